Background: an optimization exercise with open tools, aiming at small area, a short achievable clock period and few clock cycles per item. Do not read the settings as production practice. In this exercise RTL edits were held to simulation tests only and were not proved equivalent to the original. The runs stand in the order in which they began. Some may have run side by side, so a run need not build on the results above it, and the first need not be the original design. The series may have gaps, and a smaller design here may also do less where the tests do not look.

==> flow/design.v <==
package requant_pack_pkg;
  localparam int OUT_LANES = 4;
  localparam logic signed [31:0] INT32_MIN = 32'sh8000_0000;
  localparam logic signed [31:0] INT32_MAX = 32'sh7FFF_FFFF;
  localparam logic signed [63:0] NUDGE_POS = 64'sd1073741824;
  localparam logic signed [63:0] NUDGE_NEG = -64'sd1073741823;
  localparam logic signed [63:0] Q31_TRUNC = 64'sd2147483647;
  typedef struct packed {
    logic [31:0] multiplier;
    logic [5:0]  shift;
    logic [31:0] outOffset;
    logic [7:0]  actMin;
    logic [7:0]  actMax;
  } cfg_t;
  localparam cfg_t CFG_RESET = {32'h4000_0000, 6'd0, 32'd0, 8'h80, 8'h7F};
endpackage
module requant_core
(
  input  logic        clk,
  input  logic        reset,
  input  logic        i_en,
  input  logic        i_valid,
  input  logic [31:0] i_acc,
  input  logic [31:0] i_bias,
  input  logic        i_last,
  input  requant_pack_pkg::cfg_t i_cfg,
  output logic        o_valid,
  output logic        o_last,
  output logic [7:0]  o_data,
  output logic        o_busy
);
  logic [3:0]         r_valid;
  logic [3:0]         r_last;
  logic signed [31:0] r_x;
  logic signed [31:0] r_y;
  logic signed [31:0] r_z;
  logic [7:0]         r_q;
  logic signed [5:0]  w_shift;
  logic signed [31:0] w_mult;
  logic [31:0]        w_sum;
  logic [31:0]        w_x;
  logic signed [63:0] w_prod;
  logic signed [63:0] w_round;
  logic signed [63:0] w_trunc;
  logic signed [63:0] w_q31;
  logic signed [31:0] w_y;
  logic [5:0]         w_n;
  logic [63:0]        w_mask64;
  logic [31:0]        w_mask;
  logic [31:0]        w_rem;
  logic [31:0]        w_thr;
  logic signed [63:0] w_ext;
  logic signed [31:0] w_z;
  logic signed [31:0] w_off;
  logic signed [31:0] w_lo;
  logic signed [31:0] w_hi;
  logic signed [31:0] w_clampLo;
  logic signed [31:0] w_clamp;
  assign w_shift = $signed(i_cfg.shift);
  assign w_mult  = $signed(i_cfg.multiplier);
  assign w_sum = i_acc + i_bias;
  assign w_x   = (w_shift > 6'sd0) ? (w_sum << w_shift[4:0]) : w_sum;
  assign w_prod  = 64'(r_x) * 64'(w_mult);
  assign w_round = w_prod + ((w_prod >= 64'sd0) ? requant_pack_pkg::NUDGE_POS : requant_pack_pkg::NUDGE_NEG);
  assign w_trunc = (w_round < 64'sd0) ? (w_round + requant_pack_pkg::Q31_TRUNC) : w_round;
  assign w_q31   = w_trunc >>> 31;
  assign w_y     = (r_x == requant_pack_pkg::INT32_MIN && w_mult == requant_pack_pkg::INT32_MIN) ? requant_pack_pkg::INT32_MAX : w_q31[31:0];
  assign w_n      = 6'(-w_shift);
  assign w_mask64 = (64'd1 << w_n) - 64'd1;
  assign w_mask   = w_mask64[31:0];
  assign w_rem    = r_y & w_mask;
  assign w_thr    = {1'b0, w_mask[31:1]} + {31'd0, r_y[31]};
  assign w_ext    = 64'(r_y) >>> w_n;
  assign w_z      = (w_shift < 6'sd0) ? (w_ext[31:0] + {31'd0, (w_rem > w_thr)}) : r_y;
  assign w_off     = r_z + $signed(i_cfg.outOffset);
  assign w_lo      = 32'($signed(i_cfg.actMin));
  assign w_hi      = 32'($signed(i_cfg.actMax));
  assign w_clampLo = (w_off < w_lo) ? w_lo : w_off;
  assign w_clamp   = (w_clampLo > w_hi) ? w_hi : w_clampLo;
  always_ff @(posedge clk) begin
    if (!reset) begin
      r_valid <= '0;
      r_last  <= '0;
      r_x     <= '0;
      r_y     <= '0;
      r_z     <= '0;
      r_q     <= '0;
    end else if (i_en) begin
      r_valid <= {r_valid[2:0], i_valid};
      r_last  <= {r_last[2:0], i_valid & i_last};
      r_x     <= w_x;
      r_y     <= w_y;
      r_z     <= w_z;
      r_q     <= w_clamp[7:0];
    end
  end
  assign o_valid = r_valid[3];
  assign o_last  = r_last[3];
  assign o_data  = r_q;
  assign o_busy  = |r_valid;
endmodule
module requant_pack
#(
  parameter int OUT_LANES = requant_pack_pkg::OUT_LANES
) (
  input  logic               clk,
  input  logic               reset,
  input  logic               cfg_we,
  input  logic [31:0]        cfg_multiplier,
  input  logic [5:0]         cfg_shift,
  input  logic [31:0]        cfg_out_offset,
  input  logic [7:0]         cfg_act_min,
  input  logic [7:0]         cfg_act_max,
  input  logic               in_valid,
  output logic               in_ready,
  input  logic [31:0]        in_acc,
  input  logic [31:0]        in_bias,
  input  logic               in_last,
  output logic               out_valid,
  input  logic               out_ready,
  output logic [8*OUT_LANES-1:0] out_data,
  output logic [OUT_LANES-1:0]   out_keep,
  output logic               busy
);
  localparam int CNT_W = $clog2(OUT_LANES);
  requant_pack_pkg::cfg_t                   r_cfg;
  logic [CNT_W-1:0]       r_laneCnt;
  logic [8*OUT_LANES-1:0] r_data;
  logic [OUT_LANES-1:0]   r_keep;
  logic                   r_outValid;
  logic                   w_stall;
  logic                   w_accept;
  logic                   w_coreValid;
  logic                   w_coreLast;
  logic [7:0]             w_coreData;
  logic                   w_coreBusy;
  logic                   w_wordDone;
  logic [8*OUT_LANES-1:0] w_nextData;
  logic [OUT_LANES-1:0]   w_nextKeep;
  assign w_stall  = r_outValid && !out_ready;
  assign w_accept = in_valid && !w_stall;
  requant_core u_core (
    .clk     (clk),
    .reset   (reset),
    .i_en    (!w_stall),
    .i_valid (w_accept),
    .i_acc   (in_acc),
    .i_bias  (in_bias),
    .i_last  (in_last),
    .i_cfg   (r_cfg),
    .o_valid (w_coreValid),
    .o_last  (w_coreLast),
    .o_data  (w_coreData),
    .o_busy  (w_coreBusy)
  );
  assign busy = w_coreBusy || r_outValid || (r_laneCnt != '0);
  always_ff @(posedge clk) begin
    if (!reset) begin
      r_cfg <= requant_pack_pkg::CFG_RESET;
    end else if (cfg_we && !busy) begin
      r_cfg <= {cfg_multiplier, cfg_shift, cfg_out_offset, cfg_act_min, cfg_act_max};
    end
  end
  always_comb begin
    w_nextData = (r_laneCnt == '0) ? '0 : r_data;
    w_nextKeep = (r_laneCnt == '0) ? '0 : r_keep;
    for (int k = 0; k < OUT_LANES; k++) begin
      if (int'(r_laneCnt) == k) begin
        w_nextData[8*k +: 8] = w_coreData;
        w_nextKeep[k]        = 1'b1;
      end
    end
  end
  assign w_wordDone = w_coreLast || (int'(r_laneCnt) == OUT_LANES - 1);
  always_ff @(posedge clk) begin
    if (!reset) begin
      r_laneCnt  <= '0;
      r_data     <= '0;
      r_keep     <= '0;
      r_outValid <= 1'b0;
    end else if (!w_stall) begin
      if (w_coreValid) begin
        r_data     <= w_nextData;
        r_keep     <= w_nextKeep;
        r_outValid <= w_wordDone;
        r_laneCnt  <= w_wordDone ? '0 : r_laneCnt + 1'b1;
      end else begin
        r_outValid <= 1'b0;
      end
    end
  end
  assign in_ready  = !w_stall;
  assign out_valid = r_outValid;
  assign out_data  = r_data;
  assign out_keep  = r_keep;
endmodule
==> flow/run.sh <==
#!/bin/bash
# synth_recipe.tcl (not shown) runs the flow's synth.tcl, then flattens the netlist and writes it again
# the make line also repeats each setting of config.mk as NAME=value (left out here)
make -C /OpenROAD-flow-scripts/flow DESIGN_CONFIG=/design/flow/config.mk WORK_HOME=/design/flow/orfs CLKGATE_MAP_FILE= SYNTH_SCRIPT=/design/flow/synth_recipe.tcl finish
==> flow/config.mk <==
export PLATFORM = sky130hd
export DESIGN_NAME = requant_pack
export DESIGN_NICKNAME = requant_pack
export VERILOG_FILES = /design/flow/design.v
export SDC_FILE = /design/flow/constraint.sdc
export NUM_CORES = 4
export LEC_CHECK = 0
export CAP_MARGIN = 20
export CORE_MARGIN = 2
export CORE_UTILIZATION = 40
export SLEW_MARGIN = 20
==> flow/constraint.sdc <==
create_clock -name core_clock -period 13.0 [get_ports {clk}]
set_input_delay 2.6000 -clock core_clock [delete_from_list [all_inputs] [get_ports {clk}]]
set_output_delay 2.6000 -clock core_clock [all_outputs]
set_load 0.01 [all_outputs]
==> impl_table.tex, run 1 <==
\begin{tabular}{lr}
\hline
Metric & Value \\
\hline
\multicolumn{2}{l}{\textbf{Synth}} \\
\quad Most instantiated cells after synthesis & inv\_1 (1,089), fa\_1 (1,084), nand2\_1 (1,046) \\
\quad Seq/Total Area, Yosys & 0.0793 \\
\quad Synthesized instance count & $\sim$7,200 \\
\quad Cell types with the largest area share after synthesis & fa\_1 (36\%), dfxtp\_1 (7.9\%), ha\_1 (7.7\%) \\
\quad Top cell type by total area after synthesis & fa\_1 \\
\quad Top FF cell, synth & dfxtp\_1 \\
\quad Count of flip-flops with a built-in enable after synthesis & 0 \\
\quad Syn\_area\_per\_cell & 8.34 um2 \\
\quad Netlist area before placement & 0.0598 mm2 \\
\quad Synth warn & 2 \\
\quad Library cells used by synthesis & $\sim$120 \\
\quad Library cell with the highest instance count after synthesis & inv\_1 \\
\quad Ys async rst share & 0 \\
\quad Flops \& latches, synth & 237 \\
\quad Top-area cell type share of the netlist area & 0.363 \\
\multicolumn{2}{l}{\textbf{Final layout}} \\
\quad \# nets final & 8,813 \\
\quad Non-Filler Cell Area, Final & 0.0656 mm2 \\
\quad FF+latch area & around 0.0048 mm2 \\
\quad Share of post-route cells with drive strength above 1 & 0.0598 \\
\quad Non-Filler Instances & 9,156 \\
\quad Number of fill cells & between 10,000 and 15,000 \\
\quad Area growth from synthesis to layout & 9.60\% \\
\quad Post-Route Utilization & 0.442 \\
\quad Total area of multi-input combinational cells & 0.0495 mm2 \\
\multicolumn{2}{l}{\textbf{Timing}} \\
\quad Worst-margin pin slew & 1120 ps \\
\quad Max-slew violation count & 0 \\
\quad Final critical delay including setup and external delays & between 10,000 and 15,000 ps \\
\quad Final total negative setup slack & 0 ps \\
\quad Final hold viol count & 0 \\
\quad Final setup vio count & 0 \\
\quad Worst clock skew on the final layout & 20.1 ps \\
\quad Setup repair after global routing missed its margin & false \\
\quad Relative slew slack & 0.247 \\
\quad Maximum clock frequency & 80.8 MHz \\
\quad Final Cycle Share & 0.953 \\
\multicolumn{2}{l}{\textbf{Die}} \\
\quad Core Area & 0.148 mm2 \\
\quad I/O pins & just under 200 \\
\quad Cell row count & 141 \\
\quad Die span in y & about 390 um \\
\quad Die Area & 0.153 mm2 \\
\quad Die Span X & 391 um \\
\quad Initial cell density of the core & 0.404 \\
\multicolumn{2}{l}{\textbf{Critical path}} \\
\quad Critical path peak fanout & 29 \\
\quad Classification of the worst setup path & flop to flop \\
\quad Worst path most repeated cell & fa\_1 \\
\quad CP Data Arrival Time & 12,890 ps \\
\quad R2r setup slk & approximately 620 ps \\
\quad Kind of cell with the highest combined delay on the critical path & simple AND/OR/NAND/NOR gates \\
\quad Max stage delay on crit path & around 600 ps \\
\quad Critical path endpoint category & flop \\
\quad Worst path bufs/invs & 8 \\
\quad Startpoint class of the critical path & flop \\
\quad Library cell contributing the largest single delay on the critical path & or4\_1 \\
\quad Required arrival time at the worst endpoint & about 14,000 ps \\
\multicolumn{2}{l}{\textbf{Clocking}} \\
\quad Clock tree from TritonCTS & done \\
\quad Number of levels the H-tree was split into & 1 \\
\quad Num Clock Sinks & roughly 240 \\
\quad Buffers from clock root to sink, at most & 3 \\
\quad Clock network latency to the later pin of the worst-skew pair & 590 ps \\
\quad CTS Buf Count & 28 \\
\quad Master cell of the clock root buffer & clkbuf\_16 \\
\quad Clock slew seen by the registers of the worst setup and hold paths & approximately 70 ps \\
\multicolumn{2}{l}{\textbf{Global routing}} \\
\quad Total global-route track usage & 0.243 \\
\quad Pin count of the biggest net entering global routing & 85 \\
\quad Number of antenna violations at the first check in global routing & 8 \\
\quad Total congestion overflow after global routing & 0 \\
\quad Global-route wire length before repair & $\sim$300 mm \\
\quad Vias in the first global route & 51,700 \\
\multicolumn{2}{l}{\textbf{Route}} \\
\quad Routed wire length per instance & 20.2 um \\
\quad DRT antenna net count & 0 \\
\quad Routed Wire Length & approximately 180 mm \\
\quad Routed vias/inst & 5.45 \\
\quad Via Count & between 40,000 and 50,000 \\
\quad \# DRC & 0 \\
\quad Count of routing violations after the opening detailed-route iteration & 3,993 \\
\quad Detailed-routing iteration count for the pre-antenna-repair pass & 6 \\
\multicolumn{2}{l}{\textbf{Placed design}} \\
\quad Number of placed instances, taps included & 9,101 \\
\quad Routability congestion estimate & 0.981 \\
\quad Port bufs & just under 200 \\
\quad Instance area at placement & approximately 0.065 mm2 \\
\quad HPWL after detailed placement & approximately 150 mm \\
\multicolumn{2}{l}{\textbf{Run status}} \\
\quad Outcome & timing/DRC/antenna clean \\
\multicolumn{2}{l}{\textbf{Min path}} \\
\quad Class of the tightest hold or removal check & flop to flop \\
\multicolumn{2}{l}{\textbf{Job}} \\
\quad Max-cap violations & 0 \\
\hline
\end{tabular}
==> state kept, by name, summed over array words and instances, names as in the netlist <==
signal and flops:
u_core.r_q 8, u_core.r_last 4, u_core.r_x 32, u_core.r_valid 4
u_core.r_y 32, r_keep 4, r_laneCnt 2, u_core.r_z 32
r_outValid 1, r_data 32, r_cfg 86
==> cells by family after synthesis <==
kind of cell,count (synthesis),share of synthesized area
xor+xnor,259,0.0381
fa+ha+maj,1454,0.440
simple gates,2461,0.200
mux,126,0.0280
compound gates,1133,0.120
flops,237,0.0793
buf+inv,1501,0.0948
==> what timing repair did <==
| action | CTS | global route |
|---|---|---|
| setup buffers | 0 | 2 |
| hold buffers | 0 | 0 |
| resized for setup | 0 | 40 |
| setup endpoints to repair | 0 | 14 |
==> worst register-to-register path: cells and delay by family, from the launching register on <==
family | cells | cell delay [ps]
xor+xnor | 1 | 140
compound gates | 5 | 1150
flops | 1 | 450
simple gates | 22 | 5200
buf+inv | 8 | 780
fa+ha+maj | 10 | 4580
==> cells in the final DEF, fill, tap and decap left out, types with 23 or more instances in the layout <==
| cell | instances |
|---|---|
| inv_1 | 1085 |
| fa_1 | 1083 |
| a31oi_1 | 36 |
| nor2_1 | 319 |
| o21a_1 | 28 |
| nand3_1 | 114 |
| clkbuf_16 | 29 |
| xnor2_1 | 174 |
| clkdlybuf4s50_1 | 193 |
| a21o_1 | 85 |
| dfxtp_1 | 214 |
| a21oi_1 | 412 |
| mux2i_1 | 73 |
| mux4_2 | 31 |
| and2_1 | 556 |
| nand2b_1 | 45 |
| nor3_1 | 83 |
| buf_4 | 190 |
| o21ai_0 | 216 |
| o211ai_1 | 44 |
| xor2_1 | 81 |
| nand4_1 | 53 |
| or3_1 | 30 |
| a211oi_1 | 47 |
| nand2_1 | 1045 |
| nor2b_1 | 44 |
| o21bai_1 | 28 |
| nor4_1 | 39 |
| or2_2 | 23 |
| ha_1 | 370 |
| and3_1 | 28 |
| a22oi_1 | 23 |
==> area by class of cell <==
type,instances,area share
multi-input combinational,5433,0.755
sequential,237,0.0729
inverter,1093,0.0628
timing repair buffer,410,0.0583
tap,1930,0.0368
clock buffer,37,0.0121
clock inverter,14,0.00179
antenna,2,0.0000763
==> stage by stage <==
step / setup slack [ps] / hold WS (ps)
after CTS: 141 / 454
after detailed placement: 186 / 446
after floorplan: 120 / 432
after global routing: 6.85 / 475
after global placement: 352 / 439
final: 617 / 453
==> path summary, 6_finish.rpt <==
check,from,to,cells after the start
setup / recovery,r_cfg[72]$_SDFFE_PN0P_,u_core.r_y[29]$_SDFFE_PN0N_,46
hold / removal,r_data[25]$_SDFFE_PN0P_,r_data[25]$_SDFFE_PN0P_,2
setup reg to reg,r_cfg[72]$_SDFFE_PN0P_,u_core.r_y[29]$_SDFFE_PN0N_,46
hold reg to reg,r_data[25]$_SDFFE_PN0P_,r_data[25]$_SDFFE_PN0P_,2
==> routing by layer <==
metal | track usage | wire length [um] | vias to the layer above
li1 | - | - | 22900
met1 | 0.343 | 83400 | 25500
met2 | 0.403 | 86800 | 1322
met3 | 0.0255 | 9520 | 202
met4 | 0.0546 | 4860 | 2
met5 | 0 | 13 | -
Testbench counts, summed over its fixed seeds: cycles 8,466, items 8,178.
Power of run 1 is not shown: default switching activity piles up to over one toggle a cycle in this logic, so the estimate is an artifact.
## Run 2: large edit since run 1, in outline
flow/design.v: 196 -> 3618 lines; modules unchanged: 0
  requant_decode: new, 20 lines
  requant_stage_a: new, 7 lines
  requant_stage_b: new, 22 lines
  requant_stage_c: new, 41 lines
  requant_shr: new, 25 lines
  requant_stage_d: new, 21 lines
  requant_mul_hi: new, 2799 lines, shown in part
  requant_mul_lo: new, 472 lines
  requant_pack: edited, 95 -> 202 lines
  removed: requant_core
  code outside the modules changed too, not shown
==> module requant_decode as of run 2 <==
module requant_decode (
  input  logic [5:0]  i_shift,
  input  logic [3:0]  i_sp1h,
  input  logic [7:0]  i_sp4h,
  output logic [31:0] o_keepLow,     
  output logic [31:0] o_signSel,     
  output logic [63:0] o_stickyMask   
);
  logic [4:0] w_sp;
  logic [5:0] w_e;
  assign w_sp = i_shift[5] ? 5'd0 : i_shift[4:0];
  assign w_e  = 6'd31 - i_shift;
  always_comb begin
    for (int j = 0; j < 32; j++) begin
      o_keepLow[j] = (j <= 31 - int'(w_sp));
      o_signSel[j] = i_sp4h[(31 - j) / 4] && i_sp1h[(31 - j) % 4];
    end
    for (int j = 0; j < 64; j++) o_stickyMask[j] = (j >= 31) && (j <= int'(w_e) - 2);
  end
endmodule
==> module requant_stage_a as of run 2 <==
module requant_stage_a (
  input  logic [31:0] i_acc,
  input  logic [31:0] i_bias,
  output logic [31:0] o_s
);
  assign o_s = i_acc + i_bias;
endmodule
==> module requant_stage_b as of run 2 <==
module requant_stage_b (
  input  logic [31:0] i_s,
  input  logic [31:0] i_mult,
  input  logic [31:0] i_keepLow,
  input  logic [31:0] i_signSel,
  output logic [requant_pack_pkg::CS_BITS-1:0] o_cs,
  output logic        o_spec
);
  logic        w_sign;
  logic [31:0] w_x;
  assign w_sign = |(i_s & i_signSel);
  always_comb begin
    for (int j = 0; j < 32; j++) w_x[j] = i_keepLow[j] ? i_s[j] : w_sign;
  end
  assign o_spec = (i_mult == 32'h8000_0000) && w_sign
                  && ((i_s & i_keepLow & ~i_signSel) == 32'd0);
  requant_mul_hi u_mul (
    .x    (w_x),
    .m    (i_mult),
    .o_cs (o_cs)
  );
endmodule
==> module requant_stage_c as of run 2 <==
module requant_stage_c (
  input  logic [requant_pack_pkg::CS_BITS-1:0] i_cs,
  input  logic        i_spec,
  input  logic [5:0]  i_shift,
  input  logic [63:0] i_stickyMask,
  output logic [31:0] o_z0,
  output logic        o_rc
);
  logic        w_shNeg;
  logic [5:0]  w_e;
  logic [63:0] w_pa, w_pb;
  logic [63:0] w_q;
  logic [32:0] w_sh;            
  logic        w_g, w_sticky, w_ones, w_r, w_ylt0;
  assign w_shNeg = i_shift[5];
  assign w_e     = 6'd31 - i_shift;
  requant_mul_lo u_mul (
    .i_cs (i_cs),
    .p_a  (w_pa),
    .p_b  (w_pb)
  );
  assign w_q      = w_pa + w_pb;
  requant_shr u_shr (
    .i_q (w_q),
    .i_e (w_e),
    .o_y (w_sh)
  );
  assign w_g      = w_sh[0];
  assign w_sticky = |(w_q & i_stickyMask);
  assign w_ones   = &(w_q | ~i_stickyMask);
  assign w_r      = w_q[30];
  assign w_ylt0   = w_q[63] && !((&w_q[63:31]) && w_r);
  always_comb begin
    if (!w_shNeg)            o_rc = w_g;
    else if (w_ylt0 == w_r)  o_rc = w_g;
    else if (w_ylt0)         o_rc = w_g && w_sticky;
    else                     o_rc = w_g || w_ones;
    if (i_spec && (!w_shNeg || i_shift == 6'b100000)) o_rc = 1'b0;
  end
  assign o_z0 = (i_spec && !w_shNeg) ? 32'h7FFF_FFFF : w_sh[32:1];
endmodule
==> module requant_shr as of run 2 <==
module requant_shr (
  input  logic [63:0] i_q,
  input  logic [5:0]  i_e,
  output logic [32:0] o_y
);
  logic [96:0] w_l0;
  logic [64:0] w_l5, w_l4, w_l3, w_l2, w_l1, w_l0o;
  assign w_l0 = {{32{i_q[63]}}, i_q, 1'b0};
  always_comb begin
    w_l5 = '0; w_l4 = '0; w_l3 = '0; w_l2 = '0; w_l1 = '0; w_l0o = '0;
    for (int j = 0; j < 33 + 1 + 2 + 4 + 8 + 16; j++)         
      w_l5[j] = i_e[5] ? w_l0[j + 32] : w_l0[j];
    for (int j = 0; j < 33 + 1 + 2 + 4 + 8; j++)              
      w_l4[j] = i_e[4] ? w_l5[j + 16] : w_l5[j];
    for (int j = 0; j < 33 + 1 + 2 + 4; j++)                  
      w_l3[j] = i_e[3] ? w_l4[j + 8] : w_l4[j];
    for (int j = 0; j < 33 + 1 + 2; j++)                      
      w_l2[j] = i_e[2] ? w_l3[j + 4] : w_l3[j];
    for (int j = 0; j < 33 + 1; j++)                          
      w_l1[j] = i_e[1] ? w_l2[j + 2] : w_l2[j];
    for (int j = 0; j < 33; j++)                              
      w_l0o[j] = i_e[0] ? w_l1[j + 1] : w_l1[j];
  end
  assign o_y = w_l0o[32:0];
endmodule
==> module requant_stage_d as of run 2 <==
module requant_stage_d (
  input  logic [31:0] i_z0,
  input  logic        i_rc,
  input  logic [31:0] i_off,
  input  logic [7:0]  i_min,
  input  logic [7:0]  i_max,
  output logic [7:0]  o_res
);
  logic [32:0] w_sum;
  logic [31:0] w_w;
  logic        w_inRange;     
  logic        w_ltMin, w_gtMax, w_minGtMax, w_top;
  assign w_sum      = {i_z0, 1'b1} + {i_off, i_rc};
  assign w_w        = w_sum[32:1];
  assign w_inRange  = (&w_w[31:7]) || !(|w_w[31:7]);
  assign w_ltMin    = w_inRange ? ($signed(w_w[7:0]) < $signed(i_min)) : w_w[31];
  assign w_gtMax    = w_inRange ? ($signed(w_w[7:0]) > $signed(i_max)) : !w_w[31];
  assign w_minGtMax = $signed(i_min) > $signed(i_max);
  assign w_top      = w_ltMin ? w_minGtMax : w_gtMax;
  assign o_res      = w_top ? i_max : (w_ltMin ? i_min : w_w[7:0]);
endmodule
==> module requant_mul_hi as of run 2, first 112 of 2799 lines <==
module requant_mul_hi (
  input  logic [31:0] x,
  input  logic [31:0] m,
  output logic [231:0] o_cs
);
  logic [15:0] one, two, neg;
  logic pp0_0;
  logic pp0_1;
  logic pp0_2;
  logic pp0_3;
  logic pp0_4;
  logic pp0_5;
  logic pp0_6;
  logic pp0_7;
  logic pp0_8;
  logic pp0_9;
  logic pp0_10;
  logic pp0_11;
  logic pp0_12;
  logic pp0_13;
  logic pp0_14;
  logic pp0_15;
  logic pp0_16;
  logic pp0_17;
  logic pp0_18;
  logic pp0_19;
  logic pp0_20;
  logic pp0_21;
  logic pp0_22;
  logic pp0_23;
  logic pp0_24;
  logic pp0_25;
  logic pp0_26;
  logic pp0_27;
  logic pp0_28;
  logic pp0_29;
  logic pp0_30;
  logic pp0_31;
  logic pp0_32;
  logic pp1_0;
  logic pp1_1;
  logic pp1_2;
  logic pp1_3;
  logic pp1_4;
  logic pp1_5;
  logic pp1_6;
  logic pp1_7;
  logic pp1_8;
  logic pp1_9;
  logic pp1_10;
  logic pp1_11;
  logic pp1_12;
  logic pp1_13;
  logic pp1_14;
  logic pp1_15;
  logic pp1_16;
  logic pp1_17;
  logic pp1_18;
  logic pp1_19;
  logic pp1_20;
  logic pp1_21;
  logic pp1_22;
  logic pp1_23;
  logic pp1_24;
  logic pp1_25;
  logic pp1_26;
  logic pp1_27;
  logic pp1_28;
  logic pp1_29;
  logic pp1_30;
  logic pp1_31;
  logic pp1_32;
  logic pp2_0;
  logic pp2_1;
  logic pp2_2;
  logic pp2_3;
  logic pp2_4;
  logic pp2_5;
  logic pp2_6;
  logic pp2_7;
  logic pp2_8;
  logic pp2_9;
  logic pp2_10;
  logic pp2_11;
  logic pp2_12;
  logic pp2_13;
  logic pp2_14;
  logic pp2_15;
  logic pp2_16;
  logic pp2_17;
  logic pp2_18;
  logic pp2_19;
  logic pp2_20;
  logic pp2_21;
  logic pp2_22;
  logic pp2_23;
  logic pp2_24;
  logic pp2_25;
  logic pp2_26;
  logic pp2_27;
  logic pp2_28;
  logic pp2_29;
  logic pp2_30;
  logic pp2_31;
  logic pp2_32;
  logic pp3_0;
  logic pp3_1;
  logic pp3_2;
  logic pp3_3;
  logic pp3_4;
  logic pp3_5;
  logic pp3_6;
==> module requant_mul_lo as of run 2 <==
module requant_mul_lo (
  input  logic [231:0] i_cs,
  output logic [63:0] p_a,
  output logic [63:0] p_b
);
  logic s729;
  logic c730;
  logic s731;
  logic c732;
  logic s733;
  logic c734;
  logic s735;
  logic c736;
  logic s737;
  logic c738;
  logic s739;
  logic c740;
  logic s741;
  logic c742;
  logic s743;
  logic c744;
  logic s745;
  logic c746;
  logic s747;
  logic c748;
  logic s749;
  logic c750;
  logic s751;
  logic c752;
  logic s753;
  logic c754;
  logic s755;
  logic c756;
  logic s757;
  logic c758;
  logic s759;
  logic c760;
  logic s761;
  logic c762;
  logic s763;
  logic c764;
  logic s765;
  logic c766;
  logic s767;
  logic c768;
  logic s769;
  logic c770;
  logic s771;
  logic c772;
  logic s773;
  logic c774;
  logic s775;
  logic c776;
  logic s777;
  logic c778;
  logic s779;
  logic c780;
  logic s781;
  logic c782;
  logic s783;
  logic c784;
  logic s785;
  logic c786;
  logic s787;
  logic c788;
  logic s789;
  logic c790;
  logic s791;
  logic c792;
  logic s793;
  logic c794;
  logic s795;
  logic c796;
  logic s797;
  logic c798;
  logic s799;
  logic c800;
  logic s801;
  logic c802;
  logic s803;
  logic c804;
  logic s805;
  logic c806;
  logic s807;
  logic c808;
  logic s809;
  logic c810;
  logic s811;
  logic c812;
  logic s813;
  logic c814;
  logic s815;
  logic c816;
  logic s817;
  logic c818;
  logic s819;
  logic c820;
  logic s821;
  logic c822;
  logic s823;
  logic c824;
  logic s825;
  logic c826;
  logic s827;
  logic c828;
  logic s829;
  logic c830;
  logic s831;
  logic c832;
  logic s833;
  logic c834;
  logic s835;
  logic c836;
  logic s837;
  logic c838;
  logic s839;
  logic c840;
  logic s841;
  logic c842;
  logic s843;
  logic c844;
  logic s845;
  logic c846;
  logic s847;
  logic c848;
  logic s849;
  logic c850;
  logic s851;
  logic c852;
  logic s853;
  logic c854;
  logic s855;
  logic c856;
  logic s857;
  logic c858;
  logic s859;
  logic c860;
  logic s861;
  logic c862;
  logic s863;
  logic c864;
  logic s865;
  logic c866;
  logic s867;
  logic c868;
  logic s869;
  logic c870;
  logic s871;
  logic c872;
  logic s873;
  logic c874;
  logic s875;
  logic c876;
  logic s877;
  logic c878;
  logic s879;
  logic c880;
  logic s881;
  logic c882;
  logic s883;
  logic c884;
  logic s885;
  logic c886;
  logic s887;
  logic c888;
  logic s889;
  logic c890;
  logic s891;
  logic c892;
  logic s893;
  logic c894;
  logic s895;
  logic c896;
  logic s897;
  logic c898;
  logic s899;
  logic c900;
  logic s901;
  logic c902;
  logic s903;
  logic c904;
  logic s905;
  logic c906;
  logic s907;
  logic c908;
  logic s909;
  logic c910;
  logic s911;
  logic c912;
  logic s913;
  logic c914;
  logic s915;
  logic c916;
  logic s917;
  logic c918;
  logic s919;
  logic c920;
  logic s921;
  logic c922;
  logic s923;
  logic c924;
  logic s925;
  logic c926;
  logic s927;
  logic c928;
  logic s929;
  logic c930;
  logic s931;
  logic c932;
  logic s933;
  logic c934;
  logic s935;
  logic c936;
  logic s937;
  logic c938;
  logic s939;
  logic c940;
  logic s941;
  logic c942;
  logic s943;
  logic c944;
  logic s945;
  logic c946;
  logic s947;
  logic c948;
  logic s949;
  logic c950;
  logic s951;
  logic c952;
  logic s953;
  logic c954;
  logic s955;
  logic c956;
  logic s957;
  logic c958;
  logic s959;
  logic c960;
  assign s729 = i_cs[8] ^ i_cs[9];
  assign c730 = i_cs[8] & i_cs[9];
  assign s731 = i_cs[12] ^ i_cs[13];
  assign c732 = i_cs[12] & i_cs[13];
  assign s733 = i_cs[15] ^ i_cs[16] ^ i_cs[17];
  assign c734 = (i_cs[15] & i_cs[16]) | (i_cs[15] & i_cs[17]) | (i_cs[16] & i_cs[17]);
  assign s735 = i_cs[19] ^ i_cs[20] ^ i_cs[21];
  assign c736 = (i_cs[19] & i_cs[20]) | (i_cs[19] & i_cs[21]) | (i_cs[20] & i_cs[21]);
  assign s737 = i_cs[23] ^ i_cs[24] ^ i_cs[25];
  assign c738 = (i_cs[23] & i_cs[24]) | (i_cs[23] & i_cs[25]) | (i_cs[24] & i_cs[25]);
  assign s739 = i_cs[27] ^ i_cs[28] ^ i_cs[29];
  assign c740 = (i_cs[27] & i_cs[28]) | (i_cs[27] & i_cs[29]) | (i_cs[28] & i_cs[29]);
  assign s741 = i_cs[31] ^ i_cs[32] ^ i_cs[33];
  assign c742 = (i_cs[31] & i_cs[32]) | (i_cs[31] & i_cs[33]) | (i_cs[32] & i_cs[33]);
  assign s743 = i_cs[35] ^ i_cs[36] ^ i_cs[37];
  assign c744 = (i_cs[35] & i_cs[36]) | (i_cs[35] & i_cs[37]) | (i_cs[36] & i_cs[37]);
  assign s745 = i_cs[39] ^ i_cs[40] ^ i_cs[41];
  assign c746 = (i_cs[39] & i_cs[40]) | (i_cs[39] & i_cs[41]) | (i_cs[40] & i_cs[41]);
  assign s747 = i_cs[43] ^ i_cs[44] ^ i_cs[45];
  assign c748 = (i_cs[43] & i_cs[44]) | (i_cs[43] & i_cs[45]) | (i_cs[44] & i_cs[45]);
  assign s749 = i_cs[47] ^ i_cs[48] ^ i_cs[49];
  assign c750 = (i_cs[47] & i_cs[48]) | (i_cs[47] & i_cs[49]) | (i_cs[48] & i_cs[49]);
  assign s751 = i_cs[51] ^ i_cs[52] ^ i_cs[53];
  assign c752 = (i_cs[51] & i_cs[52]) | (i_cs[51] & i_cs[53]) | (i_cs[52] & i_cs[53]);
  assign s753 = i_cs[55] ^ i_cs[56] ^ i_cs[57];
  assign c754 = (i_cs[55] & i_cs[56]) | (i_cs[55] & i_cs[57]) | (i_cs[56] & i_cs[57]);
  assign s755 = i_cs[59] ^ i_cs[60] ^ i_cs[61];
  assign c756 = (i_cs[59] & i_cs[60]) | (i_cs[59] & i_cs[61]) | (i_cs[60] & i_cs[61]);
  assign s757 = i_cs[63] ^ i_cs[64] ^ i_cs[65];
  assign c758 = (i_cs[63] & i_cs[64]) | (i_cs[63] & i_cs[65]) | (i_cs[64] & i_cs[65]);
  assign s759 = i_cs[67] ^ i_cs[68] ^ i_cs[69];
  assign c760 = (i_cs[67] & i_cs[68]) | (i_cs[67] & i_cs[69]) | (i_cs[68] & i_cs[69]);
  assign s761 = i_cs[71] ^ i_cs[72] ^ i_cs[73];
  assign c762 = (i_cs[71] & i_cs[72]) | (i_cs[71] & i_cs[73]) | (i_cs[72] & i_cs[73]);
  assign s763 = i_cs[75] ^ i_cs[76] ^ i_cs[77];
  assign c764 = (i_cs[75] & i_cs[76]) | (i_cs[75] & i_cs[77]) | (i_cs[76] & i_cs[77]);
  assign s765 = i_cs[79] ^ i_cs[80] ^ i_cs[81];
  assign c766 = (i_cs[79] & i_cs[80]) | (i_cs[79] & i_cs[81]) | (i_cs[80] & i_cs[81]);
  assign s767 = i_cs[83] ^ i_cs[84] ^ i_cs[85];
  assign c768 = (i_cs[83] & i_cs[84]) | (i_cs[83] & i_cs[85]) | (i_cs[84] & i_cs[85]);
  assign s769 = i_cs[87] ^ i_cs[88] ^ i_cs[89];
  assign c770 = (i_cs[87] & i_cs[88]) | (i_cs[87] & i_cs[89]) | (i_cs[88] & i_cs[89]);
  assign s771 = i_cs[91] ^ i_cs[92] ^ i_cs[93];
  assign c772 = (i_cs[91] & i_cs[92]) | (i_cs[91] & i_cs[93]) | (i_cs[92] & i_cs[93]);
  assign s773 = i_cs[95] ^ i_cs[96] ^ i_cs[97];
  assign c774 = (i_cs[95] & i_cs[96]) | (i_cs[95] & i_cs[97]) | (i_cs[96] & i_cs[97]);
  assign s775 = i_cs[99] ^ i_cs[100] ^ i_cs[101];
  assign c776 = (i_cs[99] & i_cs[100]) | (i_cs[99] & i_cs[101]) | (i_cs[100] & i_cs[101]);
  assign s777 = i_cs[103] ^ i_cs[104] ^ i_cs[105];
  assign c778 = (i_cs[103] & i_cs[104]) | (i_cs[103] & i_cs[105]) | (i_cs[104] & i_cs[105]);
  assign s779 = i_cs[107] ^ i_cs[108] ^ i_cs[109];
  assign c780 = (i_cs[107] & i_cs[108]) | (i_cs[107] & i_cs[109]) | (i_cs[108] & i_cs[109]);
  assign s781 = i_cs[111] ^ i_cs[112] ^ i_cs[113];
  assign c782 = (i_cs[111] & i_cs[112]) | (i_cs[111] & i_cs[113]) | (i_cs[112] & i_cs[113]);
  assign s783 = i_cs[115] ^ i_cs[116] ^ i_cs[117];
  assign c784 = (i_cs[115] & i_cs[116]) | (i_cs[115] & i_cs[117]) | (i_cs[116] & i_cs[117]);
  assign s785 = i_cs[119] ^ i_cs[120] ^ i_cs[121];
  assign c786 = (i_cs[119] & i_cs[120]) | (i_cs[119] & i_cs[121]) | (i_cs[120] & i_cs[121]);
  assign s787 = i_cs[123] ^ i_cs[124] ^ i_cs[125];
  assign c788 = (i_cs[123] & i_cs[124]) | (i_cs[123] & i_cs[125]) | (i_cs[124] & i_cs[125]);
  assign s789 = i_cs[127] ^ i_cs[128] ^ i_cs[129];
  assign c790 = (i_cs[127] & i_cs[128]) | (i_cs[127] & i_cs[129]) | (i_cs[128] & i_cs[129]);
  assign s791 = i_cs[131] ^ i_cs[132] ^ i_cs[133];
  assign c792 = (i_cs[131] & i_cs[132]) | (i_cs[131] & i_cs[133]) | (i_cs[132] & i_cs[133]);
  assign s793 = i_cs[135] ^ i_cs[136] ^ i_cs[137];
  assign c794 = (i_cs[135] & i_cs[136]) | (i_cs[135] & i_cs[137]) | (i_cs[136] & i_cs[137]);
  assign s795 = i_cs[139] ^ i_cs[140] ^ i_cs[141];
  assign c796 = (i_cs[139] & i_cs[140]) | (i_cs[139] & i_cs[141]) | (i_cs[140] & i_cs[141]);
  assign s797 = i_cs[143] ^ i_cs[144] ^ i_cs[145];
  assign c798 = (i_cs[143] & i_cs[144]) | (i_cs[143] & i_cs[145]) | (i_cs[144] & i_cs[145]);
  assign s799 = i_cs[147] ^ i_cs[148] ^ i_cs[149];
  assign c800 = (i_cs[147] & i_cs[148]) | (i_cs[147] & i_cs[149]) | (i_cs[148] & i_cs[149]);
  assign s801 = i_cs[151] ^ i_cs[152] ^ i_cs[153];
  assign c802 = (i_cs[151] & i_cs[152]) | (i_cs[151] & i_cs[153]) | (i_cs[152] & i_cs[153]);
  assign s803 = i_cs[155] ^ i_cs[156] ^ i_cs[157];
  assign c804 = (i_cs[155] & i_cs[156]) | (i_cs[155] & i_cs[157]) | (i_cs[156] & i_cs[157]);
  assign s805 = i_cs[159] ^ i_cs[160] ^ i_cs[161];
  assign c806 = (i_cs[159] & i_cs[160]) | (i_cs[159] & i_cs[161]) | (i_cs[160] & i_cs[161]);
  assign s807 = i_cs[163] ^ i_cs[164] ^ i_cs[165];
  assign c808 = (i_cs[163] & i_cs[164]) | (i_cs[163] & i_cs[165]) | (i_cs[164] & i_cs[165]);
  assign s809 = i_cs[167] ^ i_cs[168] ^ i_cs[169];
  assign c810 = (i_cs[167] & i_cs[168]) | (i_cs[167] & i_cs[169]) | (i_cs[168] & i_cs[169]);
  assign s811 = i_cs[171] ^ i_cs[172] ^ i_cs[173];
  assign c812 = (i_cs[171] & i_cs[172]) | (i_cs[171] & i_cs[173]) | (i_cs[172] & i_cs[173]);
  assign s813 = i_cs[175] ^ i_cs[176] ^ i_cs[177];
  assign c814 = (i_cs[175] & i_cs[176]) | (i_cs[175] & i_cs[177]) | (i_cs[176] & i_cs[177]);
  assign s815 = i_cs[179] ^ i_cs[180] ^ i_cs[181];
  assign c816 = (i_cs[179] & i_cs[180]) | (i_cs[179] & i_cs[181]) | (i_cs[180] & i_cs[181]);
  assign s817 = i_cs[183] ^ i_cs[184] ^ i_cs[185];
  assign c818 = (i_cs[183] & i_cs[184]) | (i_cs[183] & i_cs[185]) | (i_cs[184] & i_cs[185]);
  assign s819 = i_cs[187] ^ i_cs[188] ^ i_cs[189];
  assign c820 = (i_cs[187] & i_cs[188]) | (i_cs[187] & i_cs[189]) | (i_cs[188] & i_cs[189]);
  assign s821 = i_cs[191] ^ i_cs[192] ^ i_cs[193];
  assign c822 = (i_cs[191] & i_cs[192]) | (i_cs[191] & i_cs[193]) | (i_cs[192] & i_cs[193]);
  assign s823 = i_cs[195] ^ i_cs[196] ^ i_cs[197];
  assign c824 = (i_cs[195] & i_cs[196]) | (i_cs[195] & i_cs[197]) | (i_cs[196] & i_cs[197]);
  assign s825 = i_cs[199] ^ i_cs[200] ^ i_cs[201];
  assign c826 = (i_cs[199] & i_cs[200]) | (i_cs[199] & i_cs[201]) | (i_cs[200] & i_cs[201]);
  assign s827 = i_cs[203] ^ i_cs[204] ^ i_cs[205];
  assign c828 = (i_cs[203] & i_cs[204]) | (i_cs[203] & i_cs[205]) | (i_cs[204] & i_cs[205]);
  assign s829 = i_cs[207] ^ i_cs[208] ^ i_cs[209];
  assign c830 = (i_cs[207] & i_cs[208]) | (i_cs[207] & i_cs[209]) | (i_cs[208] & i_cs[209]);
  assign s831 = i_cs[211] ^ i_cs[212] ^ i_cs[213];
  assign c832 = (i_cs[211] & i_cs[212]) | (i_cs[211] & i_cs[213]) | (i_cs[212] & i_cs[213]);
  assign s833 = i_cs[215] ^ i_cs[216] ^ i_cs[217];
  assign c834 = (i_cs[215] & i_cs[216]) | (i_cs[215] & i_cs[217]) | (i_cs[216] & i_cs[217]);
  assign s835 = i_cs[219] ^ i_cs[220] ^ 1'b1;
  assign c836 = (i_cs[219] & i_cs[220]) | (i_cs[219] & 1'b1) | (i_cs[220] & 1'b1);
  assign s837 = i_cs[222] ^ i_cs[223] ^ i_cs[224];
  assign c838 = (i_cs[222] & i_cs[223]) | (i_cs[222] & i_cs[224]) | (i_cs[223] & i_cs[224]);
  assign s839 = i_cs[226] ^ i_cs[227];
  assign c840 = i_cs[226] & i_cs[227];
  assign s841 = i_cs[3] ^ i_cs[4];
  assign c842 = i_cs[3] & i_cs[4];
  assign s843 = i_cs[6] ^ i_cs[7];
  assign c844 = i_cs[6] & i_cs[7];
  assign s845 = s729 ^ i_cs[10] ^ i_cs[11];
  assign c846 = (s729 & i_cs[10]) | (s729 & i_cs[11]) | (i_cs[10] & i_cs[11]);
  assign s847 = s731 ^ i_cs[14] ^ c730;
  assign c848 = (s731 & i_cs[14]) | (s731 & c730) | (i_cs[14] & c730);
  assign s849 = s733 ^ i_cs[18] ^ c732;
  assign c850 = (s733 & i_cs[18]) | (s733 & c732) | (i_cs[18] & c732);
  assign s851 = s735 ^ i_cs[22] ^ c734;
  assign c852 = (s735 & i_cs[22]) | (s735 & c734) | (i_cs[22] & c734);
  assign s853 = s737 ^ i_cs[26] ^ c736;
  assign c854 = (s737 & i_cs[26]) | (s737 & c736) | (i_cs[26] & c736);
  assign s855 = s739 ^ i_cs[30] ^ c738;
  assign c856 = (s739 & i_cs[30]) | (s739 & c738) | (i_cs[30] & c738);
  assign s857 = s741 ^ i_cs[34] ^ c740;
  assign c858 = (s741 & i_cs[34]) | (s741 & c740) | (i_cs[34] & c740);
  assign s859 = s743 ^ i_cs[38] ^ c742;
  assign c860 = (s743 & i_cs[38]) | (s743 & c742) | (i_cs[38] & c742);
  assign s861 = s745 ^ i_cs[42] ^ c744;
  assign c862 = (s745 & i_cs[42]) | (s745 & c744) | (i_cs[42] & c744);
  assign s863 = s747 ^ i_cs[46] ^ c746;
  assign c864 = (s747 & i_cs[46]) | (s747 & c746) | (i_cs[46] & c746);
  assign s865 = s749 ^ i_cs[50] ^ c748;
  assign c866 = (s749 & i_cs[50]) | (s749 & c748) | (i_cs[50] & c748);
  assign s867 = s751 ^ i_cs[54] ^ c750;
  assign c868 = (s751 & i_cs[54]) | (s751 & c750) | (i_cs[54] & c750);
  assign s869 = s753 ^ i_cs[58] ^ c752;
  assign c870 = (s753 & i_cs[58]) | (s753 & c752) | (i_cs[58] & c752);
  assign s871 = s755 ^ i_cs[62] ^ c754;
  assign c872 = (s755 & i_cs[62]) | (s755 & c754) | (i_cs[62] & c754);
  assign s873 = s757 ^ i_cs[66] ^ c756;
  assign c874 = (s757 & i_cs[66]) | (s757 & c756) | (i_cs[66] & c756);
  assign s875 = s759 ^ i_cs[70] ^ c758;
  assign c876 = (s759 & i_cs[70]) | (s759 & c758) | (i_cs[70] & c758);
  assign s877 = s761 ^ i_cs[74] ^ c760;
  assign c878 = (s761 & i_cs[74]) | (s761 & c760) | (i_cs[74] & c760);
  assign s879 = s763 ^ i_cs[78] ^ c762;
  assign c880 = (s763 & i_cs[78]) | (s763 & c762) | (i_cs[78] & c762);
  assign s881 = s765 ^ i_cs[82] ^ c764;
  assign c882 = (s765 & i_cs[82]) | (s765 & c764) | (i_cs[82] & c764);
  assign s883 = s767 ^ i_cs[86] ^ c766;
  assign c884 = (s767 & i_cs[86]) | (s767 & c766) | (i_cs[86] & c766);
  assign s885 = s769 ^ i_cs[90] ^ c768;
  assign c886 = (s769 & i_cs[90]) | (s769 & c768) | (i_cs[90] & c768);
  assign s887 = s771 ^ i_cs[94] ^ c770;
  assign c888 = (s771 & i_cs[94]) | (s771 & c770) | (i_cs[94] & c770);
  assign s889 = s773 ^ i_cs[98] ^ c772;
  assign c890 = (s773 & i_cs[98]) | (s773 & c772) | (i_cs[98] & c772);
  assign s891 = s775 ^ i_cs[102] ^ c774;
  assign c892 = (s775 & i_cs[102]) | (s775 & c774) | (i_cs[102] & c774);
  assign s893 = s777 ^ i_cs[106] ^ c776;
  assign c894 = (s777 & i_cs[106]) | (s777 & c776) | (i_cs[106] & c776);
  assign s895 = s779 ^ i_cs[110] ^ c778;
  assign c896 = (s779 & i_cs[110]) | (s779 & c778) | (i_cs[110] & c778);
  assign s897 = s781 ^ i_cs[114] ^ c780;
  assign c898 = (s781 & i_cs[114]) | (s781 & c780) | (i_cs[114] & c780);
  assign s899 = s783 ^ i_cs[118] ^ c782;
  assign c900 = (s783 & i_cs[118]) | (s783 & c782) | (i_cs[118] & c782);
  assign s901 = s785 ^ i_cs[122] ^ c784;
  assign c902 = (s785 & i_cs[122]) | (s785 & c784) | (i_cs[122] & c784);
  assign s903 = s787 ^ i_cs[126] ^ c786;
  assign c904 = (s787 & i_cs[126]) | (s787 & c786) | (i_cs[126] & c786);
  assign s905 = s789 ^ i_cs[130] ^ c788;
  assign c906 = (s789 & i_cs[130]) | (s789 & c788) | (i_cs[130] & c788);
  assign s907 = s791 ^ i_cs[134] ^ c790;
  assign c908 = (s791 & i_cs[134]) | (s791 & c790) | (i_cs[134] & c790);
  assign s909 = s793 ^ i_cs[138] ^ c792;
  assign c910 = (s793 & i_cs[138]) | (s793 & c792) | (i_cs[138] & c792);
  assign s911 = s795 ^ i_cs[142] ^ c794;
  assign c912 = (s795 & i_cs[142]) | (s795 & c794) | (i_cs[142] & c794);
  assign s913 = s797 ^ i_cs[146] ^ c796;
  assign c914 = (s797 & i_cs[146]) | (s797 & c796) | (i_cs[146] & c796);
  assign s915 = s799 ^ i_cs[150] ^ c798;
  assign c916 = (s799 & i_cs[150]) | (s799 & c798) | (i_cs[150] & c798);
  assign s917 = s801 ^ i_cs[154] ^ c800;
  assign c918 = (s801 & i_cs[154]) | (s801 & c800) | (i_cs[154] & c800);
  assign s919 = s803 ^ i_cs[158] ^ c802;
  assign c920 = (s803 & i_cs[158]) | (s803 & c802) | (i_cs[158] & c802);
  assign s921 = s805 ^ i_cs[162] ^ c804;
  assign c922 = (s805 & i_cs[162]) | (s805 & c804) | (i_cs[162] & c804);
  assign s923 = s807 ^ i_cs[166] ^ c806;
  assign c924 = (s807 & i_cs[166]) | (s807 & c806) | (i_cs[166] & c806);
  assign s925 = s809 ^ i_cs[170] ^ c808;
  assign c926 = (s809 & i_cs[170]) | (s809 & c808) | (i_cs[170] & c808);
  assign s927 = s811 ^ i_cs[174] ^ c810;
  assign c928 = (s811 & i_cs[174]) | (s811 & c810) | (i_cs[174] & c810);
  assign s929 = s813 ^ i_cs[178] ^ c812;
  assign c930 = (s813 & i_cs[178]) | (s813 & c812) | (i_cs[178] & c812);
  assign s931 = s815 ^ i_cs[182] ^ c814;
  assign c932 = (s815 & i_cs[182]) | (s815 & c814) | (i_cs[182] & c814);
  assign s933 = s817 ^ i_cs[186] ^ c816;
  assign c934 = (s817 & i_cs[186]) | (s817 & c816) | (i_cs[186] & c816);
  assign s935 = s819 ^ i_cs[190] ^ c818;
  assign c936 = (s819 & i_cs[190]) | (s819 & c818) | (i_cs[190] & c818);
  assign s937 = s821 ^ i_cs[194] ^ c820;
  assign c938 = (s821 & i_cs[194]) | (s821 & c820) | (i_cs[194] & c820);
  assign s939 = s823 ^ i_cs[198] ^ c822;
  assign c940 = (s823 & i_cs[198]) | (s823 & c822) | (i_cs[198] & c822);
  assign s941 = s825 ^ i_cs[202] ^ c824;
  assign c942 = (s825 & i_cs[202]) | (s825 & c824) | (i_cs[202] & c824);
  assign s943 = s827 ^ i_cs[206] ^ c826;
  assign c944 = (s827 & i_cs[206]) | (s827 & c826) | (i_cs[206] & c826);
  assign s945 = s829 ^ i_cs[210] ^ c828;
  assign c946 = (s829 & i_cs[210]) | (s829 & c828) | (i_cs[210] & c828);
  assign s947 = s831 ^ i_cs[214] ^ c830;
  assign c948 = (s831 & i_cs[214]) | (s831 & c830) | (i_cs[214] & c830);
  assign s949 = s833 ^ i_cs[218] ^ c832;
  assign c950 = (s833 & i_cs[218]) | (s833 & c832) | (i_cs[218] & c832);
  assign s951 = s835 ^ i_cs[221] ^ c834;
  assign c952 = (s835 & i_cs[221]) | (s835 & c834) | (i_cs[221] & c834);
  assign s953 = s837 ^ i_cs[225] ^ c836;
  assign c954 = (s837 & i_cs[225]) | (s837 & c836) | (i_cs[225] & c836);
  assign s955 = s839 ^ 1'b1 ^ c838;
  assign c956 = (s839 & 1'b1) | (s839 & c838) | (1'b1 & c838);
  assign s957 = i_cs[228] ^ i_cs[229] ^ c840;
  assign c958 = (i_cs[228] & i_cs[229]) | (i_cs[228] & c840) | (i_cs[229] & c840);
  assign s959 = i_cs[230] ^ 1'b1;
  assign c960 = i_cs[230] & 1'b1;
  assign p_a = {1'b1, i_cs[231], s959, s957, s955, s953, s951, s949, s947, s945, s943, s941, s939, s937, s935, s933, s931, s929, s927, s925, s923, s921, s919, s917, s915, s913, s911, s909, s907, s905, s903, s901, s899, s897, s895, s893, s891, s889, s887, s885, s883, s881, s879, s877, s875, s873, s871, s869, s867, s865, s863, s861, s859, s857, s855, s853, s851, s849, s847, s845, s843, s841, i_cs[2], i_cs[0]};
  assign p_b = {1'b0, c960, c958, c956, c954, c952, c950, c948, c946, c944, c942, c940, c938, c936, c934, c932, c930, c928, c926, c924, c922, c920, c918, c916, c914, c912, c910, c908, c906, c904, c902, c900, c898, c896, c894, c892, c890, c888, c886, c884, c882, c880, c878, c876, c874, c872, c870, c868, c866, c864, c862, c860, c858, c856, c854, c852, c850, c848, c846, c844, c842, i_cs[5], 1'b0, i_cs[1]};
endmodule
==> module requant_pack as of run 2 <==
module requant_pack
#(
  parameter int OUT_LANES = requant_pack_pkg::OUT_LANES
) (
  input  logic               clk,
  input  logic               reset,
  input  logic               cfg_we,
  input  logic [31:0]        cfg_multiplier,
  input  logic [5:0]         cfg_shift,
  input  logic [31:0]        cfg_out_offset,
  input  logic [7:0]         cfg_act_min,
  input  logic [7:0]         cfg_act_max,
  input  logic               in_valid,
  output logic               in_ready,
  input  logic [31:0]        in_acc,
  input  logic [31:0]        in_bias,
  input  logic               in_last,
  output logic               out_valid,
  input  logic               out_ready,
  output logic [8*OUT_LANES-1:0] out_data,
  output logic [OUT_LANES-1:0]   out_keep,
  output logic               busy
);
  logic [31:0] r_mult;
  logic [5:0]  r_shift;
  logic [3:0]  r_sp1h;        
  logic [7:0]  r_sp4h;        
  logic [4:0]  w_cfgSp;
  logic [31:0] r_off;
  logic [7:0]  r_min;
  logic [7:0]  r_max;
  logic [1:0]  r_inLane;      
  logic [1:0]  r_words;       
  logic        r_busy;
  logic        w_accept;
  logic        w_deliver;
  assign in_ready  = !((r_inLane == 2'd0) && r_words[1]);
  assign w_accept  = in_valid && in_ready;
  assign busy      = r_busy;
  assign w_cfgSp = cfg_shift[5] ? 5'd0 : cfg_shift[4:0];
  always_ff @(posedge clk) begin
    if (!reset) begin
      r_sp1h  <= 4'b0001;
      r_sp4h  <= 8'b0000_0001;
      r_mult  <= requant_pack_pkg::RST_MULT;
      r_shift <= requant_pack_pkg::RST_SHIFT;
      r_off   <= requant_pack_pkg::RST_OFF;
      r_min   <= requant_pack_pkg::RST_MIN;
      r_max   <= requant_pack_pkg::RST_MAX;
    end else if (cfg_we && !r_busy) begin
      r_sp1h  <= 4'b0001 << w_cfgSp[1:0];
      r_sp4h  <= 8'b0000_0001 << w_cfgSp[4:2];
      r_mult  <= cfg_multiplier;
      r_shift <= cfg_shift;
      r_off   <= cfg_out_offset;
      r_min   <= cfg_act_min;
      r_max   <= cfg_act_max;
    end
  end
  logic        w_startWord;
  logic [1:0]  w_wordsNext;
  assign w_startWord = w_accept && (r_inLane == 2'd0);
  assign w_wordsNext = r_words + {1'b0, w_startWord} - {1'b0, w_deliver};
  always_ff @(posedge clk) begin
    if (!reset) begin
      r_inLane <= 2'd0;
      r_words  <= 2'd0;
      r_busy   <= 1'b0;
    end else begin
      if (w_accept) r_inLane <= in_last ? 2'd0 : r_inLane + 2'd1;
      r_words <= w_wordsNext;
      r_busy  <= (w_wordsNext != 2'd0);
    end
  end
  localparam int CSB = requant_pack_pkg::CS_BITS;
  logic [31:0]     w_keepLow, w_signSel;
  logic [63:0]     w_stickyMask;
  logic [31:0]     w_s, r_s;
  logic [CSB-1:0]  w_cs, r_cs;
  logic            w_spec, r_specB;
  logic [31:0]     w_z0, r_z0;
  logic            w_rc, r_rc;
  logic [7:0]      w_res;
  logic            r_vA, r_lA, r_vB, r_lB;
  requant_decode u_dec (
    .i_shift      (r_shift),
    .i_sp1h       (r_sp1h),
    .i_sp4h       (r_sp4h),
    .o_keepLow    (w_keepLow),
    .o_signSel    (w_signSel),
    .o_stickyMask (w_stickyMask)
  );
  requant_stage_a u_a (
    .i_acc  (in_acc),
    .i_bias (in_bias),
    .o_s    (w_s)
  );
  requant_stage_b u_b (
    .i_s       (r_s),
    .i_mult    (r_mult),
    .i_keepLow (w_keepLow),
    .i_signSel (w_signSel),
    .o_cs      (w_cs),
    .o_spec    (w_spec)
  );
  requant_stage_c u_c (
    .i_cs         (r_cs),
    .i_spec       (r_specB),
    .i_shift      (r_shift),
    .i_stickyMask (w_stickyMask),
    .o_z0         (w_z0),
    .o_rc         (w_rc)
  );
  requant_stage_d u_d (
    .i_z0  (r_z0),
    .i_rc  (r_rc),
    .i_off (r_off),
    .i_min (r_min),
    .i_max (r_max),
    .o_res (w_res)
  );
  always_ff @(posedge clk) begin
    r_s     <= w_s;
    r_cs    <= w_cs;
    r_specB <= w_spec;
    r_z0    <= w_z0;
    r_rc    <= w_rc;
  end
  logic r_vC, r_lC;
  always_ff @(posedge clk) begin
    if (!reset) begin
      r_vA <= 1'b0; r_vB <= 1'b0; r_vC <= 1'b0;
    end else begin
      r_vA <= w_accept; r_vB <= r_vA; r_vC <= r_vB;
    end
    r_lA <= in_last; r_lB <= r_lA; r_lC <= r_lB;
  end
  logic [1:0]  r_outLane;
  logic [31:0] r_p;
  logic [3:0]  r_pKeep;
  logic        r_pFull;
  logic [31:0] r_o;
  logic [3:0]  r_oKeep;
  logic        r_oValid;
  logic        w_oFree;
  logic        w_close;
  logic [31:0] w_word;
  logic [3:0]  w_keep;
  assign w_deliver = r_oValid && out_ready;
  assign w_oFree   = !r_oValid || out_ready;
  assign w_close   = r_lC || (r_outLane == 2'd3);
  always_comb begin
    for (int k = 0; k < 4; k++) begin
      if (k < int'(r_outLane)) begin
        w_word[8*k +: 8] = r_p[8*k +: 8];
        w_keep[k]        = 1'b1;
      end else if (k == int'(r_outLane)) begin
        w_word[8*k +: 8] = w_res;
        w_keep[k]        = 1'b1;
      end else begin
        w_word[8*k +: 8] = 8'd0;
        w_keep[k]        = 1'b0;
      end
    end
  end
  always_ff @(posedge clk) begin
    if (!reset) begin
      r_outLane <= 2'd0;
      r_pFull   <= 1'b0;
      r_oValid  <= 1'b0;
    end else begin
      if (r_vC) r_outLane <= w_close ? 2'd0 : r_outLane + 2'd1;
      if (r_pFull) begin
        if (w_oFree) begin
          r_oValid <= 1'b1;
          r_pFull  <= 1'b0;
        end
      end else if (r_vC && w_close) begin
        if (w_oFree) r_oValid <= 1'b1;
        else         r_pFull  <= 1'b1;
      end else if (out_ready) begin
        r_oValid <= 1'b0;
      end
    end
    if (r_pFull) begin
      if (w_oFree) begin
        r_o     <= r_p;
        r_oKeep <= r_pKeep;
      end
    end else if (r_vC && w_close && w_oFree) begin
      r_o     <= w_word;
      r_oKeep <= w_keep;
    end
    if (r_vC && !(w_close && w_oFree && !r_pFull)) begin
      r_p     <= w_word;
      r_pKeep <= w_keep;
    end
  end
  assign out_valid = r_oValid;
  assign out_data  = r_o;
  assign out_keep  = r_oKeep;
endmodule
--- a/flow/config.mk
+++ b/flow/config.mk
@@ -11 +11,2 @@
 export SLEW_MARGIN = 20
+export SYNTH_HIERARCHICAL = 1
==> run 2 against run 1 <==
Still clean. Synthesized cell count fell by 13%. Register-to-register slack improved by 5700 ps. Sequential share of layout area rose by 11 points. Die area decreased by 7.4%. Setup slack improved by 5700 ps. Non-clock buffer count decreased by 101. Maximum frequency rose by 86%. Routed wire length rose by 13%. Worst hold slack worse by 130 ps. Clock skew grew 39 ps. Critical endpoint is now r_z0[5]$_DFF_P_. Highest routed layer unchanged.
==> impl_table.tex, run 2 <==
\begin{tabular}{lr}
\hline
Metric & Value \\
\hline
\multicolumn{2}{l}{\textbf{Min path}} \\
\quad Worst Hold Path Cells & 0 \\
\quad Worst min-delay path endpoint & r\_lC\$\_DFF\_P\_ \\
\quad Class of the tightest hold or removal check & flop to flop \\
\quad Start point of the worst min-delay path & r\_lB\$\_DFF\_P\_ \\
\multicolumn{2}{l}{\textbf{Critical path}} \\
\quad Kind of cell with the highest combined delay on the critical path & compound AO/OA/AOI/OAI gates \\
\quad Critical path peak fanout & 12 \\
\quad Critical path endpoint category & flop \\
\quad Ordered cell list for the critical path & fa\_1, fa\_1, ha\_1, a21oi\_1, o21ai\_1, a211oi\_1, nor2\_1, o41ai\_1, o41ai\_2, a31oi\_1, xor2\_1, inv\_1, mux4\_1, nand2\_1, nand3\_1, and2\_0, mux4\_2, nand2b\_1 \\
\quad Max stage delay on crit path & about 700 ps \\
\quad Required arrival time at the worst endpoint & $\sim$14,000 ps \\
\quad Classification of the worst setup path & flop to flop \\
\quad Worst setup path start & r\_cs[91]\$\_DFF\_P\_ \\
\quad Worst path most repeated cell & fa\_1 \\
\quad Worst path bufs/invs & 1 \\
\quad Library cell contributing the largest single delay on the critical path & mux4\_1 \\
\quad Startpoint class of the critical path & flop \\
\quad Reg-to-reg critical path endpoint & r\_z0[5]\$\_DFF\_P\_ \\
\quad CP Data Arrival Time & 7240 ps \\
\quad R2r setup slk & 6330 ps \\
\quad Count of cells along the worst register-to-register path & 18 \\
\quad Startpoint of the lowest-slack register-to-register path & r\_cs[91]\$\_DFF\_P\_ \\
\multicolumn{2}{l}{\textbf{Route}} \\
\quad Routed Wire Length & about 210 mm \\
\quad Routed wire length per instance & $\sim$27 um \\
\quad DRT antenna net count & 0 \\
\quad Via Count & around 47,000 \\
\quad Count of routing violations after the opening detailed-route iteration & 4,934 \\
\quad Routed vias/inst & approximately 6.2 \\
\quad Detailed-routing iteration count for the pre-antenna-repair pass & 9 \\
\quad \# DRC & 0 \\
\multicolumn{2}{l}{\textbf{Clocking}} \\
\quad Clock network latency to the later pin of the worst-skew pair & 690 ps \\
\quad Num Clock Sinks & $\sim$480 \\
\quad CTS Buf Count & 56 \\
\quad Clock slew seen by the registers of the worst setup and hold paths & 60 ps \\
\quad Clock tree from TritonCTS & done \\
\quad Post-CTS setup-driven buffer insertion count & 0 \\
\quad Post-CTS resize count & 0 \\
\quad Hold buffer count at cts & 0 \\
\quad Number of levels the H-tree was split into & 2 \\
\quad Master cell of the clock root buffer & clkbuf\_16 \\
\quad Buffers from clock root to sink, at most & 3 \\
\multicolumn{2}{l}{\textbf{Timing}} \\
\quad Worst clock skew on the final layout & 59.1 ps \\
\quad Setup repair after global routing missed its margin & false \\
\quad Max-slew violation count & 0 \\
\quad Final setup vio count & 0 \\
\quad Worst-margin pin slew & about 1200 ps \\
\quad Final Cycle Share & 0.513 \\
\quad Final hold viol count & 0 \\
\quad Final critical delay including setup and external delays & roughly 6700 ps \\
\quad Final total negative setup slack & 0 ps \\
\quad Relative slew slack & 0.196 \\
\quad Maximum clock frequency & 150 MHz \\
\multicolumn{2}{l}{\textbf{Run status}} \\
\quad Outcome & timing/DRC/antenna clean \\
\multicolumn{2}{l}{\textbf{Synth}} \\
\quad Syn\_area\_per\_cell & 8.89 um2 \\
\quad Synth warn & 11 \\
\quad Cell types with the largest area share after synthesis & fa\_1 (15\%), dfxtp\_1 (15\%), a22oi\_1 (6.2\%) \\
\quad Seq/Total Area, Yosys & 0.187 \\
\quad Top-area cell type share of the netlist area & 0.151 \\
\quad Library cells used by synthesis & 137 \\
\quad Top FF cell, synth & dfxtp\_1 \\
\quad Synthesized instance count & 6,230 \\
\quad Top cell type by total area after synthesis & fa\_1 \\
\quad Flops \& latches, synth & 482 \\
\quad Library cell with the highest instance count after synthesis & nand2\_1 \\
\quad Most instantiated cells after synthesis & nand2\_1 (495), a22oi\_1 (459), inv\_1 (444) \\
\quad Count of flip-flops with a built-in enable after synthesis & a little over 70 \\
\quad Ys async rst share & 0 \\
\quad Netlist area before placement & $\sim$0.055 mm2 \\
\multicolumn{2}{l}{\textbf{Global routing}} \\
\quad Total global-route track usage & 0.288 \\
\quad Pin count of the biggest net entering global routing & between 100 and 150 \\
\quad Global-route wire length before repair & roughly 310 mm \\
\quad Vias in the first global route & 47,200 \\
\quad Total congestion overflow after global routing & 0 \\
\quad Number of antenna violations at the first check in global routing & 7 \\
\multicolumn{2}{l}{\textbf{Die}} \\
\quad Initial cell density of the core & 0.403 \\
\quad Core Area & 0.137 mm2 \\
\quad I/O pins & between 150 and 200 \\
\quad Die Area & roughly 0.14 mm2 \\
\quad Die Span X & 376 um \\
\quad Die span in y & between 300 and 400 um \\
\quad Cell row count & 136 \\
\multicolumn{2}{l}{\textbf{Placed design}} \\
\quad Routability congestion estimate & slightly above 1 \\
\quad Port bufs & just under 200 \\
\quad HPWL after detailed placement & around 150 mm \\
\multicolumn{2}{l}{\textbf{Final layout}} \\
\quad Commonest non-fill, non-tap cell in the layout & nand2\_1 \\
\quad Commonest cells after routing, fill and taps aside & nand2\_1 (495), a22oi\_1 (459), inv\_1 (439) \\
\quad Flip-flop count of the largest register, all copies and words added & roughly 230 \\
\quad Share of post-route cells with drive strength above 1 & 0.0952 \\
\quad Register with the most flip-flops & r\_cs \\
\quad \# nets final & 6,563 \\
\quad Number of fill cells & 13,700 \\
\quad Area growth from synthesis to layout & 3.70\% \\
\multicolumn{2}{l}{\textbf{Job}} \\
\quad Max-cap violations & 0 \\
\hline
\end{tabular}
## run 2: worst max-delay path by stage
stage	endpoint	slack [ps]	depth (start not counted)
6_report	r_z0[5]$_DFF_P_	6330	18
5_1_grt	r_z0[5]$_DFF_P_	6140	18
4_1_cts	r_z0[5]$_DFF_P_	6490	18
3_5_place_dp	r_z0[5]$_DFF_P_	6510	18
3_3_place_gp	r_z0[5]$_DFF_P_	6570	18
2_1_floorplan	r_z0[9]$_DFF_P_	7350	22
## run 2: Yosys stat by module, one instance, submodules excluded
module           flops+latches  area, um2
requant_decode               0       1560
requant_stage_a              0       1740
requant_mul_hi               0      20300
requant_stage_b              0        950
requant_stage_d              0       2920
requant_pack               482      13200
requant_shr                  0       3740
requant_mul_lo               0       3310
requant_stage_c              0       7620
## run 2: per-layer routing
| layer | up-vias | track usage | part of all wire | routed length [um] |
|---|---|---|---|---|
| met1 | 23100 | 0.369 | 0.40 | 82800 |
| li1 | 20400 | - | - | - |
| met5 | - | 0.00103 | 0.00025 | 52 |
| met3 | 729 | 0.0609 | 0.096 | 20000 |
| met4 | 8 | 0.136 | 0.056 | 11700 |
| met2 | 2735 | 0.464 | 0.45 | 94300 |
## run 2: through the flow
stage	std cells	hold slack (ps)	worst slack (ps)	util	area, um2
floorplan	6261	310	7350	-	55500
global placement	7497	312	6570	0.404	55500
detailed placement	7497	312	6510	0.404	55500
CTS	7602	326	6490	0.417	57400
global route	7603	335	6140	0.417	57400
finish	7605	328	6330	0.418	57400
## run 2: area by class of cell
cell class / instances / area, um2 / share of cell area
multi-input combinational: 4458 / 38400 / 0.669
sequential: 482 / 10400 / 0.181
timing repair buffer: 309 / 2800 / 0.0488
tap: 1794 / 2240 / 0.0391
inverter: 454 / 1710 / 0.0297
clock buffer: 74 / 1580 / 0.0275
clock inverter: 31 / 302 / 0.00525
antenna: 3 / 7.51 / 0.000131
## run 2: cell families after synthesis
| kind of cell | count (synthesis) | share of synthesized area |
|---|---|---|
| adders and majority gates | 646 | 0.203 |
| xor gates and xnor gates | 627 | 0.100 |
| muxes | 238 | 0.0582 |
| DFF | 482 | 0.187 |
| other | 5 | 0.000339 |
| AOI/OAI and AO/OA | 1534 | 0.199 |
| and+or+nand+nor | 1377 | 0.128 |
| buffers and inverters | 1321 | 0.124 |
## run 2: worst register-to-register path, cell delays in order, from the launching register on
cell and delay, ps:
dfxtp_1 320, fa_1 580, fa_1 450, ha_1 480, a21oi_1 390, o21ai_1 210
a211oi_1 390, nor2_1 160, o41ai_1 630, o41ai_2 230, a31oi_1 260, xor2_1 350
inv_1 260, mux4_1 700, nand2_1 150, nand3_1 140, and2_0 250, mux4_2 450
nand2b_1 150
Testbench counts for the RTL of run 2, summed over its fixed seeds: cycles 8,418, items 8,178.
Power of run 2 is left out for the same reason.
==> run 3, diff against run 2 <==
--- a/flow/design.v
+++ b/flow/design.v
@@ -10,19 +10,9 @@
 module requant_decode (
-  input  logic [5:0]  i_shift,
-  input  logic [3:0]  i_sp1h,
-  input  logic [7:0]  i_sp4h,
+  input  logic [5:0]  i_e,
   output logic [31:0] o_keepLow,     
-  output logic [31:0] o_signSel,     
   output logic [63:0] o_stickyMask   
 );
-  logic [4:0] w_sp;
-  logic [5:0] w_e;
-  assign w_sp = i_shift[5] ? 5'd0 : i_shift[4:0];
-  assign w_e  = 6'd31 - i_shift;
   always_comb begin
-    for (int j = 0; j < 32; j++) begin
-      o_keepLow[j] = (j <= 31 - int'(w_sp));
-      o_signSel[j] = i_sp4h[(31 - j) / 4] && i_sp1h[(31 - j) % 4];
-    end
-    for (int j = 0; j < 64; j++) o_stickyMask[j] = (j >= 31) && (j <= int'(w_e) - 2);
+    for (int j = 0; j < 32; j++) o_keepLow[j] = i_e[5] || (j <= int'(i_e[4:0]));
+    for (int j = 0; j < 64; j++) o_stickyMask[j] = (j >= 31) && (j + 2 <= int'(i_e));
   end
@@ -40,3 +30,4 @@
   input  logic [31:0] i_keepLow,
-  input  logic [31:0] i_signSel,
+  input  logic [3:0]  i_sp1h,        
+  input  logic [7:0]  i_sp4h,        
   output logic [requant_pack_pkg::CS_BITS-1:0] o_cs,
@@ -44,5 +35,14 @@
 );
-  logic        w_sign;
+  logic        w_sign;             
+  logic [31:0] w_signSel;
+  logic [7:0]  w_grp;
   logic [31:0] w_x;
-  assign w_sign = |(i_s & i_signSel);
+  always_comb begin
+    for (int j = 0; j < 32; j++) w_signSel[j] = i_sp4h[(31 - j) / 4] && i_sp1h[(31 - j) % 4];
+    for (int b = 0; b < 8; b++) begin
+      w_grp[b] = 1'b0;
+      for (int a = 0; a < 4; a++) w_grp[b] = w_grp[b] | (i_sp1h[a] & i_s[31 - 4*b - a]);
+    end
+  end
+  assign w_sign = |(w_grp & i_sp4h);
   always_comb begin
@@ -51,3 +51,3 @@
   assign o_spec = (i_mult == 32'h8000_0000) && w_sign
-                  && ((i_s & i_keepLow & ~i_signSel) == 32'd0);
+                  && ((i_s & i_keepLow & ~w_signSel) == 32'd0);
   requant_mul_hi u_mul (
@@ -61,6 +61,7 @@
   input  logic        i_spec,
-  input  logic [5:0]  i_shift,
+  input  logic [5:0]  i_e,           
   input  logic [63:0] i_stickyMask,
-  output logic [31:0] o_z0,
-  output logic        o_rc
+  output logic [39:0] o_t,
+  output logic        o_rc1,
+  output logic        o_rc0
 );
@@ -70,6 +71,9 @@
   logic [63:0] w_q;
-  logic [32:0] w_sh;            
-  logic        w_g, w_sticky, w_ones, w_r, w_ylt0;
-  assign w_shNeg = i_shift[5];
-  assign w_e     = 6'd31 - i_shift;
+  logic [96:0] w_l0;
+  logic [63:0] w_l5;
+  logic [47:0] w_l4;
+  logic [39:0] w_l3;
+  logic        w_sticky, w_ones, w_r, w_ylt0, w_kill, w_ovr;
+  assign w_shNeg = i_e[5];
+  assign w_e     = i_e;
   requant_mul_lo u_mul (
@@ -79,9 +83,11 @@
   );
-  assign w_q      = w_pa + w_pb;
-  requant_shr u_shr (
-    .i_q (w_q),
-    .i_e (w_e),
-    .o_y (w_sh)
-  );
-  assign w_g      = w_sh[0];
+  assign w_q  = w_pa + w_pb;
+  assign w_l0 = {{32{w_q[63]}}, w_q, 1'b0};
+  always_comb begin
+    for (int j = 0; j < 64; j++) w_l5[j] = w_e[5] ? w_l0[j + 32] : w_l0[j];
+    for (int j = 0; j < 48; j++) w_l4[j] = w_e[4] ? w_l5[j + 16] : w_l5[j];
+    for (int j = 0; j < 40; j++) w_l3[j] = w_e[3] ? w_l4[j + 8]  : w_l4[j];
+  end
+  assign w_ovr = i_spec && !w_shNeg;
+  assign o_t   = w_l3 ^ {40{w_ovr}};
   assign w_sticky = |(w_q & i_stickyMask);
@@ -90,39 +96,24 @@
   assign w_ylt0   = w_q[63] && !((&w_q[63:31]) && w_r);
+  assign w_kill   = i_spec && (!w_shNeg || i_e == 6'd63);
   always_comb begin
-    if (!w_shNeg)            o_rc = w_g;
-    else if (w_ylt0 == w_r)  o_rc = w_g;
-    else if (w_ylt0)         o_rc = w_g && w_sticky;
-    else                     o_rc = w_g || w_ones;
-    if (i_spec && (!w_shNeg || i_shift == 6'b100000)) o_rc = 1'b0;
-  end
-  assign o_z0 = (i_spec && !w_shNeg) ? 32'h7FFF_FFFF : w_sh[32:1];
-endmodule
-module requant_shr (
-  input  logic [63:0] i_q,
-  input  logic [5:0]  i_e,
-  output logic [32:0] o_y
-);
-  logic [96:0] w_l0;
-  logic [64:0] w_l5, w_l4, w_l3, w_l2, w_l1, w_l0o;
-  assign w_l0 = {{32{i_q[63]}}, i_q, 1'b0};
-  always_comb begin
-    w_l5 = '0; w_l4 = '0; w_l3 = '0; w_l2 = '0; w_l1 = '0; w_l0o = '0;
-    for (int j = 0; j < 33 + 1 + 2 + 4 + 8 + 16; j++)         
-      w_l5[j] = i_e[5] ? w_l0[j + 32] : w_l0[j];
-    for (int j = 0; j < 33 + 1 + 2 + 4 + 8; j++)              
-      w_l4[j] = i_e[4] ? w_l5[j + 16] : w_l5[j];
-    for (int j = 0; j < 33 + 1 + 2 + 4; j++)                  
-      w_l3[j] = i_e[3] ? w_l4[j + 8] : w_l4[j];
-    for (int j = 0; j < 33 + 1 + 2; j++)                      
-      w_l2[j] = i_e[2] ? w_l3[j + 4] : w_l3[j];
-    for (int j = 0; j < 33 + 1; j++)                          
-      w_l1[j] = i_e[1] ? w_l2[j + 2] : w_l2[j];
-    for (int j = 0; j < 33; j++)                              
-      w_l0o[j] = i_e[0] ? w_l1[j + 1] : w_l1[j];
+    if (w_kill) begin
+      o_rc1 = 1'b0;
+      o_rc0 = 1'b0;
+    end else if (!w_shNeg || (w_ylt0 == w_r)) begin
+      o_rc1 = 1'b1;
+      o_rc0 = 1'b0;
+    end else if (w_ylt0) begin
+      o_rc1 = w_sticky;
+      o_rc0 = 1'b0;
+    end else begin
+      o_rc1 = 1'b1;
+      o_rc0 = w_ones;
+    end
   end
-  assign o_y = w_l0o[32:0];
 endmodule
 module requant_stage_d (
-  input  logic [31:0] i_z0,
-  input  logic        i_rc,
+  input  logic [39:0] i_t,
+  input  logic [2:0]  i_e,           
+  input  logic        i_rc1,
+  input  logic        i_rc0,
   input  logic [31:0] i_off,
@@ -132,2 +123,8 @@
 );
+  logic [2:0]  w_e;
+  logic [35:0] w_l2;
+  logic [33:0] w_l1;
+  logic [32:0] w_y;
+  logic [31:0] w_z0;
+  logic        w_rc;
   logic [32:0] w_sum;
@@ -136,3 +133,11 @@
   logic        w_ltMin, w_gtMax, w_minGtMax, w_top;
-  assign w_sum      = {i_z0, 1'b1} + {i_off, i_rc};
+  assign w_e = i_e;
+  always_comb begin
+    for (int j = 0; j < 36; j++) w_l2[j] = w_e[2] ? i_t[j + 4]  : i_t[j];
+    for (int j = 0; j < 34; j++) w_l1[j] = w_e[1] ? w_l2[j + 2] : w_l2[j];
+    for (int j = 0; j < 33; j++) w_y[j]  = w_e[0] ? w_l1[j + 1] : w_l1[j];
+  end
+  assign w_z0 = w_y[32:1];
+  assign w_rc = w_y[0] ? i_rc1 : i_rc0;
+  assign w_sum      = {w_z0, 1'b1} + {i_off, w_rc};
   assign w_w        = w_sum[32:1];
@@ -3440,3 +3445,3 @@
   logic [31:0] r_mult;
-  logic [5:0]  r_shift;
+  logic [5:0]  r_e;           
   logic [3:0]  r_sp1h;        
@@ -3461,3 +3466,3 @@
       r_mult  <= requant_pack_pkg::RST_MULT;
-      r_shift <= requant_pack_pkg::RST_SHIFT;
+      r_e     <= 6'd31 - requant_pack_pkg::RST_SHIFT;
       r_off   <= requant_pack_pkg::RST_OFF;
@@ -3469,3 +3474,3 @@
       r_mult  <= cfg_multiplier;
-      r_shift <= cfg_shift;
+      r_e     <= 6'd31 - cfg_shift;
       r_off   <= cfg_out_offset;
@@ -3491,3 +3496,3 @@
   localparam int CSB = requant_pack_pkg::CS_BITS;
-  logic [31:0]     w_keepLow, w_signSel;
+  logic [31:0]     w_keepLow;
   logic [63:0]     w_stickyMask;
@@ -3496,4 +3501,4 @@
   logic            w_spec, r_specB;
-  logic [31:0]     w_z0, r_z0;
-  logic            w_rc, r_rc;
+  logic [39:0]     w_t, r_t;
+  logic            w_rc1, r_rc1, w_rc0, r_rc0;
   logic [7:0]      w_res;
@@ -3501,7 +3506,4 @@
   requant_decode u_dec (
-    .i_shift      (r_shift),
-    .i_sp1h       (r_sp1h),
-    .i_sp4h       (r_sp4h),
+    .i_e          (r_e),
     .o_keepLow    (w_keepLow),
-    .o_signSel    (w_signSel),
     .o_stickyMask (w_stickyMask)
@@ -3517,3 +3519,4 @@
     .i_keepLow (w_keepLow),
-    .i_signSel (w_signSel),
+    .i_sp1h    (r_sp1h),
+    .i_sp4h    (r_sp4h),
     .o_cs      (w_cs),
@@ -3524,10 +3527,13 @@
     .i_spec       (r_specB),
-    .i_shift      (r_shift),
+    .i_e          (r_e),
     .i_stickyMask (w_stickyMask),
-    .o_z0         (w_z0),
-    .o_rc         (w_rc)
+    .o_t          (w_t),
+    .o_rc1        (w_rc1),
+    .o_rc0        (w_rc0)
   );
   requant_stage_d u_d (
-    .i_z0  (r_z0),
-    .i_rc  (r_rc),
+    .i_t     (r_t),
+    .i_e     (r_e[2:0]),
+    .i_rc1   (r_rc1),
+    .i_rc0   (r_rc0),
     .i_off (r_off),
@@ -3541,4 +3547,5 @@
     r_specB <= w_spec;
-    r_z0    <= w_z0;
-    r_rc    <= w_rc;
+    r_t     <= w_t;
+    r_rc1   <= w_rc1;
+    r_rc0   <= w_rc0;
   end
--- a/flow/config.mk
+++ b/flow/config.mk
@@ -9,3 +9,3 @@
 export CORE_MARGIN = 2
-export CORE_UTILIZATION = 40
+export CORE_UTILIZATION = 60
 export SLEW_MARGIN = 20
==> run 3 against run 2 <==
Critical path depth unchanged. Synthesized area decreased by 2.5%. Final cell count decreased by 11%. Sequential cell count increased by 9. Core utilization increased by 20 points. Non-clock buffer count decreased by 15. Die area decreased by 35%. Clock skew decreased by 17 ps. Cell area decreased by 3.6%. Critical endpoint is now r_o[16]$_DFFE_PP_.
==> impl_table.tex, run 3 <==
\begin{tabular}{lr}
\hline
Metric & Value \\
\hline
\multicolumn{2}{l}{\textbf{Final layout}} \\
\quad Register with the most flip-flops & r\_cs \\
\quad Antenna Diode Count & 0 \\
\quad Commonest non-fill, non-tap cell in the layout & nand2\_1 \\
\quad Regs by FF count & r\_cs x232, r\_t x40 \\
\quad Share of post-route cells with drive strength above 1 & 0.0855 \\
\quad Area growth from synthesis to layout & 2.52\% \\
\quad FF+latch area & between 0.01 and 0.015 mm2 \\
\quad Flip-flop count of the largest register, all copies and words added & between 200 and 250 \\
\quad Number of fill cells & 7,815 \\
\quad \# nets final & 6,377 \\
\quad Non-Filler Cell Area, Final & 0.0553 mm2 \\
\quad Commonest cells after routing, fill and taps aside & nand2\_1 (507), a22oi\_1 (459), xnor2\_1 (425) \\
\quad Total area of multi-input combinational cells & 0.0370 mm2 \\
\multicolumn{2}{l}{\textbf{Clocking}} \\
\quad Post-CTS setup-driven buffer insertion count & 0 \\
\quad CTS Buf Count & 56 \\
\quad Number of levels the H-tree was split into & 2 \\
\quad Clock tree from TritonCTS & done \\
\quad Post-CTS resize count & 0 \\
\quad Hold buffer count at cts & 0 \\
\quad Buffers from clock root to sink, at most & 3 \\
\quad Master cell of the clock root buffer & clkbuf\_16 \\
\quad Num Clock Sinks & 491 \\
\quad Clock network latency to the later pin of the worst-skew pair & 690 ps \\
\quad Clock slew seen by the registers of the worst setup and hold paths & around 70 ps \\
\multicolumn{2}{l}{\textbf{Die}} \\
\quad I/O pins & 195 \\
\quad Core Area & 0.0896 mm2 \\
\quad Die Area & 0.0924 mm2 \\
\quad Cell row count & 110 \\
\quad Die span in y & 304 um \\
\quad Die Span X & 304 um \\
\quad Initial cell density of the core & 0.602 \\
\multicolumn{2}{l}{\textbf{Critical path}} \\
\quad CP Data Arrival Time & 7460 ps \\
\quad Count of cells along the worst register-to-register path & 18 \\
\quad Max stage delay on crit path & between 800 and 900 ps \\
\quad Reg-to-reg critical path endpoint & r\_o[16]\$\_DFFE\_PP\_ \\
\quad Kind of cell with the highest combined delay on the critical path & compound AO/OA/AOI/OAI gates \\
\quad Critical path endpoint category & flop \\
\quad Library cell contributing the largest single delay on the critical path & a221oi\_1 \\
\quad R2r setup slk & 6070 ps \\
\quad Startpoint of the lowest-slack register-to-register path & r\_e[1]\$\_SDFFE\_PN1P\_ \\
\quad Critical path peak fanout & 38 \\
\quad Required arrival time at the worst endpoint & roughly 14,000 ps \\
\quad Classification of the worst setup path & flop to flop \\
\quad Startpoint class of the critical path & flop \\
\quad Ordered cell list for the critical path & buf\_4, mux2\_2, mux4\_2, ha\_1, a21oi\_1, o211ai\_1, a21o\_1, a221oi\_1, a21o\_1, nand4\_1, a2111o\_1, nor3\_2, nand3\_1, a2bb2oi\_1, a31oi\_1, nand2\_1, o21ai\_1, mux2\_2 \\
\quad Worst setup path start & r\_e[1]\$\_SDFFE\_PN1P\_ \\
\quad Worst path bufs/invs & 1 \\
\multicolumn{2}{l}{\textbf{Timing}} \\
\quad Final Cycle Share & 0.533 \\
\quad Maximum clock frequency & 144 MHz \\
\quad Worst-margin pin slew & 1210 ps \\
\quad Max-slew violation count & 0 \\
\quad Final critical delay including setup and external delays & 6930 ps \\
\quad Setup repair after global routing missed its margin & false \\
\quad Final hold viol count & 0 \\
\quad Relative slew slack & 0.191 \\
\quad Worst clock skew on the final layout & 41.8 ps \\
\quad Final total negative setup slack & 0 ps \\
\quad Final setup vio count & 0 \\
\multicolumn{2}{l}{\textbf{Global routing}} \\
\quad Vias in the first global route & roughly 45,000 \\
\quad Number of antenna violations at the first check in global routing & 1 \\
\quad Total congestion overflow after global routing & 0 \\
\quad Global-route wire length before repair & 287 mm \\
\quad Pin count of the biggest net entering global routing & 94 \\
\quad Total global-route track usage & 0.408 \\
\multicolumn{2}{l}{\textbf{Min path}} \\
\quad Start point of the worst min-delay path & r\_lA\$\_DFF\_P\_ \\
\quad Worst min-delay path endpoint & r\_lB\$\_DFF\_P\_ \\
\quad Worst Hold Path Cells & 0 \\
\quad Class of the tightest hold or removal check & flop to flop \\
\multicolumn{2}{l}{\textbf{Placed design}} \\
\quad Port bufs & $\sim$190 \\
\quad HPWL after detailed placement & 133 mm \\
\quad Instance area at placement & 0.0533 mm2 \\
\quad Routability congestion estimate & 1.04 \\
\multicolumn{2}{l}{\textbf{Route}} \\
\quad DRT antenna net count & 0 \\
\quad Routed wire length per instance & 28.3 um \\
\quad Routed vias/inst & 6.67 \\
\quad Via Count & 45,400 \\
\quad Routed Wire Length & 193 mm \\
\quad Detailed-routing iteration count for the pre-antenna-repair pass & 6 \\
\quad \# DRC & 0 \\
\quad Count of routing violations after the opening detailed-route iteration & around 4,700 \\
\multicolumn{2}{l}{\textbf{Job}} \\
\quad Max-cap violations & 0 \\
\multicolumn{2}{l}{\textbf{Synth}} \\
\quad Ys async rst share & 0 \\
\quad Synth warn & 11 \\
\quad Syn\_area\_per\_cell & 8.92 um2 \\
\quad Library cell with the highest instance count after synthesis & nand2\_1 \\
\quad Synthesized instance count & 6,050 \\
\quad Most instantiated cells after synthesis & nand2\_1 (507), a22oi\_1 (459), xnor2\_1 (425) \\
\quad Library cells used by synthesis & 128 \\
\quad Top FF cell, synth & dfxtp\_1 \\
\quad Flops \& latches, synth & 491 \\
\quad Top-area cell type share of the netlist area & 0.156 \\
\quad Count of flip-flops with a built-in enable after synthesis & 71 \\
\quad Seq/Total Area, Yosys & 0.195 \\
\quad Top cell type by total area after synthesis & dfxtp\_1 \\
\quad Netlist area before placement & 0.0540 mm2 \\
\quad Cell types with the largest area share after synthesis & dfxtp\_1 (16\%), fa\_1 (16\%), xnor2\_1 (6.9\%) \\
\multicolumn{2}{l}{\textbf{Run status}} \\
\quad Outcome & timing/DRC/antenna clean \\
\hline
\end{tabular}
[run 3: how the worst max path moves through the flow]
| stage | to | slack [ps] | cells past startpoint |
|---|---|---|---|
| 2_1_floorplan | r_o[31]$_DFFE_PP_ | 6980 | 23 |
| 3_3_place_gp | r_o[24]$_DFFE_PP_ | 6230 | 17 |
| 3_5_place_dp | r_o[16]$_DFFE_PP_ | 6190 | 18 |
| 4_1_cts | r_o[16]$_DFFE_PP_ | 6140 | 18 |
| 5_1_grt | r_o[16]$_DFFE_PP_ | 5690 | 18 |
| 6_report | r_o[16]$_DFFE_PP_ | 6070 | 18 |
[run 3: worst reg2reg max path: stages, from the launching register on]
cell	delay [ps]
dfxtp_2	680
buf_4	480
mux2_2	430
mux4_2	500
ha_1	400
a21oi_1	230
o211ai_1	170
a21o_1	190
a221oi_1	860
a21o_1	220
nand4_1	110
a2111o_1	430
nor3_2	380
nand3_1	510
a2bb2oi_1	290
a31oi_1	460
nand2_1	100
o21ai_1	180
mux2_2	190
[run 3: layout make-up]
class	instances	area share
Clock inverter	39	0.00862
Tap cell	1176	0.0266
Inverter	423	0.0287
Sequential cell	491	0.191
Timing Repair Buffer	294	0.0486
Clock buffer	66	0.0279
Multi-Input combinational cell	4312	0.669
[run 3: Yosys stat by module (local to each module, per instance), excerpt]
module	times used	area, um2	flip-flops and latches
requant_decode	1	842	0
requant_mul_lo	1	3310	0
requant_mul_hi	1	20400	0
requant_stage_a	1	1740	0
requant_pack	1	13400	491
requant_stage_b	1	1100	0
[run 3: per-layer routing]
layer,vias to the layer above,GRT usage,routed length (um)
met5,-,0.00517,72
met4,3,0.284,15900
met3,857,0.0946,21000
met2,2911,0.647,85600
met1,21900,0.493,70100
li1,19700,-,-
[run 3: per-stage QoR]
stage               instances  utilization  setup slack, ps  hold slack (ps)
floorplan                6083            -             6980              310
detailed placement       6696        0.595             6190              314
global placement         6696        0.595             6230              312
global route             6801        0.618             5690              337
finish                   6801        0.618             6070              328
CTS                      6801        0.617             6140              328
[run 3: kinds of logic (layout without fill, tap and decap cells)]
| group | Yosys count | after routing | synth area share |
|---|---|---|---|
| xor gates and xnor gates | 655 | 655 | 0.107 |
| AOI/OAI and AO/OA | 1548 | 1548 | 0.205 |
| buffers and inverters | 1280 | 822 | 0.124 |
| muxes | 220 | 220 | 0.0504 |
| DFF | 491 | 491 | 0.195 |
| and+or+nand+nor | 1208 | 1208 | 0.110 |
| adders and majority gates | 643 | 643 | 0.207 |
| other | 5 | 38 | 0.000348 |
Testbench counts for the RTL of run 3, summed over its fixed seeds: cycles 8,418, items 8,178.
Power of run 3 is left out for the same reason.
==> run 4, diff against run 3 <==
==> flow/flow/run.sh (new file) <==
#!/bin/bash
# Layout flow: the standard ORFS layout (standard.sh, unchanged synthesis), with the
# timing repair steps aiming at a setup slack of SETUP_SLACK_MARGIN ns at the design's
# clock period, so that gates on the critical paths get sized for a shorter achieved period.
# Each step's full output goes to a log file in the work folder.
set -euo pipefail
MARGIN=$(cat flow/margin.txt)
bash standard.sh synth > log_synth.txt 2>&1
bash standard.sh SETUP_SLACK_MARGIN=$MARGIN finish > log_layout.txt 2>&1
==> flow/flow/margin.txt (new file) <==
8
==> flow/standard.sh (new file) <==
#!/bin/bash
# synth_recipe.tcl (not shown) runs the flow's synth.tcl, then flattens the netlist and writes it again
# the make line also repeats each setting of config.mk as NAME=value (left out here)
make -C /OpenROAD-flow-scripts/flow DESIGN_CONFIG=/design/flow/config.mk WORK_HOME=/design/flow/orfs CLKGATE_MAP_FILE= SYNTH_SCRIPT=/design/flow/synth_recipe.tcl "${@:-finish}"
removed: flow/run.sh
==> run 4 against run 3 <==
Still clean on timing, DRC and antenna. Maximum frequency rose by 28%. Core utilization rose by 3.9 points. Sequential share of layout area fell by 1.1 points. Final cell count rose by 1.8%. Cell area rose by 6.3%. Clock-buffer cell count rose by 15.
==> impl_table.tex, run 4 <==
\begin{tabular}{lr}
\hline
Metric & Value \\
\hline
\multicolumn{2}{l}{\textbf{Timing}} \\
\quad Final total negative setup slack & 0 ps \\
\quad Final hold viol count & 0 \\
\quad Maximum clock frequency & 184 MHz \\
\quad Max-slew violation count & 0 \\
\quad Final Cycle Share & 0.418 \\
\quad Worst clock skew on the final layout & 55.8 ps \\
\quad Final critical delay including setup and external delays & between 5000 and 6000 ps \\
\quad Relative slew slack & 0.215 \\
\quad Worst-margin pin slew & 1170 ps \\
\quad Setup repair after global routing missed its margin & true \\
\quad Final setup vio count & 0 \\
\quad Worst slack on hold paths & 338 ps \\
\multicolumn{2}{l}{\textbf{Global routing}} \\
\quad Total congestion overflow after global routing & 0 \\
\quad Pin count of the biggest net entering global routing & between 90 and 100 \\
\quad Global-route wire length before repair & slightly below 300 mm \\
\quad Number of antenna violations at the first check in global routing & 3 \\
\quad Total global-route track usage & 0.422 \\
\quad Vias in the first global route & $\sim$47,000 \\
\multicolumn{2}{l}{\textbf{Synth}} \\
\quad Top cell type by total area after synthesis & dfxtp\_1 \\
\quad Synth warn & 11 \\
\quad Top FF cell, synth & dfxtp\_1 \\
\quad Syn\_area\_per\_cell & 8.92 um2 \\
\quad Cell types with the largest area share after synthesis & dfxtp\_1 (16\%), fa\_1 (16\%), xnor2\_1 (6.9\%) \\
\quad Most instantiated cells after synthesis & nand2\_1 (507), a22oi\_1 (459), xnor2\_1 (425) \\
\quad Synthesized instance count & 6,050 \\
\quad Count of flip-flops with a built-in enable after synthesis & 71 \\
\quad Library cell with the highest instance count after synthesis & nand2\_1 \\
\quad Ys async rst share & 0 \\
\quad Netlist area before placement & 0.0540 mm2 \\
\quad Library cells used by synthesis & approximately 130 \\
\quad Top-area cell type share of the netlist area & 0.156 \\
\quad Seq/Total Area, Yosys & 0.195 \\
\quad Flops \& latches, synth & 491 \\
\multicolumn{2}{l}{\textbf{Die}} \\
\quad I/O pins & 195 \\
\quad Core Area & about 0.09 mm2 \\
\quad Die Area & 0.0924 mm2 \\
\quad Cell row count & 110 \\
\quad Die span in y & 304 um \\
\quad Initial cell density of the core & 0.602 \\
\quad Die Span X & 304 um \\
\multicolumn{2}{l}{\textbf{Run status}} \\
\quad Outcome & timing/DRC/antenna clean \\
\multicolumn{2}{l}{\textbf{Clocking}} \\
\quad Num Clock Sinks & slightly below 500 \\
\quad Clock slew seen by the registers of the worst setup and hold paths & 60 ps \\
\quad Clock tree from TritonCTS & done \\
\quad Master cell of the clock root buffer & clkbuf\_16 \\
\quad Number of levels the H-tree was split into & 2 \\
\quad Clock network latency to the later pin of the worst-skew pair & 680 ps \\
\quad Buffers from clock root to sink, at most & 3 \\
\quad CTS Buf Count & 58 \\
\multicolumn{2}{l}{\textbf{Route}} \\
\quad Detailed-routing iteration count for the pre-antenna-repair pass & 8 \\
\quad Routed vias/inst & 6.78 \\
\quad DRT antenna net count & 0 \\
\quad Via Count & roughly 47,000 \\
\quad Count of routing violations after the opening detailed-route iteration & $\sim$5,600 \\
\quad \# DRC & 0 \\
\quad Routed Wire Length & 200 mm \\
\quad Routed wire length per instance & $\sim$29 um \\
\multicolumn{2}{l}{\textbf{Final layout}} \\
\quad Share of post-route cells with drive strength above 1 & 0.158 \\
\quad Commonest non-fill, non-tap cell in the layout & nand2\_1 \\
\quad Total area of multi-input combinational cells & 0.0392 mm2 \\
\quad \# nets final & 6,498 \\
\quad FF+latch area & 0.0106 mm2 \\
\quad Number of fill cells & between 7,000 and 8,000 \\
\quad Regs by FF count & r\_cs x232, r\_t x40 \\
\quad Area growth from synthesis to layout & 8.99\% \\
\quad Non-Filler Instances & about 6,900 \\
\quad Flip-flop count of the largest register, all copies and words added & $\sim$230 \\
\quad Commonest cells after routing, fill and taps aside & nand2\_1 (488), a22oi\_1 (458), fa\_1 (413) \\
\quad Register with the most flip-flops & r\_cs \\
\multicolumn{2}{l}{\textbf{Placed design}} \\
\quad Port bufs & 194 \\
\quad Routability congestion estimate & 1.01 \\
\quad HPWL after detailed placement & 135 mm \\
\quad Number of placed instances, taps included & 6,694 \\
\multicolumn{2}{l}{\textbf{Critical path}} \\
\quad Startpoint class of the critical path & flop \\
\quad CP Data Arrival Time & 5830 ps \\
\quad Classification of the worst setup path & flop to flop \\
\quad Critical path peak fanout & 15 \\
\quad Required arrival time at the worst endpoint & 13,400 ps \\
\quad Count of cells along the worst register-to-register path & 18 \\
\quad Critical path endpoint category & flop \\
\multicolumn{2}{l}{\textbf{Min path}} \\
\quad Worst Hold Path Cells & 0 \\
\quad Class of the tightest hold or removal check & flop to flop \\
\multicolumn{2}{l}{\textbf{Job}} \\
\quad Max-cap violations & 0 \\
\hline
\end{tabular}
## run 4: cell counts after synthesis
Identical to the previous run, type by type.
## run 4: Yosys stat by module (local to each module, per instance)
module	cells inside	times used	flip-flops and latches
requant_stage_c	1276	1	0
requant_stage_d	623	1	0
requant_stage_b	152	1	0
requant_pack	997	1	491
requant_decode	142	1	0
requant_mul_lo	270	1	0
requant_stage_a	241	1	0
requant_mul_hi	2349	1	0
## run 4: cells by family (layout without fill, tap and decap cells)
| family | after synthesis | in the layout | share of synthesized area |
|---|---|---|---|
| AOI/OAI and AO/OA | 1548 | 1548 | 0.205 |
| xor gates and xnor gates | 655 | 655 | 0.107 |
| adders and majority gates | 643 | 643 | 0.207 |
| buffers and inverters | 1280 | 937 | 0.124 |
| DFF | 491 | 491 | 0.195 |
| muxes | 220 | 220 | 0.0504 |
| other | 5 | 44 | 0.000348 |
| and+or+nand+nor | 1208 | 1211 | 0.110 |
## run 4: final timing paths
path	from	endpoint	slack, ps
worst max register to register	r_e[1]$_SDFFE_PN1P_	r_o[19]$_DFFE_PP_	7570
worst min register to register	r_lA$_DFF_P_	r_lB$_DFF_P_	340
worst max-delay path	r_e[1]$_SDFFE_PN1P_	r_o[19]$_DFFE_PP_	7570
worst min-delay path	r_lA$_DFF_P_	r_lB$_DFF_P_	340
## run 4: area by class of cell
cell class	count	area share
multi-input combinational	4315	0.667
sequential	491	0.180
timing repair buffer	410	0.0661
clock buffer	81	0.0284
inverter	423	0.0270
tap	1176	0.0250
clock inverter	23	0.00689
antenna	6	0.000255
## run 4: worst max-delay path, stage by stage (launching register included)
cell and delay [ps]:
dfxtp_4 390, bufbuf_16 310, mux2_2 370, mux4_2 520, ha_4 310, nand4_1 160, o211ai_1 160, a21oi_2 280
a211oi_2 100, o211a_1 270, o311a_1 370, nor3_4 410, nor3_2 160, a32oi_4 350, and3_4 390, a31oi_4 160
nand2_1 90, o21ai_1 80, mux2_2 280
## run 4: timing repair
item | in CTS | in global routing
setup buffers | 67 | 47
endpoints found under the setup margin | 153 | 141
pin swaps | 60 | 52
gates cloned | 6 | 1
resized for setup | 286 | 198
hold buffers | 0 | 0
## run 4: metrics by stage
| stage | area (um2) | setup WS, ps | util |
|---|---|---|---|
| 5_1_grt | 58800 | 7330 | 0.656 |
| 2_1_floorplan | 54400 | 7890 | - |
| 4_1_cts | 57600 | 7640 | 0.643 |
| 3_3_place_gp | 53500 | 6360 | 0.597 |
| 6_report | 58800 | 7570 | 0.657 |
| 3_5_place_dp | 53500 | 6330 | 0.597 |
## run 4: per-layer routing
metal / up-vias / part of all wire / track usage / wire length (um)
met5: - / 0 / 0 / 0
met4: 0 / 0.085 / 0.287 / 17000
met3: 1087 / 0.11 / 0.113 / 22900
met2: 3274 / 0.44 / 0.665 / 88900
met1: 22600 / 0.36 / 0.506 / 71400
li1: 20000 / - / - / -
Power of run 4 is left out for the same reason.
==> run 5, diff against run 4 <==
--- a/flow/design.v
+++ b/flow/design.v
@@ -11,3 +11,2 @@
   input  logic [5:0]  i_e,
-  output logic [31:0] o_keepLow,     
   output logic [63:0] o_stickyMask   
@@ -15,3 +14,2 @@
   always_comb begin
-    for (int j = 0; j < 32; j++) o_keepLow[j] = i_e[5] || (j <= int'(i_e[4:0]));
     for (int j = 0; j < 64; j++) o_stickyMask[j] = (j >= 31) && (j + 2 <= int'(i_e));
@@ -29,5 +27,6 @@
   input  logic [31:0] i_mult,
-  input  logic [31:0] i_keepLow,
   input  logic [3:0]  i_sp1h,        
   input  logic [7:0]  i_sp4h,        
+  input  logic [3:0]  i_le1,         
+  input  logic [7:0]  i_lt4,         
   output logic [requant_pack_pkg::CS_BITS-1:0] o_cs,
@@ -36,3 +35,4 @@
   logic        w_sign;             
-  logic [31:0] w_signSel;
+  logic [31:0] w_keepLow;          
+  logic [31:0] w_signSel;          
   logic [7:0]  w_grp;
@@ -40,3 +40,6 @@
   always_comb begin
-    for (int j = 0; j < 32; j++) w_signSel[j] = i_sp4h[(31 - j) / 4] && i_sp1h[(31 - j) % 4];
+    for (int j = 0; j < 32; j++) begin
+      w_signSel[j] = i_sp4h[(31 - j) / 4] && i_sp1h[(31 - j) % 4];
+      w_keepLow[j] = i_lt4[(31 - j) / 4] || (i_sp4h[(31 - j) / 4] && i_le1[(31 - j) % 4]);
+    end
     for (int b = 0; b < 8; b++) begin
@@ -48,6 +51,6 @@
   always_comb begin
-    for (int j = 0; j < 32; j++) w_x[j] = i_keepLow[j] ? i_s[j] : w_sign;
+    for (int j = 0; j < 32; j++) w_x[j] = w_keepLow[j] ? i_s[j] : w_sign;
   end
   assign o_spec = (i_mult == 32'h8000_0000) && w_sign
-                  && ((i_s & i_keepLow & ~w_signSel) == 32'd0);
+                  && ((i_s & w_keepLow & ~w_signSel) == 32'd0);
   requant_mul_hi u_mul (
@@ -63,3 +66,3 @@
   input  logic [63:0] i_stickyMask,
-  output logic [39:0] o_t,
+  output logic [35:0] o_t,
   output logic        o_rc1,
@@ -75,2 +78,3 @@
   logic [39:0] w_l3;
+  logic [35:0] w_l2;
   logic        w_sticky, w_ones, w_r, w_ylt0, w_kill, w_ovr;
@@ -89,5 +93,6 @@
     for (int j = 0; j < 40; j++) w_l3[j] = w_e[3] ? w_l4[j + 8]  : w_l4[j];
+    for (int j = 0; j < 36; j++) w_l2[j] = w_e[2] ? w_l3[j + 4]  : w_l3[j];
   end
   assign w_ovr = i_spec && !w_shNeg;
-  assign o_t   = w_l3 ^ {40{w_ovr}};
+  assign o_t   = w_l2 ^ {36{w_ovr}};
   assign w_sticky = |(w_q & i_stickyMask);
@@ -114,4 +119,4 @@
 module requant_stage_d (
-  input  logic [39:0] i_t,
-  input  logic [2:0]  i_e,           
+  input  logic [35:0] i_t,
+  input  logic [1:0]  i_e,           
   input  logic        i_rc1,
@@ -123,7 +128,5 @@
 );
-  logic [2:0]  w_e;
-  logic [35:0] w_l2;
   logic [33:0] w_l1;
   logic [32:0] w_y;
-  logic [31:0] w_z0;
+  logic [31:0] w_x;
   logic        w_rc;
@@ -131,15 +134,27 @@
   logic [31:0] w_w;
-  logic        w_inRange;     
+  logic [8:0]  w_lo7s;
+  logic [7:0]  w_lo7;        
+  logic [31:0] w_p;
+  logic        w_zero, w_ones, w_inRange;
   logic        w_ltMin, w_gtMax, w_minGtMax, w_top;
-  assign w_e = i_e;
   always_comb begin
-    for (int j = 0; j < 36; j++) w_l2[j] = w_e[2] ? i_t[j + 4]  : i_t[j];
-    for (int j = 0; j < 34; j++) w_l1[j] = w_e[1] ? w_l2[j + 2] : w_l2[j];
-    for (int j = 0; j < 33; j++) w_y[j]  = w_e[0] ? w_l1[j + 1] : w_l1[j];
+    for (int j = 0; j < 34; j++) w_l1[j] = i_e[1] ? i_t[j + 2]  : i_t[j];
+    for (int j = 0; j < 33; j++) w_y[j]  = i_e[0] ? w_l1[j + 1] : w_l1[j];
   end
-  assign w_z0 = w_y[32:1];
+  assign w_x  = w_y[32:1];
   assign w_rc = w_y[0] ? i_rc1 : i_rc0;
-  assign w_sum      = {w_z0, 1'b1} + {i_off, w_rc};
-  assign w_w        = w_sum[32:1];
-  assign w_inRange  = (&w_w[31:7]) || !(|w_w[31:7]);
+  assign w_sum  = {w_x, 1'b1} + {i_off, w_rc};
+  assign w_w    = w_sum[32:1];
+  assign w_lo7s = {1'b0, w_x[6:0], 1'b1} + {1'b0, i_off[6:0], w_rc};
+  assign w_lo7  = w_lo7s[8:1];
+  assign w_p   = w_x ^ i_off;
+  always_comb begin
+    w_zero = (w_p[7] == w_lo7[7]);
+    w_ones = (w_p[7] != w_lo7[7]);
+    for (int i = 8; i < 32; i++) begin
+      w_zero = w_zero && (w_p[i] == (w_x[i-1] | i_off[i-1]));
+      w_ones = w_ones && (w_p[i] != (w_x[i-1] & i_off[i-1]));
+    end
+  end
+  assign w_inRange  = w_zero || w_ones;
   assign w_ltMin    = w_inRange ? ($signed(w_w[7:0]) < $signed(i_min)) : w_w[31];
@@ -3448,2 +3463,4 @@
   logic [7:0]  r_sp4h;        
+  logic [3:0]  r_le1;         
+  logic [7:0]  r_lt4;         
   logic [4:0]  w_cfgSp;
@@ -3465,2 +3482,4 @@
       r_sp4h  <= 8'b0000_0001;
+      r_le1   <= 4'b1111;
+      r_lt4   <= 8'b1111_1110;
       r_mult  <= requant_pack_pkg::RST_MULT;
@@ -3473,2 +3492,4 @@
       r_sp4h  <= 8'b0000_0001 << w_cfgSp[4:2];
+      r_le1   <= 4'b1111 << w_cfgSp[1:0];
+      r_lt4   <= 8'b1111_1110 << w_cfgSp[4:2];
       r_mult  <= cfg_multiplier;
@@ -3496,3 +3517,2 @@
   localparam int CSB = requant_pack_pkg::CS_BITS;
-  logic [31:0]     w_keepLow;
   logic [63:0]     w_stickyMask;
@@ -3501,3 +3521,3 @@
   logic            w_spec, r_specB;
-  logic [39:0]     w_t, r_t;
+  logic [35:0]     w_t, r_t;
   logic            w_rc1, r_rc1, w_rc0, r_rc0;
@@ -3507,3 +3527,2 @@
     .i_e          (r_e),
-    .o_keepLow    (w_keepLow),
     .o_stickyMask (w_stickyMask)
@@ -3518,5 +3537,6 @@
     .i_mult    (r_mult),
-    .i_keepLow (w_keepLow),
     .i_sp1h    (r_sp1h),
     .i_sp4h    (r_sp4h),
+    .i_le1     (r_le1),
+    .i_lt4     (r_lt4),
     .o_cs      (w_cs),
@@ -3535,3 +3555,3 @@
     .i_t     (r_t),
-    .i_e     (r_e[2:0]),
+    .i_e     (r_e[1:0]),
     .i_rc1   (r_rc1),
==> run 5 against run 4 <==
First-iteration DRC count fell by 12%. Clock skew increased by 3.4 ps. Sequential share of layout area grew 0.70 points. Register-to-register slack gained 300 ps. Cell area decreased by 3.0%. Die area down 1.6%. Sequential cell count is 4 higher. Critical path type unchanged. Critical endpoint is now r_t[10]$_DFF_P_.
==> impl_table.tex, run 5 <==
\begin{tabular}{lr}
\hline
Metric & Value \\
\hline
\multicolumn{2}{l}{\textbf{Timing}} \\
\quad Final setup vio count & 0 \\
\quad Setup repair after global routing missed its margin & true \\
\quad Final critical-path setup slack & around 7900 ps \\
\quad Final hold viol count & 0 \\
\quad Final critical delay including setup and external delays & 5140 ps \\
\quad Max-slew violation count & 0 \\
\quad Worst-margin pin slew & 1140 ps \\
\quad Final total negative setup slack & 0 ps \\
\quad Worst clock skew on the final layout & 59.3 ps \\
\quad Final Cycle Share & 0.395 \\
\quad Maximum clock frequency & 195 MHz \\
\quad Relative slew slack & 0.239 \\
\quad Worst slack on hold paths & 323 ps \\
\multicolumn{2}{l}{\textbf{Clocking}} \\
\quad Buffers from clock root to sink, at most & 3 \\
\quad Hold buffer count at cts & 0 \\
\quad Clock tree from TritonCTS & done \\
\quad CTS Buf Count & 58 \\
\quad Clock network latency to the later pin of the worst-skew pair & roughly 700 ps \\
\quad Master cell of the clock root buffer & clkbuf\_16 \\
\quad Num Clock Sinks & about 500 \\
\quad Number of levels the H-tree was split into & 2 \\
\quad Clock slew seen by the registers of the worst setup and hold paths & 70 ps \\
\multicolumn{2}{l}{\textbf{Critical path}} \\
\quad Critical path peak fanout & 7 \\
\quad Library cell contributing the largest single delay on the critical path & fa\_2 \\
\quad CP Data Arrival Time & 5700 ps \\
\quad Startpoint class of the critical path & flop \\
\quad Startpoint of the lowest-slack register-to-register path & r\_cs[33]\$\_DFF\_P\_ \\
\quad Max stage delay on crit path & between 600 and 700 ps \\
\quad Classification of the worst setup path & flop to flop \\
\quad Ordered cell list for the critical path & fa\_1, fa\_2, ha\_4, a21o\_1, a21o\_1, a221o\_1, o31ai\_4, buf\_6, o21ai\_4, a2111oi\_4, xor2\_4, buf\_6, mux4\_2, mux2i\_2, nor2\_1, a21oi\_2, xnor2\_2 \\
\quad Worst setup path start & r\_cs[33]\$\_DFF\_P\_ \\
\quad Critical path endpoint category & flop \\
\quad Required arrival time at the worst endpoint & 13,560 ps \\
\multicolumn{2}{l}{\textbf{Placed design}} \\
\quad Routability congestion estimate & 1.04 \\
\quad Worst slack at placement & 7110 ps \\
\quad HPWL after detailed placement & 127 mm \\
\quad Port bufs & 194 \\
\multicolumn{2}{l}{\textbf{Die}} \\
\quad Cell row count & 109 \\
\quad Die Area & roughly 0.09 mm2 \\
\quad I/O pins & around 200 \\
\quad Initial cell density of the core & 0.603 \\
\quad Core Area & 0.0881 mm2 \\
\quad Die Span X & 301 um \\
\quad Die span in y & 301 um \\
\multicolumn{2}{l}{\textbf{Global routing}} \\
\quad Total congestion overflow after global routing & 0 \\
\quad Number of antenna violations at the first check in global routing & 3 \\
\quad Global-route wire length before repair & 276 mm \\
\quad Total global-route track usage & 0.403 \\
\quad Pin count of the biggest net entering global routing & between 90 and 100 \\
\quad Vias in the first global route & between 40,000 and 50,000 \\
\multicolumn{2}{l}{\textbf{Route}} \\
\quad Routed wire length per instance & 27.6 um \\
\quad Routed vias/inst & 6.49 \\
\quad DRT antenna net count & 0 \\
\quad Detailed-routing iteration count for the pre-antenna-repair pass & 9 \\
\quad Count of routing violations after the opening detailed-route iteration & $\sim$5,000 \\
\quad \# DRC & 0 \\
\quad Via Count & around 44,000 \\
\quad Routed Wire Length & 186 mm \\
\multicolumn{2}{l}{\textbf{Final layout}} \\
\quad Area growth from synthesis to layout & 7.48\% \\
\quad Flip-flop count of the largest register, all copies and words added & about 230 \\
\quad Commonest non-fill, non-tap cell in the layout & inv\_1 \\
\quad Antenna Diode Count & 0 \\
\quad Post-Route Utilization & 0.648 \\
\quad \# nets final & 6,367 \\
\quad Share of post-route cells with drive strength above 1 & 0.143 \\
\quad Commonest cells after routing, fill and taps aside & inv\_1 (493), a22oi\_1 (467), nand2\_1 (449) \\
\quad Register with the most flip-flops & r\_cs \\
\quad Regs by FF count & r\_cs x232, r\_t x36 \\
\multicolumn{2}{l}{\textbf{Synth}} \\
\quad Synthesized instance count & 5,932 \\
\quad Synth warn & 11 \\
\quad Netlist area before placement & between 0.05 and 0.06 mm2 \\
\quad Syn\_area\_per\_cell & 8.95 um2 \\
\multicolumn{2}{l}{\textbf{Run status}} \\
\quad Outcome & timing/DRC/antenna clean \\
\multicolumn{2}{l}{\textbf{Min path}} \\
\quad Start point of the worst min-delay path & r\_lB\$\_DFF\_P\_ \\
\quad Class of the tightest hold or removal check & flop to flop \\
\multicolumn{2}{l}{\textbf{Job}} \\
\quad Max-cap violations & 0 \\
\hline
\end{tabular}
[run 5: cell count changes in the layout (fill, tap and decap cells not counted), moves of 19 or more]
cell	previous run	this run
o21ai_1	50	27
nor2_1	165	195
mux2i_1	82	46
nor3_1	61	33
nand2_1	488	449
ha_1	155	187
buf_6	34	7
buf_4	170	149
a21o_1	62	32
a21boi_0	29	63
mux2_4	24	5
inv_1	412	493
a21boi_1	75	28
xnor2_1	409	436
[run 5: final timing paths]
path | end | cells after the start | slack (ps)
min | r_lC$_DFF_P_ | 0 | 320
max | r_t[10]$_DFF_P_ | 17 | 7860
min reg2reg | r_lC$_DFF_P_ | 0 | 320
max reg2reg | r_t[10]$_DFF_P_ | 17 | 7860
[run 5: final cells by class]
cell class / instances / area (um2)
Fill cell: 7490 / 31000
Sequential cell: 495 / 10600
Timing Repair inverter: 1 / 5.00
Tap cell: 1165 / 1460
Multi-Input combinational cell: 4114 / 37600
Clock buffer: 83 / 1730
Inverter: 501 / 1880
Timing Repair Buffer: 361 / 3410
Clock inverter: 25 / 365
[run 5: stage by stage]
| step | cell area (um2) | instances |
|---|---|---|
| after CTS | 55600 | 6695 |
| after floorplan | 53200 | 5968 |
| final | 57100 | 6745 |
| after global routing | 57100 | 6745 |
| after detailed placement | 52700 | 6566 |
| after global placement | 52700 | 6566 |
[run 5: worst max-delay path: cells and delay by family, from the launching register on]
| kind | cells | cell delay, ps |
|---|---|---|
| flops | 1 | 320 |
| xor+xnor | 2 | 360 |
| compound gates | 7 | 1760 |
| buf+inv | 2 | 330 |
| simple gates | 1 | 90 |
| fa+ha+maj | 3 | 1390 |
| mux | 2 | 760 |
[run 5: timing repair]
action,CTS,global route
gates cloned,2,2
pin swaps,16,60
gates resized for setup,130,214
setup buffers,19,47
setup endpoints to repair,164,125
[run 5: per-layer routing]
layer,up-vias,share of wire,GRT usage
met3,681,0.12,0.122
li1,19000,-,-
met4,6,0.059,0.202
met5,-,0.00020,0.00106
met2,2733,0.44,0.625
met1,21300,0.38,0.509
Testbench counts for the RTL of run 5, summed over its fixed seeds: cycles 8,418, items 8,178.
Power of run 5 is left out for the same reason.
==> run 6, diff against run 5 <==
--- a/flow/design.v
+++ b/flow/design.v
@@ -17,2 +17,33 @@
 endmodule
+module requant_skl #(
+  parameter int N = 32
+) (
+  input  logic [N-1:0] a,
+  input  logic [N-1:0] b,
+  input  logic         cin,
+  output logic [N-1:0] s,
+  output logic [N-1:0] o_c
+);
+  localparam int L = $clog2(N);
+  logic [N-1:0] w_g [0:L];
+  logic [N-1:0] w_p [0:L];
+  logic [N-1:0] w_p0;
+  assign w_p0      = a ^ b;
+  assign w_p[0]    = w_p0;
+  assign w_g[0][0] = (a[0] & b[0]) | (w_p0[0] & cin);
+  assign w_g[0][N-1:1] = a[N-1:1] & b[N-1:1];
+  for (genvar l = 0; l < L; l++) begin : g_lvl
+    for (genvar i = 0; i < N; i++) begin : g_bit
+      if (((i >> l) & 1) == 1) begin : g_comb
+        assign w_g[l+1][i] = w_g[l][i] | (w_p[l][i] & w_g[l][((i >> l) << l) - 1]);
+        assign w_p[l+1][i] = w_p[l][i] & w_p[l][((i >> l) << l) - 1];
+      end else begin : g_pass
+        assign w_g[l+1][i] = w_g[l][i];
+        assign w_p[l+1][i] = w_p[l][i];
+      end
+    end
+  end
+  assign o_c = {w_g[L][N-2:0], cin};
+  assign s   = w_p0 ^ o_c;
+endmodule
 module requant_stage_a (
@@ -22,3 +53,10 @@
 );
-  assign o_s = i_acc + i_bias;
+  logic [31:0] w_c;
+  requant_skl #(.N(32)) u_add (
+    .a   (i_acc),
+    .b   (i_bias),
+    .cin (1'b0),
+    .s   (o_s),
+    .o_c (w_c)
+  );
 endmodule
@@ -87,3 +125,10 @@
   );
-  assign w_q  = w_pa + w_pb;
+  logic [63:0] w_qc;
+  requant_skl #(.N(64)) u_add (
+    .a   (w_pa),
+    .b   (w_pb),
+    .cin (1'b0),
+    .s   (w_q),
+    .o_c (w_qc)
+  );
   assign w_l0 = {{32{w_q[63]}}, w_q, 1'b0};
@@ -132,6 +177,4 @@
   logic        w_rc;
-  logic [32:0] w_sum;
   logic [31:0] w_w;
-  logic [8:0]  w_lo7s;
-  logic [7:0]  w_lo7;        
+  logic [31:0] w_c;          
   logic [31:0] w_p;
@@ -145,10 +188,13 @@
   assign w_rc = w_y[0] ? i_rc1 : i_rc0;
-  assign w_sum  = {w_x, 1'b1} + {i_off, w_rc};
-  assign w_w    = w_sum[32:1];
-  assign w_lo7s = {1'b0, w_x[6:0], 1'b1} + {1'b0, i_off[6:0], w_rc};
-  assign w_lo7  = w_lo7s[8:1];
+  requant_skl #(.N(32)) u_add (
+    .a   (w_x),
+    .b   (i_off),
+    .cin (w_rc),
+    .s   (w_w),
+    .o_c (w_c)
+  );
   assign w_p   = w_x ^ i_off;
   always_comb begin
-    w_zero = (w_p[7] == w_lo7[7]);
-    w_ones = (w_p[7] != w_lo7[7]);
+    w_zero = (w_p[7] == w_c[7]);
+    w_ones = (w_p[7] != w_c[7]);
     for (int i = 8; i < 32; i++) begin
--- a/flow/config.mk
+++ b/flow/config.mk
@@ -9,3 +9,3 @@
 export CORE_MARGIN = 2
-export CORE_UTILIZATION = 60
+export CORE_UTILIZATION = 70
 export SLEW_MARGIN = 20
==> run 6 against run 5 <==
Via count down 8.6%. Global-route usage grew 2.6 points. Cell area decreased by 6.6%. Maximum frequency increased by 1.1%. Synthesized cell count down 9.2%. Critical endpoint is now r_o[16]$_DFFE_PP_. Highest routed layer unchanged.
==> impl_table.tex, run 6 <==
\begin{tabular}{lr}
\hline
Metric & Value \\
\hline
\multicolumn{2}{l}{\textbf{Run status}} \\
\quad Outcome & timing/DRC/antenna clean \\
\multicolumn{2}{l}{\textbf{Timing}} \\
\quad Maximum clock frequency & 197 MHz \\
\quad Final critical delay including setup and external delays & roughly 5000 ps \\
\quad Worst clock skew on the final layout & around 70 ps \\
\quad Final total negative setup slack & 0 ps \\
\quad Max-slew violation count & 0 \\
\quad Final hold viol count & 0 \\
\quad Worst-margin pin slew & 1140 ps \\
\quad Final Cycle Share & 0.391 \\
\quad Final setup vio count & 0 \\
\quad Final critical-path setup slack & 7920 ps \\
\quad Relative slew slack & 0.239 \\
\quad Setup repair after global routing missed its margin & true \\
\multicolumn{2}{l}{\textbf{Route}} \\
\quad Via Count & around 40,000 \\
\quad Routed vias/inst & 6.65 \\
\quad Count of routing violations after the opening detailed-route iteration & 4,859 \\
\quad Routed Wire Length & 163 mm \\
\quad Detailed-routing iteration count for the pre-antenna-repair pass & 9 \\
\quad \# DRC & 0 \\
\quad Routed wire length per instance & 27.1 um \\
\quad DRT antenna net count & 0 \\
\multicolumn{2}{l}{\textbf{Critical path}} \\
\quad Count of cells along the worst register-to-register path & 22 \\
\quad Required arrival time at the worst endpoint & roughly 13,000 ps \\
\quad Startpoint class of the critical path & flop \\
\quad Classification of the worst setup path & flop to flop \\
\quad Critical path endpoint category & flop \\
\quad Critical path peak fanout & 8 \\
\quad CP Data Arrival Time & 5470 ps \\
\multicolumn{2}{l}{\textbf{Final layout}} \\
\quad Regs by FF count & r\_cs x232, r\_t x36 \\
\quad Register with the most flip-flops & r\_cs \\
\quad Commonest non-fill, non-tap cell in the layout & inv\_1 \\
\quad Post-Route Utilization & 0.747 \\
\quad \# nets final & roughly 5,900 \\
\quad Commonest cells after routing, fill and taps aside & inv\_1 (514), a22oi\_1 (462), fa\_1 (426) \\
\quad Non-Filler Cell Area, Final & 0.0533 mm2 \\
\quad Number of fill cells & 5,322 \\
\quad Share of post-route cells with drive strength above 1 & 0.124 \\
\quad Flip-flop count of the largest register, all copies and words added & 232 \\
\quad Area growth from synthesis to layout & 5.65\% \\
\multicolumn{2}{l}{\textbf{Global routing}} \\
\quad Pin count of the biggest net entering global routing & 62 \\
\quad Vias in the first global route & 40,000 \\
\quad Total congestion overflow after global routing & 0 \\
\quad Global-route wire length before repair & about 240 mm \\
\quad Total global-route track usage & 0.429 \\
\quad Number of antenna violations at the first check in global routing & 3 \\
\multicolumn{2}{l}{\textbf{Die}} \\
\quad Initial cell density of the core & 0.707 \\
\quad Die Span X & 272 um \\
\quad Die Area & 0.0742 mm2 \\
\quad Die span in y & 272 um \\
\quad Core Area & 0.0714 mm2 \\
\quad I/O pins & a little under 200 \\
\quad Cell row count & 98 \\
\multicolumn{2}{l}{\textbf{Clocking}} \\
\quad Master cell of the clock root buffer & clkbuf\_16 \\
\quad Clock network latency to the later pin of the worst-skew pair & about 670 ps \\
\quad Clock tree from TritonCTS & done \\
\quad Buffers from clock root to sink, at most & 3 \\
\quad Num Clock Sinks & about 500 \\
\quad CTS Buf Count & 55 \\
\quad Clock slew seen by the registers of the worst setup and hold paths & roughly 60 ps \\
\quad Number of levels the H-tree was split into & 2 \\
\multicolumn{2}{l}{\textbf{Placed design}} \\
\quad Instance area at placement & 0.0500 mm2 \\
\quad Port bufs & 194 \\
\quad Routability congestion estimate & 0.977 \\
\quad HPWL after detailed placement & 105 mm \\
\quad Worst slack at placement & 7170 ps \\
\multicolumn{2}{l}{\textbf{Job}} \\
\quad Max-cap violations & 0 \\
\multicolumn{2}{l}{\textbf{Synth}} \\
\quad Netlist area before placement & 0.0504 mm2 \\
\quad Synth warn & 17 \\
\quad Syn\_area\_per\_cell & 9.36 um2 \\
\quad Synthesized instance count & 5,385 \\
\multicolumn{2}{l}{\textbf{Min path}} \\
\quad Worst Hold Path Cells & 0 \\
\quad Class of the tightest hold or removal check & flop to flop \\
\hline
\end{tabular}
run 6: per-stage QoR:
| step | hold WS [ps] | std cells |
|---|---|---|
| 2_1_floorplan | 310 | 5422 |
| 3_5_place_dp | 314 | 5875 |
| 5_1_grt | 342 | 6017 |
| 4_1_cts | 328 | 5992 |
| 3_3_place_gp | 314 | 5874 |
| 6_report | 328 | 6017 |
run 6: final cells by class:
type / count / area [um2] / area share
antenna: 1 / 2.50 / 0.0000470
inverter: 522 / 1960 / 0.0368
clock inverter: 22 / 225 / 0.00423
clock buffer: 79 / 1570 / 0.0295
timing repair buffer: 331 / 3150 / 0.0591
multi-input combinational: 3617 / 34500 / 0.648
sequential: 495 / 10600 / 0.200
tap: 950 / 1190 / 0.0223
run 6: what timing repair did:
item                       4_1_cts  5_1_grt
setup endpoints to repair      166      152
gates resized for setup         60      169
setup buffers                   12       20
cloned                           4        4
hold buffers                     0        0
pin swaps                        5       27
run 6: path summary, 6_finish.rpt:
path | from | endpoint | slack, ps
setup reg to reg | r_e[1]$_SDFFE_PN1P_ | r_o[16]$_DFFE_PP_ | 7920
setup / recovery | r_e[1]$_SDFFE_PN1P_ | r_o[16]$_DFFE_PP_ | 7920
hold / removal | r_lB$_DFF_P_ | r_lC$_DFF_P_ | 330
hold reg to reg | r_lB$_DFF_P_ | r_lC$_DFF_P_ | 330
run 6: routing by layer:
metal	wire length [um]	track usage
met4	12900	0.262
met1	57400	0.519
met5	13	0
met3	21600	0.148
met2	71000	0.660
run 6: worst max-delay path, stage by stage (launching register included):
cell	delay [ps]
dfxtp_4	350
buf_12	90
mux4_2	500
mux2_2	290
inv_2	50
fa_2	160
inv_1	60
fa_2	370
a21o_1	190
a21o_1	180
fa_2	600
ha_1	270
a21o_1	180
nand2_1	110
a31oi_4	120
o221ai_2	90
o21ai_2	90
mux2i_4	170
buf_12	190
mux2_4	340
nand2_2	70
o21ai_2	60
mux2_4	280
Testbench counts for the RTL of run 6, summed over its fixed seeds: cycles 8,418, items 8,178.
Power of run 6 is left out for the same reason.
==> run 7, diff against run 6 <==
--- a/flow/design.v
+++ b/flow/design.v
@@ -2,3 +2,3 @@
   localparam int OUT_LANES = 4;
-  localparam int CS_BITS = 232;
+  localparam int CS_BITS = 180;
   localparam logic [31:0] RST_MULT  = 32'h4000_0000;
@@ -32,4 +32,3 @@
   assign w_p[0]    = w_p0;
-  assign w_g[0][0] = (a[0] & b[0]) | (w_p0[0] & cin);
-  assign w_g[0][N-1:1] = a[N-1:1] & b[N-1:1];
+  assign w_g[0]    = a & b;
   for (genvar l = 0; l < L; l++) begin : g_lvl
@@ -45,5 +44,20 @@
   end
-  assign o_c = {w_g[L][N-2:0], cin};
+  assign o_c = {w_g[L][N-2:0] | (w_p[L][N-2:0] & {(N-1){cin}}), cin};
   assign s   = w_p0 ^ o_c;
 endmodule
+module requant_spdec (
+  input  logic [3:0]  i_sp1h,        
+  input  logic [7:0]  i_sp4h,        
+  input  logic [3:0]  i_le1,         
+  input  logic [7:0]  i_lt4,         
+  output logic [31:0] o_keepLow,
+  output logic [31:0] o_signSel
+);
+  always_comb begin
+    for (int j = 0; j < 32; j++) begin
+      o_signSel[j] = i_sp4h[(31 - j) / 4] && i_sp1h[(31 - j) % 4];
+      o_keepLow[j] = i_lt4[(31 - j) / 4] || (i_sp4h[(31 - j) / 4] && i_le1[(31 - j) % 4]);
+    end
+  end
+endmodule
 module requant_stage_a (
@@ -51,5 +65,15 @@
   input  logic [31:0] i_bias,
-  output logic [31:0] o_s
+  input  logic [31:0] i_keepLow,
+  input  logic [31:0] i_signSel,
+  output logic [31:0] o_s,
+  output logic        o_sign
 );
   logic [31:0] w_c;
+  logic [31:0] w_p, w_low;
+  logic [31:0] w_g1, w_p1;
+  logic [15:0] w_g2, w_p2;
+  logic [7:0]  w_g3, w_p3;
+  logic [3:0]  w_g4, w_p4;
+  logic [1:0]  w_g5, w_p5;
+  logic        w_ck;
   requant_skl #(.N(32)) u_add (
@@ -61,2 +85,26 @@
   );
+  assign w_p   = i_acc ^ i_bias;
+  assign w_low = i_keepLow & ~i_signSel;            
+  assign w_g1  = i_acc & i_bias & w_low;
+  assign w_p1  = w_p | ~w_low;
+  always_comb begin
+    for (int i = 0; i < 16; i++) begin
+      w_g2[i] = w_g1[2*i+1] | (w_p1[2*i+1] & w_g1[2*i]);
+      w_p2[i] = w_p1[2*i+1] & w_p1[2*i];
+    end
+    for (int i = 0; i < 8; i++) begin
+      w_g3[i] = w_g2[2*i+1] | (w_p2[2*i+1] & w_g2[2*i]);
+      w_p3[i] = w_p2[2*i+1] & w_p2[2*i];
+    end
+    for (int i = 0; i < 4; i++) begin
+      w_g4[i] = w_g3[2*i+1] | (w_p3[2*i+1] & w_g3[2*i]);
+      w_p4[i] = w_p3[2*i+1] & w_p3[2*i];
+    end
+    for (int i = 0; i < 2; i++) begin
+      w_g5[i] = w_g4[2*i+1] | (w_p4[2*i+1] & w_g4[2*i]);
+      w_p5[i] = w_p4[2*i+1] & w_p4[2*i];
+    end
+  end
+  assign w_ck   = w_g5[1] | (w_p5[1] & w_g5[0]);
+  assign o_sign = (|(w_p & i_signSel)) ^ w_ck;
 endmodule
@@ -64,7 +112,6 @@
   input  logic [31:0] i_s,
+  input  logic        i_sign,        
   input  logic [31:0] i_mult,
-  input  logic [3:0]  i_sp1h,        
-  input  logic [7:0]  i_sp4h,        
-  input  logic [3:0]  i_le1,         
-  input  logic [7:0]  i_lt4,         
+  input  logic [31:0] i_keepLow,     
+  input  logic [31:0] i_signSel,     
   output logic [requant_pack_pkg::CS_BITS-1:0] o_cs,
@@ -72,18 +119,9 @@
 );
-  logic        w_sign;             
-  logic [31:0] w_keepLow;          
-  logic [31:0] w_signSel;          
-  logic [7:0]  w_grp;
+  logic        w_sign;
+  logic [31:0] w_keepLow;
+  logic [31:0] w_signSel;
   logic [31:0] w_x;
-  always_comb begin
-    for (int j = 0; j < 32; j++) begin
-      w_signSel[j] = i_sp4h[(31 - j) / 4] && i_sp1h[(31 - j) % 4];
-      w_keepLow[j] = i_lt4[(31 - j) / 4] || (i_sp4h[(31 - j) / 4] && i_le1[(31 - j) % 4]);
-    end
-    for (int b = 0; b < 8; b++) begin
-      w_grp[b] = 1'b0;
-      for (int a = 0; a < 4; a++) w_grp[b] = w_grp[b] | (i_sp1h[a] & i_s[31 - 4*b - a]);
-    end
-  end
-  assign w_sign = |(w_grp & i_sp4h);
+  assign w_sign    = i_sign;
+  assign w_keepLow = i_keepLow;
+  assign w_signSel = i_signSel;
   always_comb begin
@@ -182,2 +220,3 @@
   logic        w_ltMin, w_gtMax, w_minGtMax, w_top;
+  logic [7:0]  w_resIn, w_resNeg;
   always_comb begin
@@ -205,7 +244,9 @@
   assign w_inRange  = w_zero || w_ones;
-  assign w_ltMin    = w_inRange ? ($signed(w_w[7:0]) < $signed(i_min)) : w_w[31];
-  assign w_gtMax    = w_inRange ? ($signed(w_w[7:0]) > $signed(i_max)) : !w_w[31];
+  assign w_ltMin    = $signed(w_w[7:0]) < $signed(i_min);
+  assign w_gtMax    = $signed(w_w[7:0]) > $signed(i_max);
   assign w_minGtMax = $signed(i_min) > $signed(i_max);
   assign w_top      = w_ltMin ? w_minGtMax : w_gtMax;
-  assign o_res      = w_top ? i_max : (w_ltMin ? i_min : w_w[7:0]);
+  assign w_resIn    = w_top ? i_max : (w_ltMin ? i_min : w_w[7:0]);
+  assign w_resNeg   = w_minGtMax ? i_max : i_min;
+  assign o_res      = w_inRange ? w_resIn : (w_w[31] ? w_resNeg : i_max);
 endmodule
@@ -214,3 +255,3 @@
   input  logic [31:0] m,
-  output logic [231:0] o_cs
+  output logic [179:0] o_cs
 );
@@ -1473,2 +1514,114 @@
   logic c728;
+  logic s729;
+  logic c730;
+  logic s731;
+  logic c732;
+  logic s733;
+  logic c734;
+  logic s735;
+  logic c736;
+  logic s737;
+  logic c738;
+  logic s739;
+  logic c740;
+  logic s741;
+  logic c742;
+  logic s743;
+  logic c744;
+  logic s745;
+  logic c746;
+  logic s747;
+  logic c748;
+  logic s749;
+  logic c750;
+  logic s751;
+  logic c752;
+  logic s753;
+  logic c754;
+  logic s755;
+  logic c756;
+  logic s757;
+  logic c758;
+  logic s759;
+  logic c760;
+  logic s761;
+  logic c762;
+  logic s763;
+  logic c764;
+  logic s765;
+  logic c766;
+  logic s767;
+  logic c768;
+  logic s769;
+  logic c770;
+  logic s771;
+  logic c772;
+  logic s773;
+  logic c774;
+  logic s775;
+  logic c776;
+  logic s777;
+  logic c778;
+  logic s779;
+  logic c780;
+  logic s781;
+  logic c782;
+  logic s783;
+  logic c784;
+  logic s785;
+  logic c786;
+  logic s787;
+  logic c788;
+  logic s789;
+  logic c790;
+  logic s791;
+  logic c792;
+  logic s793;
+  logic c794;
+  logic s795;
+  logic c796;
+  logic s797;
+  logic c798;
+  logic s799;
+  logic c800;
+  logic s801;
+  logic c802;
+  logic s803;
+  logic c804;
+  logic s805;
+  logic c806;
+  logic s807;
+  logic c808;
+  logic s809;
+  logic c810;
+  logic s811;
+  logic c812;
+  logic s813;
+  logic c814;
+  logic s815;
+  logic c816;
+  logic s817;
+  logic c818;
+  logic s819;
+  logic c820;
+  logic s821;
+  logic c822;
+  logic s823;
+  logic c824;
+  logic s825;
+  logic c826;
+  logic s827;
+  logic c828;
+  logic s829;
+  logic c830;
+  logic s831;
+  logic c832;
+  logic s833;
+  logic c834;
+  logic s835;
+  logic c836;
+  logic s837;
+  logic c838;
+  logic s839;
+  logic c840;
   assign one[0] = m[0] ^ 1'b0;
@@ -2777,2 +2930,114 @@
   assign c728 = pp13_31 & pp14_29;
+  assign s729 = pp0_4 ^ pp1_2;
+  assign c730 = pp0_4 & pp1_2;
+  assign s731 = pp0_5 ^ pp1_3;
+  assign c732 = pp0_5 & pp1_3;
+  assign s733 = s529 ^ pp2_2 ^ pp3_0;
+  assign c734 = (s529 & pp2_2) | (s529 & pp3_0) | (pp2_2 & pp3_0);
+  assign s735 = s531 ^ pp2_3 ^ pp3_1;
+  assign c736 = (s531 & pp2_3) | (s531 & pp3_1) | (pp2_3 & pp3_1);
+  assign s737 = s533 ^ s535 ^ neg[4];
+  assign c738 = (s533 & s535) | (s533 & neg[4]) | (s535 & neg[4]);
+  assign s739 = s537 ^ s539 ^ c534;
+  assign c740 = (s537 & s539) | (s537 & c534) | (s539 & c534);
+  assign s741 = s541 ^ s543 ^ c538;
+  assign c742 = (s541 & s543) | (s541 & c538) | (s543 & c538);
+  assign s743 = s545 ^ s547 ^ c542;
+  assign c744 = (s545 & s547) | (s545 & c542) | (s547 & c542);
+  assign s745 = s549 ^ s551 ^ c546;
+  assign c746 = (s549 & s551) | (s549 & c546) | (s551 & c546);
+  assign s747 = s553 ^ s555 ^ c550;
+  assign c748 = (s553 & s555) | (s553 & c550) | (s555 & c550);
+  assign s749 = s557 ^ s559 ^ c554;
+  assign c750 = (s557 & s559) | (s557 & c554) | (s559 & c554);
+  assign s751 = s561 ^ s563 ^ c558;
+  assign c752 = (s561 & s563) | (s561 & c558) | (s563 & c558);
+  assign s753 = s565 ^ s567 ^ c562;
+  assign c754 = (s565 & s567) | (s565 & c562) | (s567 & c562);
+  assign s755 = s569 ^ s571 ^ c566;
+  assign c756 = (s569 & s571) | (s569 & c566) | (s571 & c566);
+  assign s757 = s573 ^ s575 ^ c570;
+  assign c758 = (s573 & s575) | (s573 & c570) | (s575 & c570);
+  assign s759 = s577 ^ s579 ^ c574;
+  assign c760 = (s577 & s579) | (s577 & c574) | (s579 & c574);
+  assign s761 = s581 ^ s583 ^ c578;
+  assign c762 = (s581 & s583) | (s581 & c578) | (s583 & c578);
+  assign s763 = s585 ^ s587 ^ c582;
+  assign c764 = (s585 & s587) | (s585 & c582) | (s587 & c582);
+  assign s765 = s589 ^ s591 ^ c586;
+  assign c766 = (s589 & s591) | (s589 & c586) | (s591 & c586);
+  assign s767 = s593 ^ s595 ^ c590;
+  assign c768 = (s593 & s595) | (s593 & c590) | (s595 & c590);
+  assign s769 = s597 ^ s599 ^ c594;
+  assign c770 = (s597 & s599) | (s597 & c594) | (s599 & c594);
+  assign s771 = s601 ^ s603 ^ c598;
+  assign c772 = (s601 & s603) | (s601 & c598) | (s603 & c598);
+  assign s773 = s605 ^ s607 ^ c602;
+  assign c774 = (s605 & s607) | (s605 & c602) | (s607 & c602);
+  assign s775 = s609 ^ s611 ^ c606;
+  assign c776 = (s609 & s611) | (s609 & c606) | (s611 & c606);
+  assign s777 = s613 ^ s615 ^ c610;
+  assign c778 = (s613 & s615) | (s613 & c610) | (s615 & c610);
+  assign s779 = s617 ^ s619 ^ c614;
+  assign c780 = (s617 & s619) | (s617 & c614) | (s619 & c614);
+  assign s781 = s621 ^ s623 ^ c618;
+  assign c782 = (s621 & s623) | (s621 & c618) | (s623 & c618);
+  assign s783 = s625 ^ s627 ^ c622;
+  assign c784 = (s625 & s627) | (s625 & c622) | (s627 & c622);
+  assign s785 = s629 ^ s631 ^ c626;
+  assign c786 = (s629 & s631) | (s629 & c626) | (s631 & c626);
+  assign s787 = s633 ^ s635 ^ c630;
+  assign c788 = (s633 & s635) | (s633 & c630) | (s635 & c630);
+  assign s789 = s637 ^ s639 ^ c634;
+  assign c790 = (s637 & s639) | (s637 & c634) | (s639 & c634);
+  assign s791 = s641 ^ s643 ^ c638;
+  assign c792 = (s641 & s643) | (s641 & c638) | (s643 & c638);
+  assign s793 = s645 ^ s647 ^ c642;
+  assign c794 = (s645 & s647) | (s645 & c642) | (s647 & c642);
+  assign s795 = s649 ^ s651 ^ c646;
+  assign c796 = (s649 & s651) | (s649 & c646) | (s651 & c646);
+  assign s797 = s653 ^ s655 ^ c650;
+  assign c798 = (s653 & s655) | (s653 & c650) | (s655 & c650);
+  assign s799 = s657 ^ s659 ^ c654;
+  assign c800 = (s657 & s659) | (s657 & c654) | (s659 & c654);
+  assign s801 = s661 ^ s663 ^ c658;
+  assign c802 = (s661 & s663) | (s661 & c658) | (s663 & c658);
+  assign s803 = s665 ^ s667 ^ c662;
+  assign c804 = (s665 & s667) | (s665 & c662) | (s667 & c662);
+  assign s805 = s669 ^ s671 ^ c666;
+  assign c806 = (s669 & s671) | (s669 & c666) | (s671 & c666);
+  assign s807 = s673 ^ s675 ^ c670;
+  assign c808 = (s673 & s675) | (s673 & c670) | (s675 & c670);
+  assign s809 = s677 ^ s679 ^ c674;
+  assign c810 = (s677 & s679) | (s677 & c674) | (s679 & c674);
+  assign s811 = s681 ^ s683 ^ c678;
+  assign c812 = (s681 & s683) | (s681 & c678) | (s683 & c678);
+  assign s813 = s685 ^ s687 ^ c682;
+  assign c814 = (s685 & s687) | (s685 & c682) | (s687 & c682);
+  assign s815 = s689 ^ s691 ^ c686;
+  assign c816 = (s689 & s691) | (s689 & c686) | (s691 & c686);
+  assign s817 = s693 ^ s695 ^ c690;
+  assign c818 = (s693 & s695) | (s693 & c690) | (s695 & c690);
+  assign s819 = s697 ^ s699 ^ c694;
+  assign c820 = (s697 & s699) | (s697 & c694) | (s699 & c694);
+  assign s821 = s701 ^ s703 ^ c698;
+  assign c822 = (s701 & s703) | (s701 & c698) | (s703 & c698);
+  assign s823 = s705 ^ s707 ^ c702;
+  assign c824 = (s705 & s707) | (s705 & c702) | (s707 & c702);
+  assign s825 = s709 ^ s711 ^ c706;
+  assign c826 = (s709 & s711) | (s709 & c706) | (s711 & c706);
+  assign s827 = s713 ^ s715 ^ c710;
+  assign c828 = (s713 & s715) | (s713 & c710) | (s715 & c710);
+  assign s829 = s717 ^ s719 ^ c714;
+  assign c830 = (s717 & s719) | (s717 & c714) | (s719 & c714);
+  assign s831 = s721 ^ s723 ^ c718;
+  assign c832 = (s721 & s723) | (s721 & c718) | (s723 & c718);
+  assign s833 = s725 ^ pp15_26 ^ c722;
+  assign c834 = (s725 & pp15_26) | (s725 & c722) | (pp15_26 & c722);
+  assign s835 = s727 ^ pp15_27 ^ 1'b1;
+  assign c836 = (s727 & pp15_27) | (s727 & 1'b1) | (pp15_27 & 1'b1);
+  assign s837 = pp13_32 ^ pp14_30 ^ pp15_28;
+  assign c838 = (pp13_32 & pp14_30) | (pp13_32 & pp15_28) | (pp14_30 & pp15_28);
+  assign s839 = pp14_31 ^ pp15_29;
+  assign c840 = pp14_31 & pp15_29;
   assign o_cs[0] = pp0_0;
@@ -2785,229 +3050,177 @@
   assign o_cs[7] = pp1_1;
-  assign o_cs[8] = pp0_4;
-  assign o_cs[9] = pp1_2;
-  assign o_cs[10] = pp2_0;
-  assign o_cs[11] = neg[2];
-  assign o_cs[12] = pp0_5;
-  assign o_cs[13] = pp1_3;
-  assign o_cs[14] = pp2_1;
-  assign o_cs[15] = s529;
-  assign o_cs[16] = pp2_2;
-  assign o_cs[17] = pp3_0;
-  assign o_cs[18] = neg[3];
-  assign o_cs[19] = s531;
-  assign o_cs[20] = pp2_3;
-  assign o_cs[21] = pp3_1;
-  assign o_cs[22] = c530;
-  assign o_cs[23] = s533;
-  assign o_cs[24] = s535;
-  assign o_cs[25] = neg[4];
-  assign o_cs[26] = c532;
-  assign o_cs[27] = s537;
-  assign o_cs[28] = s539;
-  assign o_cs[29] = c534;
-  assign o_cs[30] = c536;
-  assign o_cs[31] = s541;
-  assign o_cs[32] = s543;
-  assign o_cs[33] = c538;
-  assign o_cs[34] = c540;
-  assign o_cs[35] = s545;
-  assign o_cs[36] = s547;
-  assign o_cs[37] = c542;
-  assign o_cs[38] = c544;
-  assign o_cs[39] = s549;
-  assign o_cs[40] = s551;
-  assign o_cs[41] = c546;
-  assign o_cs[42] = c548;
-  assign o_cs[43] = s553;
-  assign o_cs[44] = s555;
-  assign o_cs[45] = c550;
-  assign o_cs[46] = c552;
-  assign o_cs[47] = s557;
-  assign o_cs[48] = s559;
-  assign o_cs[49] = c554;
-  assign o_cs[50] = c556;
-  assign o_cs[51] = s561;
-  assign o_cs[52] = s563;
-  assign o_cs[53] = c558;
-  assign o_cs[54] = c560;
-  assign o_cs[55] = s565;
-  assign o_cs[56] = s567;
-  assign o_cs[57] = c562;
-  assign o_cs[58] = c564;
-  assign o_cs[59] = s569;
-  assign o_cs[60] = s571;
-  assign o_cs[61] = c566;
-  assign o_cs[62] = c568;
-  assign o_cs[63] = s573;
-  assign o_cs[64] = s575;
-  assign o_cs[65] = c570;
-  assign o_cs[66] = c572;
-  assign o_cs[67] = s577;
-  assign o_cs[68] = s579;
-  assign o_cs[69] = c574;
-  assign o_cs[70] = c576;
-  assign o_cs[71] = s581;
-  assign o_cs[72] = s583;
-  assign o_cs[73] = c578;
-  assign o_cs[74] = c580;
-  assign o_cs[75] = s585;
-  assign o_cs[76] = s587;
-  assign o_cs[77] = c582;
-  assign o_cs[78] = c584;
-  assign o_cs[79] = s589;
-  assign o_cs[80] = s591;
-  assign o_cs[81] = c586;
-  assign o_cs[82] = c588;
-  assign o_cs[83] = s593;
-  assign o_cs[84] = s595;
-  assign o_cs[85] = c590;
-  assign o_cs[86] = c592;
-  assign o_cs[87] = s597;
-  assign o_cs[88] = s599;
-  assign o_cs[89] = c594;
-  assign o_cs[90] = c596;
-  assign o_cs[91] = s601;
-  assign o_cs[92] = s603;
-  assign o_cs[93] = c598;
-  assign o_cs[94] = c600;
-  assign o_cs[95] = s605;
-  assign o_cs[96] = s607;
-  assign o_cs[97] = c602;
-  assign o_cs[98] = c604;
-  assign o_cs[99] = s609;
-  assign o_cs[100] = s611;
-  assign o_cs[101] = c606;
-  assign o_cs[102] = c608;
-  assign o_cs[103] = s613;
-  assign o_cs[104] = s615;
-  assign o_cs[105] = c610;
-  assign o_cs[106] = c612;
-  assign o_cs[107] = s617;
-  assign o_cs[108] = s619;
-  assign o_cs[109] = c614;
-  assign o_cs[110] = c616;
-  assign o_cs[111] = s621;
-  assign o_cs[112] = s623;
-  assign o_cs[113] = c618;
-  assign o_cs[114] = c620;
-  assign o_cs[115] = s625;
-  assign o_cs[116] = s627;
-  assign o_cs[117] = c622;
-  assign o_cs[118] = c624;
-  assign o_cs[119] = s629;
-  assign o_cs[120] = s631;
-  assign o_cs[121] = c626;
-  assign o_cs[122] = c628;
-  assign o_cs[123] = s633;
-  assign o_cs[124] = s635;
-  assign o_cs[125] = c630;
-  assign o_cs[126] = c632;
-  assign o_cs[127] = s637;
-  assign o_cs[128] = s639;
-  assign o_cs[129] = c634;
-  assign o_cs[130] = c636;
-  assign o_cs[131] = s641;
-  assign o_cs[132] = s643;
-  assign o_cs[133] = c638;
-  assign o_cs[134] = c640;
-  assign o_cs[135] = s645;
-  assign o_cs[136] = s647;
-  assign o_cs[137] = c642;
-  assign o_cs[138] = c644;
-  assign o_cs[139] = s649;
-  assign o_cs[140] = s651;
-  assign o_cs[141] = c646;
-  assign o_cs[142] = c648;
-  assign o_cs[143] = s653;
-  assign o_cs[144] = s655;
-  assign o_cs[145] = c650;
-  assign o_cs[146] = c652;
-  assign o_cs[147] = s657;
-  assign o_cs[148] = s659;
-  assign o_cs[149] = c654;
-  assign o_cs[150] = c656;
-  assign o_cs[151] = s661;
-  assign o_cs[152] = s663;
-  assign o_cs[153] = c658;
-  assign o_cs[154] = c660;
-  assign o_cs[155] = s665;
-  assign o_cs[156] = s667;
-  assign o_cs[157] = c662;
-  assign o_cs[158] = c664;
-  assign o_cs[159] = s669;
-  assign o_cs[160] = s671;
-  assign o_cs[161] = c666;
-  assign o_cs[162] = c668;
-  assign o_cs[163] = s673;
-  assign o_cs[164] = s675;
-  assign o_cs[165] = c670;
-  assign o_cs[166] = c672;
-  assign o_cs[167] = s677;
-  assign o_cs[168] = s679;
-  assign o_cs[169] = c674;
-  assign o_cs[170] = c676;
-  assign o_cs[171] = s681;
-  assign o_cs[172] = s683;
-  assign o_cs[173] = c678;
-  assign o_cs[174] = c680;
-  assign o_cs[175] = s685;
-  assign o_cs[176] = s687;
-  assign o_cs[177] = c682;
-  assign o_cs[178] = c684;
-  assign o_cs[179] = s689;
-  assign o_cs[180] = s691;
-  assign o_cs[181] = c686;
-  assign o_cs[182] = c688;
-  assign o_cs[183] = s693;
-  assign o_cs[184] = s695;
-  assign o_cs[185] = c690;
-  assign o_cs[186] = c692;
-  assign o_cs[187] = s697;
-  assign o_cs[188] = s699;
-  assign o_cs[189] = c694;
-  assign o_cs[190] = c696;
-  assign o_cs[191] = s701;
-  assign o_cs[192] = s703;
-  assign o_cs[193] = c698;
-  assign o_cs[194] = c700;
-  assign o_cs[195] = s705;
-  assign o_cs[196] = s707;
-  assign o_cs[197] = c702;
-  assign o_cs[198] = c704;
-  assign o_cs[199] = s709;
-  assign o_cs[200] = s711;
-  assign o_cs[201] = c706;
-  assign o_cs[202] = c708;
-  assign o_cs[203] = s713;
-  assign o_cs[204] = s715;
-  assign o_cs[205] = c710;
-  assign o_cs[206] = c712;
-  assign o_cs[207] = s717;
-  assign o_cs[208] = s719;
-  assign o_cs[209] = c714;
-  assign o_cs[210] = c716;
-  assign o_cs[211] = s721;
-  assign o_cs[212] = s723;
-  assign o_cs[213] = c718;
-  assign o_cs[214] = c720;
-  assign o_cs[215] = s725;
-  assign o_cs[216] = pp15_26;
-  assign o_cs[217] = c722;
-  assign o_cs[218] = c724;
-  assign o_cs[219] = s727;
-  assign o_cs[220] = pp15_27;
-  assign o_cs[221] = c726;
-  assign o_cs[222] = pp13_32;
-  assign o_cs[223] = pp14_30;
-  assign o_cs[224] = pp15_28;
-  assign o_cs[225] = c728;
-  assign o_cs[226] = pp14_31;
-  assign o_cs[227] = pp15_29;
-  assign o_cs[228] = pp14_32;
-  assign o_cs[229] = pp15_30;
-  assign o_cs[230] = pp15_31;
-  assign o_cs[231] = pp15_32;
+  assign o_cs[8] = s729;
+  assign o_cs[9] = pp2_0;
+  assign o_cs[10] = neg[2];
+  assign o_cs[11] = s731;
+  assign o_cs[12] = pp2_1;
+  assign o_cs[13] = c730;
+  assign o_cs[14] = s733;
+  assign o_cs[15] = neg[3];
+  assign o_cs[16] = c732;
+  assign o_cs[17] = s735;
+  assign o_cs[18] = c530;
+  assign o_cs[19] = c734;
+  assign o_cs[20] = s737;
+  assign o_cs[21] = c532;
+  assign o_cs[22] = c736;
+  assign o_cs[23] = s739;
+  assign o_cs[24] = c536;
+  assign o_cs[25] = c738;
+  assign o_cs[26] = s741;
+  assign o_cs[27] = c540;
+  assign o_cs[28] = c740;
+  assign o_cs[29] = s743;
+  assign o_cs[30] = c544;
+  assign o_cs[31] = c742;
+  assign o_cs[32] = s745;
+  assign o_cs[33] = c548;
+  assign o_cs[34] = c744;
+  assign o_cs[35] = s747;
+  assign o_cs[36] = c552;
+  assign o_cs[37] = c746;
+  assign o_cs[38] = s749;
+  assign o_cs[39] = c556;
+  assign o_cs[40] = c748;
+  assign o_cs[41] = s751;
+  assign o_cs[42] = c560;
+  assign o_cs[43] = c750;
+  assign o_cs[44] = s753;
+  assign o_cs[45] = c564;
+  assign o_cs[46] = c752;
+  assign o_cs[47] = s755;
+  assign o_cs[48] = c568;
+  assign o_cs[49] = c754;
+  assign o_cs[50] = s757;
+  assign o_cs[51] = c572;
+  assign o_cs[52] = c756;
+  assign o_cs[53] = s759;
+  assign o_cs[54] = c576;
+  assign o_cs[55] = c758;
+  assign o_cs[56] = s761;
+  assign o_cs[57] = c580;
+  assign o_cs[58] = c760;
+  assign o_cs[59] = s763;
+  assign o_cs[60] = c584;
+  assign o_cs[61] = c762;
+  assign o_cs[62] = s765;
+  assign o_cs[63] = c588;
+  assign o_cs[64] = c764;
+  assign o_cs[65] = s767;
+  assign o_cs[66] = c592;
+  assign o_cs[67] = c766;
+  assign o_cs[68] = s769;
+  assign o_cs[69] = c596;
+  assign o_cs[70] = c768;
+  assign o_cs[71] = s771;
+  assign o_cs[72] = c600;
+  assign o_cs[73] = c770;
+  assign o_cs[74] = s773;
+  assign o_cs[75] = c604;
+  assign o_cs[76] = c772;
+  assign o_cs[77] = s775;
+  assign o_cs[78] = c608;
+  assign o_cs[79] = c774;
+  assign o_cs[80] = s777;
+  assign o_cs[81] = c612;
+  assign o_cs[82] = c776;
+  assign o_cs[83] = s779;
+  assign o_cs[84] = c616;
+  assign o_cs[85] = c778;
+  assign o_cs[86] = s781;
+  assign o_cs[87] = c620;
+  assign o_cs[88] = c780;
+  assign o_cs[89] = s783;
+  assign o_cs[90] = c624;
+  assign o_cs[91] = c782;
+  assign o_cs[92] = s785;
+  assign o_cs[93] = c628;
+  assign o_cs[94] = c784;
+  assign o_cs[95] = s787;
+  assign o_cs[96] = c632;
+  assign o_cs[97] = c786;
+  assign o_cs[98] = s789;
+  assign o_cs[99] = c636;
+  assign o_cs[100] = c788;
+  assign o_cs[101] = s791;
+  assign o_cs[102] = c640;
+  assign o_cs[103] = c790;
+  assign o_cs[104] = s793;
+  assign o_cs[105] = c644;
+  assign o_cs[106] = c792;
+  assign o_cs[107] = s795;
+  assign o_cs[108] = c648;
+  assign o_cs[109] = c794;
+  assign o_cs[110] = s797;
+  assign o_cs[111] = c652;
+  assign o_cs[112] = c796;
+  assign o_cs[113] = s799;
+  assign o_cs[114] = c656;
+  assign o_cs[115] = c798;
+  assign o_cs[116] = s801;
+  assign o_cs[117] = c660;
+  assign o_cs[118] = c800;
+  assign o_cs[119] = s803;
+  assign o_cs[120] = c664;
+  assign o_cs[121] = c802;
+  assign o_cs[122] = s805;
+  assign o_cs[123] = c668;
+  assign o_cs[124] = c804;
+  assign o_cs[125] = s807;
+  assign o_cs[126] = c672;
+  assign o_cs[127] = c806;
+  assign o_cs[128] = s809;
+  assign o_cs[129] = c676;
+  assign o_cs[130] = c808;
+  assign o_cs[131] = s811;
+  assign o_cs[132] = c680;
+  assign o_cs[133] = c810;
+  assign o_cs[134] = s813;
+  assign o_cs[135] = c684;
+  assign o_cs[136] = c812;
+  assign o_cs[137] = s815;
+  assign o_cs[138] = c688;
+  assign o_cs[139] = c814;
+  assign o_cs[140] = s817;
+  assign o_cs[141] = c692;
+  assign o_cs[142] = c816;
+  assign o_cs[143] = s819;
+  assign o_cs[144] = c696;
+  assign o_cs[145] = c818;
+  assign o_cs[146] = s821;
+  assign o_cs[147] = c700;
+  assign o_cs[148] = c820;
+  assign o_cs[149] = s823;
+  assign o_cs[150] = c704;
+  assign o_cs[151] = c822;
+  assign o_cs[152] = s825;
+  assign o_cs[153] = c708;
+  assign o_cs[154] = c824;
+  assign o_cs[155] = s827;
+  assign o_cs[156] = c712;
+  assign o_cs[157] = c826;
+  assign o_cs[158] = s829;
+  assign o_cs[159] = c716;
+  assign o_cs[160] = c828;
+  assign o_cs[161] = s831;
+  assign o_cs[162] = c720;
+  assign o_cs[163] = c830;
+  assign o_cs[164] = s833;
+  assign o_cs[165] = c724;
+  assign o_cs[166] = c832;
+  assign o_cs[167] = s835;
+  assign o_cs[168] = c726;
+  assign o_cs[169] = c834;
+  assign o_cs[170] = s837;
+  assign o_cs[171] = c728;
+  assign o_cs[172] = c836;
+  assign o_cs[173] = s839;
+  assign o_cs[174] = c838;
+  assign o_cs[175] = pp14_32;
+  assign o_cs[176] = pp15_30;
+  assign o_cs[177] = c840;
+  assign o_cs[178] = pp15_31;
+  assign o_cs[179] = pp15_32;
 endmodule
 module requant_mul_lo (
-  input  logic [231:0] i_cs,
+  input  logic [179:0] i_cs,
   output logic [63:0] p_a,
@@ -3015,114 +3228,2 @@
 );
-  logic s729;
-  logic c730;
-  logic s731;
-  logic c732;
-  logic s733;
-  logic c734;
-  logic s735;
-  logic c736;
-  logic s737;
-  logic c738;
-  logic s739;
-  logic c740;
-  logic s741;
-  logic c742;
-  logic s743;
-  logic c744;
-  logic s745;
-  logic c746;
-  logic s747;
-  logic c748;
-  logic s749;
-  logic c750;
-  logic s751;
-  logic c752;
-  logic s753;
-  logic c754;
-  logic s755;
-  logic c756;
-  logic s757;
-  logic c758;
-  logic s759;
-  logic c760;
-  logic s761;
-  logic c762;
-  logic s763;
-  logic c764;
-  logic s765;
-  logic c766;
-  logic s767;
-  logic c768;
-  logic s769;
-  logic c770;
-  logic s771;
-  logic c772;
-  logic s773;
-  logic c774;
-  logic s775;
-  logic c776;
-  logic s777;
-  logic c778;
-  logic s779;
-  logic c780;
-  logic s781;
-  logic c782;
-  logic s783;
-  logic c784;
-  logic s785;
-  logic c786;
-  logic s787;
-  logic c788;
-  logic s789;
-  logic c790;
-  logic s791;
-  logic c792;
-  logic s793;
-  logic c794;
-  logic s795;
-  logic c796;
-  logic s797;
-  logic c798;
-  logic s799;
-  logic c800;
-  logic s801;
-  logic c802;
-  logic s803;
-  logic c804;
-  logic s805;
-  logic c806;
-  logic s807;
-  logic c808;
-  logic s809;
-  logic c810;
-  logic s811;
-  logic c812;
-  logic s813;
-  logic c814;
-  logic s815;
-  logic c816;
-  logic s817;
-  logic c818;
-  logic s819;
-  logic c820;
-  logic s821;
-  logic c822;
-  logic s823;
-  logic c824;
-  logic s825;
-  logic c826;
-  logic s827;
-  logic c828;
-  logic s829;
-  logic c830;
-  logic s831;
-  logic c832;
-  logic s833;
-  logic c834;
-  logic s835;
-  logic c836;
-  logic s837;
-  logic c838;
-  logic s839;
-  logic c840;
   logic s841;
@@ -3247,114 +3348,2 @@
   logic c960;
-  assign s729 = i_cs[8] ^ i_cs[9];
-  assign c730 = i_cs[8] & i_cs[9];
-  assign s731 = i_cs[12] ^ i_cs[13];
-  assign c732 = i_cs[12] & i_cs[13];
-  assign s733 = i_cs[15] ^ i_cs[16] ^ i_cs[17];
-  assign c734 = (i_cs[15] & i_cs[16]) | (i_cs[15] & i_cs[17]) | (i_cs[16] & i_cs[17]);
-  assign s735 = i_cs[19] ^ i_cs[20] ^ i_cs[21];
-  assign c736 = (i_cs[19] & i_cs[20]) | (i_cs[19] & i_cs[21]) | (i_cs[20] & i_cs[21]);
-  assign s737 = i_cs[23] ^ i_cs[24] ^ i_cs[25];
-  assign c738 = (i_cs[23] & i_cs[24]) | (i_cs[23] & i_cs[25]) | (i_cs[24] & i_cs[25]);
-  assign s739 = i_cs[27] ^ i_cs[28] ^ i_cs[29];
-  assign c740 = (i_cs[27] & i_cs[28]) | (i_cs[27] & i_cs[29]) | (i_cs[28] & i_cs[29]);
-  assign s741 = i_cs[31] ^ i_cs[32] ^ i_cs[33];
-  assign c742 = (i_cs[31] & i_cs[32]) | (i_cs[31] & i_cs[33]) | (i_cs[32] & i_cs[33]);
-  assign s743 = i_cs[35] ^ i_cs[36] ^ i_cs[37];
-  assign c744 = (i_cs[35] & i_cs[36]) | (i_cs[35] & i_cs[37]) | (i_cs[36] & i_cs[37]);
-  assign s745 = i_cs[39] ^ i_cs[40] ^ i_cs[41];
-  assign c746 = (i_cs[39] & i_cs[40]) | (i_cs[39] & i_cs[41]) | (i_cs[40] & i_cs[41]);
-  assign s747 = i_cs[43] ^ i_cs[44] ^ i_cs[45];
-  assign c748 = (i_cs[43] & i_cs[44]) | (i_cs[43] & i_cs[45]) | (i_cs[44] & i_cs[45]);
-  assign s749 = i_cs[47] ^ i_cs[48] ^ i_cs[49];
-  assign c750 = (i_cs[47] & i_cs[48]) | (i_cs[47] & i_cs[49]) | (i_cs[48] & i_cs[49]);
-  assign s751 = i_cs[51] ^ i_cs[52] ^ i_cs[53];
-  assign c752 = (i_cs[51] & i_cs[52]) | (i_cs[51] & i_cs[53]) | (i_cs[52] & i_cs[53]);
-  assign s753 = i_cs[55] ^ i_cs[56] ^ i_cs[57];
-  assign c754 = (i_cs[55] & i_cs[56]) | (i_cs[55] & i_cs[57]) | (i_cs[56] & i_cs[57]);
-  assign s755 = i_cs[59] ^ i_cs[60] ^ i_cs[61];
-  assign c756 = (i_cs[59] & i_cs[60]) | (i_cs[59] & i_cs[61]) | (i_cs[60] & i_cs[61]);
-  assign s757 = i_cs[63] ^ i_cs[64] ^ i_cs[65];
-  assign c758 = (i_cs[63] & i_cs[64]) | (i_cs[63] & i_cs[65]) | (i_cs[64] & i_cs[65]);
-  assign s759 = i_cs[67] ^ i_cs[68] ^ i_cs[69];
-  assign c760 = (i_cs[67] & i_cs[68]) | (i_cs[67] & i_cs[69]) | (i_cs[68] & i_cs[69]);
-  assign s761 = i_cs[71] ^ i_cs[72] ^ i_cs[73];
-  assign c762 = (i_cs[71] & i_cs[72]) | (i_cs[71] & i_cs[73]) | (i_cs[72] & i_cs[73]);
-  assign s763 = i_cs[75] ^ i_cs[76] ^ i_cs[77];
-  assign c764 = (i_cs[75] & i_cs[76]) | (i_cs[75] & i_cs[77]) | (i_cs[76] & i_cs[77]);
-  assign s765 = i_cs[79] ^ i_cs[80] ^ i_cs[81];
-  assign c766 = (i_cs[79] & i_cs[80]) | (i_cs[79] & i_cs[81]) | (i_cs[80] & i_cs[81]);
-  assign s767 = i_cs[83] ^ i_cs[84] ^ i_cs[85];
-  assign c768 = (i_cs[83] & i_cs[84]) | (i_cs[83] & i_cs[85]) | (i_cs[84] & i_cs[85]);
-  assign s769 = i_cs[87] ^ i_cs[88] ^ i_cs[89];
-  assign c770 = (i_cs[87] & i_cs[88]) | (i_cs[87] & i_cs[89]) | (i_cs[88] & i_cs[89]);
-  assign s771 = i_cs[91] ^ i_cs[92] ^ i_cs[93];
-  assign c772 = (i_cs[91] & i_cs[92]) | (i_cs[91] & i_cs[93]) | (i_cs[92] & i_cs[93]);
-  assign s773 = i_cs[95] ^ i_cs[96] ^ i_cs[97];
-  assign c774 = (i_cs[95] & i_cs[96]) | (i_cs[95] & i_cs[97]) | (i_cs[96] & i_cs[97]);
-  assign s775 = i_cs[99] ^ i_cs[100] ^ i_cs[101];
-  assign c776 = (i_cs[99] & i_cs[100]) | (i_cs[99] & i_cs[101]) | (i_cs[100] & i_cs[101]);
-  assign s777 = i_cs[103] ^ i_cs[104] ^ i_cs[105];
-  assign c778 = (i_cs[103] & i_cs[104]) | (i_cs[103] & i_cs[105]) | (i_cs[104] & i_cs[105]);
-  assign s779 = i_cs[107] ^ i_cs[108] ^ i_cs[109];
-  assign c780 = (i_cs[107] & i_cs[108]) | (i_cs[107] & i_cs[109]) | (i_cs[108] & i_cs[109]);
-  assign s781 = i_cs[111] ^ i_cs[112] ^ i_cs[113];
-  assign c782 = (i_cs[111] & i_cs[112]) | (i_cs[111] & i_cs[113]) | (i_cs[112] & i_cs[113]);
-  assign s783 = i_cs[115] ^ i_cs[116] ^ i_cs[117];
-  assign c784 = (i_cs[115] & i_cs[116]) | (i_cs[115] & i_cs[117]) | (i_cs[116] & i_cs[117]);
-  assign s785 = i_cs[119] ^ i_cs[120] ^ i_cs[121];
-  assign c786 = (i_cs[119] & i_cs[120]) | (i_cs[119] & i_cs[121]) | (i_cs[120] & i_cs[121]);
-  assign s787 = i_cs[123] ^ i_cs[124] ^ i_cs[125];
-  assign c788 = (i_cs[123] & i_cs[124]) | (i_cs[123] & i_cs[125]) | (i_cs[124] & i_cs[125]);
-  assign s789 = i_cs[127] ^ i_cs[128] ^ i_cs[129];
-  assign c790 = (i_cs[127] & i_cs[128]) | (i_cs[127] & i_cs[129]) | (i_cs[128] & i_cs[129]);
-  assign s791 = i_cs[131] ^ i_cs[132] ^ i_cs[133];
-  assign c792 = (i_cs[131] & i_cs[132]) | (i_cs[131] & i_cs[133]) | (i_cs[132] & i_cs[133]);
-  assign s793 = i_cs[135] ^ i_cs[136] ^ i_cs[137];
-  assign c794 = (i_cs[135] & i_cs[136]) | (i_cs[135] & i_cs[137]) | (i_cs[136] & i_cs[137]);
-  assign s795 = i_cs[139] ^ i_cs[140] ^ i_cs[141];
-  assign c796 = (i_cs[139] & i_cs[140]) | (i_cs[139] & i_cs[141]) | (i_cs[140] & i_cs[141]);
-  assign s797 = i_cs[143] ^ i_cs[144] ^ i_cs[145];
-  assign c798 = (i_cs[143] & i_cs[144]) | (i_cs[143] & i_cs[145]) | (i_cs[144] & i_cs[145]);
-  assign s799 = i_cs[147] ^ i_cs[148] ^ i_cs[149];
-  assign c800 = (i_cs[147] & i_cs[148]) | (i_cs[147] & i_cs[149]) | (i_cs[148] & i_cs[149]);
-  assign s801 = i_cs[151] ^ i_cs[152] ^ i_cs[153];
-  assign c802 = (i_cs[151] & i_cs[152]) | (i_cs[151] & i_cs[153]) | (i_cs[152] & i_cs[153]);
-  assign s803 = i_cs[155] ^ i_cs[156] ^ i_cs[157];
-  assign c804 = (i_cs[155] & i_cs[156]) | (i_cs[155] & i_cs[157]) | (i_cs[156] & i_cs[157]);
-  assign s805 = i_cs[159] ^ i_cs[160] ^ i_cs[161];
-  assign c806 = (i_cs[159] & i_cs[160]) | (i_cs[159] & i_cs[161]) | (i_cs[160] & i_cs[161]);
-  assign s807 = i_cs[163] ^ i_cs[164] ^ i_cs[165];
-  assign c808 = (i_cs[163] & i_cs[164]) | (i_cs[163] & i_cs[165]) | (i_cs[164] & i_cs[165]);
-  assign s809 = i_cs[167] ^ i_cs[168] ^ i_cs[169];
-  assign c810 = (i_cs[167] & i_cs[168]) | (i_cs[167] & i_cs[169]) | (i_cs[168] & i_cs[169]);
-  assign s811 = i_cs[171] ^ i_cs[172] ^ i_cs[173];
-  assign c812 = (i_cs[171] & i_cs[172]) | (i_cs[171] & i_cs[173]) | (i_cs[172] & i_cs[173]);
-  assign s813 = i_cs[175] ^ i_cs[176] ^ i_cs[177];
-  assign c814 = (i_cs[175] & i_cs[176]) | (i_cs[175] & i_cs[177]) | (i_cs[176] & i_cs[177]);
-  assign s815 = i_cs[179] ^ i_cs[180] ^ i_cs[181];
-  assign c816 = (i_cs[179] & i_cs[180]) | (i_cs[179] & i_cs[181]) | (i_cs[180] & i_cs[181]);
-  assign s817 = i_cs[183] ^ i_cs[184] ^ i_cs[185];
-  assign c818 = (i_cs[183] & i_cs[184]) | (i_cs[183] & i_cs[185]) | (i_cs[184] & i_cs[185]);
-  assign s819 = i_cs[187] ^ i_cs[188] ^ i_cs[189];
-  assign c820 = (i_cs[187] & i_cs[188]) | (i_cs[187] & i_cs[189]) | (i_cs[188] & i_cs[189]);
-  assign s821 = i_cs[191] ^ i_cs[192] ^ i_cs[193];
-  assign c822 = (i_cs[191] & i_cs[192]) | (i_cs[191] & i_cs[193]) | (i_cs[192] & i_cs[193]);
-  assign s823 = i_cs[195] ^ i_cs[196] ^ i_cs[197];
-  assign c824 = (i_cs[195] & i_cs[196]) | (i_cs[195] & i_cs[197]) | (i_cs[196] & i_cs[197]);
-  assign s825 = i_cs[199] ^ i_cs[200] ^ i_cs[201];
-  assign c826 = (i_cs[199] & i_cs[200]) | (i_cs[199] & i_cs[201]) | (i_cs[200] & i_cs[201]);
-  assign s827 = i_cs[203] ^ i_cs[204] ^ i_cs[205];
-  assign c828 = (i_cs[203] & i_cs[204]) | (i_cs[203] & i_cs[205]) | (i_cs[204] & i_cs[205]);
-  assign s829 = i_cs[207] ^ i_cs[208] ^ i_cs[209];
-  assign c830 = (i_cs[207] & i_cs[208]) | (i_cs[207] & i_cs[209]) | (i_cs[208] & i_cs[209]);
-  assign s831 = i_cs[211] ^ i_cs[212] ^ i_cs[213];
-  assign c832 = (i_cs[211] & i_cs[212]) | (i_cs[211] & i_cs[213]) | (i_cs[212] & i_cs[213]);
-  assign s833 = i_cs[215] ^ i_cs[216] ^ i_cs[217];
-  assign c834 = (i_cs[215] & i_cs[216]) | (i_cs[215] & i_cs[217]) | (i_cs[216] & i_cs[217]);
-  assign s835 = i_cs[219] ^ i_cs[220] ^ 1'b1;
-  assign c836 = (i_cs[219] & i_cs[220]) | (i_cs[219] & 1'b1) | (i_cs[220] & 1'b1);
-  assign s837 = i_cs[222] ^ i_cs[223] ^ i_cs[224];
-  assign c838 = (i_cs[222] & i_cs[223]) | (i_cs[222] & i_cs[224]) | (i_cs[223] & i_cs[224]);
-  assign s839 = i_cs[226] ^ i_cs[227];
-  assign c840 = i_cs[226] & i_cs[227];
   assign s841 = i_cs[3] ^ i_cs[4];
@@ -3363,119 +3352,119 @@
   assign c844 = i_cs[6] & i_cs[7];
-  assign s845 = s729 ^ i_cs[10] ^ i_cs[11];
-  assign c846 = (s729 & i_cs[10]) | (s729 & i_cs[11]) | (i_cs[10] & i_cs[11]);
-  assign s847 = s731 ^ i_cs[14] ^ c730;
-  assign c848 = (s731 & i_cs[14]) | (s731 & c730) | (i_cs[14] & c730);
-  assign s849 = s733 ^ i_cs[18] ^ c732;
-  assign c850 = (s733 & i_cs[18]) | (s733 & c732) | (i_cs[18] & c732);
-  assign s851 = s735 ^ i_cs[22] ^ c734;
-  assign c852 = (s735 & i_cs[22]) | (s735 & c734) | (i_cs[22] & c734);
-  assign s853 = s737 ^ i_cs[26] ^ c736;
-  assign c854 = (s737 & i_cs[26]) | (s737 & c736) | (i_cs[26] & c736);
-  assign s855 = s739 ^ i_cs[30] ^ c738;
-  assign c856 = (s739 & i_cs[30]) | (s739 & c738) | (i_cs[30] & c738);
-  assign s857 = s741 ^ i_cs[34] ^ c740;
-  assign c858 = (s741 & i_cs[34]) | (s741 & c740) | (i_cs[34] & c740);
-  assign s859 = s743 ^ i_cs[38] ^ c742;
-  assign c860 = (s743 & i_cs[38]) | (s743 & c742) | (i_cs[38] & c742);
-  assign s861 = s745 ^ i_cs[42] ^ c744;
-  assign c862 = (s745 & i_cs[42]) | (s745 & c744) | (i_cs[42] & c744);
-  assign s863 = s747 ^ i_cs[46] ^ c746;
-  assign c864 = (s747 & i_cs[46]) | (s747 & c746) | (i_cs[46] & c746);
-  assign s865 = s749 ^ i_cs[50] ^ c748;
-  assign c866 = (s749 & i_cs[50]) | (s749 & c748) | (i_cs[50] & c748);
-  assign s867 = s751 ^ i_cs[54] ^ c750;
-  assign c868 = (s751 & i_cs[54]) | (s751 & c750) | (i_cs[54] & c750);
-  assign s869 = s753 ^ i_cs[58] ^ c752;
-  assign c870 = (s753 & i_cs[58]) | (s753 & c752) | (i_cs[58] & c752);
-  assign s871 = s755 ^ i_cs[62] ^ c754;
-  assign c872 = (s755 & i_cs[62]) | (s755 & c754) | (i_cs[62] & c754);
-  assign s873 = s757 ^ i_cs[66] ^ c756;
-  assign c874 = (s757 & i_cs[66]) | (s757 & c756) | (i_cs[66] & c756);
-  assign s875 = s759 ^ i_cs[70] ^ c758;
-  assign c876 = (s759 & i_cs[70]) | (s759 & c758) | (i_cs[70] & c758);
-  assign s877 = s761 ^ i_cs[74] ^ c760;
-  assign c878 = (s761 & i_cs[74]) | (s761 & c760) | (i_cs[74] & c760);
-  assign s879 = s763 ^ i_cs[78] ^ c762;
-  assign c880 = (s763 & i_cs[78]) | (s763 & c762) | (i_cs[78] & c762);
-  assign s881 = s765 ^ i_cs[82] ^ c764;
-  assign c882 = (s765 & i_cs[82]) | (s765 & c764) | (i_cs[82] & c764);
-  assign s883 = s767 ^ i_cs[86] ^ c766;
-  assign c884 = (s767 & i_cs[86]) | (s767 & c766) | (i_cs[86] & c766);
-  assign s885 = s769 ^ i_cs[90] ^ c768;
-  assign c886 = (s769 & i_cs[90]) | (s769 & c768) | (i_cs[90] & c768);
-  assign s887 = s771 ^ i_cs[94] ^ c770;
-  assign c888 = (s771 & i_cs[94]) | (s771 & c770) | (i_cs[94] & c770);
-  assign s889 = s773 ^ i_cs[98] ^ c772;
-  assign c890 = (s773 & i_cs[98]) | (s773 & c772) | (i_cs[98] & c772);
-  assign s891 = s775 ^ i_cs[102] ^ c774;
-  assign c892 = (s775 & i_cs[102]) | (s775 & c774) | (i_cs[102] & c774);
-  assign s893 = s777 ^ i_cs[106] ^ c776;
-  assign c894 = (s777 & i_cs[106]) | (s777 & c776) | (i_cs[106] & c776);
-  assign s895 = s779 ^ i_cs[110] ^ c778;
-  assign c896 = (s779 & i_cs[110]) | (s779 & c778) | (i_cs[110] & c778);
-  assign s897 = s781 ^ i_cs[114] ^ c780;
-  assign c898 = (s781 & i_cs[114]) | (s781 & c780) | (i_cs[114] & c780);
-  assign s899 = s783 ^ i_cs[118] ^ c782;
-  assign c900 = (s783 & i_cs[118]) | (s783 & c782) | (i_cs[118] & c782);
-  assign s901 = s785 ^ i_cs[122] ^ c784;
-  assign c902 = (s785 & i_cs[122]) | (s785 & c784) | (i_cs[122] & c784);
-  assign s903 = s787 ^ i_cs[126] ^ c786;
-  assign c904 = (s787 & i_cs[126]) | (s787 & c786) | (i_cs[126] & c786);
-  assign s905 = s789 ^ i_cs[130] ^ c788;
-  assign c906 = (s789 & i_cs[130]) | (s789 & c788) | (i_cs[130] & c788);
-  assign s907 = s791 ^ i_cs[134] ^ c790;
-  assign c908 = (s791 & i_cs[134]) | (s791 & c790) | (i_cs[134] & c790);
-  assign s909 = s793 ^ i_cs[138] ^ c792;
-  assign c910 = (s793 & i_cs[138]) | (s793 & c792) | (i_cs[138] & c792);
-  assign s911 = s795 ^ i_cs[142] ^ c794;
-  assign c912 = (s795 & i_cs[142]) | (s795 & c794) | (i_cs[142] & c794);
-  assign s913 = s797 ^ i_cs[146] ^ c796;
-  assign c914 = (s797 & i_cs[146]) | (s797 & c796) | (i_cs[146] & c796);
-  assign s915 = s799 ^ i_cs[150] ^ c798;
-  assign c916 = (s799 & i_cs[150]) | (s799 & c798) | (i_cs[150] & c798);
-  assign s917 = s801 ^ i_cs[154] ^ c800;
-  assign c918 = (s801 & i_cs[154]) | (s801 & c800) | (i_cs[154] & c800);
-  assign s919 = s803 ^ i_cs[158] ^ c802;
-  assign c920 = (s803 & i_cs[158]) | (s803 & c802) | (i_cs[158] & c802);
-  assign s921 = s805 ^ i_cs[162] ^ c804;
-  assign c922 = (s805 & i_cs[162]) | (s805 & c804) | (i_cs[162] & c804);
-  assign s923 = s807 ^ i_cs[166] ^ c806;
-  assign c924 = (s807 & i_cs[166]) | (s807 & c806) | (i_cs[166] & c806);
-  assign s925 = s809 ^ i_cs[170] ^ c808;
-  assign c926 = (s809 & i_cs[170]) | (s809 & c808) | (i_cs[170] & c808);
-  assign s927 = s811 ^ i_cs[174] ^ c810;
-  assign c928 = (s811 & i_cs[174]) | (s811 & c810) | (i_cs[174] & c810);
-  assign s929 = s813 ^ i_cs[178] ^ c812;
-  assign c930 = (s813 & i_cs[178]) | (s813 & c812) | (i_cs[178] & c812);
-  assign s931 = s815 ^ i_cs[182] ^ c814;
-  assign c932 = (s815 & i_cs[182]) | (s815 & c814) | (i_cs[182] & c814);
-  assign s933 = s817 ^ i_cs[186] ^ c816;
-  assign c934 = (s817 & i_cs[186]) | (s817 & c816) | (i_cs[186] & c816);
-  assign s935 = s819 ^ i_cs[190] ^ c818;
-  assign c936 = (s819 & i_cs[190]) | (s819 & c818) | (i_cs[190] & c818);
-  assign s937 = s821 ^ i_cs[194] ^ c820;
-  assign c938 = (s821 & i_cs[194]) | (s821 & c820) | (i_cs[194] & c820);
-  assign s939 = s823 ^ i_cs[198] ^ c822;
-  assign c940 = (s823 & i_cs[198]) | (s823 & c822) | (i_cs[198] & c822);
-  assign s941 = s825 ^ i_cs[202] ^ c824;
-  assign c942 = (s825 & i_cs[202]) | (s825 & c824) | (i_cs[202] & c824);
-  assign s943 = s827 ^ i_cs[206] ^ c826;
-  assign c944 = (s827 & i_cs[206]) | (s827 & c826) | (i_cs[206] & c826);
-  assign s945 = s829 ^ i_cs[210] ^ c828;
-  assign c946 = (s829 & i_cs[210]) | (s829 & c828) | (i_cs[210] & c828);
-  assign s947 = s831 ^ i_cs[214] ^ c830;
-  assign c948 = (s831 & i_cs[214]) | (s831 & c830) | (i_cs[214] & c830);
-  assign s949 = s833 ^ i_cs[218] ^ c832;
-  assign c950 = (s833 & i_cs[218]) | (s833 & c832) | (i_cs[218] & c832);
-  assign s951 = s835 ^ i_cs[221] ^ c834;
-  assign c952 = (s835 & i_cs[221]) | (s835 & c834) | (i_cs[221] & c834);
-  assign s953 = s837 ^ i_cs[225] ^ c836;
-  assign c954 = (s837 & i_cs[225]) | (s837 & c836) | (i_cs[225] & c836);
-  assign s955 = s839 ^ 1'b1 ^ c838;
-  assign c956 = (s839 & 1'b1) | (s839 & c838) | (1'b1 & c838);
-  assign s957 = i_cs[228] ^ i_cs[229] ^ c840;
-  assign c958 = (i_cs[228] & i_cs[229]) | (i_cs[228] & c840) | (i_cs[229] & c840);
-  assign s959 = i_cs[230] ^ 1'b1;
-  assign c960 = i_cs[230] & 1'b1;
-  assign p_a = {1'b1, i_cs[231], s959, s957, s955, s953, s951, s949, s947, s945, s943, s941, s939, s937, s935, s933, s931, s929, s927, s925, s923, s921, s919, s917, s915, s913, s911, s909, s907, s905, s903, s901, s899, s897, s895, s893, s891, s889, s887, s885, s883, s881, s879, s877, s875, s873, s871, s869, s867, s865, s863, s861, s859, s857, s855, s853, s851, s849, s847, s845, s843, s841, i_cs[2], i_cs[0]};
+  assign s845 = i_cs[8] ^ i_cs[9] ^ i_cs[10];
+  assign c846 = (i_cs[8] & i_cs[9]) | (i_cs[8] & i_cs[10]) | (i_cs[9] & i_cs[10]);
+  assign s847 = i_cs[11] ^ i_cs[12] ^ i_cs[13];
+  assign c848 = (i_cs[11] & i_cs[12]) | (i_cs[11] & i_cs[13]) | (i_cs[12] & i_cs[13]);
+  assign s849 = i_cs[14] ^ i_cs[15] ^ i_cs[16];
+  assign c850 = (i_cs[14] & i_cs[15]) | (i_cs[14] & i_cs[16]) | (i_cs[15] & i_cs[16]);
+  assign s851 = i_cs[17] ^ i_cs[18] ^ i_cs[19];
+  assign c852 = (i_cs[17] & i_cs[18]) | (i_cs[17] & i_cs[19]) | (i_cs[18] & i_cs[19]);
+  assign s853 = i_cs[20] ^ i_cs[21] ^ i_cs[22];
+  assign c854 = (i_cs[20] & i_cs[21]) | (i_cs[20] & i_cs[22]) | (i_cs[21] & i_cs[22]);
+  assign s855 = i_cs[23] ^ i_cs[24] ^ i_cs[25];
+  assign c856 = (i_cs[23] & i_cs[24]) | (i_cs[23] & i_cs[25]) | (i_cs[24] & i_cs[25]);
+  assign s857 = i_cs[26] ^ i_cs[27] ^ i_cs[28];
+  assign c858 = (i_cs[26] & i_cs[27]) | (i_cs[26] & i_cs[28]) | (i_cs[27] & i_cs[28]);
+  assign s859 = i_cs[29] ^ i_cs[30] ^ i_cs[31];
+  assign c860 = (i_cs[29] & i_cs[30]) | (i_cs[29] & i_cs[31]) | (i_cs[30] & i_cs[31]);
+  assign s861 = i_cs[32] ^ i_cs[33] ^ i_cs[34];
+  assign c862 = (i_cs[32] & i_cs[33]) | (i_cs[32] & i_cs[34]) | (i_cs[33] & i_cs[34]);
+  assign s863 = i_cs[35] ^ i_cs[36] ^ i_cs[37];
+  assign c864 = (i_cs[35] & i_cs[36]) | (i_cs[35] & i_cs[37]) | (i_cs[36] & i_cs[37]);
+  assign s865 = i_cs[38] ^ i_cs[39] ^ i_cs[40];
+  assign c866 = (i_cs[38] & i_cs[39]) | (i_cs[38] & i_cs[40]) | (i_cs[39] & i_cs[40]);
+  assign s867 = i_cs[41] ^ i_cs[42] ^ i_cs[43];
+  assign c868 = (i_cs[41] & i_cs[42]) | (i_cs[41] & i_cs[43]) | (i_cs[42] & i_cs[43]);
+  assign s869 = i_cs[44] ^ i_cs[45] ^ i_cs[46];
+  assign c870 = (i_cs[44] & i_cs[45]) | (i_cs[44] & i_cs[46]) | (i_cs[45] & i_cs[46]);
+  assign s871 = i_cs[47] ^ i_cs[48] ^ i_cs[49];
+  assign c872 = (i_cs[47] & i_cs[48]) | (i_cs[47] & i_cs[49]) | (i_cs[48] & i_cs[49]);
+  assign s873 = i_cs[50] ^ i_cs[51] ^ i_cs[52];
+  assign c874 = (i_cs[50] & i_cs[51]) | (i_cs[50] & i_cs[52]) | (i_cs[51] & i_cs[52]);
+  assign s875 = i_cs[53] ^ i_cs[54] ^ i_cs[55];
+  assign c876 = (i_cs[53] & i_cs[54]) | (i_cs[53] & i_cs[55]) | (i_cs[54] & i_cs[55]);
+  assign s877 = i_cs[56] ^ i_cs[57] ^ i_cs[58];
+  assign c878 = (i_cs[56] & i_cs[57]) | (i_cs[56] & i_cs[58]) | (i_cs[57] & i_cs[58]);
+  assign s879 = i_cs[59] ^ i_cs[60] ^ i_cs[61];
+  assign c880 = (i_cs[59] & i_cs[60]) | (i_cs[59] & i_cs[61]) | (i_cs[60] & i_cs[61]);
+  assign s881 = i_cs[62] ^ i_cs[63] ^ i_cs[64];
+  assign c882 = (i_cs[62] & i_cs[63]) | (i_cs[62] & i_cs[64]) | (i_cs[63] & i_cs[64]);
+  assign s883 = i_cs[65] ^ i_cs[66] ^ i_cs[67];
+  assign c884 = (i_cs[65] & i_cs[66]) | (i_cs[65] & i_cs[67]) | (i_cs[66] & i_cs[67]);
+  assign s885 = i_cs[68] ^ i_cs[69] ^ i_cs[70];
+  assign c886 = (i_cs[68] & i_cs[69]) | (i_cs[68] & i_cs[70]) | (i_cs[69] & i_cs[70]);
+  assign s887 = i_cs[71] ^ i_cs[72] ^ i_cs[73];
+  assign c888 = (i_cs[71] & i_cs[72]) | (i_cs[71] & i_cs[73]) | (i_cs[72] & i_cs[73]);
+  assign s889 = i_cs[74] ^ i_cs[75] ^ i_cs[76];
+  assign c890 = (i_cs[74] & i_cs[75]) | (i_cs[74] & i_cs[76]) | (i_cs[75] & i_cs[76]);
+  assign s891 = i_cs[77] ^ i_cs[78] ^ i_cs[79];
+  assign c892 = (i_cs[77] & i_cs[78]) | (i_cs[77] & i_cs[79]) | (i_cs[78] & i_cs[79]);
+  assign s893 = i_cs[80] ^ i_cs[81] ^ i_cs[82];
+  assign c894 = (i_cs[80] & i_cs[81]) | (i_cs[80] & i_cs[82]) | (i_cs[81] & i_cs[82]);
+  assign s895 = i_cs[83] ^ i_cs[84] ^ i_cs[85];
+  assign c896 = (i_cs[83] & i_cs[84]) | (i_cs[83] & i_cs[85]) | (i_cs[84] & i_cs[85]);
+  assign s897 = i_cs[86] ^ i_cs[87] ^ i_cs[88];
+  assign c898 = (i_cs[86] & i_cs[87]) | (i_cs[86] & i_cs[88]) | (i_cs[87] & i_cs[88]);
+  assign s899 = i_cs[89] ^ i_cs[90] ^ i_cs[91];
+  assign c900 = (i_cs[89] & i_cs[90]) | (i_cs[89] & i_cs[91]) | (i_cs[90] & i_cs[91]);
+  assign s901 = i_cs[92] ^ i_cs[93] ^ i_cs[94];
+  assign c902 = (i_cs[92] & i_cs[93]) | (i_cs[92] & i_cs[94]) | (i_cs[93] & i_cs[94]);
+  assign s903 = i_cs[95] ^ i_cs[96] ^ i_cs[97];
+  assign c904 = (i_cs[95] & i_cs[96]) | (i_cs[95] & i_cs[97]) | (i_cs[96] & i_cs[97]);
+  assign s905 = i_cs[98] ^ i_cs[99] ^ i_cs[100];
+  assign c906 = (i_cs[98] & i_cs[99]) | (i_cs[98] & i_cs[100]) | (i_cs[99] & i_cs[100]);
+  assign s907 = i_cs[101] ^ i_cs[102] ^ i_cs[103];
+  assign c908 = (i_cs[101] & i_cs[102]) | (i_cs[101] & i_cs[103]) | (i_cs[102] & i_cs[103]);
+  assign s909 = i_cs[104] ^ i_cs[105] ^ i_cs[106];
+  assign c910 = (i_cs[104] & i_cs[105]) | (i_cs[104] & i_cs[106]) | (i_cs[105] & i_cs[106]);
+  assign s911 = i_cs[107] ^ i_cs[108] ^ i_cs[109];
+  assign c912 = (i_cs[107] & i_cs[108]) | (i_cs[107] & i_cs[109]) | (i_cs[108] & i_cs[109]);
+  assign s913 = i_cs[110] ^ i_cs[111] ^ i_cs[112];
+  assign c914 = (i_cs[110] & i_cs[111]) | (i_cs[110] & i_cs[112]) | (i_cs[111] & i_cs[112]);
+  assign s915 = i_cs[113] ^ i_cs[114] ^ i_cs[115];
+  assign c916 = (i_cs[113] & i_cs[114]) | (i_cs[113] & i_cs[115]) | (i_cs[114] & i_cs[115]);
+  assign s917 = i_cs[116] ^ i_cs[117] ^ i_cs[118];
+  assign c918 = (i_cs[116] & i_cs[117]) | (i_cs[116] & i_cs[118]) | (i_cs[117] & i_cs[118]);
+  assign s919 = i_cs[119] ^ i_cs[120] ^ i_cs[121];
+  assign c920 = (i_cs[119] & i_cs[120]) | (i_cs[119] & i_cs[121]) | (i_cs[120] & i_cs[121]);
+  assign s921 = i_cs[122] ^ i_cs[123] ^ i_cs[124];
+  assign c922 = (i_cs[122] & i_cs[123]) | (i_cs[122] & i_cs[124]) | (i_cs[123] & i_cs[124]);
+  assign s923 = i_cs[125] ^ i_cs[126] ^ i_cs[127];
+  assign c924 = (i_cs[125] & i_cs[126]) | (i_cs[125] & i_cs[127]) | (i_cs[126] & i_cs[127]);
+  assign s925 = i_cs[128] ^ i_cs[129] ^ i_cs[130];
+  assign c926 = (i_cs[128] & i_cs[129]) | (i_cs[128] & i_cs[130]) | (i_cs[129] & i_cs[130]);
+  assign s927 = i_cs[131] ^ i_cs[132] ^ i_cs[133];
+  assign c928 = (i_cs[131] & i_cs[132]) | (i_cs[131] & i_cs[133]) | (i_cs[132] & i_cs[133]);
+  assign s929 = i_cs[134] ^ i_cs[135] ^ i_cs[136];
+  assign c930 = (i_cs[134] & i_cs[135]) | (i_cs[134] & i_cs[136]) | (i_cs[135] & i_cs[136]);
+  assign s931 = i_cs[137] ^ i_cs[138] ^ i_cs[139];
+  assign c932 = (i_cs[137] & i_cs[138]) | (i_cs[137] & i_cs[139]) | (i_cs[138] & i_cs[139]);
+  assign s933 = i_cs[140] ^ i_cs[141] ^ i_cs[142];
+  assign c934 = (i_cs[140] & i_cs[141]) | (i_cs[140] & i_cs[142]) | (i_cs[141] & i_cs[142]);
+  assign s935 = i_cs[143] ^ i_cs[144] ^ i_cs[145];
+  assign c936 = (i_cs[143] & i_cs[144]) | (i_cs[143] & i_cs[145]) | (i_cs[144] & i_cs[145]);
+  assign s937 = i_cs[146] ^ i_cs[147] ^ i_cs[148];
+  assign c938 = (i_cs[146] & i_cs[147]) | (i_cs[146] & i_cs[148]) | (i_cs[147] & i_cs[148]);
+  assign s939 = i_cs[149] ^ i_cs[150] ^ i_cs[151];
+  assign c940 = (i_cs[149] & i_cs[150]) | (i_cs[149] & i_cs[151]) | (i_cs[150] & i_cs[151]);
+  assign s941 = i_cs[152] ^ i_cs[153] ^ i_cs[154];
+  assign c942 = (i_cs[152] & i_cs[153]) | (i_cs[152] & i_cs[154]) | (i_cs[153] & i_cs[154]);
+  assign s943 = i_cs[155] ^ i_cs[156] ^ i_cs[157];
+  assign c944 = (i_cs[155] & i_cs[156]) | (i_cs[155] & i_cs[157]) | (i_cs[156] & i_cs[157]);
+  assign s945 = i_cs[158] ^ i_cs[159] ^ i_cs[160];
+  assign c946 = (i_cs[158] & i_cs[159]) | (i_cs[158] & i_cs[160]) | (i_cs[159] & i_cs[160]);
+  assign s947 = i_cs[161] ^ i_cs[162] ^ i_cs[163];
+  assign c948 = (i_cs[161] & i_cs[162]) | (i_cs[161] & i_cs[163]) | (i_cs[162] & i_cs[163]);
+  assign s949 = i_cs[164] ^ i_cs[165] ^ i_cs[166];
+  assign c950 = (i_cs[164] & i_cs[165]) | (i_cs[164] & i_cs[166]) | (i_cs[165] & i_cs[166]);
+  assign s951 = i_cs[167] ^ i_cs[168] ^ i_cs[169];
+  assign c952 = (i_cs[167] & i_cs[168]) | (i_cs[167] & i_cs[169]) | (i_cs[168] & i_cs[169]);
+  assign s953 = i_cs[170] ^ i_cs[171] ^ i_cs[172];
+  assign c954 = (i_cs[170] & i_cs[171]) | (i_cs[170] & i_cs[172]) | (i_cs[171] & i_cs[172]);
+  assign s955 = i_cs[173] ^ 1'b1 ^ i_cs[174];
+  assign c956 = (i_cs[173] & 1'b1) | (i_cs[173] & i_cs[174]) | (1'b1 & i_cs[174]);
+  assign s957 = i_cs[175] ^ i_cs[176] ^ i_cs[177];
+  assign c958 = (i_cs[175] & i_cs[176]) | (i_cs[175] & i_cs[177]) | (i_cs[176] & i_cs[177]);
+  assign s959 = i_cs[178] ^ 1'b1;
+  assign c960 = i_cs[178] & 1'b1;
+  assign p_a = {1'b1, i_cs[179], s959, s957, s955, s953, s951, s949, s947, s945, s943, s941, s939, s937, s935, s933, s931, s929, s927, s925, s923, s921, s919, s917, s915, s913, s911, s909, s907, s905, s903, s901, s899, s897, s895, s893, s891, s889, s887, s885, s883, s881, s879, s877, s875, s873, s871, s869, s867, s865, s863, s861, s859, s857, s855, s853, s851, s849, s847, s845, s843, s841, i_cs[2], i_cs[0]};
   assign p_b = {1'b0, c960, c958, c956, c954, c952, c950, c948, c946, c944, c942, c940, c938, c936, c934, c932, c930, c928, c926, c924, c922, c920, c918, c916, c914, c912, c910, c908, c906, c904, c902, c900, c898, c896, c894, c892, c890, c888, c886, c884, c882, c880, c878, c876, c874, c872, c870, c868, c866, c864, c862, c860, c858, c856, c854, c852, c850, c848, c846, c844, c842, i_cs[5], 1'b0, i_cs[1]};
@@ -3565,2 +3554,4 @@
   logic [31:0]     w_s, r_s;
+  logic            w_sign, r_sign;
+  logic [31:0]     w_keepLow, w_signSel;
   logic [CSB-1:0]  w_cs, r_cs;
@@ -3575,6 +3566,17 @@
   );
+  requant_spdec u_spdec (
+    .i_sp1h    (r_sp1h),
+    .i_sp4h    (r_sp4h),
+    .i_le1     (r_le1),
+    .i_lt4     (r_lt4),
+    .o_keepLow (w_keepLow),
+    .o_signSel (w_signSel)
+  );
   requant_stage_a u_a (
-    .i_acc  (in_acc),
-    .i_bias (in_bias),
-    .o_s    (w_s)
+    .i_acc     (in_acc),
+    .i_bias    (in_bias),
+    .i_keepLow (w_keepLow),
+    .i_signSel (w_signSel),
+    .o_s       (w_s),
+    .o_sign    (w_sign)
   );
@@ -3582,7 +3584,6 @@
     .i_s       (r_s),
+    .i_sign    (r_sign),
     .i_mult    (r_mult),
-    .i_sp1h    (r_sp1h),
-    .i_sp4h    (r_sp4h),
-    .i_le1     (r_le1),
-    .i_lt4     (r_lt4),
+    .i_keepLow (w_keepLow),
+    .i_signSel (w_signSel),
     .o_cs      (w_cs),
@@ -3611,2 +3612,3 @@
     r_s     <= w_s;
+    r_sign  <= w_sign;
     r_cs    <= w_cs;
==> flow/flow/run.sh (replaced) <==
#!/bin/bash
# Layout flow: the standard ORFS layout (standard.sh) with two changes.
#  1. After the standard synthesis, fixinv.py removes inverters between full adders: a full
#     adder is self-dual, so an adder fed with complemented inputs gives complemented outputs;
#     choosing each adder's polarity lets most inverters go. Registers are not touched and the
#     logic function is unchanged. If the script fails, the standard netlist is kept.
#  2. The timing repair steps aim at a setup slack of SETUP_SLACK_MARGIN (flow/margin.txt) ns
#     at the design's clock period, so gates on the critical paths get sized for a shorter
#     achieved period.
# Each step's full output goes to a log file in the work folder.
set -euo pipefail
MARGIN=$(cat flow/margin.txt)
R=orfs/results/sky130hd/requant_pack/base
bash standard.sh synth > log_synth.txt 2>&1
cp $R/1_2_yosys.v 1_2_yosys_standard.v
if ! python3 flow/fixinv.py 1_2_yosys_standard.v 1_2_yosys_fixinv.v > log_fixinv.txt 2>&1; then
  cp 1_2_yosys_standard.v 1_2_yosys_fixinv.v
fi
cp 1_2_yosys_fixinv.v $R/1_2_yosys.v
bash standard.sh SETUP_SLACK_MARGIN=$MARGIN finish > log_layout.txt 2>&1
==> flow/flow/fixinv.py (new file) <==
#!/usr/bin/env python3
"""Remove inverters around full adders in a flat Yosys netlist of sky130hd cells.

A full adder is self-dual: FA(~a,~b,~c) = (~sum, ~cout). Each FA gets a polarity flag; an FA
with flag 1 is fed the complements of its logical inputs and its output nets carry the
complements of its logical outputs. The flags are chosen greedily to minimise the number of
nets that need an inverted copy; every inverter whose output is not a port is then removed
and one inverter per net that still needs an inverted copy is added. The logic function of
the netlist is unchanged and no register is touched.
usage: fixinv.py IN.v OUT.v"""
import re
import sys

OUTPINS = {"X", "Y", "Q", "Q_N", "COUT", "SUM", "HI", "LO"}
src, dst = sys.argv[1], sys.argv[2]
lines = open(src).read().split("\n")

# nets named in assign statements (aliases): cells touching them are left alone
def base(net):
    b = net.strip()
    if b.startswith("\\"):
        b = b[1:]
    return b.split("[")[0].split(" ")[0].strip()
assign_bases = set()
for l in lines:
    if re.match(r"\s*assign\b", l):
        for tok in re.findall(r"\\\S+|[A-Za-z_][A-Za-z0-9_$.]*", l[l.index("assign") + 6:]):
            assign_bases.add(base(tok))

# ports
ports = set()
for l in lines:
    m = re.match(r"\s*(input|output)\s+(\[[^\]]*\]\s*)?(\S+?)\s*;", l)
    if m:
        ports.add(m.group(3))

def is_port(net):
    base = net.strip()
    if base.startswith("\\"):
        base = base[1:]
    base = base.split("[")[0].strip()
    return base in ports

# instances
insts = []   # dict(type, name, pins: list[(pin, net)], start, end)
i = 0
start_re = re.compile(r"\s*(sky130_fd_sc_hd__\w+)\s+(\S+)\s*\($")
pin_re = re.compile(r"\s*\.(\w+)\((.*)\),?$")
while i < len(lines):
    m = start_re.match(lines[i])
    if m:
        j = i + 1
        pins = []
        while not lines[j].strip().startswith(");"):
            pm = pin_re.match(lines[j])
            assert pm, lines[j]
            pins.append((pm.group(1), pm.group(2)))
            j += 1
        insts.append(dict(type=m.group(1), name=m.group(2), pins=pins, start=i, end=j))
        i = j + 1
    else:
        i += 1

def isinv(t):
    return re.match(r"sky130_fd_sc_hd__(clk)?inv_\d+$", t) is not None

def isfa(t):
    return re.match(r"sky130_fd_sc_hd__fa_\d+$", t) is not None

driver = {}
for k, c in enumerate(insts):
    for p, n in c["pins"]:
        if p in OUTPINS:
            driver[n] = (k, p)

def touches_assign(c):
    return any(base(n) in assign_bases for p, n in c["pins"])

removable = set()
for k, c in enumerate(insts):
    if isinv(c["type"]):
        y = dict(c["pins"])["Y"]
        if not is_port(y) and not touches_assign(c):
            removable.add(k)

def root(net):
    par = 0
    seen = 0
    while net in driver and driver[net][0] in removable:
        net = dict(insts[driver[net][0]]["pins"])["A"]
        par ^= 1
        seen += 1
        assert seen < 1000
    return net, par

# loads: (inst, pin index, root net, parity)
loads = []
for k, c in enumerate(insts):
    if k in removable:
        continue
    for idx, (p, n) in enumerate(c["pins"]):
        if p in OUTPINS:
            continue
        r, par = root(n)
        loads.append((k, idx, r, par))

fa_ids = [k for k, c in enumerate(insts) if isfa(c["type"]) and not touches_assign(c)]
flag = {k: 0 for k in fa_ids}

fa_set = set(fa_ids)
def src_fa(r):
    d = driver.get(r)
    if d is not None and d[0] in fa_set:
        return d[0]
    return None

by_root = {}
for ld in loads:
    by_root.setdefault(ld[2], []).append(ld)
roots_of_fa = {k: set() for k in fa_ids}
for r, lds in by_root.items():
    s = src_fa(r)
    if s is not None:
        roots_of_fa[s].add(r)
    for (k, idx, rr, par) in lds:
        if k in flag:
            roots_of_fa[k].add(r)

def need(ld):
    k, idx, r, par = ld
    s = src_fa(r)
    return par ^ (flag[k] if k in flag else 0) ^ (flag[s] if s is not None else 0)

def cost_root(r):
    return 1 if any(need(ld) for ld in by_root[r]) else 0

def total():
    return sum(cost_root(r) for r in by_root)

before_inv = len(removable)
c0 = total()
improved = True
rounds = 0
while improved and rounds < 50:
    improved = False
    rounds += 1
    for k in fa_ids:
        rs = roots_of_fa[k]
        old = sum(cost_root(r) for r in rs)
        flag[k] ^= 1
        new = sum(cost_root(r) for r in rs)
        if new < old:
            improved = True
        else:
            flag[k] ^= 1
import random, math
rng = random.Random(1)
cur = total()
best = cur
bestflag = dict(flag)
T = 1.0
for it in range(200000):
    k = fa_ids[rng.randrange(len(fa_ids))]
    rs = roots_of_fa[k]
    old = sum(cost_root(r) for r in rs)
    flag[k] ^= 1
    new = sum(cost_root(r) for r in rs)
    d = new - old
    if d <= 0 or rng.random() < math.exp(-d / T):
        cur += d
        if cur < best:
            best = cur
            bestflag = dict(flag)
    else:
        flag[k] ^= 1
    T = max(0.05, 1.0 * (1 - it / 150000))
flag = bestflag
c1 = total()

# rewrite
newnet = {}
out = []
extra_wires = []
extra_cells = []
for r, lds in by_root.items():
    if any(need(ld) for ld in lds):
        nm = f"fixinv_n{len(newnet)}"
        newnet[r] = nm
        extra_wires.append(f"  wire {nm};")
        extra_cells += [f"  sky130_fd_sc_hd__inv_1 fixinv_{len(newnet)} (",
                        f"    .A({r}),", f"    .Y({nm})", "  );"]
pinsub = {}
for ld in loads:
    k, idx, r, par = ld
    pinsub[(k, idx)] = newnet[r] if need(ld) else r

skip = set()
for k in removable:
    for ln in range(insts[k]["start"], insts[k]["end"] + 1):
        skip.add(ln)
lineof = {}
for k, c in enumerate(insts):
    if k in removable:
        continue
    for idx in range(len(c["pins"])):
        lineof[c["start"] + 1 + idx] = (k, idx)

endmod = max(i for i, l in enumerate(lines) if l.strip() == "endmodule")
firstinst = min(c["start"] for c in insts)
for ln, l in enumerate(lines):
    if ln == firstinst:
        out += extra_wires
    if ln == endmod:
        out += extra_cells
    if ln in skip:
        continue
    if ln in lineof and lineof[ln] in pinsub:
        k, idx = lineof[ln]
        p, n = insts[k]["pins"][idx]
        comma = "," if l.rstrip().endswith(",") else ""
        l = f"    .{p}({pinsub[(k, idx)]}){comma}"
    out.append(l)
open(dst, "w").write("\n".join(out))
nflip = sum(flag.values())
print(f"fixinv: {len(fa_ids)} FA, {nflip} flipped; inverters {before_inv} removable -> {len(newnet)} added "
      f"(cost all-zero flags {c0}, after search {c1}, {rounds} rounds)")

==> flow/flow/margin.txt (replaced) <==
8.5
==> run 7 against run 6 <==
Still clean on timing, DRC and antenna. Setup slack gained 230 ps. Register-to-register slack improved by 230 ps. Die area is 1.9% lower. Clock-buffer cell count fell by 11. Via count grew 4.3%. Cell area grew 3.2%. Core utilization rose by 3.8 points. Synthesized cell count shrank 1.6%. Non-clock buffer count up 84. Critical path depth is 5 lower. Largest cell class unchanged.
==> impl_table.tex, run 7 <==
\begin{tabular}{lr}
\hline
Metric & Value \\
\hline
\multicolumn{2}{l}{\textbf{Timing}} \\
\quad Final critical-path setup slack & 8150 ps \\
\quad Final critical delay including setup and external delays & 4850 ps \\
\quad Final Cycle Share & 0.373 \\
\quad Setup repair after global routing missed its margin & true \\
\quad Worst-margin pin slew & 1150 ps \\
\quad Worst clock skew on the final layout & between 40 and 50 ps \\
\quad Relative slew slack & 0.232 \\
\quad Final hold viol count & 0 \\
\quad Final setup vio count & 0 \\
\quad Final total negative setup slack & 0 ps \\
\quad Maximum clock frequency & between 200 and 250 MHz \\
\quad Max-slew violation count & 0 \\
\multicolumn{2}{l}{\textbf{Route}} \\
\quad Routed Wire Length & 169 mm \\
\quad Routed wire length per instance & 27.8 um \\
\quad Via Count & 41,700 \\
\quad Count of routing violations after the opening detailed-route iteration & 6,200 \\
\quad Routed vias/inst & 6.86 \\
\quad DRT antenna net count & 0 \\
\quad Detailed-routing iteration count for the pre-antenna-repair pass & 10 \\
\quad \# DRC & 0 \\
\multicolumn{2}{l}{\textbf{Critical path}} \\
\quad Ordered cell list for the critical path & bufbuf\_16, mux2\_2, nor2\_1, a21oi\_1, ha\_1, and3\_1, and3\_1, a221o\_1, a311oi\_2, a31oi\_2, a211oi\_2, nand2\_1, mux2\_4, a221o\_1, nand2\_1, o21ai\_1, mux2\_4 \\
\quad R2r setup slk & roughly 8100 ps \\
\quad Critical path peak fanout & 12 \\
\quad Count of cells along the worst register-to-register path & 17 \\
\quad Startpoint of the lowest-slack register-to-register path & r\_e[0]\$\_SDFFE\_PN1P\_ \\
\quad Critical path endpoint category & flop \\
\quad Startpoint class of the critical path & flop \\
\quad Required arrival time at the worst endpoint & 13,400 ps \\
\quad Max stage delay on crit path & about 450 ps \\
\quad Reg-to-reg critical path endpoint & r\_o[19]\$\_DFFE\_PP\_ \\
\quad CP Data Arrival Time & 5250 ps \\
\quad Classification of the worst setup path & flop to flop \\
\quad Library cell contributing the largest single delay on the critical path & ha\_1 \\
\multicolumn{2}{l}{\textbf{Run status}} \\
\quad Outcome & timing/DRC/antenna clean \\
\multicolumn{2}{l}{\textbf{Clocking}} \\
\quad Num Clock Sinks & 444 \\
\quad Clock slew seen by the registers of the worst setup and hold paths & 60 ps \\
\quad Master cell of the clock root buffer & clkbuf\_16 \\
\quad CTS Buf Count & 52 \\
\quad Clock tree from TritonCTS & done \\
\quad Buffers from clock root to sink, at most & 3 \\
\quad Number of levels the H-tree was split into & 2 \\
\quad Clock network latency to the later pin of the worst-skew pair & 650 ps \\
\multicolumn{2}{l}{\textbf{Die}} \\
\quad Die Area & 0.0728 mm2 \\
\quad Initial cell density of the core & 0.706 \\
\quad Die span in y & 270 um \\
\quad I/O pins & between 150 and 200 \\
\quad Core Area & 0.0700 mm2 \\
\quad Die Span X & between 200 and 300 um \\
\quad Cell row count & 97 \\
\multicolumn{2}{l}{\textbf{Final layout}} \\
\quad Share of post-route cells with drive strength above 1 & 0.152 \\
\quad Register with the most flip-flops & r\_cs \\
\quad Commonest non-fill, non-tap cell in the layout & a22oi\_1 \\
\quad Commonest cells after routing, fill and taps aside & a22oi\_1 (494), fa\_1 (417), nand2\_1 (393) \\
\quad Regs by FF count & r\_cs x180, r\_t x36 \\
\quad Non-Filler Instances & 6,078 \\
\quad Post-Route Utilization & 0.785 \\
\quad Number of fill cells & 4,696 \\
\quad Area growth from synthesis to layout & 11.1\% \\
\quad Flip-flop count of the largest register, all copies and words added & 180 \\
\quad \# nets final & 5,969 \\
\multicolumn{2}{l}{\textbf{Global routing}} \\
\quad Number of antenna violations at the first check in global routing & 7 \\
\quad Global-route wire length before repair & 246 mm \\
\quad Vias in the first global route & between 40,000 and 50,000 \\
\quad Total global-route track usage & 0.439 \\
\quad Pin count of the biggest net entering global routing & 119 \\
\quad Total congestion overflow after global routing & 0 \\
\multicolumn{2}{l}{\textbf{Placed design}} \\
\quad Routability congestion estimate & 1.00 \\
\quad Number of placed instances, taps included & 5,853 \\
\quad Port bufs & 194 \\
\quad Worst slack at placement & 7640 ps \\
\quad HPWL after detailed placement & about 110 mm \\
\multicolumn{2}{l}{\textbf{Min path}} \\
\quad Worst min-delay path endpoint & r\_lB\$\_DFF\_P\_ \\
\quad Class of the tightest hold or removal check & flop to flop \\
\quad Start point of the worst min-delay path & r\_lA\$\_DFF\_P\_ \\
\quad Worst Hold Path Cells & 0 \\
\multicolumn{2}{l}{\textbf{Synth}} \\
\quad Netlist area before placement & 0.0495 mm2 \\
\quad Syn\_area\_per\_cell & 9.33 um2 \\
\quad Synth warn & 19 \\
\quad Synthesized instance count & 5,301 \\
\multicolumn{2}{l}{\textbf{Job}} \\
\quad Max-cap violations & 0 \\
\hline
\end{tabular}
==> run 7: stage by stage <==
step	hold WS, ps	cell area [um2]
after CTS	310	52700
after global routing	318	55000
after global placement	311	49700
after floorplan	310	49800
final	321	55000
after detailed placement	312	49700
==> run 7: area by class of cell <==
type,instances,area (um2),area share
inverters,359,1360,0.0247
diodes,5,12.5,0.000228
well taps,940,1180,0.0214
flip-flops and latches,444,9660,0.176
multi-input cells,3818,36600,0.665
clock inverters,29,334,0.00608
clock buffers,68,1440,0.0262
repair buffers,415,4410,0.0803
==> run 7: timing repair <==
item,in CTS,in global routing
hold buffers,0,0
pin swaps,42,88
gates resized for setup,195,306
setup buffers,36,75
setup endpoints to repair,153,176
gates cloned,5,7
==> run 7: worst max-delay path, delay by kind of cell, from the launching register on <==
family	cells	cell delay, ps
AOI/OAI and AO/OA	7	1740
adders and majority gates	1	450
buffers and inverters	1	290
DFF	1	390
muxes	3	1010
and+or+nand+nor	5	720
==> run 7: routing by layer <==
layer	share of wire	wire, um	GRT usage	vias up
li1	-	-	-	17500
met1	0.35	58600	0.539	19900
met2	0.44	74300	0.684	3285
met3	0.14	23000	0.145	1039
met4	0.078	13100	0.239	4
met5	0.00023	39	0.00526	-
==> run 7: worst max-delay path by stage <==
stage                                   end           startpoint  slack [ps]
after floorplan           r_o[24]$_DFFE_PP_  r_e[0]$_SDFFE_PN1P_        8490
after global placement      r_s[31]$_DFF_P_            in_acc[2]        7680
after detailed placement    r_s[31]$_DFF_P_            in_acc[2]        7640
after CTS                 r_o[17]$_DFFE_PP_  r_e[0]$_SDFFE_PN1P_        8220
after global routing      r_o[16]$_DFFE_PP_  r_e[1]$_SDFFE_PN1P_        8020
final                     r_o[19]$_DFFE_PP_  r_e[0]$_SDFFE_PN1P_        8150
Testbench counts for the RTL of run 7, summed over its fixed seeds: cycles 8,418, items 8,178.
Power of run 7 is not shown: the default activity estimate is doubtful for this run.
==> run 8, diff against run 7 <==
--- a/flow/design.v
+++ b/flow/design.v
@@ -209,3 +209,8 @@
   input  logic [7:0]  i_max,
-  output logic [7:0]  o_res
+  input  logic [3:0]  i_selO,        
+  input  logic [31:0] i_othO,        
+  input  logic [3:0]  i_selP,        
+  input  logic [31:0] i_othP,
+  output logic [31:0] o_wordO,
+  output logic [31:0] o_wordP
 );
@@ -219,4 +224,6 @@
   logic        w_zero, w_ones, w_inRange;
+  logic [8:0]  w_nmin, w_nmax;
+  logic [8:0]  w_sLo, w_cLo, w_sHi, w_cHi, w_dLo, w_dHi, w_cdLo, w_cdHi;
   logic        w_ltMin, w_gtMax, w_minGtMax, w_top;
-  logic [7:0]  w_resIn, w_resNeg;
+  logic [7:0]  w_resIn, w_resNeg, w_res;
   always_comb begin
@@ -243,5 +250,25 @@
   end
-  assign w_inRange  = w_zero || w_ones;
-  assign w_ltMin    = $signed(w_w[7:0]) < $signed(i_min);
-  assign w_gtMax    = $signed(w_w[7:0]) > $signed(i_max);
+  assign w_inRange = w_zero || w_ones;
+  assign w_nmin = ~{i_min[7], i_min};
+  assign w_nmax = ~{i_max[7], i_max};
+  assign w_sLo  = w_x[8:0] ^ i_off[8:0] ^ w_nmin;
+  assign w_cLo  = (w_x[8:0] & i_off[8:0]) | (w_x[8:0] & w_nmin) | (i_off[8:0] & w_nmin);
+  assign w_sHi  = w_x[8:0] ^ i_off[8:0] ^ w_nmax;
+  assign w_cHi  = (w_x[8:0] & i_off[8:0]) | (w_x[8:0] & w_nmax) | (i_off[8:0] & w_nmax);
+  requant_skl #(.N(9)) u_lo (
+    .a   (w_sLo),
+    .b   ({w_cLo[7:0], w_rc}),
+    .cin (1'b1),
+    .s   (w_dLo),
+    .o_c (w_cdLo)
+  );
+  requant_skl #(.N(9)) u_hi (
+    .a   (w_sHi),
+    .b   ({w_cHi[7:0], w_rc}),
+    .cin (1'b0),
+    .s   (w_dHi),
+    .o_c (w_cdHi)
+  );
+  assign w_ltMin    = w_dLo[8];
+  assign w_gtMax    = !w_dHi[8];
   assign w_minGtMax = $signed(i_min) > $signed(i_max);
@@ -250,3 +277,9 @@
   assign w_resNeg   = w_minGtMax ? i_max : i_min;
-  assign o_res      = w_inRange ? w_resIn : (w_w[31] ? w_resNeg : i_max);
+  assign w_res      = w_inRange ? w_resIn : (w_w[31] ? w_resNeg : i_max);
+  always_comb begin
+    for (int k = 0; k < 4; k++) begin
+      o_wordO[8*k +: 8] = i_selO[k] ? w_res : i_othO[8*k +: 8];
+      o_wordP[8*k +: 8] = i_selP[k] ? w_res : i_othP[8*k +: 8];
+    end
+  end
 endmodule
@@ -3560,3 +3593,2 @@
   logic            w_rc1, r_rc1, w_rc0, r_rc0;
-  logic [7:0]      w_res;
   logic            r_vA, r_lA, r_vB, r_lB;
@@ -3600,2 +3632,4 @@
   );
+  logic [3:0]  w_selO, w_selP;
+  logic [31:0] w_othO, w_othP, w_wordO, w_wordP;
   requant_stage_d u_d (
@@ -3605,6 +3639,11 @@
     .i_rc0   (r_rc0),
-    .i_off (r_off),
-    .i_min (r_min),
-    .i_max (r_max),
-    .o_res (w_res)
+    .i_off   (r_off),
+    .i_min   (r_min),
+    .i_max   (r_max),
+    .i_selO  (w_selO),
+    .i_othO  (w_othO),
+    .i_selP  (w_selP),
+    .i_othP  (w_othP),
+    .o_wordO (w_wordO),
+    .o_wordP (w_wordP)
   );
@@ -3637,3 +3676,2 @@
   logic        w_close;
-  logic [31:0] w_word;
   logic [3:0]  w_keep;
@@ -3644,12 +3682,7 @@
     for (int k = 0; k < 4; k++) begin
-      if (k < int'(r_outLane)) begin
-        w_word[8*k +: 8] = r_p[8*k +: 8];
-        w_keep[k]        = 1'b1;
-      end else if (k == int'(r_outLane)) begin
-        w_word[8*k +: 8] = w_res;
-        w_keep[k]        = 1'b1;
-      end else begin
-        w_word[8*k +: 8] = 8'd0;
-        w_keep[k]        = 1'b0;
-      end
+      w_keep[k]          = (k <= int'(r_outLane));
+      w_selP[k]          = (k == int'(r_outLane));
+      w_othP[8*k +: 8]   = (k < int'(r_outLane)) ? r_p[8*k +: 8] : 8'd0;
+      w_selO[k]          = !r_pFull && (k == int'(r_outLane));
+      w_othO[8*k +: 8]   = (r_pFull || k < int'(r_outLane)) ? r_p[8*k +: 8] : 8'd0;
     end
@@ -3675,13 +3708,8 @@
     end
-    if (r_pFull) begin
-      if (w_oFree) begin
-        r_o     <= r_p;
-        r_oKeep <= r_pKeep;
-      end
-    end else if (r_vC && w_close && w_oFree) begin
-      r_o     <= w_word;
-      r_oKeep <= w_keep;
+    if (r_pFull ? w_oFree : (r_vC && w_close && w_oFree)) begin
+      r_o     <= w_wordO;
+      r_oKeep <= r_pFull ? r_pKeep : w_keep;
     end
     if (r_vC && !(w_close && w_oFree && !r_pFull)) begin
-      r_p     <= w_word;
+      r_p     <= w_wordP;
       r_pKeep <= w_keep;
==> run 8 against run 7 <==
Cell area rose by 1.2%. Non-clock buffer count fell by 20. Clock skew fell by 19 ps. Critical endpoint is now r_t[22]$_DFF_P_. First-iteration DRC count rose by 0.18%. Synthesized cell count rose by 2.6%. Highest routed layer unchanged. Worst hold slack barely moved. Largest cell class unchanged. Core utilization fell by 0.67 points. Clock-buffer cell count rose by 2. Critical path depth fell by 2.
==> impl_table.tex, run 8 <==
\begin{tabular}{lr}
\hline
Metric & Value \\
\hline
\multicolumn{2}{l}{\textbf{Clocking}} \\
\quad CTS Buf Count & 52 \\
\quad Clock tree from TritonCTS & done \\
\quad Clock network latency to the later pin of the worst-skew pair & roughly 650 ps \\
\quad Hold buffer count at cts & 0 \\
\quad Buffers from clock root to sink, at most & 3 \\
\quad Num Clock Sinks & about 440 \\
\quad Clock slew seen by the registers of the worst setup and hold paths & $\sim$70 ps \\
\quad Number of levels the H-tree was split into & 2 \\
\quad Master cell of the clock root buffer & clkbuf\_16 \\
\multicolumn{2}{l}{\textbf{Global routing}} \\
\quad Global-route wire length before repair & between 200 and 300 mm \\
\quad Number of antenna violations at the first check in global routing & 2 \\
\quad Total global-route track usage & 0.453 \\
\quad Vias in the first global route & roughly 43,000 \\
\quad Total congestion overflow after global routing & 0 \\
\quad Pin count of the biggest net entering global routing & 119 \\
\multicolumn{2}{l}{\textbf{Route}} \\
\quad \# DRC & 0 \\
\quad Routed vias/inst & 6.91 \\
\quad Routed wire length per instance & 28.1 um \\
\quad DRT antenna net count & 0 \\
\quad Detailed-routing iteration count for the pre-antenna-repair pass & 11 \\
\quad Count of routing violations after the opening detailed-route iteration & 6,211 \\
\quad Via Count & 42,800 \\
\quad Routed Wire Length & 174 mm \\
\multicolumn{2}{l}{\textbf{Final layout}} \\
\quad Commonest cells after routing, fill and taps aside & a22oi\_1 (495), fa\_1 (428), nand2\_1 (379) \\
\quad Area growth from synthesis to layout & 10.1\% \\
\quad Total area of multi-input combinational cells & 0.0373 mm2 \\
\quad Flip-flop count of the largest register, all copies and words added & 180 \\
\quad Register with the most flip-flops & r\_cs \\
\quad Antenna Diode Count & 0 \\
\quad Commonest non-fill, non-tap cell in the layout & a22oi\_1 \\
\quad Non-Filler Instances & 6,200 \\
\quad Number of fill cells & 4,821 \\
\quad \# nets final & 6,104 \\
\quad FF+latch area & 0.00963 mm2 \\
\quad Share of post-route cells with drive strength above 1 & 0.142 \\
\quad Regs by FF count & r\_cs x180, r\_t x36 \\
\multicolumn{2}{l}{\textbf{Critical path}} \\
\quad Required arrival time at the worst endpoint & roughly 14,000 ps \\
\quad R2r setup slk & $\sim$8300 ps \\
\quad Startpoint of the lowest-slack register-to-register path & r\_cs[35]\$\_DFF\_P\_ \\
\quad Reg-to-reg critical path endpoint & r\_t[22]\$\_DFF\_P\_ \\
\quad Startpoint class of the critical path & flop \\
\quad CP Data Arrival Time & 5310 ps \\
\quad Count of cells along the worst register-to-register path & 15 \\
\quad Critical path endpoint category & flop \\
\quad Critical path peak fanout & 5 \\
\quad Critical path capture point & r\_t[22]\$\_DFF\_P\_ \\
\quad Worst setup path start & r\_cs[35]\$\_DFF\_P\_ \\
\quad Classification of the worst setup path & flop to flop \\
\multicolumn{2}{l}{\textbf{Synth}} \\
\quad Synthesized instance count & 5,440 \\
\quad Syn\_area\_per\_cell & about 9.3 um2 \\
\quad Synth warn & 22 \\
\quad Netlist area before placement & 0.0505 mm2 \\
\multicolumn{2}{l}{\textbf{Die}} \\
\quad Initial cell density of the core & 0.707 \\
\quad Die Area & 0.0743 mm2 \\
\quad Core Area & just over 0.07 mm2 \\
\quad Die span in y & 273 um \\
\quad Die Span X & between 200 and 300 um \\
\quad Cell row count & 98 \\
\quad I/O pins & 195 \\
\multicolumn{2}{l}{\textbf{Placed design}} \\
\quad Port bufs & roughly 190 \\
\quad Number of placed instances, taps included & 6,001 \\
\quad Worst slack at placement & between 7000 and 8000 ps \\
\quad Routability congestion estimate & between 0.9 and 1 \\
\quad HPWL after detailed placement & 112 mm \\
\multicolumn{2}{l}{\textbf{Timing}} \\
\quad Worst-margin pin slew & roughly 1200 ps \\
\quad Relative slew slack & 0.229 \\
\quad Final critical-path setup slack & 8270 ps \\
\quad Worst clock skew on the final layout & 23.5 ps \\
\quad Final setup vio count & 0 \\
\quad Final hold viol count & 0 \\
\quad Setup repair after global routing missed its margin & true \\
\quad Max-slew violation count & 0 \\
\quad Final critical delay including setup and external delays & 4730 ps \\
\quad Final Cycle Share & 0.364 \\
\quad Maximum clock frequency & 211 MHz \\
\quad Final total negative setup slack & 0 ps \\
\multicolumn{2}{l}{\textbf{Min path}} \\
\quad Class of the tightest hold or removal check & flop to flop \\
\quad Start point of the worst min-delay path & r\_lA\$\_DFF\_P\_ \\
\multicolumn{2}{l}{\textbf{Job}} \\
\quad Max-cap violations & 0 \\
\multicolumn{2}{l}{\textbf{Run status}} \\
\quad Outcome & timing/DRC/antenna clean \\
\hline
\end{tabular}
-- run 8: final cells by class --
type	instances	share of cell area
Multi-Input combinational cell	3944	0.671
Sequential cell	443	0.173
Timing Repair Buffer	395	0.0753
Clock buffer	70	0.0274
Inverter	370	0.0251
Tap cell	950	0.0214
Clock inverter	27	0.00654
Timing Repair inverter	1	0.0000900
-- run 8: worst min path at each step --
stage	end	slack [ps]	cells past startpoint
after CTS	r_lB$_DFF_P_	320	0
after detailed placement	r_lB$_DFF_P_	310	0
after global routing	r_lB$_DFF_P_	330	0
after global placement	r_lB$_DFF_P_	310	0
final	r_lB$_DFF_P_	320	0
after floorplan	r_lB$_DFF_P_	310	0
-- run 8: metal layers --
metal | GRT usage | part of all wire | vias up
met5 | 0 | 0.00016 | -
met3 | 0.150 | 0.14 | 1104
li1 | - | - | 17900
met1 | 0.555 | 0.35 | 20500
met2 | 0.694 | 0.43 | 3397
met4 | 0.273 | 0.082 | 4
-- run 8: stage by stage --
stage                      util  hold slack [ps]  instance area, um2
after floorplan               -              310               50700
after global placement    0.709              312               50700
after detailed placement  0.709              312               50700
after CTS                 0.756              322               54000
after global routing      0.778              327               55600
final                     0.778              322               55600
-- run 8: repair_timing --
action / in CTS / in global routing
gates resized for setup: 196 / 251
gates cloned: 4 / 5
setup buffers: 49 / 44
pin swaps: 47 / 55
endpoints found under the setup margin: 139 / 139
-- run 8: worst max-delay path, stage by stage, from the launching register on --
cell and delay [ps]:
dfxtp_2 320, fa_1 520, ha_4 320, nand4_1 220, nor2_2 250, nand3_2 120, a31o_4 280, a2111o_1 510
a21o_4 280, and2_4 170, a311o_2 410, mux4_2 520, nor2b_4 150, a31o_4 260, mux2i_4 180, xnor2_1 130
Testbench counts for the RTL of run 8, summed over its fixed seeds: cycles 8,418, items 8,178.
Power of run 8 is not shown: the default activity estimate is doubtful for this run.
==> run 9, diff against run 8 <==
--- a/flow/design.v
+++ b/flow/design.v
@@ -141,2 +141,4 @@
   input  logic [5:0]  i_e,           
+  input  logic [3:0]  i_eh,          
+  input  logic [3:0]  i_em,          
   input  logic [63:0] i_stickyMask,
@@ -151,6 +153,4 @@
   logic [96:0] w_l0;
-  logic [63:0] w_l5;
-  logic [47:0] w_l4;
-  logic [39:0] w_l3;
-  logic [35:0] w_l2;
+  logic [47:0] w_l4;           
+  logic [35:0] w_l2;           
   logic        w_sticky, w_ones, w_r, w_ylt0, w_kill, w_ovr;
@@ -173,9 +173,11 @@
   always_comb begin
-    for (int j = 0; j < 64; j++) w_l5[j] = w_e[5] ? w_l0[j + 32] : w_l0[j];
-    for (int j = 0; j < 48; j++) w_l4[j] = w_e[4] ? w_l5[j + 16] : w_l5[j];
-    for (int j = 0; j < 40; j++) w_l3[j] = w_e[3] ? w_l4[j + 8]  : w_l4[j];
-    for (int j = 0; j < 36; j++) w_l2[j] = w_e[2] ? w_l3[j + 4]  : w_l3[j];
+    for (int j = 0; j < 48; j++)
+      w_l4[j] = (i_eh[0] & w_l0[j])      | (i_eh[1] & w_l0[j + 16]) |
+                (i_eh[2] & w_l0[j + 32]) | (i_eh[3] & w_l0[j + 48]);
+    for (int j = 0; j < 36; j++)
+      w_l2[j] = (i_em[0] & w_l4[j])      | (i_em[1] & w_l4[j + 4]) |
+                (i_em[2] & w_l4[j + 8])  | (i_em[3] & w_l4[j + 12]);
   end
   assign w_ovr = i_spec && !w_shNeg;
-  assign o_t   = w_l2 ^ {36{w_ovr}};
+  assign o_t   = {w_l2[35:32] ^ {4{w_ovr}}, w_l2[31:0] | {32{w_ovr}}};
   assign w_sticky = |(w_q & i_stickyMask);
@@ -203,3 +205,3 @@
   input  logic [35:0] i_t,
-  input  logic [1:0]  i_e,           
+  input  logic [3:0]  i_el,          
   input  logic        i_rc1,
@@ -216,3 +218,2 @@
 );
-  logic [33:0] w_l1;
   logic [32:0] w_y;
@@ -229,4 +230,5 @@
   always_comb begin
-    for (int j = 0; j < 34; j++) w_l1[j] = i_e[1] ? i_t[j + 2]  : i_t[j];
-    for (int j = 0; j < 33; j++) w_y[j]  = i_e[0] ? w_l1[j + 1] : w_l1[j];
+    for (int j = 0; j < 33; j++)
+      w_y[j] = (i_el[0] & i_t[j])     | (i_el[1] & i_t[j + 1]) |
+               (i_el[2] & i_t[j + 2]) | (i_el[3] & i_t[j + 3]);
   end
@@ -3529,2 +3531,6 @@
   logic [5:0]  r_e;           
+  logic [3:0]  r_eh;          
+  logic [3:0]  r_em;          
+  logic [3:0]  r_el;          
+  logic [5:0]  w_cfgE;
   logic [3:0]  r_sp1h;        
@@ -3546,2 +3552,3 @@
   assign w_cfgSp = cfg_shift[5] ? 5'd0 : cfg_shift[4:0];
+  assign w_cfgE  = 6'd31 - cfg_shift;
   always_ff @(posedge clk) begin
@@ -3554,2 +3561,5 @@
       r_e     <= 6'd31 - requant_pack_pkg::RST_SHIFT;
+      r_eh    <= 4'b0010;         
+      r_em    <= 4'b1000;
+      r_el    <= 4'b1000;
       r_off   <= requant_pack_pkg::RST_OFF;
@@ -3563,3 +3573,6 @@
       r_mult  <= cfg_multiplier;
-      r_e     <= 6'd31 - cfg_shift;
+      r_e     <= w_cfgE;
+      r_eh    <= 4'b0001 << w_cfgE[5:4];
+      r_em    <= 4'b0001 << w_cfgE[3:2];
+      r_el    <= 4'b0001 << w_cfgE[1:0];
       r_off   <= cfg_out_offset;
@@ -3627,2 +3640,4 @@
     .i_e          (r_e),
+    .i_eh         (r_eh),
+    .i_em         (r_em),
     .i_stickyMask (w_stickyMask),
@@ -3636,3 +3651,3 @@
     .i_t     (r_t),
-    .i_e     (r_e[1:0]),
+    .i_el    (r_el),
     .i_rc1   (r_rc1),
==> run 9 against run 8 <==
Register-to-register slack is essentially flat. Clock-buffer cell count grew 1. Synthesized cell count is 1.7% higher. Clock skew is 33 ps higher. First-iteration DRC count rose by 17%. Largest cell class unchanged. Sequential cell count rose by 12. Cell area down 0.87%. Setup slack got worse by 9.0 ps. Highest routed layer unchanged. Non-clock buffer count increased by 11. Maximum frequency down 0.19%. Synthesized area fell by 0.77%. Core utilization decreased by 0.41 points.
==> impl_table.tex, run 9 <==
\begin{tabular}{lr}
\hline
Metric & Value \\
\hline
\multicolumn{2}{l}{\textbf{Critical path}} \\
\quad Startpoint class of the critical path & flop \\
\quad Critical path peak fanout & 6 \\
\quad Required arrival time at the worst endpoint & 13,540 ps \\
\quad Classification of the worst setup path & flop to flop \\
\quad Count of cells along the worst register-to-register path & 15 \\
\quad CP Data Arrival Time & 5280 ps \\
\quad Library cell contributing the largest single delay on the critical path & fa\_1 \\
\quad Critical path endpoint category & flop \\
\quad Worst path most repeated cell & nor4\_1 \\
\quad Max stage delay on crit path & just over 600 ps \\
\quad Ordered cell list for the critical path & fa\_1, ha\_2, and3\_1, a221oi\_1, o21ai\_1, a211o\_1, a21oi\_4, a21o\_1, buf\_4, o21bai\_1, xnor2\_2, nand4\_1, nor4\_1, a31oi\_1, nor4\_1 \\
\multicolumn{2}{l}{\textbf{Timing}} \\
\quad Final critical delay including setup and external delays & 4740 ps \\
\quad Final critical-path setup slack & 8260 ps \\
\quad Max-slew violation count & 0 \\
\quad Worst-margin pin slew & 1300 ps \\
\quad Final total negative setup slack & 0 ps \\
\quad Worst clock skew on the final layout & 56.1 ps \\
\quad Maximum clock frequency & around 210 MHz \\
\quad Relative slew slack & 0.127 \\
\quad Final hold viol count & 0 \\
\quad Setup repair after global routing missed its margin & true \\
\quad Final Cycle Share & 0.365 \\
\quad Final setup vio count & 0 \\
\multicolumn{2}{l}{\textbf{Die}} \\
\quad Die Area & 0.0738 mm2 \\
\quad Cell row count & 98 \\
\quad I/O pins & $\sim$200 \\
\quad Die span in y & 272 um \\
\quad Initial cell density of the core & 0.704 \\
\quad Die Span X & 272 um \\
\quad Core Area & between 0.07 and 0.08 mm2 \\
\multicolumn{2}{l}{\textbf{Final layout}} \\
\quad Commonest cells after routing, fill and taps aside & a22oi\_1 (587), fa\_1 (434), inv\_1 (428) \\
\quad \# nets final & slightly above 6,000 \\
\quad Flip-flop count of the largest register, all copies and words added & 180 \\
\quad Register with the most flip-flops & r\_cs \\
\quad Commonest non-fill, non-tap cell in the layout & a22oi\_1 \\
\quad Non-Filler Instances & 6,296 \\
\quad Share of post-route cells with drive strength above 1 & 0.115 \\
\quad Regs by FF count & r\_cs x180, r\_t x36 \\
\quad Area growth from synthesis to layout & 10.0\% \\
\multicolumn{2}{l}{\textbf{Clocking}} \\
\quad Hold buffer count at cts & 0 \\
\quad Number of levels the H-tree was split into & 2 \\
\quad Clock slew seen by the registers of the worst setup and hold paths & about 70 ps \\
\quad Master cell of the clock root buffer & clkbuf\_16 \\
\quad Buffers from clock root to sink, at most & 3 \\
\quad Clock network latency to the later pin of the worst-skew pair & about 670 ps \\
\quad CTS Buf Count & 51 \\
\quad Clock tree from TritonCTS & done \\
\quad Num Clock Sinks & 455 \\
\multicolumn{2}{l}{\textbf{Placed design}} \\
\quad Worst slack at placement & 7530 ps \\
\quad Number of placed instances, taps included & approximately 6,100 \\
\quad HPWL after detailed placement & 113 mm \\
\quad Port bufs & between 150 and 200 \\
\quad Routability congestion estimate & about 1.0 \\
\multicolumn{2}{l}{\textbf{Global routing}} \\
\quad Total global-route track usage & 0.460 \\
\quad Pin count of the biggest net entering global routing & 93 \\
\quad Met2 usage in global routing & 0.696 \\
\quad Vias in the first global route & 43,200 \\
\quad GR Layer Usage met3 & 0.144 \\
\quad Busiest metal layer after global routing & met2 \\
\quad Total congestion overflow after global routing & 0 \\
\quad Global-route wire length before repair & 259 mm \\
\quad Met1 usage & 0.564 \\
\quad Number of antenna violations at the first check in global routing & 1 \\
\multicolumn{2}{l}{\textbf{Run status}} \\
\quad Outcome & timing/DRC/antenna clean \\
\multicolumn{2}{l}{\textbf{Route}} \\
\quad \# DRC & 0 \\
\quad Via Count & 44,200 \\
\quad Count of routing violations after the opening detailed-route iteration & 7,248 \\
\quad Routed wire length per instance & 28.4 um \\
\quad DRT antenna net count & 0 \\
\quad Routed Wire Length & 179 mm \\
\quad Detailed-routing iteration count for the pre-antenna-repair pass & 15 \\
\quad Routed vias/inst & $\sim$7.0 \\
\multicolumn{2}{l}{\textbf{Synth}} \\
\quad Synthesized instance count & 5,534 \\
\quad Syn\_area\_per\_cell & 9.06 um2 \\
\quad Netlist area before placement & roughly 0.05 mm2 \\
\quad Synth warn & 22 \\
\multicolumn{2}{l}{\textbf{Min path}} \\
\quad Worst Hold Path Cells & 0 \\
\quad Class of the tightest hold or removal check & flop to flop \\
\multicolumn{2}{l}{\textbf{Job}} \\
\quad Max-cap violations & 0 \\
\hline
\end{tabular}
run 9: changes by cell type in the layout (fill, tap and decap cells not counted), moves of 36 or more:
cell / delta
a21boi_0: -74
nand3_1: +49
o22ai_1: +57
mux4_2: -36
mux2i_1: -74
a22oi_1: +92
a31oi_1: -61
o21ai_0: +40
a21boi_1: +79
nor2_1: -59
inv_1: +67
run 9: worst paths after layout:
kind | startpoint | to | slack, ps
worst min-delay path | r_lB$_DFF_P_ | r_lC$_DFF_P_ | 320
worst max register to register | r_cs[112]$_DFF_P_ | r_rc0$_DFF_P_ | 8260
worst min register to register | r_lB$_DFF_P_ | r_lC$_DFF_P_ | 320
worst max-delay path | r_cs[112]$_DFF_P_ | r_rc0$_DFF_P_ | 8260
run 9: final cells by class:
| cell class | count | area (um2) |
|---|---|---|
| multi-input cells | 3955 | 36300 |
| inverters | 433 | 1640 |
| repair buffers | 406 | 4360 |
| clock buffers | 71 | 1420 |
| diodes | 1 | 2.50 |
| well taps | 950 | 1190 |
| fillers | 5015 | 16100 |
| flip-flops and latches | 455 | 9870 |
| clock inverters | 25 | 403 |
run 9: per-stage QoR:
stage / instance area [um2] / hold WS [ps] / utilization
floorplan: 50400 / 310 / -
global placement: 50400 / 312 / 0.708
detailed placement: 50400 / 313 / 0.708
CTS: 53300 / 321 / 0.749
global route: 55200 / 331 / 0.774
finish: 55200 / 324 / 0.774
run 9: timing repair:
| action | in CTS | in global routing |
|---|---|---|
| setup buffers | 38 | 51 |
| cloned | 8 | 9 |
| setup endpoints to repair | 160 | 202 |
| pin swaps | 32 | 85 |
| resized for setup | 133 | 232 |
run 9: worst max-delay path: cells and delay by family, from the launching register on:
family,cells,cell delay [ps]
AOI/OAI and AO/OA,7,1750
xor gates and xnor gates,1,380
adders and majority gates,2,940
buffers and inverters,1,160
DFF,1,310
and+or+nand+nor,4,1080
run 9: per-layer routing:
| layer | routed length, um | share of wire |
|---|---|---|
| met5 | 125 | 0.00070 |
| met2 | 75800 | 0.42 |
| met1 | 61100 | 0.34 |
| met3 | 25800 | 0.14 |
| met4 | 16300 | 0.091 |
Testbench counts for the RTL of run 9, summed over its fixed seeds: cycles 8,418, items 8,178.
Power of run 9 is not shown: the default activity estimate is doubtful for this run.
==> run 10, diff against run 9 <==
--- a/flow/design.v
+++ b/flow/design.v
@@ -47,17 +47,2 @@
 endmodule
-module requant_spdec (
-  input  logic [3:0]  i_sp1h,        
-  input  logic [7:0]  i_sp4h,        
-  input  logic [3:0]  i_le1,         
-  input  logic [7:0]  i_lt4,         
-  output logic [31:0] o_keepLow,
-  output logic [31:0] o_signSel
-);
-  always_comb begin
-    for (int j = 0; j < 32; j++) begin
-      o_signSel[j] = i_sp4h[(31 - j) / 4] && i_sp1h[(31 - j) % 4];
-      o_keepLow[j] = i_lt4[(31 - j) / 4] || (i_sp4h[(31 - j) / 4] && i_le1[(31 - j) % 4]);
-    end
-  end
-endmodule
 module requant_stage_a (
@@ -3535,6 +3520,3 @@
   logic [5:0]  w_cfgE;
-  logic [3:0]  r_sp1h;        
-  logic [7:0]  r_sp4h;        
-  logic [3:0]  r_le1;         
-  logic [7:0]  r_lt4;         
+  logic [31:0] r_keep;        
   logic [4:0]  w_cfgSp;
@@ -3555,6 +3537,3 @@
     if (!reset) begin
-      r_sp1h  <= 4'b0001;
-      r_sp4h  <= 8'b0000_0001;
-      r_le1   <= 4'b1111;
-      r_lt4   <= 8'b1111_1110;
+      r_keep  <= '1;
       r_mult  <= requant_pack_pkg::RST_MULT;
@@ -3568,6 +3547,3 @@
     end else if (cfg_we && !r_busy) begin
-      r_sp1h  <= 4'b0001 << w_cfgSp[1:0];
-      r_sp4h  <= 8'b0000_0001 << w_cfgSp[4:2];
-      r_le1   <= 4'b1111 << w_cfgSp[1:0];
-      r_lt4   <= 8'b1111_1110 << w_cfgSp[4:2];
+      r_keep  <= 32'hFFFF_FFFF >> w_cfgSp;
       r_mult  <= cfg_multiplier;
@@ -3611,10 +3587,4 @@
   );
-  requant_spdec u_spdec (
-    .i_sp1h    (r_sp1h),
-    .i_sp4h    (r_sp4h),
-    .i_le1     (r_le1),
-    .i_lt4     (r_lt4),
-    .o_keepLow (w_keepLow),
-    .o_signSel (w_signSel)
-  );
+  assign w_keepLow = r_keep;
+  assign w_signSel = r_keep & ~{1'b0, r_keep[31:1]};
   requant_stage_a u_a (
--- a/flow/flow/run.sh
+++ b/flow/flow/run.sh
@@ -1,3 +1,3 @@
 #!/bin/bash
-# Layout flow: the standard ORFS layout (standard.sh) with two changes.
+# Layout flow: the standard ORFS layout (standard.sh) with three changes.
 #  1. After the standard synthesis, fixinv.py removes inverters between full adders: a full
@@ -9,2 +9,4 @@
 #     achieved period.
+#  3. Every input and output port still gets its own buffer (buffer_ports), but a plain
+#     sky130_fd_sc_hd__buf_1 instead of the delay buffer buffer_ports picks by default.
 # Each step's full output goes to a log file in the work folder.
@@ -19,2 +21,2 @@
 cp 1_2_yosys_fixinv.v $R/1_2_yosys.v
-bash standard.sh SETUP_SLACK_MARGIN=$MARGIN finish > log_layout.txt 2>&1
+bash standard.sh SETUP_SLACK_MARGIN=$MARGIN "BUFFER_PORTS_ARGS=-buffer_cell sky130_fd_sc_hd__buf_1" finish > log_layout.txt 2>&1
==> run 10 against run 9 <==
Via count rose by 1.7%. Die area rose by 0.67%. First-iteration DRC count rose by 0.72%. Register-to-register slack got worse by 50 ps. Critical path depth rose by 7. Worst hold slack improved by 12 ps. Clock-buffer cell count rose by 8. Sequential share of layout area rose by 0.50 points. Cell area fell by 0.89%. Maximum frequency fell by 0.99%. Synthesized area rose by 0.68%. Clock skew fell by 5.5 ps.
==> impl_table.tex, run 10 <==
\begin{tabular}{lr}
\hline
Metric & Value \\
\hline
\multicolumn{2}{l}{\textbf{Timing}} \\
\quad Final total negative setup slack & 0 ps \\
\quad Worst-margin pin slew & 1230 ps \\
\quad Setup repair after global routing missed its margin & true \\
\quad Worst clock skew on the final layout & roughly 51 ps \\
\quad Final hold viol count & 0 \\
\quad Max-slew violation count & 0 \\
\quad Final Cycle Share & 0.368 \\
\quad Relative slew slack & 0.174 \\
\quad Maximum clock frequency & 209 MHz \\
\quad Final setup vio count & 0 \\
\quad Final critical delay including setup and external delays & 4790 ps \\
\multicolumn{2}{l}{\textbf{Critical path}} \\
\quad Library cell contributing the largest single delay on the critical path & nor4\_4 \\
\quad Critical path peak fanout & 8 \\
\quad Classification of the worst setup path & flop to flop \\
\quad Ordered cell list for the critical path & buf\_12, a22o\_1, a221oi\_2, mux2\_4, a21oi\_2, nand4b\_1, nand2\_2, a21o\_1, a21o\_1, a21o\_1, xor2\_2, nand4\_1, nor4\_4, a32oi\_4, buf\_12, buf\_12, buf\_4, buf\_4, buf\_4, a211oi\_4, o21ai\_0, o22ai\_2 \\
\quad Worst path bufs/invs & 6 \\
\quad Kind of cell with the highest combined delay on the critical path & compound AO/OA/AOI/OAI gates \\
\quad Startpoint class of the critical path & flop \\
\quad CP Data Arrival Time & 5310 ps \\
\quad Critical path endpoint category & flop \\
\quad Max stage delay on crit path & between 300 and 400 ps \\
\quad Required arrival time at the worst endpoint & 13,520 ps \\
\multicolumn{2}{l}{\textbf{Die}} \\
\quad Initial cell density of the core & 0.706 \\
\quad Die Area & roughly 0.074 mm2 \\
\quad I/O pins & 195 \\
\quad Cell row count & 98 \\
\quad Core Area & 0.0715 mm2 \\
\quad Die Span X & 273 um \\
\quad Die span in y & approximately 270 um \\
\multicolumn{2}{l}{\textbf{Clocking}} \\
\quad Clock tree from TritonCTS & done \\
\quad Clock network latency to the later pin of the worst-skew pair & 680 ps \\
\quad Number of levels the H-tree was split into & 2 \\
\quad Buffers from clock root to sink, at most & 3 \\
\quad Master cell of the clock root buffer & clkbuf\_16 \\
\quad Clock slew seen by the registers of the worst setup and hold paths & 60 ps \\
\quad Num Clock Sinks & about 470 \\
\quad CTS Buf Count & 55 \\
\quad Hold buffer count at cts & 0 \\
\multicolumn{2}{l}{\textbf{Placed design}} \\
\quad Routability congestion estimate & 0.997 \\
\quad Port bufs & $\sim$190 \\
\quad HPWL after detailed placement & 115 mm \\
\multicolumn{2}{l}{\textbf{Run status}} \\
\quad Outcome & timing/DRC/antenna clean \\
\multicolumn{2}{l}{\textbf{Synth}} \\
\quad Syn\_area\_per\_cell & approximately 9.1 um2 \\
\quad Netlist area before placement & 0.0505 mm2 \\
\quad Synth warn & 21 \\
\quad Synthesized instance count & $\sim$5,600 \\
\multicolumn{2}{l}{\textbf{Min path}} \\
\quad Class of the tightest hold or removal check & flop to flop \\
\multicolumn{2}{l}{\textbf{Route}} \\
\quad Via Count & 44,900 \\
\quad Detailed-routing iteration count for the pre-antenna-repair pass & 14 \\
\quad \# DRC & 0 \\
\quad Count of routing violations after the opening detailed-route iteration & 7,300 \\
\quad Routed wire length per instance & $\sim$29 um \\
\quad Routed Wire Length & 182 mm \\
\quad DRT antenna net count & 0 \\
\quad Routed vias/inst & 7.06 \\
\multicolumn{2}{l}{\textbf{Final layout}} \\
\quad \# nets final & 6,259 \\
\quad Commonest non-fill, non-tap cell in the layout & a22oi\_1 \\
\quad Commonest cells after routing, fill and taps aside & a22oi\_1 (590), inv\_1 (434), fa\_1 (434) \\
\quad Share of post-route cells with drive strength above 1 & 0.127 \\
\quad Regs by FF count & r\_cs x180, r\_t x36 \\
\quad Register with the most flip-flops & r\_cs \\
\quad Flip-flop count of the largest register, all copies and words added & 180 \\
\quad Number of fill cells & 4,988 \\
\quad Area growth from synthesis to layout & 8.30\% \\
\multicolumn{2}{l}{\textbf{Global routing}} \\
\quad Total congestion overflow after global routing & 0 \\
\quad Total global-route track usage & 0.465 \\
\quad Vias in the first global route & 44,200 \\
\quad Global-route wire length before repair & roughly 260 mm \\
\quad Number of antenna violations at the first check in global routing & 6 \\
\quad Pin count of the biggest net entering global routing & 94 \\
\multicolumn{2}{l}{\textbf{Job}} \\
\quad Max-cap violations & 0 \\
\hline
\end{tabular}
-- run 10: path summary, 6_finish.rpt --
| check | cells after the start | start | slack [ps] | end |
|---|---|---|---|---|
| setup / recovery | 22 | r_el[1]$_SDFFE_PN0P_ | 8210 | r_o[13]$_DFFE_PP_ |
| hold reg to reg | 0 | r_lB$_DFF_P_ | 340 | r_lC$_DFF_P_ |
| hold / removal | 0 | r_lB$_DFF_P_ | 340 | r_lC$_DFF_P_ |
| setup reg to reg | 22 | r_el[1]$_SDFFE_PN0P_ | 8210 | r_o[13]$_DFFE_PP_ |
-- run 10: stage by stage --
stage	hold slack [ps]	cell area, um2	worst slack (ps)	std cells	util
2_1_floorplan	310	50600	8440	5618	-
3_3_place_gp	311	49500	7890	6134	0.692
3_5_place_dp	328	49500	7830	6134	0.692
4_1_cts	342	53100	8440	6304	0.743
5_1_grt	343	54700	8060	6364	0.765
6_report	335	54700	8210	6366	0.765
-- run 10: repair_timing --
action | CTS | global route
setup endpoints to repair | 144 | 130
setup buffers | 59 | 47
gates cloned | 8 | 7
pin swaps | 59 | 98
resized for setup | 189 | 167
-- run 10: cell type report --
cell class / instances / area [um2] / area share
flip-flops and latches: 466 / 10100 / 0.184
inverters: 437 / 1650 / 0.0301
well taps: 950 / 1190 / 0.0217
clock inverters: 24 / 344 / 0.00629
clock buffers: 79 / 1610 / 0.0295
repair buffers: 427 / 3300 / 0.0603
diodes: 8 / 20.0 / 0.000366
multi-input cells: 3975 / 36500 / 0.668
-- run 10: layer usage --
metal  part of all wire  track usage  vias to the layer above
li1                   -            -                    18500
met1               0.34        0.547                    21400
met2               0.43        0.725                     3742
met3               0.14        0.156                     1242
met4              0.090        0.310                        7
met5            0.00038      0.00385                        -
Testbench counts for the RTL of run 10, summed over its fixed seeds: cycles 8,418, items 8,178.
Power of run 10 is not shown: the default activity estimate is doubtful for this run.
==> run 11, diff against run 10 <==
--- a/flow/design.v
+++ b/flow/design.v
@@ -167,6 +167,19 @@
   assign o_t   = {w_l2[35:32] ^ {4{w_ovr}}, w_l2[31:0] | {32{w_ovr}}};
-  assign w_sticky = |(w_q & i_stickyMask);
-  assign w_ones   = &(w_q | ~i_stickyMask);
-  assign w_r      = w_q[30];
-  assign w_ylt0   = w_q[63] && !((&w_q[63:31]) && w_r);
+  logic [63:0] w_pp;
+  logic [63:31] w_zt, w_ot;      
+  logic        w_ones3163;
+  assign w_pp = w_pa ^ w_pb;
+  always_comb begin
+    w_zt[31] = (w_pp[31] == w_qc[31]);
+    w_ot[31] = (w_pp[31] != w_qc[31]);
+    for (int i = 32; i < 64; i++) begin
+      w_zt[i] = (w_pp[i] == (w_pa[i-1] | w_pb[i-1]));
+      w_ot[i] = (w_pp[i] != (w_pa[i-1] & w_pb[i-1]));
+    end
+  end
+  assign w_sticky   = !(&(w_zt | ~i_stickyMask[63:31]));
+  assign w_ones     = &(w_ot | ~i_stickyMask[63:31]);
+  assign w_ones3163 = &w_ot;
+  assign w_r        = w_q[30];
+  assign w_ylt0     = w_q[63] && !(w_ones3163 && w_r);
   assign w_kill   = i_spec && (!w_shNeg || i_e == 6'd63);
==> run 11 against run 10 <==
Still clean on timing, DRC and antenna. Maximum frequency is 7.0% higher. Cell area is 1.5% lower. Setup slack better by 310 ps. Final cell count is 0.35% lower. Synthesized cell count is 1.1% higher. Worst hold slack worse by 6.4 ps. Critical path depth is 10 lower. Routed wire length is 6.9% lower. Synthesized area is 1.4% higher. Critical endpoint is now r_cs[86]$_DFF_P_. Largest cell class unchanged.
==> impl_table.tex, run 11 <==
\begin{tabular}{lr}
\hline
Metric & Value \\
\hline
\multicolumn{2}{l}{\textbf{Run status}} \\
\quad Outcome & timing/DRC/antenna clean \\
\multicolumn{2}{l}{\textbf{Route}} \\
\quad DRT antenna net count & 0 \\
\quad Count of routing violations after the opening detailed-route iteration & 5,961 \\
\quad Routed wire length per instance & about 27 um \\
\quad Routed vias/inst & about 6.8 \\
\quad Detailed-routing iteration count for the pre-antenna-repair pass & 14 \\
\quad Via Count & 43,200 \\
\quad \# DRC & 0 \\
\quad Routed Wire Length & 169 mm \\
\multicolumn{2}{l}{\textbf{Timing}} \\
\quad Final total negative setup slack & 0 ps \\
\quad Setup repair after global routing missed its margin & true \\
\quad Final critical delay including setup and external delays & 4470 ps \\
\quad Max-slew violation count & 0 \\
\quad Relative slew slack & 0.190 \\
\quad Worst clock skew on the final layout & between 50 and 60 ps \\
\quad Worst slack on hold paths & 329 ps \\
\quad Maximum clock frequency & between 200 and 250 MHz \\
\quad Final Cycle Share & 0.344 \\
\quad Final critical-path setup slack & 8530 ps \\
\quad Final setup vio count & 0 \\
\quad Final hold viol count & 0 \\
\quad Worst-margin pin slew & about 1200 ps \\
\multicolumn{2}{l}{\textbf{Die}} \\
\quad Die Span X & roughly 270 um \\
\quad Cell row count & roughly 100 \\
\quad Initial cell density of the core & 0.704 \\
\quad Die Area & 0.0753 mm2 \\
\quad I/O pins & 195 \\
\quad Die span in y & 274 um \\
\quad Core Area & 0.0727 mm2 \\
\multicolumn{2}{l}{\textbf{Clocking}} \\
\quad Master cell of the clock root buffer & clkbuf\_16 \\
\quad Clock network latency to the later pin of the worst-skew pair & approximately 660 ps \\
\quad CTS Buf Count & 56 \\
\quad Clock tree from TritonCTS & done \\
\quad Number of levels the H-tree was split into & 2 \\
\quad Buffers from clock root to sink, at most & 3 \\
\quad Clock slew seen by the registers of the worst setup and hold paths & roughly 60 ps \\
\quad Num Clock Sinks & 466 \\
\multicolumn{2}{l}{\textbf{Placed design}} \\
\quad Routability congestion estimate & 1.03 \\
\quad HPWL after detailed placement & 113 mm \\
\quad Port bufs & 193 \\
\quad Worst slack at placement & 7720 ps \\
\multicolumn{2}{l}{\textbf{Synth}} \\
\quad Synth warn & 21 \\
\quad Synthesized instance count & 5,632 \\
\quad Syn\_area\_per\_cell & 9.09 um2 \\
\quad Netlist area before placement & 0.0512 mm2 \\
\multicolumn{2}{l}{\textbf{Final layout}} \\
\quad Regs by FF count & r\_cs x180, r\_t x36 \\
\quad Flip-flop count of the largest register, all copies and words added & 180 \\
\quad \# nets final & 6,301 \\
\quad Commonest cells after routing, fill and taps aside & a22oi\_1 (603), inv\_1 (448), nand2\_1 (431) \\
\quad Area growth from synthesis to layout & 5.14\% \\
\quad Share of post-route cells with drive strength above 1 & 0.0886 \\
\quad Antenna Diode Count & 0 \\
\quad Commonest non-fill, non-tap cell in the layout & a22oi\_1 \\
\quad Register with the most flip-flops & r\_cs \\
\multicolumn{2}{l}{\textbf{Critical path}} \\
\quad Classification of the worst setup path & flop to flop \\
\quad Startpoint class of the critical path & flop \\
\quad Required arrival time at the worst endpoint & 13,540 ps \\
\quad Critical path peak fanout & 32 \\
\quad CP Data Arrival Time & roughly 5000 ps \\
\quad Critical path endpoint category & flop \\
\multicolumn{2}{l}{\textbf{Global routing}} \\
\quad Number of antenna violations at the first check in global routing & 1 \\
\quad Vias in the first global route & approximately 43,000 \\
\quad Total congestion overflow after global routing & 0 \\
\quad Total global-route track usage & 0.439 \\
\quad Pin count of the biggest net entering global routing & 74 \\
\quad Global-route wire length before repair & 251 mm \\
\multicolumn{2}{l}{\textbf{Job}} \\
\quad Max-cap violations & 0 \\
\multicolumn{2}{l}{\textbf{Min path}} \\
\quad Class of the tightest hold or removal check & flop to flop \\
\hline
\end{tabular}
[run 11: per-layer routing]
| layer | vias to the layer above | part of all wire | GRT usage | wire length [um] |
|---|---|---|---|---|
| met5 | - | 0.00095 | 0.0154 | 161 |
| met4 | 5 | 0.080 | 0.277 | 13500 |
| met3 | 941 | 0.13 | 0.146 | 21900 |
| met2 | 3205 | 0.44 | 0.694 | 74400 |
| met1 | 20500 | 0.35 | 0.513 | 59400 |
| li1 | 18500 | - | - | - |
[run 11: per-stage QoR]
stage / util / area (um2) / instances
after floorplan: - / 51300 / 5648
final: 0.740 / 53800 / 6344
after CTS: 0.725 / 52800 / 6314
after detailed placement: 0.693 / 50400 / 6189
after global routing: 0.740 / 53800 / 6344
after global placement: 0.693 / 50400 / 6189
[run 11: repair_timing]
action / CTS / global route
setup buffers: 20 / 22
hold endpoints to repair: 0 / 0
pin swaps: 12 / 32
cloned: 2 / 8
hold buffers: 0 / 0
setup endpoints to repair: 130 / 131
resized for setup: 53 / 160
[run 11: path summary, 6_finish.rpt]
check             slack [ps]            from                to  cells after the start
setup / recovery        8530  r_sign$_DFF_P_  r_cs[86]$_DFF_P_                     12
hold / removal           330    r_lA$_DFF_P_      r_lB$_DFF_P_                      0
setup reg to reg        8530  r_sign$_DFF_P_  r_cs[86]$_DFF_P_                     12
hold reg to reg          330    r_lA$_DFF_P_      r_lB$_DFF_P_                      0
[run 11: layout make-up]
cell class / instances / area (um2)
clock buffer: 76 / 1600
clock inverter: 27 / 373
fill: 5341 / 18900
inverter: 450 / 1690
multi-input combinational: 4023 / 36500
sequential: 466 / 10000
tap: 959 / 1200
timing repair buffer: 343 / 2380
[run 11: critical path, stage by stage, from the launching register on]
cell,delay (ps)
dfxtp_1,410
clkinv_1,140
buf_12,220
o21ai_2,300
buf_12,280
a22oi_1,150
xor2_1,200
fa_1,530
inv_1,70
fa_1,470
fa_1,530
fa_1,520
fa_1,470
Testbench counts for the RTL of run 11, summed over its fixed seeds: cycles 8,418, items 8,178.
Power of run 11 is not shown: the default activity estimate is doubtful for this run.

## afterwards: timing with drivers on the ports
No port has a modelled driver above. Below, the same layouts with a new extraction and two added sets of constraints. Step 1 sets driving cells, clkbuf_16 on the clock port and buf_2 on the other inputs (assumed; they add their load-dependent delay and slew). Step 2 adds t to the input delays and takes it off the output delays; t is the mean of the earliest and latest rising clock arrival at the registers after step 1. Input paths then give back, and output paths get back, about the clock's delay inside the block. Slacks: ideal / step 1 / step 2; pairs: ideal / step 1.
run	shift t [ns]	setup slack, ns	clock arrival spread, ns	slew at the worst register clock pin (ns)	worst data-port slew with drivers (ns)
run 1	0.640	0.617 / 0.617 / 0.617	0.025 / 0.026	0.08 / 0.08	0.20
run 2	0.746	6.329 / 6.329 / 6.329	0.059 / 0.059	0.07 / 0.07	0.09
run 3	0.746	6.072 / 6.072 / 6.072	0.042 / 0.042	0.07 / 0.07	0.08
run 4	0.734	7.568 / 7.568 / 7.568	0.056 / 0.056	0.07 / 0.07	0.09
run 5	0.742	7.864 / 7.864 / 7.551	0.059 / 0.060	0.07 / 0.07	0.09
run 6	0.705	7.920 / 7.920 / 7.622	0.071 / 0.070	0.07 / 0.07	0.08
run 7	0.698	8.147 / 8.147 / 7.881	0.043 / 0.043	0.07 / 0.07	0.11
run 8	0.710	8.268 / 8.268 / 7.896	0.025 / 0.026	0.07 / 0.07	0.06
run 9	0.718	8.259 / 8.259 / 7.847	0.057 / 0.056	0.07 / 0.07	0.05
run 10	0.729	8.212 / 8.212 / 8.019	0.053 / 0.052	0.07 / 0.07	0.13
run 11	0.704	8.526 / 8.526 / 7.977	0.060 / 0.059	0.07 / 0.07	0.05
After both steps setup and hold are still met in every run listed. For run 11, which loses most, drivers alone change the setup slack by 0.000 ns; drivers and shift together by -0.549 ns.
